From an optimization exercise on the open Yosys and OpenROAD flow, aimed at small area and a short achievable clock period; shortcuts taken in it are not production practice.
The RTL was checked by simulation tests, not by an equivalence proof against the original design.
The runs stand in the order in which they began. Some may have run side by side, so a run need not build on the results above it, and the first need not be the original design.
Not every run is shown, and edits may drop behaviour that the tests do not exercise.

File: flow/design.v
package be_pkg;
  typedef union packed {
    struct packed {
      logic [6:0]                funct7;
      logic [5-1:0] rs2;
      logic [5-1:0] rs1;
      logic [2:0]                funct3;
      logic [5-1:0] rd;
      logic [6:0]                opcode;
    } rtype;
    struct packed {
      logic [11:0]               imm12;
      logic [5-1:0] rs1;
      logic [2:0]                funct3;
      logic [5-1:0] rd;
      logic [6:0]                opcode;
    } itype;
  } instr_u;
endpackage
`timescale 1ns/1ps
module issue_stage (
  input  logic                                         clk_i,
  input  logic                                         rst_n_i,
  input  logic                                         dispatch_v_i,
  input  logic                                         flush_i,
  input  be_pkg::instr_u                               instr_i,
  input  logic [32-1:0]                          rs1_data_i,
  input  logic [32-1:0]                          rs2_data_i,
  input  logic [3:0][5-1:0] fwd_rd_addr_i,
  input  logic [3:0]                     fwd_w_v_i,
  input  logic [3:0][32-1:0]       fwd_data_i,
  output be_pkg::instr_u                               ex_instr_o,
  output logic [32-1:0]                          ex_op_a_o,
  output logic [32-1:0]                          ex_op_b_o,
  output logic                                         ex_int_v_o,
  output logic                                         ex_mul_v_o,
  output logic                                         ex_rd_w_v_o
);
  localparam int unsigned src_cnt_lp = 3 + 1;
  logic                  is_op;
  logic                  is_op_imm;
  logic                  is_mul;
  logic                  is_int;
  logic                  alt_ok;
  logic                  int_v;
  logic                  mul_v;
  logic                  rd_w_v;
  logic [src_cnt_lp-1:0] match_rs1;
  logic [src_cnt_lp-1:0] match_rs2;
  logic [32-1:0]   bypass_rs1;
  logic [32-1:0]   bypass_rs2;
  logic [32-1:0]   imm_sext;
  logic [32-1:0]   op_b;
  be_pkg::instr_u              instr_r;
  logic [32-1:0]   op_a_r;
  logic [32-1:0]   op_b_r;
  logic                  int_v_r;
  logic                  mul_v_r;
  logic                  rd_w_v_r;
  assign is_op     = (instr_i.rtype.opcode == 7'b0110011);
  assign is_op_imm = (instr_i.itype.opcode == 7'b0010011);
  assign is_mul = is_op
                & (instr_i.rtype.funct7 == 7'b0000001)
                & (instr_i.rtype.funct3 == 3'b000);
  assign alt_ok = (instr_i.rtype.funct3 == 3'b000)
                | (instr_i.rtype.funct3 == 3'b101);
  always_comb
  begin
    is_int = 1'b0;
    if (is_op)
    begin
      is_int = (instr_i.rtype.funct7 == 7'b0000000)
             | ((instr_i.rtype.funct7 == 7'b0100000) & alt_ok);
    end
    else if (is_op_imm)
    begin
      case (instr_i.itype.funct3)
        3'b001:     is_int = (instr_i.rtype.funct7 == 7'b0000000);
        3'b101: is_int = (instr_i.rtype.funct7 == 7'b0000000)
                               | (instr_i.rtype.funct7 == 7'b0100000);
        default:        is_int = 1'b1;
      endcase
    end
  end
  assign int_v  = dispatch_v_i & ~flush_i & is_int;
  assign mul_v  = dispatch_v_i & ~flush_i & is_mul;
  assign rd_w_v = (int_v | mul_v) & (instr_i.rtype.rd != '0);
  for (genvar i = 0; i < src_cnt_lp; i++)
  begin : g_match
    assign match_rs1[i] = fwd_w_v_i[i] & (instr_i.rtype.rs1 != '0)
                        & (fwd_rd_addr_i[i] == instr_i.rtype.rs1);
    assign match_rs2[i] = fwd_w_v_i[i] & (instr_i.rtype.rs2 != '0)
                        & (fwd_rd_addr_i[i] == instr_i.rtype.rs2);
  end
  always_comb
  begin
    bypass_rs1 = rs1_data_i;
    bypass_rs2 = rs2_data_i;
    for (int i = src_cnt_lp - 1; i >= 0; i--)
    begin
      if (match_rs1[i])
        bypass_rs1 = fwd_data_i[i];
      if (match_rs2[i])
        bypass_rs2 = fwd_data_i[i];
    end
  end
  assign imm_sext = {{(32-12){instr_i.itype.imm12[11]}}, instr_i.itype.imm12};
  assign op_b     = is_op_imm ? imm_sext : bypass_rs2;
  always_ff @(posedge clk_i)
  begin
    instr_r <= instr_i;
    op_a_r  <= bypass_rs1;
    op_b_r  <= op_b;
  end
  always_ff @(posedge clk_i)
  begin
    if (!rst_n_i)
    begin
      int_v_r  <= 1'b0;
      mul_v_r  <= 1'b0;
      rd_w_v_r <= 1'b0;
    end
    else
    begin
      int_v_r  <= int_v;
      mul_v_r  <= mul_v;
      rd_w_v_r <= rd_w_v;
    end
  end
  assign ex_instr_o  = instr_r;
  assign ex_op_a_o   = op_a_r;
  assign ex_op_b_o   = op_b_r;
  assign ex_int_v_o  = int_v_r;
  assign ex_mul_v_o  = mul_v_r;
  assign ex_rd_w_v_o = rd_w_v_r;
endmodule
`timescale 1ns/1ps
module pipe_int (
  input  be_pkg::instr_u      instr_i,
  input  logic [32-1:0] op_a_i,
  input  logic [32-1:0] op_b_i,
  output logic [32-1:0] data_o
);
  logic                       is_sub;
  logic                       is_sra;
  logic [4:0]                 shamt;
  logic                       lt_signed;
  logic                       lt_unsigned;
  logic signed [32-1:0] sra_res;
  logic [32-1:0]        srl_res;
  assign is_sub = (instr_i.rtype.opcode == 7'b0110011) & instr_i.rtype.funct7[5];
  assign is_sra = instr_i.rtype.funct7[5];
  assign shamt = op_b_i[4:0];
  assign lt_signed   = ($signed(op_a_i) < $signed(op_b_i));
  assign lt_unsigned = (op_a_i < op_b_i);
  assign sra_res = $signed(op_a_i) >>> shamt;
  assign srl_res = op_a_i >> shamt;
  always_comb
  begin
    case (instr_i.rtype.funct3)
      3'b000: data_o = is_sub ? (op_a_i - op_b_i) : (op_a_i + op_b_i);
      3'b001:     data_o = op_a_i << shamt;
      3'b010:     data_o = {{(32-1){1'b0}}, lt_signed};
      3'b011:    data_o = {{(32-1){1'b0}}, lt_unsigned};
      3'b100:     data_o = op_a_i ^ op_b_i;
      3'b101: data_o = is_sra ? sra_res : srl_res;
      3'b110:      data_o = op_a_i | op_b_i;
      3'b111:     data_o = op_a_i & op_b_i;
      default:        data_o = '0;
    endcase
  end
endmodule
`timescale 1ns/1ps
module pipe_mul (
  input  logic                clk_i,
  input  logic                rst_n_i,
  input  logic                v_i,
  input  logic [32-1:0] op_a_i,
  input  logic [32-1:0] op_b_i,
  output logic [32-1:0] data_o,
  output logic                v_o
);
  localparam int unsigned depth_lp = 3 - 1;
  logic [32-1:0]               prod_lo;
  logic [depth_lp-1:0]               v_r;
  logic [depth_lp-1:0][32-1:0] prod_r;
  assign prod_lo = op_a_i * op_b_i;
  always_ff @(posedge clk_i)
  begin
    prod_r[0] <= prod_lo;
    for (int i = 1; i < depth_lp; i++)
      prod_r[i] <= prod_r[i-1];
  end
  always_ff @(posedge clk_i)
  begin
    if (!rst_n_i)
    begin
      v_r <= '0;
    end
    else
    begin
      v_r[0] <= v_i;
      for (int i = 1; i < depth_lp; i++)
        v_r[i] <= v_r[i-1];
    end
  end
  assign data_o = prod_r[depth_lp-1];
  assign v_o    = v_r[depth_lp-1];
endmodule
`timescale 1ns/1ps
module completion_pipe (
  input  logic                                         clk_i,
  input  logic                                         rst_n_i,
  input  logic                                         flush_i,
  input  logic                                         ex_v_i,
  input  logic [5-1:0]                    ex_rd_addr_i,
  input  logic                                         int_v_i,
  input  logic [32-1:0]                          int_data_i,
  input  logic                                         mul_v_i,
  input  logic [32-1:0]                          mul_data_i,
  output logic [3:0][5-1:0] fwd_rd_addr_o,
  output logic [3:0]                     fwd_w_v_o,
  output logic [3:0][32-1:0]       fwd_data_o,
  output logic                                         wb_v_o,
  output logic [5-1:0]                    wb_rd_addr_o,
  output logic [32-1:0]                          wb_data_o
);
  localparam int unsigned stages_lp = 3;
  logic [32-1:0]                      ex_data;
  logic [stages_lp-1:0]                     w_v_n;
  logic [stages_lp-1:0][5-1:0] rd_addr_n;
  logic [stages_lp-1:0][32-1:0]       data_n;
  logic [stages_lp-1:0]                     w_v_r;
  logic [stages_lp-1:0][5-1:0] rd_addr_r;
  logic [stages_lp-1:0][32-1:0]       data_r;
  assign ex_data = int_v_i ? int_data_i : '0;
  always_comb
  begin
    w_v_n     = {w_v_r[stages_lp-2:0], ex_v_i};
    rd_addr_n = {rd_addr_r[stages_lp-2:0], ex_rd_addr_i};
    data_n    = {data_r[stages_lp-2:0], ex_data};
    if (mul_v_i)
      data_n[stages_lp-1] = mul_data_i;
    for (int i = 0; i < stages_lp - 1; i++)
      w_v_n[i] = w_v_n[i] & ~flush_i;
  end
  always_ff @(posedge clk_i)
  begin
    rd_addr_r <= rd_addr_n;
    data_r    <= data_n;
  end
  always_ff @(posedge clk_i)
  begin
    if (!rst_n_i)
      w_v_r <= '0;
    else
      w_v_r <= w_v_n;
  end
  assign fwd_rd_addr_o = {rd_addr_r, ex_rd_addr_i};
  assign fwd_w_v_o     = {w_v_r, ex_v_i};
  assign fwd_data_o    = {data_r, ex_data};
  assign wb_v_o       = w_v_r[stages_lp-1];
  assign wb_rd_addr_o = rd_addr_r[stages_lp-1];
  assign wb_data_o    = data_r[stages_lp-1];
endmodule
`timescale 1ns/1ps
module calc_top (
  input  logic                      clk_i,
  input  logic                      rst_n_i,
  input  logic                      dispatch_v_i,
  input  logic [32-1:0]       instr_i,
  input  logic [32-1:0]       rs1_data_i,
  input  logic [32-1:0]       rs2_data_i,
  input  logic                      flush_i,
  output logic                      wb_v_o,
  output logic [5-1:0] wb_rd_addr_o,
  output logic [32-1:0]       wb_data_o
);
  be_pkg::instr_u                                     instr_w;
  be_pkg::instr_u                                     ex_instr;
  logic [32-1:0]                          ex_op_a;
  logic [32-1:0]                          ex_op_b;
  logic                                         ex_int_v;
  logic                                         ex_mul_v;
  logic                                         ex_rd_w_v;
  logic [32-1:0]                          int_data;
  logic [32-1:0]                          mul_data;
  logic                                         mul_v;
  logic [3:0][5-1:0] fwd_rd_addr;
  logic [3:0]                     fwd_w_v;
  logic [3:0][32-1:0]       fwd_data;
  assign instr_w = instr_i;
  issue_stage issue_stage_i (
    .clk_i         (clk_i),
    .rst_n_i       (rst_n_i),
    .dispatch_v_i  (dispatch_v_i),
    .flush_i       (flush_i),
    .instr_i       (instr_w),
    .rs1_data_i    (rs1_data_i),
    .rs2_data_i    (rs2_data_i),
    .fwd_rd_addr_i (fwd_rd_addr),
    .fwd_w_v_i     (fwd_w_v),
    .fwd_data_i    (fwd_data),
    .ex_instr_o    (ex_instr),
    .ex_op_a_o     (ex_op_a),
    .ex_op_b_o     (ex_op_b),
    .ex_int_v_o    (ex_int_v),
    .ex_mul_v_o    (ex_mul_v),
    .ex_rd_w_v_o   (ex_rd_w_v)
  );
  pipe_int pipe_int_i (
    .instr_i (ex_instr),
    .op_a_i  (ex_op_a),
    .op_b_i  (ex_op_b),
    .data_o  (int_data)
  );
  pipe_mul pipe_mul_i (
    .clk_i   (clk_i),
    .rst_n_i (rst_n_i),
    .v_i     (ex_mul_v),
    .op_a_i  (ex_op_a),
    .op_b_i  (ex_op_b),
    .data_o  (mul_data),
    .v_o     (mul_v)
  );
  completion_pipe completion_pipe_i (
    .clk_i         (clk_i),
    .rst_n_i       (rst_n_i),
    .flush_i       (flush_i),
    .ex_v_i        (ex_rd_w_v),
    .ex_rd_addr_i  (ex_instr.rtype.rd),
    .int_v_i       (ex_int_v),
    .int_data_i    (int_data),
    .mul_v_i       (mul_v),
    .mul_data_i    (mul_data),
    .fwd_rd_addr_o (fwd_rd_addr),
    .fwd_w_v_o     (fwd_w_v),
    .fwd_data_o    (fwd_data),
    .wb_v_o        (wb_v_o),
    .wb_rd_addr_o  (wb_rd_addr_o),
    .wb_data_o     (wb_data_o)
  );
endmodule
File: flow/run.sh
#!/bin/bash
# synth_recipe.tcl (not shown) runs the flow's synth.tcl, then flattens the netlist and writes it again
# the make line also repeats each setting of config.mk as NAME=value (left out here)
make -C /OpenROAD-flow-scripts/flow DESIGN_CONFIG=/design/flow/config.mk WORK_HOME=/design/flow/orfs CLKGATE_MAP_FILE= SYNTH_SCRIPT=/design/flow/synth_recipe.tcl finish
File: flow/config.mk
export PLATFORM = sky130hd
export DESIGN_NAME = calc_top
export DESIGN_NICKNAME = calc_top
export VERILOG_FILES = /design/flow/design.v
export SDC_FILE = /design/flow/constraint.sdc
export NUM_CORES = 4
export LEC_CHECK = 0
export CAP_MARGIN = 20
export CORE_MARGIN = 2
export CORE_UTILIZATION = 40
export SLEW_MARGIN = 20
File: flow/constraint.sdc
create_clock -name core_clock -period 8.0 [get_ports {clk_i}]
set_input_delay 1.6000 -clock core_clock [delete_from_list [all_inputs] [get_ports {clk_i}]]
set_output_delay 1.6000 -clock core_clock [all_outputs]
set_load 0.01 [all_outputs]
==> results.cfg, run 1 <==
[run_status]
status = no timing/DRC/antenna violations

[timing]
hold-worst-slack_ns = 0.325
setup-tns-final_ns = 0
grt_setup_unrepaired = false
hold_viol = 0
worst_slew_pin_slew_ns = 1.05
worst_clock_skew_ns = 0.0253
period_share = 0.952
maxSlewViolCount = 0
post-route-min-period_ns = 7.62
relSlewSlack = 0.293
clock.fmax_ghz = 0.131
setup_viol = 0

[layout]
multi_input_area_sq_um = 24000
seqCellArea_sq_um = 5280
areaGrowthSynthToFinish_pct = 10.8
drive_gt1_frac = 0.0813
fill_cells = 8070
fin_nets = 4571

[job]
maxCapViolCount = 0

[critical_path]
end_kind = register
worst-endpoint-arrival_ns = 8.10
cp_data_required_time_ns = 8.49
cp_max_fo = 10
critPathLaunchType = register
worst-setup-path-type = reg -> reg

[clock_network]
ctsHoldBuffers = 0
cts_setup_buffers = 0
insertion_delay_ns = 0.60
cts_max_level = 1
cts-resized-gates = 0
path_clk_slew_ns = 0.07
cts_buffer_depth = 3
cts_tree = done
numCtsBuffers = 28
clock-root-buffer = clkbuf_16
cts_sinks = 263

[floorplan]
initial_core_util = 0.403
placementRows = 104
die_h_um = 289
die_x_um = 289
pin_count = 138
die_area_sq_um = 83400
coreArea_sq_um = 80400

[grt]
grt_pass1_vias = 28700
overflow = 0
grt_max_degree = 65
antenna_found_initial = 5
grt_pass1_wl_um = 197000
grt_usage = 0.324

[route]
firstDrtPassIters = 6
vias_per_cell = 5.85
wl_per_cell_um = 27.3
ant_nets = 0
drt_iter0_markers = 3209
vias = 28800
drc = 0
route.final.wire_length_um = 134000

[yosys]
synthSimpleGateAreaFrac = 0.130
synth_fp_nets = 4567
async_flop_share = 0
synthCells = 3837
synth_mux_area_frac = 0.0800
avgSynthCellArea_sq_um = 8.45
synthXorXnorAreaFrac = 0.0421
yosys_warnings = 4
synthFlopType = dfxtp_1
ys_seq_elements = 263
synth_area_sq_um = 32400
yosysUniqueCellTypes = 86
synth_comb_area_leader = adder cells
synth_compound_area_frac = 0.148
seq_area_frac_synth = 0.162
synthAdderAreaFrac = 0.338
synth-edff-count = 0

[placement]
port_buffers = 137
gp_congestion = 1.01
hpwl_um = 105000

[hold_path]
hold_class = reg -> reg
[cell usage in the layout, fill, tap and decap left out, types with 106 or more instances in the layout]
cell type | netlist | layout
xnor2_1 | 121 | 121
buf_4 | 37 | 130
mux2i_1 | 106 | 106
ha_1 | 220 | 220
dfxtp_1 | 263 | 257
nand2_1 | 398 | 398
nor2_1 | 489 | 489
inv_1 | 504 | 503
a21oi_1 | 231 | 231
fa_1 | 410 | 410
clkdlybuf4s50_1 | 0 | 137
o21ai_0 | 165 | 165
a211oi_1 | 112 | 112
[cell usage after synthesis, types with 11 or more instances]
master      n  share of area
mux4_2     47          0.033
ha_1      220          0.085
dfxtp_1   263           0.16
nand4_1    11         0.0021
a21oi_1   231          0.036
or4_1      11         0.0025
a21o_1     21         0.0049
o221ai_1   22         0.0059
nand3_1    24         0.0037
nor3_1     29         0.0045
a31oi_1    12         0.0023
o21a_1     11         0.0025
nand2_1   398          0.046
buf_2      25         0.0039
mux2i_1   106          0.033
o21ai_0   165          0.025
mux2_2     42          0.015
o211ai_1   38         0.0088
nor2_1    489          0.057
xnor2_1   121          0.033
buf_4      37         0.0086
clkbuf_1  197          0.023
clkinv_1   11         0.0013
xor2_1     35         0.0095
buf_1      33         0.0038
o21bai_1   12         0.0028
a211oi_1  112          0.026
and2_1     11         0.0021
fa_1      410           0.25
inv_1     504          0.058
nor2b_1    12         0.0023
[registers in the layout, summed over array words and instances (netlist names)]
signal / flops
completion_pipe_i.data_r: 96
pipe_mul_i.prod_r: 64
issue_stage_i.op_a_r: 32
issue_stage_i.op_b_r: 32
issue_stage_i.instr_r: 16
completion_pipe_i.rd_addr_r: 15
completion_pipe_i.w_v_r: 3
pipe_mul_i.v_r: 2
issue_stage_i.int_v_r: 1
issue_stage_i.mul_v_r: 1
issue_stage_i.rd_w_v_r: 1
[final cells by class]
| cell class | instances | area share |
|---|---|---|
| antenna | 2 | 0.000139 |
| multi-input combinational | 2758 | 0.667 |
| timing repair buffer | 267 | 0.0653 |
| clock inverter | 20 | 0.00878 |
| clock buffer | 30 | 0.0200 |
| tap | 1060 | 0.0369 |
| sequential | 263 | 0.147 |
| inverter | 523 | 0.0547 |
[path summary, 6_finish.rpt]
| path | startpoint | to | slack (ns) | cells after the start |
|---|---|---|---|---|
| max | issue_stage_i.op_b_r[8] | pipe_mul_i.prod_r[31] | 0.38 | 27 |
| min | pipe_mul_i.prod_r[16] | pipe_mul_i.prod_r[48] | 0.32 | 0 |
| min reg2reg | pipe_mul_i.prod_r[16] | pipe_mul_i.prod_r[48] | 0.32 | 0 |
| max reg2reg | issue_stage_i.op_b_r[8] | pipe_mul_i.prod_r[31] | 0.38 | 27 |
[cells by family (layout without fill, tap and decap cells)]
logic type	after synthesis	count (layout)
mux	195	195
fa+ha+maj	630	630
other cells	0	2
flops	263	263
buf+inv	816	840
xor+xnor	156	156
compound gates	744	744
simple gates	1033	1033
[per-stage QoR]
step | instance area, sq um | std cells | util | setup WS, ns
6_report | 35900 | 4923 | 0.447 | 0.382
5_1_grt | 35900 | 4922 | 0.447 | 0.00324
4_1_cts | 35900 | 4921 | 0.447 | 0.431
3_5_place_dp | 34900 | 4871 | 0.434 | 0.481
3_3_place_gp | 34900 | 4871 | 0.434 | 0.620
2_1_floorplan | 32400 | 3837 | - | 0.219
[metal layers]
layer | part of all wire | GRT usage | wire length [um] | vias up
met3 | 0.12 | 0.0922 | 15700 | 332
met4 | 0.062 | 0.161 | 8400 | 0
met5 | 0 | 0 | 0 | -
met2 | 0.42 | 0.478 | 56800 | 1601
li1 | - | - | - | 12500
met1 | 0.40 | 0.434 | 53600 | 14300
[worst max-delay path, cell delays in order, from the launching register on]
cell,delay [ns]
dfxtp_1,0.73
ha_1,0.37
inv_1,0.13
fa_1,0.59
fa_1,0.44
inv_1,0.07
fa_1,0.15
inv_1,0.05
fa_1,0.50
inv_1,0.05
fa_1,0.50
inv_1,0.06
fa_1,0.53
inv_1,0.05
fa_1,0.49
fa_1,0.42
ha_1,0.34
nand3_1,0.11
a211oi_1,0.42
nand4_1,0.20
o21ai_0,0.18
a21oi_1,0.13
nor2b_1,0.23
o21ai_0,0.17
o21a_1,0.24
o21bai_1,0.12
a21oi_1,0.10
xnor2_1,0.13
Power of run 1 is not shown: the default activity estimate is doubtful for this run.
==> inputs of run 2 (changes only) <==
==> flow/design.v (replaced) <==
package be_pkg;
  typedef union packed {
    struct packed {
      logic [6:0]                funct7;
      logic [5-1:0] rs2;
      logic [5-1:0] rs1;
      logic [2:0]                funct3;
      logic [5-1:0] rd;
      logic [6:0]                opcode;
    } rtype;
    struct packed {
      logic [11:0]               imm12;
      logic [5-1:0] rs1;
      logic [2:0]                funct3;
      logic [5-1:0] rd;
      logic [6:0]                opcode;
    } itype;
  } instr_u;
endpackage
`timescale 1ns/1ps
module issue_stage (
  input  logic                                         clk_i,
  input  logic                                         rst_n_i,
  input  logic                                         dispatch_v_i,
  input  logic                                         flush_i,
  input  logic [32-1:0]                          instr_i,
  input  logic [32-1:0]                          rs1_data_i,
  input  logic [32-1:0]                          rs2_data_i,
  input  logic [3:0][5-1:0] fwd_rd_addr_i,
  input  logic [3:0]                     fwd_w_v_i,
  input  logic [3:0][32-1:0]       fwd_data_i,
  output logic [2:0]                                   ex_f3_o,
  output logic                                         ex_sub_o,
  output logic                                         ex_sra_o,
  output logic                                         ex_mul_o,
  output logic [5-1:0]                    ex_rd_o,
  output logic [32-1:0]                          ex_op_a_o,
  output logic [32-1:0]                          ex_op_b_o,
  output logic                                         ex_v_o
);
  localparam src_cnt_lp = 3 + 1;
  logic [6:0]            opcode;
  logic [2:0]            funct3;
  logic [6:0]            funct7;
  logic [4:0]            rs1;
  logic [4:0]            rs2;
  logic [4:0]            rd;
  logic                  is_op;
  logic                  is_op_imm;
  logic                  is_mul;
  logic                  is_int;
  logic                  alt_ok;
  logic                  rd_w_v;
  logic [src_cnt_lp-1:0] match_rs1;
  logic [src_cnt_lp-1:0] match_rs2;
  logic [32-1:0]   bypass_rs1;
  logic [32-1:0]   bypass_rs2;
  logic [32-1:0]   imm_sext;
  assign opcode = instr_i[6:0];
  assign rd     = instr_i[11:7];
  assign funct3 = instr_i[14:12];
  assign rs1    = instr_i[19:15];
  assign rs2    = instr_i[24:20];
  assign funct7 = instr_i[31:25];
  assign is_op     = (opcode == 7'b0110011);
  assign is_op_imm = (opcode == 7'b0010011);
  assign is_mul = is_op & (funct7 == 7'b0000001) & (funct3 == 3'b000);
  assign alt_ok = (funct3 == 3'b000) | (funct3 == 3'b101);
  always_comb
  begin
    is_int = 1'b0;
    if (is_op)
      is_int = (funct7 == 7'b0000000) | ((funct7 == 7'b0100000) & alt_ok);
    else if (is_op_imm)
    begin
      case (funct3)
        3'b001:     is_int = (funct7 == 7'b0000000);
        3'b101: is_int = (funct7 == 7'b0000000) | (funct7 == 7'b0100000);
        default:        is_int = 1'b1;
      endcase
    end
  end
  assign rd_w_v = dispatch_v_i & ~flush_i & (is_int | is_mul) & (rd != '0);
  for (genvar i = 0; i < src_cnt_lp; i++)
  begin : g_match
    assign match_rs1[i] = fwd_w_v_i[i] & (fwd_rd_addr_i[i] == rs1);
    assign match_rs2[i] = fwd_w_v_i[i] & (fwd_rd_addr_i[i] == rs2);
  end
  always_comb
  begin
    logic [src_cnt_lp:0] sel1;
    logic [src_cnt_lp:0] sel2;
    logic                older1;
    logic                older2;
    older1 = 1'b0;
    older2 = 1'b0;
    for (int i = 0; i < src_cnt_lp; i++)
    begin
      sel1[i] = match_rs1[i] & ~older1;
      sel2[i] = match_rs2[i] & ~older2;
      older1  = older1 | match_rs1[i];
      older2  = older2 | match_rs2[i];
    end
    sel1[src_cnt_lp] = ~older1;
    sel2[src_cnt_lp] = ~older2;
    bypass_rs1 = {32{sel1[src_cnt_lp]}} & rs1_data_i;
    bypass_rs2 = {32{sel2[src_cnt_lp]}} & rs2_data_i;
    for (int i = 0; i < src_cnt_lp; i++)
    begin
      bypass_rs1 = bypass_rs1 | ({32{sel1[i]}} & fwd_data_i[i]);
      bypass_rs2 = bypass_rs2 | ({32{sel2[i]}} & fwd_data_i[i]);
    end
  end
  assign imm_sext = {{(32-12){instr_i[31]}}, instr_i[31:20]};
  always_ff @(posedge clk_i)
  begin
    ex_op_a_o <= bypass_rs1;
    ex_op_b_o <= is_op_imm ? imm_sext : bypass_rs2;
    ex_f3_o   <= funct3;
    ex_sub_o  <= ((funct3 == 3'b000) & is_op & funct7[5])
               | (funct3 == 3'b010) | (funct3 == 3'b011);
    ex_sra_o  <= funct7[5];
    ex_mul_o  <= is_mul;
    ex_rd_o   <= rd;
  end
  always_ff @(posedge clk_i)
  begin
    if (!rst_n_i)
      ex_v_o <= 1'b0;
    else
      ex_v_o <= rd_w_v;
  end
endmodule
`timescale 1ns/1ps
module pipe_int (
  input  logic [2:0]          f3_i,
  input  logic                sub_i,
  input  logic                sra_i,
  input  logic                mul_i,
  input  logic [32-1:0] op_a_i,
  input  logic [32-1:0] op_b_i,
  output logic [32-1:0] data_o
);
  logic [32-1:0] b_x;
  logic [32-1:0] sum;
  logic                cout;
  logic                lt_s;
  logic                lt_u;
  logic                is_sll;
  logic [32-1:0] sh_in;
  logic                sh_fill;
  logic [32:0]   sh_ext;
  logic [32-1:0] sh_out;
  logic [32-1:0] sh_rev;
  logic [4:0]          shamt;
  logic [7:0]          sel;
  assign b_x         = op_b_i ^ {32{sub_i}};
  assign {cout, sum} = {1'b0, op_a_i} + {1'b0, b_x} + {{32{1'b0}}, sub_i};
  assign lt_u = ~cout;
  assign lt_s = (op_a_i[32-1] ^ op_b_i[32-1]) ? op_a_i[32-1] : sum[32-1];
  assign shamt  = op_b_i[4:0];
  assign is_sll = ~f3_i[2];
  always_comb
  begin
    for (int i = 0; i < 32; i++)
      sh_in[i] = is_sll ? op_a_i[32-1-i] : op_a_i[i];
  end
  assign sh_fill = sra_i & op_a_i[32-1] & ~is_sll;
  assign sh_ext  = $signed({sh_fill, sh_in}) >>> shamt;
  assign sh_out  = sh_ext[32-1:0];
  always_comb
  begin
    for (int i = 0; i < 32; i++)
      sh_rev[i] = sh_out[32-1-i];
  end
  always_comb
  begin
    for (int i = 0; i < 8; i++)
      sel[i] = ~mul_i & (f3_i == i[2:0]);
  end
  assign data_o = ({32{sel[0]}} & sum)
                | ({32{sel[1]}} & sh_rev)
                | {{(32-1){1'b0}}, (sel[2] & lt_s) | (sel[3] & lt_u)}
                | ({32{sel[4]}} & (op_a_i ^ op_b_i))
                | ({32{sel[5]}} & sh_out)
                | ({32{sel[6]}} & (op_a_i | op_b_i))
                | ({32{sel[7]}} & (op_a_i & op_b_i));
endmodule
`timescale 1ns/1ps
module pipe_mul (
  input  logic          en_i,
  input  logic [31:0]   a_i,
  input  logic [31:0]   b_i,
  output logic [31:0]   s_o,
  output logic [50:0] x_o
);
  wire one0 = en_i & (b_i[0] ^ 1'b0);
  wire two0 = en_i & ((b_i[1] & ~b_i[0] & ~1'b0) | (~b_i[1] & b_i[0] & 1'b0));
  wire neg0 = en_i & b_i[1] & ~(b_i[0] & 1'b0);
  wire p1_0 = one0 & ~b_i[1];
  wire m1_0 = one0 & b_i[1];
  wire p2_0 = two0 & ~b_i[1];
  wire m2_0 = two0 & b_i[1];
  wire pp0_0 = (p1_0 & a_i[0]) | (m1_0 & ~a_i[0]) | m2_0;
  wire pp0_1 = (p1_0 & a_i[1]) | (m1_0 & ~a_i[1]) | (p2_0 & a_i[0]) | (m2_0 & ~a_i[0]);
  wire pp0_2 = (p1_0 & a_i[2]) | (m1_0 & ~a_i[2]) | (p2_0 & a_i[1]) | (m2_0 & ~a_i[1]);
  wire pp0_3 = (p1_0 & a_i[3]) | (m1_0 & ~a_i[3]) | (p2_0 & a_i[2]) | (m2_0 & ~a_i[2]);
  wire pp0_4 = (p1_0 & a_i[4]) | (m1_0 & ~a_i[4]) | (p2_0 & a_i[3]) | (m2_0 & ~a_i[3]);
  wire pp0_5 = (p1_0 & a_i[5]) | (m1_0 & ~a_i[5]) | (p2_0 & a_i[4]) | (m2_0 & ~a_i[4]);
  wire pp0_6 = (p1_0 & a_i[6]) | (m1_0 & ~a_i[6]) | (p2_0 & a_i[5]) | (m2_0 & ~a_i[5]);
  wire pp0_7 = (p1_0 & a_i[7]) | (m1_0 & ~a_i[7]) | (p2_0 & a_i[6]) | (m2_0 & ~a_i[6]);
  wire pp0_8 = (p1_0 & a_i[8]) | (m1_0 & ~a_i[8]) | (p2_0 & a_i[7]) | (m2_0 & ~a_i[7]);
  wire pp0_9 = (p1_0 & a_i[9]) | (m1_0 & ~a_i[9]) | (p2_0 & a_i[8]) | (m2_0 & ~a_i[8]);
  wire pp0_10 = (p1_0 & a_i[10]) | (m1_0 & ~a_i[10]) | (p2_0 & a_i[9]) | (m2_0 & ~a_i[9]);
  wire pp0_11 = (p1_0 & a_i[11]) | (m1_0 & ~a_i[11]) | (p2_0 & a_i[10]) | (m2_0 & ~a_i[10]);
  wire pp0_12 = (p1_0 & a_i[12]) | (m1_0 & ~a_i[12]) | (p2_0 & a_i[11]) | (m2_0 & ~a_i[11]);
  wire pp0_13 = (p1_0 & a_i[13]) | (m1_0 & ~a_i[13]) | (p2_0 & a_i[12]) | (m2_0 & ~a_i[12]);
  wire pp0_14 = (p1_0 & a_i[14]) | (m1_0 & ~a_i[14]) | (p2_0 & a_i[13]) | (m2_0 & ~a_i[13]);
  wire pp0_15 = (p1_0 & a_i[15]) | (m1_0 & ~a_i[15]) | (p2_0 & a_i[14]) | (m2_0 & ~a_i[14]);
  wire pp0_16 = (p1_0 & a_i[16]) | (m1_0 & ~a_i[16]) | (p2_0 & a_i[15]) | (m2_0 & ~a_i[15]);
  wire pp0_17 = (p1_0 & a_i[17]) | (m1_0 & ~a_i[17]) | (p2_0 & a_i[16]) | (m2_0 & ~a_i[16]);
  wire pp0_18 = (p1_0 & a_i[18]) | (m1_0 & ~a_i[18]) | (p2_0 & a_i[17]) | (m2_0 & ~a_i[17]);
  wire pp0_19 = (p1_0 & a_i[19]) | (m1_0 & ~a_i[19]) | (p2_0 & a_i[18]) | (m2_0 & ~a_i[18]);
  wire pp0_20 = (p1_0 & a_i[20]) | (m1_0 & ~a_i[20]) | (p2_0 & a_i[19]) | (m2_0 & ~a_i[19]);
  wire pp0_21 = (p1_0 & a_i[21]) | (m1_0 & ~a_i[21]) | (p2_0 & a_i[20]) | (m2_0 & ~a_i[20]);
  wire pp0_22 = (p1_0 & a_i[22]) | (m1_0 & ~a_i[22]) | (p2_0 & a_i[21]) | (m2_0 & ~a_i[21]);
  wire pp0_23 = (p1_0 & a_i[23]) | (m1_0 & ~a_i[23]) | (p2_0 & a_i[22]) | (m2_0 & ~a_i[22]);
  wire pp0_24 = (p1_0 & a_i[24]) | (m1_0 & ~a_i[24]) | (p2_0 & a_i[23]) | (m2_0 & ~a_i[23]);
  wire pp0_25 = (p1_0 & a_i[25]) | (m1_0 & ~a_i[25]) | (p2_0 & a_i[24]) | (m2_0 & ~a_i[24]);
  wire pp0_26 = (p1_0 & a_i[26]) | (m1_0 & ~a_i[26]) | (p2_0 & a_i[25]) | (m2_0 & ~a_i[25]);
  wire pp0_27 = (p1_0 & a_i[27]) | (m1_0 & ~a_i[27]) | (p2_0 & a_i[26]) | (m2_0 & ~a_i[26]);
  wire pp0_28 = (p1_0 & a_i[28]) | (m1_0 & ~a_i[28]) | (p2_0 & a_i[27]) | (m2_0 & ~a_i[27]);
  wire pp0_29 = (p1_0 & a_i[29]) | (m1_0 & ~a_i[29]) | (p2_0 & a_i[28]) | (m2_0 & ~a_i[28]);
  wire pp0_30 = (p1_0 & a_i[30]) | (m1_0 & ~a_i[30]) | (p2_0 & a_i[29]) | (m2_0 & ~a_i[29]);
  wire pp0_31 = (p1_0 & a_i[31]) | (m1_0 & ~a_i[31]) | (p2_0 & a_i[30]) | (m2_0 & ~a_i[30]);
  wire one1 = en_i & (b_i[2] ^ b_i[1]);
  wire two1 = en_i & ((b_i[3] & ~b_i[2] & ~b_i[1]) | (~b_i[3] & b_i[2] & b_i[1]));
  wire neg1 = en_i & b_i[3] & ~(b_i[2] & b_i[1]);
  wire p1_1 = one1 & ~b_i[3];
  wire m1_1 = one1 & b_i[3];
  wire p2_1 = two1 & ~b_i[3];
  wire m2_1 = two1 & b_i[3];
  wire pp1_0 = (p1_1 & a_i[0]) | (m1_1 & ~a_i[0]) | m2_1;
  wire pp1_1 = (p1_1 & a_i[1]) | (m1_1 & ~a_i[1]) | (p2_1 & a_i[0]) | (m2_1 & ~a_i[0]);
  wire pp1_2 = (p1_1 & a_i[2]) | (m1_1 & ~a_i[2]) | (p2_1 & a_i[1]) | (m2_1 & ~a_i[1]);
  wire pp1_3 = (p1_1 & a_i[3]) | (m1_1 & ~a_i[3]) | (p2_1 & a_i[2]) | (m2_1 & ~a_i[2]);
  wire pp1_4 = (p1_1 & a_i[4]) | (m1_1 & ~a_i[4]) | (p2_1 & a_i[3]) | (m2_1 & ~a_i[3]);
  wire pp1_5 = (p1_1 & a_i[5]) | (m1_1 & ~a_i[5]) | (p2_1 & a_i[4]) | (m2_1 & ~a_i[4]);
  wire pp1_6 = (p1_1 & a_i[6]) | (m1_1 & ~a_i[6]) | (p2_1 & a_i[5]) | (m2_1 & ~a_i[5]);
  wire pp1_7 = (p1_1 & a_i[7]) | (m1_1 & ~a_i[7]) | (p2_1 & a_i[6]) | (m2_1 & ~a_i[6]);
  wire pp1_8 = (p1_1 & a_i[8]) | (m1_1 & ~a_i[8]) | (p2_1 & a_i[7]) | (m2_1 & ~a_i[7]);
  wire pp1_9 = (p1_1 & a_i[9]) | (m1_1 & ~a_i[9]) | (p2_1 & a_i[8]) | (m2_1 & ~a_i[8]);
  wire pp1_10 = (p1_1 & a_i[10]) | (m1_1 & ~a_i[10]) | (p2_1 & a_i[9]) | (m2_1 & ~a_i[9]);
  wire pp1_11 = (p1_1 & a_i[11]) | (m1_1 & ~a_i[11]) | (p2_1 & a_i[10]) | (m2_1 & ~a_i[10]);
  wire pp1_12 = (p1_1 & a_i[12]) | (m1_1 & ~a_i[12]) | (p2_1 & a_i[11]) | (m2_1 & ~a_i[11]);
  wire pp1_13 = (p1_1 & a_i[13]) | (m1_1 & ~a_i[13]) | (p2_1 & a_i[12]) | (m2_1 & ~a_i[12]);
  wire pp1_14 = (p1_1 & a_i[14]) | (m1_1 & ~a_i[14]) | (p2_1 & a_i[13]) | (m2_1 & ~a_i[13]);
  wire pp1_15 = (p1_1 & a_i[15]) | (m1_1 & ~a_i[15]) | (p2_1 & a_i[14]) | (m2_1 & ~a_i[14]);
  wire pp1_16 = (p1_1 & a_i[16]) | (m1_1 & ~a_i[16]) | (p2_1 & a_i[15]) | (m2_1 & ~a_i[15]);
  wire pp1_17 = (p1_1 & a_i[17]) | (m1_1 & ~a_i[17]) | (p2_1 & a_i[16]) | (m2_1 & ~a_i[16]);
  wire pp1_18 = (p1_1 & a_i[18]) | (m1_1 & ~a_i[18]) | (p2_1 & a_i[17]) | (m2_1 & ~a_i[17]);
  wire pp1_19 = (p1_1 & a_i[19]) | (m1_1 & ~a_i[19]) | (p2_1 & a_i[18]) | (m2_1 & ~a_i[18]);
  wire pp1_20 = (p1_1 & a_i[20]) | (m1_1 & ~a_i[20]) | (p2_1 & a_i[19]) | (m2_1 & ~a_i[19]);
  wire pp1_21 = (p1_1 & a_i[21]) | (m1_1 & ~a_i[21]) | (p2_1 & a_i[20]) | (m2_1 & ~a_i[20]);
  wire pp1_22 = (p1_1 & a_i[22]) | (m1_1 & ~a_i[22]) | (p2_1 & a_i[21]) | (m2_1 & ~a_i[21]);
  wire pp1_23 = (p1_1 & a_i[23]) | (m1_1 & ~a_i[23]) | (p2_1 & a_i[22]) | (m2_1 & ~a_i[22]);
  wire pp1_24 = (p1_1 & a_i[24]) | (m1_1 & ~a_i[24]) | (p2_1 & a_i[23]) | (m2_1 & ~a_i[23]);
  wire pp1_25 = (p1_1 & a_i[25]) | (m1_1 & ~a_i[25]) | (p2_1 & a_i[24]) | (m2_1 & ~a_i[24]);
  wire pp1_26 = (p1_1 & a_i[26]) | (m1_1 & ~a_i[26]) | (p2_1 & a_i[25]) | (m2_1 & ~a_i[25]);
  wire pp1_27 = (p1_1 & a_i[27]) | (m1_1 & ~a_i[27]) | (p2_1 & a_i[26]) | (m2_1 & ~a_i[26]);
  wire pp1_28 = (p1_1 & a_i[28]) | (m1_1 & ~a_i[28]) | (p2_1 & a_i[27]) | (m2_1 & ~a_i[27]);
  wire pp1_29 = (p1_1 & a_i[29]) | (m1_1 & ~a_i[29]) | (p2_1 & a_i[28]) | (m2_1 & ~a_i[28]);
  wire one2 = en_i & (b_i[4] ^ b_i[3]);
  wire two2 = en_i & ((b_i[5] & ~b_i[4] & ~b_i[3]) | (~b_i[5] & b_i[4] & b_i[3]));
  wire neg2 = en_i & b_i[5] & ~(b_i[4] & b_i[3]);
  wire p1_2 = one2 & ~b_i[5];
  wire m1_2 = one2 & b_i[5];
  wire p2_2 = two2 & ~b_i[5];
  wire m2_2 = two2 & b_i[5];
  wire pp2_0 = (p1_2 & a_i[0]) | (m1_2 & ~a_i[0]) | m2_2;
  wire pp2_1 = (p1_2 & a_i[1]) | (m1_2 & ~a_i[1]) | (p2_2 & a_i[0]) | (m2_2 & ~a_i[0]);
  wire pp2_2 = (p1_2 & a_i[2]) | (m1_2 & ~a_i[2]) | (p2_2 & a_i[1]) | (m2_2 & ~a_i[1]);
  wire pp2_3 = (p1_2 & a_i[3]) | (m1_2 & ~a_i[3]) | (p2_2 & a_i[2]) | (m2_2 & ~a_i[2]);
  wire pp2_4 = (p1_2 & a_i[4]) | (m1_2 & ~a_i[4]) | (p2_2 & a_i[3]) | (m2_2 & ~a_i[3]);
  wire pp2_5 = (p1_2 & a_i[5]) | (m1_2 & ~a_i[5]) | (p2_2 & a_i[4]) | (m2_2 & ~a_i[4]);
  wire pp2_6 = (p1_2 & a_i[6]) | (m1_2 & ~a_i[6]) | (p2_2 & a_i[5]) | (m2_2 & ~a_i[5]);
  wire pp2_7 = (p1_2 & a_i[7]) | (m1_2 & ~a_i[7]) | (p2_2 & a_i[6]) | (m2_2 & ~a_i[6]);
  wire pp2_8 = (p1_2 & a_i[8]) | (m1_2 & ~a_i[8]) | (p2_2 & a_i[7]) | (m2_2 & ~a_i[7]);
  wire pp2_9 = (p1_2 & a_i[9]) | (m1_2 & ~a_i[9]) | (p2_2 & a_i[8]) | (m2_2 & ~a_i[8]);
  wire pp2_10 = (p1_2 & a_i[10]) | (m1_2 & ~a_i[10]) | (p2_2 & a_i[9]) | (m2_2 & ~a_i[9]);
  wire pp2_11 = (p1_2 & a_i[11]) | (m1_2 & ~a_i[11]) | (p2_2 & a_i[10]) | (m2_2 & ~a_i[10]);
  wire pp2_12 = (p1_2 & a_i[12]) | (m1_2 & ~a_i[12]) | (p2_2 & a_i[11]) | (m2_2 & ~a_i[11]);
  wire pp2_13 = (p1_2 & a_i[13]) | (m1_2 & ~a_i[13]) | (p2_2 & a_i[12]) | (m2_2 & ~a_i[12]);
  wire pp2_14 = (p1_2 & a_i[14]) | (m1_2 & ~a_i[14]) | (p2_2 & a_i[13]) | (m2_2 & ~a_i[13]);
  wire pp2_15 = (p1_2 & a_i[15]) | (m1_2 & ~a_i[15]) | (p2_2 & a_i[14]) | (m2_2 & ~a_i[14]);
  wire pp2_16 = (p1_2 & a_i[16]) | (m1_2 & ~a_i[16]) | (p2_2 & a_i[15]) | (m2_2 & ~a_i[15]);
  wire pp2_17 = (p1_2 & a_i[17]) | (m1_2 & ~a_i[17]) | (p2_2 & a_i[16]) | (m2_2 & ~a_i[16]);
  wire pp2_18 = (p1_2 & a_i[18]) | (m1_2 & ~a_i[18]) | (p2_2 & a_i[17]) | (m2_2 & ~a_i[17]);
  wire pp2_19 = (p1_2 & a_i[19]) | (m1_2 & ~a_i[19]) | (p2_2 & a_i[18]) | (m2_2 & ~a_i[18]);
  wire pp2_20 = (p1_2 & a_i[20]) | (m1_2 & ~a_i[20]) | (p2_2 & a_i[19]) | (m2_2 & ~a_i[19]);
  wire pp2_21 = (p1_2 & a_i[21]) | (m1_2 & ~a_i[21]) | (p2_2 & a_i[20]) | (m2_2 & ~a_i[20]);
  wire pp2_22 = (p1_2 & a_i[22]) | (m1_2 & ~a_i[22]) | (p2_2 & a_i[21]) | (m2_2 & ~a_i[21]);
  wire pp2_23 = (p1_2 & a_i[23]) | (m1_2 & ~a_i[23]) | (p2_2 & a_i[22]) | (m2_2 & ~a_i[22]);
  wire pp2_24 = (p1_2 & a_i[24]) | (m1_2 & ~a_i[24]) | (p2_2 & a_i[23]) | (m2_2 & ~a_i[23]);
  wire pp2_25 = (p1_2 & a_i[25]) | (m1_2 & ~a_i[25]) | (p2_2 & a_i[24]) | (m2_2 & ~a_i[24]);
  wire pp2_26 = (p1_2 & a_i[26]) | (m1_2 & ~a_i[26]) | (p2_2 & a_i[25]) | (m2_2 & ~a_i[25]);
  wire pp2_27 = (p1_2 & a_i[27]) | (m1_2 & ~a_i[27]) | (p2_2 & a_i[26]) | (m2_2 & ~a_i[26]);
  wire one3 = en_i & (b_i[6] ^ b_i[5]);
  wire two3 = en_i & ((b_i[7] & ~b_i[6] & ~b_i[5]) | (~b_i[7] & b_i[6] & b_i[5]));
  wire neg3 = en_i & b_i[7] & ~(b_i[6] & b_i[5]);
  wire p1_3 = one3 & ~b_i[7];
  wire m1_3 = one3 & b_i[7];
  wire p2_3 = two3 & ~b_i[7];
  wire m2_3 = two3 & b_i[7];
  wire pp3_0 = (p1_3 & a_i[0]) | (m1_3 & ~a_i[0]) | m2_3;
  wire pp3_1 = (p1_3 & a_i[1]) | (m1_3 & ~a_i[1]) | (p2_3 & a_i[0]) | (m2_3 & ~a_i[0]);
  wire pp3_2 = (p1_3 & a_i[2]) | (m1_3 & ~a_i[2]) | (p2_3 & a_i[1]) | (m2_3 & ~a_i[1]);
  wire pp3_3 = (p1_3 & a_i[3]) | (m1_3 & ~a_i[3]) | (p2_3 & a_i[2]) | (m2_3 & ~a_i[2]);
  wire pp3_4 = (p1_3 & a_i[4]) | (m1_3 & ~a_i[4]) | (p2_3 & a_i[3]) | (m2_3 & ~a_i[3]);
  wire pp3_5 = (p1_3 & a_i[5]) | (m1_3 & ~a_i[5]) | (p2_3 & a_i[4]) | (m2_3 & ~a_i[4]);
  wire pp3_6 = (p1_3 & a_i[6]) | (m1_3 & ~a_i[6]) | (p2_3 & a_i[5]) | (m2_3 & ~a_i[5]);
  wire pp3_7 = (p1_3 & a_i[7]) | (m1_3 & ~a_i[7]) | (p2_3 & a_i[6]) | (m2_3 & ~a_i[6]);
  wire pp3_8 = (p1_3 & a_i[8]) | (m1_3 & ~a_i[8]) | (p2_3 & a_i[7]) | (m2_3 & ~a_i[7]);
  wire pp3_9 = (p1_3 & a_i[9]) | (m1_3 & ~a_i[9]) | (p2_3 & a_i[8]) | (m2_3 & ~a_i[8]);
  wire pp3_10 = (p1_3 & a_i[10]) | (m1_3 & ~a_i[10]) | (p2_3 & a_i[9]) | (m2_3 & ~a_i[9]);
  wire pp3_11 = (p1_3 & a_i[11]) | (m1_3 & ~a_i[11]) | (p2_3 & a_i[10]) | (m2_3 & ~a_i[10]);
  wire pp3_12 = (p1_3 & a_i[12]) | (m1_3 & ~a_i[12]) | (p2_3 & a_i[11]) | (m2_3 & ~a_i[11]);
  wire pp3_13 = (p1_3 & a_i[13]) | (m1_3 & ~a_i[13]) | (p2_3 & a_i[12]) | (m2_3 & ~a_i[12]);
  wire pp3_14 = (p1_3 & a_i[14]) | (m1_3 & ~a_i[14]) | (p2_3 & a_i[13]) | (m2_3 & ~a_i[13]);
  wire pp3_15 = (p1_3 & a_i[15]) | (m1_3 & ~a_i[15]) | (p2_3 & a_i[14]) | (m2_3 & ~a_i[14]);
  wire pp3_16 = (p1_3 & a_i[16]) | (m1_3 & ~a_i[16]) | (p2_3 & a_i[15]) | (m2_3 & ~a_i[15]);
  wire pp3_17 = (p1_3 & a_i[17]) | (m1_3 & ~a_i[17]) | (p2_3 & a_i[16]) | (m2_3 & ~a_i[16]);
  wire pp3_18 = (p1_3 & a_i[18]) | (m1_3 & ~a_i[18]) | (p2_3 & a_i[17]) | (m2_3 & ~a_i[17]);
  wire pp3_19 = (p1_3 & a_i[19]) | (m1_3 & ~a_i[19]) | (p2_3 & a_i[18]) | (m2_3 & ~a_i[18]);
  wire pp3_20 = (p1_3 & a_i[20]) | (m1_3 & ~a_i[20]) | (p2_3 & a_i[19]) | (m2_3 & ~a_i[19]);
  wire pp3_21 = (p1_3 & a_i[21]) | (m1_3 & ~a_i[21]) | (p2_3 & a_i[20]) | (m2_3 & ~a_i[20]);
  wire pp3_22 = (p1_3 & a_i[22]) | (m1_3 & ~a_i[22]) | (p2_3 & a_i[21]) | (m2_3 & ~a_i[21]);
  wire pp3_23 = (p1_3 & a_i[23]) | (m1_3 & ~a_i[23]) | (p2_3 & a_i[22]) | (m2_3 & ~a_i[22]);
  wire pp3_24 = (p1_3 & a_i[24]) | (m1_3 & ~a_i[24]) | (p2_3 & a_i[23]) | (m2_3 & ~a_i[23]);
  wire pp3_25 = (p1_3 & a_i[25]) | (m1_3 & ~a_i[25]) | (p2_3 & a_i[24]) | (m2_3 & ~a_i[24]);
  wire one4 = en_i & (b_i[8] ^ b_i[7]);
  wire two4 = en_i & ((b_i[9] & ~b_i[8] & ~b_i[7]) | (~b_i[9] & b_i[8] & b_i[7]));
  wire neg4 = en_i & b_i[9] & ~(b_i[8] & b_i[7]);
  wire p1_4 = one4 & ~b_i[9];
  wire m1_4 = one4 & b_i[9];
  wire p2_4 = two4 & ~b_i[9];
  wire m2_4 = two4 & b_i[9];
  wire pp4_0 = (p1_4 & a_i[0]) | (m1_4 & ~a_i[0]) | m2_4;
  wire pp4_1 = (p1_4 & a_i[1]) | (m1_4 & ~a_i[1]) | (p2_4 & a_i[0]) | (m2_4 & ~a_i[0]);
  wire pp4_2 = (p1_4 & a_i[2]) | (m1_4 & ~a_i[2]) | (p2_4 & a_i[1]) | (m2_4 & ~a_i[1]);
  wire pp4_3 = (p1_4 & a_i[3]) | (m1_4 & ~a_i[3]) | (p2_4 & a_i[2]) | (m2_4 & ~a_i[2]);
  wire pp4_4 = (p1_4 & a_i[4]) | (m1_4 & ~a_i[4]) | (p2_4 & a_i[3]) | (m2_4 & ~a_i[3]);
  wire pp4_5 = (p1_4 & a_i[5]) | (m1_4 & ~a_i[5]) | (p2_4 & a_i[4]) | (m2_4 & ~a_i[4]);
  wire pp4_6 = (p1_4 & a_i[6]) | (m1_4 & ~a_i[6]) | (p2_4 & a_i[5]) | (m2_4 & ~a_i[5]);
  wire pp4_7 = (p1_4 & a_i[7]) | (m1_4 & ~a_i[7]) | (p2_4 & a_i[6]) | (m2_4 & ~a_i[6]);
  wire pp4_8 = (p1_4 & a_i[8]) | (m1_4 & ~a_i[8]) | (p2_4 & a_i[7]) | (m2_4 & ~a_i[7]);
  wire pp4_9 = (p1_4 & a_i[9]) | (m1_4 & ~a_i[9]) | (p2_4 & a_i[8]) | (m2_4 & ~a_i[8]);
  wire pp4_10 = (p1_4 & a_i[10]) | (m1_4 & ~a_i[10]) | (p2_4 & a_i[9]) | (m2_4 & ~a_i[9]);
  wire pp4_11 = (p1_4 & a_i[11]) | (m1_4 & ~a_i[11]) | (p2_4 & a_i[10]) | (m2_4 & ~a_i[10]);
  wire pp4_12 = (p1_4 & a_i[12]) | (m1_4 & ~a_i[12]) | (p2_4 & a_i[11]) | (m2_4 & ~a_i[11]);
  wire pp4_13 = (p1_4 & a_i[13]) | (m1_4 & ~a_i[13]) | (p2_4 & a_i[12]) | (m2_4 & ~a_i[12]);
  wire pp4_14 = (p1_4 & a_i[14]) | (m1_4 & ~a_i[14]) | (p2_4 & a_i[13]) | (m2_4 & ~a_i[13]);
  wire pp4_15 = (p1_4 & a_i[15]) | (m1_4 & ~a_i[15]) | (p2_4 & a_i[14]) | (m2_4 & ~a_i[14]);
  wire pp4_16 = (p1_4 & a_i[16]) | (m1_4 & ~a_i[16]) | (p2_4 & a_i[15]) | (m2_4 & ~a_i[15]);
  wire pp4_17 = (p1_4 & a_i[17]) | (m1_4 & ~a_i[17]) | (p2_4 & a_i[16]) | (m2_4 & ~a_i[16]);
  wire pp4_18 = (p1_4 & a_i[18]) | (m1_4 & ~a_i[18]) | (p2_4 & a_i[17]) | (m2_4 & ~a_i[17]);
  wire pp4_19 = (p1_4 & a_i[19]) | (m1_4 & ~a_i[19]) | (p2_4 & a_i[18]) | (m2_4 & ~a_i[18]);
  wire pp4_20 = (p1_4 & a_i[20]) | (m1_4 & ~a_i[20]) | (p2_4 & a_i[19]) | (m2_4 & ~a_i[19]);
  wire pp4_21 = (p1_4 & a_i[21]) | (m1_4 & ~a_i[21]) | (p2_4 & a_i[20]) | (m2_4 & ~a_i[20]);
  wire pp4_22 = (p1_4 & a_i[22]) | (m1_4 & ~a_i[22]) | (p2_4 & a_i[21]) | (m2_4 & ~a_i[21]);
  wire pp4_23 = (p1_4 & a_i[23]) | (m1_4 & ~a_i[23]) | (p2_4 & a_i[22]) | (m2_4 & ~a_i[22]);
  wire one5 = en_i & (b_i[10] ^ b_i[9]);
  wire two5 = en_i & ((b_i[11] & ~b_i[10] & ~b_i[9]) | (~b_i[11] & b_i[10] & b_i[9]));
  wire neg5 = en_i & b_i[11] & ~(b_i[10] & b_i[9]);
  wire p1_5 = one5 & ~b_i[11];
  wire m1_5 = one5 & b_i[11];
  wire p2_5 = two5 & ~b_i[11];
  wire m2_5 = two5 & b_i[11];
  wire pp5_0 = (p1_5 & a_i[0]) | (m1_5 & ~a_i[0]) | m2_5;
  wire pp5_1 = (p1_5 & a_i[1]) | (m1_5 & ~a_i[1]) | (p2_5 & a_i[0]) | (m2_5 & ~a_i[0]);
  wire pp5_2 = (p1_5 & a_i[2]) | (m1_5 & ~a_i[2]) | (p2_5 & a_i[1]) | (m2_5 & ~a_i[1]);
  wire pp5_3 = (p1_5 & a_i[3]) | (m1_5 & ~a_i[3]) | (p2_5 & a_i[2]) | (m2_5 & ~a_i[2]);
  wire pp5_4 = (p1_5 & a_i[4]) | (m1_5 & ~a_i[4]) | (p2_5 & a_i[3]) | (m2_5 & ~a_i[3]);
  wire pp5_5 = (p1_5 & a_i[5]) | (m1_5 & ~a_i[5]) | (p2_5 & a_i[4]) | (m2_5 & ~a_i[4]);
  wire pp5_6 = (p1_5 & a_i[6]) | (m1_5 & ~a_i[6]) | (p2_5 & a_i[5]) | (m2_5 & ~a_i[5]);
  wire pp5_7 = (p1_5 & a_i[7]) | (m1_5 & ~a_i[7]) | (p2_5 & a_i[6]) | (m2_5 & ~a_i[6]);
  wire pp5_8 = (p1_5 & a_i[8]) | (m1_5 & ~a_i[8]) | (p2_5 & a_i[7]) | (m2_5 & ~a_i[7]);
  wire pp5_9 = (p1_5 & a_i[9]) | (m1_5 & ~a_i[9]) | (p2_5 & a_i[8]) | (m2_5 & ~a_i[8]);
  wire pp5_10 = (p1_5 & a_i[10]) | (m1_5 & ~a_i[10]) | (p2_5 & a_i[9]) | (m2_5 & ~a_i[9]);
  wire pp5_11 = (p1_5 & a_i[11]) | (m1_5 & ~a_i[11]) | (p2_5 & a_i[10]) | (m2_5 & ~a_i[10]);
  wire pp5_12 = (p1_5 & a_i[12]) | (m1_5 & ~a_i[12]) | (p2_5 & a_i[11]) | (m2_5 & ~a_i[11]);
  wire pp5_13 = (p1_5 & a_i[13]) | (m1_5 & ~a_i[13]) | (p2_5 & a_i[12]) | (m2_5 & ~a_i[12]);
  wire pp5_14 = (p1_5 & a_i[14]) | (m1_5 & ~a_i[14]) | (p2_5 & a_i[13]) | (m2_5 & ~a_i[13]);
  wire pp5_15 = (p1_5 & a_i[15]) | (m1_5 & ~a_i[15]) | (p2_5 & a_i[14]) | (m2_5 & ~a_i[14]);
  wire pp5_16 = (p1_5 & a_i[16]) | (m1_5 & ~a_i[16]) | (p2_5 & a_i[15]) | (m2_5 & ~a_i[15]);
  wire pp5_17 = (p1_5 & a_i[17]) | (m1_5 & ~a_i[17]) | (p2_5 & a_i[16]) | (m2_5 & ~a_i[16]);
  wire pp5_18 = (p1_5 & a_i[18]) | (m1_5 & ~a_i[18]) | (p2_5 & a_i[17]) | (m2_5 & ~a_i[17]);
  wire pp5_19 = (p1_5 & a_i[19]) | (m1_5 & ~a_i[19]) | (p2_5 & a_i[18]) | (m2_5 & ~a_i[18]);
  wire pp5_20 = (p1_5 & a_i[20]) | (m1_5 & ~a_i[20]) | (p2_5 & a_i[19]) | (m2_5 & ~a_i[19]);
  wire pp5_21 = (p1_5 & a_i[21]) | (m1_5 & ~a_i[21]) | (p2_5 & a_i[20]) | (m2_5 & ~a_i[20]);
  wire one6 = en_i & (b_i[12] ^ b_i[11]);
  wire two6 = en_i & ((b_i[13] & ~b_i[12] & ~b_i[11]) | (~b_i[13] & b_i[12] & b_i[11]));
  wire neg6 = en_i & b_i[13] & ~(b_i[12] & b_i[11]);
  wire p1_6 = one6 & ~b_i[13];
  wire m1_6 = one6 & b_i[13];
  wire p2_6 = two6 & ~b_i[13];
  wire m2_6 = two6 & b_i[13];
  wire pp6_0 = (p1_6 & a_i[0]) | (m1_6 & ~a_i[0]) | m2_6;
  wire pp6_1 = (p1_6 & a_i[1]) | (m1_6 & ~a_i[1]) | (p2_6 & a_i[0]) | (m2_6 & ~a_i[0]);
  wire pp6_2 = (p1_6 & a_i[2]) | (m1_6 & ~a_i[2]) | (p2_6 & a_i[1]) | (m2_6 & ~a_i[1]);
  wire pp6_3 = (p1_6 & a_i[3]) | (m1_6 & ~a_i[3]) | (p2_6 & a_i[2]) | (m2_6 & ~a_i[2]);
  wire pp6_4 = (p1_6 & a_i[4]) | (m1_6 & ~a_i[4]) | (p2_6 & a_i[3]) | (m2_6 & ~a_i[3]);
  wire pp6_5 = (p1_6 & a_i[5]) | (m1_6 & ~a_i[5]) | (p2_6 & a_i[4]) | (m2_6 & ~a_i[4]);
  wire pp6_6 = (p1_6 & a_i[6]) | (m1_6 & ~a_i[6]) | (p2_6 & a_i[5]) | (m2_6 & ~a_i[5]);
  wire pp6_7 = (p1_6 & a_i[7]) | (m1_6 & ~a_i[7]) | (p2_6 & a_i[6]) | (m2_6 & ~a_i[6]);
  wire pp6_8 = (p1_6 & a_i[8]) | (m1_6 & ~a_i[8]) | (p2_6 & a_i[7]) | (m2_6 & ~a_i[7]);
  wire pp6_9 = (p1_6 & a_i[9]) | (m1_6 & ~a_i[9]) | (p2_6 & a_i[8]) | (m2_6 & ~a_i[8]);
  wire pp6_10 = (p1_6 & a_i[10]) | (m1_6 & ~a_i[10]) | (p2_6 & a_i[9]) | (m2_6 & ~a_i[9]);
  wire pp6_11 = (p1_6 & a_i[11]) | (m1_6 & ~a_i[11]) | (p2_6 & a_i[10]) | (m2_6 & ~a_i[10]);
  wire pp6_12 = (p1_6 & a_i[12]) | (m1_6 & ~a_i[12]) | (p2_6 & a_i[11]) | (m2_6 & ~a_i[11]);
  wire pp6_13 = (p1_6 & a_i[13]) | (m1_6 & ~a_i[13]) | (p2_6 & a_i[12]) | (m2_6 & ~a_i[12]);
  wire pp6_14 = (p1_6 & a_i[14]) | (m1_6 & ~a_i[14]) | (p2_6 & a_i[13]) | (m2_6 & ~a_i[13]);
  wire pp6_15 = (p1_6 & a_i[15]) | (m1_6 & ~a_i[15]) | (p2_6 & a_i[14]) | (m2_6 & ~a_i[14]);
  wire pp6_16 = (p1_6 & a_i[16]) | (m1_6 & ~a_i[16]) | (p2_6 & a_i[15]) | (m2_6 & ~a_i[15]);
  wire pp6_17 = (p1_6 & a_i[17]) | (m1_6 & ~a_i[17]) | (p2_6 & a_i[16]) | (m2_6 & ~a_i[16]);
  wire pp6_18 = (p1_6 & a_i[18]) | (m1_6 & ~a_i[18]) | (p2_6 & a_i[17]) | (m2_6 & ~a_i[17]);
  wire pp6_19 = (p1_6 & a_i[19]) | (m1_6 & ~a_i[19]) | (p2_6 & a_i[18]) | (m2_6 & ~a_i[18]);
  wire one7 = en_i & (b_i[14] ^ b_i[13]);
  wire two7 = en_i & ((b_i[15] & ~b_i[14] & ~b_i[13]) | (~b_i[15] & b_i[14] & b_i[13]));
  wire neg7 = en_i & b_i[15] & ~(b_i[14] & b_i[13]);
  wire p1_7 = one7 & ~b_i[15];
  wire m1_7 = one7 & b_i[15];
  wire p2_7 = two7 & ~b_i[15];
  wire m2_7 = two7 & b_i[15];
  wire pp7_0 = (p1_7 & a_i[0]) | (m1_7 & ~a_i[0]) | m2_7;
  wire pp7_1 = (p1_7 & a_i[1]) | (m1_7 & ~a_i[1]) | (p2_7 & a_i[0]) | (m2_7 & ~a_i[0]);
  wire pp7_2 = (p1_7 & a_i[2]) | (m1_7 & ~a_i[2]) | (p2_7 & a_i[1]) | (m2_7 & ~a_i[1]);
  wire pp7_3 = (p1_7 & a_i[3]) | (m1_7 & ~a_i[3]) | (p2_7 & a_i[2]) | (m2_7 & ~a_i[2]);
  wire pp7_4 = (p1_7 & a_i[4]) | (m1_7 & ~a_i[4]) | (p2_7 & a_i[3]) | (m2_7 & ~a_i[3]);
  wire pp7_5 = (p1_7 & a_i[5]) | (m1_7 & ~a_i[5]) | (p2_7 & a_i[4]) | (m2_7 & ~a_i[4]);
  wire pp7_6 = (p1_7 & a_i[6]) | (m1_7 & ~a_i[6]) | (p2_7 & a_i[5]) | (m2_7 & ~a_i[5]);
  wire pp7_7 = (p1_7 & a_i[7]) | (m1_7 & ~a_i[7]) | (p2_7 & a_i[6]) | (m2_7 & ~a_i[6]);
  wire pp7_8 = (p1_7 & a_i[8]) | (m1_7 & ~a_i[8]) | (p2_7 & a_i[7]) | (m2_7 & ~a_i[7]);
  wire pp7_9 = (p1_7 & a_i[9]) | (m1_7 & ~a_i[9]) | (p2_7 & a_i[8]) | (m2_7 & ~a_i[8]);
  wire pp7_10 = (p1_7 & a_i[10]) | (m1_7 & ~a_i[10]) | (p2_7 & a_i[9]) | (m2_7 & ~a_i[9]);
  wire pp7_11 = (p1_7 & a_i[11]) | (m1_7 & ~a_i[11]) | (p2_7 & a_i[10]) | (m2_7 & ~a_i[10]);
  wire pp7_12 = (p1_7 & a_i[12]) | (m1_7 & ~a_i[12]) | (p2_7 & a_i[11]) | (m2_7 & ~a_i[11]);
  wire pp7_13 = (p1_7 & a_i[13]) | (m1_7 & ~a_i[13]) | (p2_7 & a_i[12]) | (m2_7 & ~a_i[12]);
  wire pp7_14 = (p1_7 & a_i[14]) | (m1_7 & ~a_i[14]) | (p2_7 & a_i[13]) | (m2_7 & ~a_i[13]);
  wire pp7_15 = (p1_7 & a_i[15]) | (m1_7 & ~a_i[15]) | (p2_7 & a_i[14]) | (m2_7 & ~a_i[14]);
  wire pp7_16 = (p1_7 & a_i[16]) | (m1_7 & ~a_i[16]) | (p2_7 & a_i[15]) | (m2_7 & ~a_i[15]);
  wire pp7_17 = (p1_7 & a_i[17]) | (m1_7 & ~a_i[17]) | (p2_7 & a_i[16]) | (m2_7 & ~a_i[16]);
  wire one8 = en_i & (b_i[16] ^ b_i[15]);
  wire two8 = en_i & ((b_i[17] & ~b_i[16] & ~b_i[15]) | (~b_i[17] & b_i[16] & b_i[15]));
  wire neg8 = en_i & b_i[17] & ~(b_i[16] & b_i[15]);
  wire p1_8 = one8 & ~b_i[17];
  wire m1_8 = one8 & b_i[17];
  wire p2_8 = two8 & ~b_i[17];
  wire m2_8 = two8 & b_i[17];
  wire pp8_0 = (p1_8 & a_i[0]) | (m1_8 & ~a_i[0]) | m2_8;
  wire pp8_1 = (p1_8 & a_i[1]) | (m1_8 & ~a_i[1]) | (p2_8 & a_i[0]) | (m2_8 & ~a_i[0]);
  wire pp8_2 = (p1_8 & a_i[2]) | (m1_8 & ~a_i[2]) | (p2_8 & a_i[1]) | (m2_8 & ~a_i[1]);
  wire pp8_3 = (p1_8 & a_i[3]) | (m1_8 & ~a_i[3]) | (p2_8 & a_i[2]) | (m2_8 & ~a_i[2]);
  wire pp8_4 = (p1_8 & a_i[4]) | (m1_8 & ~a_i[4]) | (p2_8 & a_i[3]) | (m2_8 & ~a_i[3]);
  wire pp8_5 = (p1_8 & a_i[5]) | (m1_8 & ~a_i[5]) | (p2_8 & a_i[4]) | (m2_8 & ~a_i[4]);
  wire pp8_6 = (p1_8 & a_i[6]) | (m1_8 & ~a_i[6]) | (p2_8 & a_i[5]) | (m2_8 & ~a_i[5]);
  wire pp8_7 = (p1_8 & a_i[7]) | (m1_8 & ~a_i[7]) | (p2_8 & a_i[6]) | (m2_8 & ~a_i[6]);
  wire pp8_8 = (p1_8 & a_i[8]) | (m1_8 & ~a_i[8]) | (p2_8 & a_i[7]) | (m2_8 & ~a_i[7]);
  wire pp8_9 = (p1_8 & a_i[9]) | (m1_8 & ~a_i[9]) | (p2_8 & a_i[8]) | (m2_8 & ~a_i[8]);
  wire pp8_10 = (p1_8 & a_i[10]) | (m1_8 & ~a_i[10]) | (p2_8 & a_i[9]) | (m2_8 & ~a_i[9]);
  wire pp8_11 = (p1_8 & a_i[11]) | (m1_8 & ~a_i[11]) | (p2_8 & a_i[10]) | (m2_8 & ~a_i[10]);
  wire pp8_12 = (p1_8 & a_i[12]) | (m1_8 & ~a_i[12]) | (p2_8 & a_i[11]) | (m2_8 & ~a_i[11]);
  wire pp8_13 = (p1_8 & a_i[13]) | (m1_8 & ~a_i[13]) | (p2_8 & a_i[12]) | (m2_8 & ~a_i[12]);
  wire pp8_14 = (p1_8 & a_i[14]) | (m1_8 & ~a_i[14]) | (p2_8 & a_i[13]) | (m2_8 & ~a_i[13]);
  wire pp8_15 = (p1_8 & a_i[15]) | (m1_8 & ~a_i[15]) | (p2_8 & a_i[14]) | (m2_8 & ~a_i[14]);
  wire one9 = en_i & (b_i[18] ^ b_i[17]);
  wire two9 = en_i & ((b_i[19] & ~b_i[18] & ~b_i[17]) | (~b_i[19] & b_i[18] & b_i[17]));
  wire neg9 = en_i & b_i[19] & ~(b_i[18] & b_i[17]);
  wire p1_9 = one9 & ~b_i[19];
  wire m1_9 = one9 & b_i[19];
  wire p2_9 = two9 & ~b_i[19];
  wire m2_9 = two9 & b_i[19];
  wire pp9_0 = (p1_9 & a_i[0]) | (m1_9 & ~a_i[0]) | m2_9;
  wire pp9_1 = (p1_9 & a_i[1]) | (m1_9 & ~a_i[1]) | (p2_9 & a_i[0]) | (m2_9 & ~a_i[0]);
  wire pp9_2 = (p1_9 & a_i[2]) | (m1_9 & ~a_i[2]) | (p2_9 & a_i[1]) | (m2_9 & ~a_i[1]);
  wire pp9_3 = (p1_9 & a_i[3]) | (m1_9 & ~a_i[3]) | (p2_9 & a_i[2]) | (m2_9 & ~a_i[2]);
  wire pp9_4 = (p1_9 & a_i[4]) | (m1_9 & ~a_i[4]) | (p2_9 & a_i[3]) | (m2_9 & ~a_i[3]);
  wire pp9_5 = (p1_9 & a_i[5]) | (m1_9 & ~a_i[5]) | (p2_9 & a_i[4]) | (m2_9 & ~a_i[4]);
  wire pp9_6 = (p1_9 & a_i[6]) | (m1_9 & ~a_i[6]) | (p2_9 & a_i[5]) | (m2_9 & ~a_i[5]);
  wire pp9_7 = (p1_9 & a_i[7]) | (m1_9 & ~a_i[7]) | (p2_9 & a_i[6]) | (m2_9 & ~a_i[6]);
  wire pp9_8 = (p1_9 & a_i[8]) | (m1_9 & ~a_i[8]) | (p2_9 & a_i[7]) | (m2_9 & ~a_i[7]);
  wire pp9_9 = (p1_9 & a_i[9]) | (m1_9 & ~a_i[9]) | (p2_9 & a_i[8]) | (m2_9 & ~a_i[8]);
  wire pp9_10 = (p1_9 & a_i[10]) | (m1_9 & ~a_i[10]) | (p2_9 & a_i[9]) | (m2_9 & ~a_i[9]);
  wire pp9_11 = (p1_9 & a_i[11]) | (m1_9 & ~a_i[11]) | (p2_9 & a_i[10]) | (m2_9 & ~a_i[10]);
  wire pp9_12 = (p1_9 & a_i[12]) | (m1_9 & ~a_i[12]) | (p2_9 & a_i[11]) | (m2_9 & ~a_i[11]);
  wire pp9_13 = (p1_9 & a_i[13]) | (m1_9 & ~a_i[13]) | (p2_9 & a_i[12]) | (m2_9 & ~a_i[12]);
  wire one10 = en_i & (b_i[20] ^ b_i[19]);
  wire two10 = en_i & ((b_i[21] & ~b_i[20] & ~b_i[19]) | (~b_i[21] & b_i[20] & b_i[19]));
  wire neg10 = en_i & b_i[21] & ~(b_i[20] & b_i[19]);
  wire p1_10 = one10 & ~b_i[21];
  wire m1_10 = one10 & b_i[21];
  wire p2_10 = two10 & ~b_i[21];
  wire m2_10 = two10 & b_i[21];
  wire pp10_0 = (p1_10 & a_i[0]) | (m1_10 & ~a_i[0]) | m2_10;
  wire pp10_1 = (p1_10 & a_i[1]) | (m1_10 & ~a_i[1]) | (p2_10 & a_i[0]) | (m2_10 & ~a_i[0]);
  wire pp10_2 = (p1_10 & a_i[2]) | (m1_10 & ~a_i[2]) | (p2_10 & a_i[1]) | (m2_10 & ~a_i[1]);
  wire pp10_3 = (p1_10 & a_i[3]) | (m1_10 & ~a_i[3]) | (p2_10 & a_i[2]) | (m2_10 & ~a_i[2]);
  wire pp10_4 = (p1_10 & a_i[4]) | (m1_10 & ~a_i[4]) | (p2_10 & a_i[3]) | (m2_10 & ~a_i[3]);
  wire pp10_5 = (p1_10 & a_i[5]) | (m1_10 & ~a_i[5]) | (p2_10 & a_i[4]) | (m2_10 & ~a_i[4]);
  wire pp10_6 = (p1_10 & a_i[6]) | (m1_10 & ~a_i[6]) | (p2_10 & a_i[5]) | (m2_10 & ~a_i[5]);
  wire pp10_7 = (p1_10 & a_i[7]) | (m1_10 & ~a_i[7]) | (p2_10 & a_i[6]) | (m2_10 & ~a_i[6]);
  wire pp10_8 = (p1_10 & a_i[8]) | (m1_10 & ~a_i[8]) | (p2_10 & a_i[7]) | (m2_10 & ~a_i[7]);
  wire pp10_9 = (p1_10 & a_i[9]) | (m1_10 & ~a_i[9]) | (p2_10 & a_i[8]) | (m2_10 & ~a_i[8]);
  wire pp10_10 = (p1_10 & a_i[10]) | (m1_10 & ~a_i[10]) | (p2_10 & a_i[9]) | (m2_10 & ~a_i[9]);
  wire pp10_11 = (p1_10 & a_i[11]) | (m1_10 & ~a_i[11]) | (p2_10 & a_i[10]) | (m2_10 & ~a_i[10]);
  wire one11 = en_i & (b_i[22] ^ b_i[21]);
  wire two11 = en_i & ((b_i[23] & ~b_i[22] & ~b_i[21]) | (~b_i[23] & b_i[22] & b_i[21]));
  wire neg11 = en_i & b_i[23] & ~(b_i[22] & b_i[21]);
  wire p1_11 = one11 & ~b_i[23];
  wire m1_11 = one11 & b_i[23];
  wire p2_11 = two11 & ~b_i[23];
  wire m2_11 = two11 & b_i[23];
  wire pp11_0 = (p1_11 & a_i[0]) | (m1_11 & ~a_i[0]) | m2_11;
  wire pp11_1 = (p1_11 & a_i[1]) | (m1_11 & ~a_i[1]) | (p2_11 & a_i[0]) | (m2_11 & ~a_i[0]);
  wire pp11_2 = (p1_11 & a_i[2]) | (m1_11 & ~a_i[2]) | (p2_11 & a_i[1]) | (m2_11 & ~a_i[1]);
  wire pp11_3 = (p1_11 & a_i[3]) | (m1_11 & ~a_i[3]) | (p2_11 & a_i[2]) | (m2_11 & ~a_i[2]);
  wire pp11_4 = (p1_11 & a_i[4]) | (m1_11 & ~a_i[4]) | (p2_11 & a_i[3]) | (m2_11 & ~a_i[3]);
  wire pp11_5 = (p1_11 & a_i[5]) | (m1_11 & ~a_i[5]) | (p2_11 & a_i[4]) | (m2_11 & ~a_i[4]);
  wire pp11_6 = (p1_11 & a_i[6]) | (m1_11 & ~a_i[6]) | (p2_11 & a_i[5]) | (m2_11 & ~a_i[5]);
  wire pp11_7 = (p1_11 & a_i[7]) | (m1_11 & ~a_i[7]) | (p2_11 & a_i[6]) | (m2_11 & ~a_i[6]);
  wire pp11_8 = (p1_11 & a_i[8]) | (m1_11 & ~a_i[8]) | (p2_11 & a_i[7]) | (m2_11 & ~a_i[7]);
  wire pp11_9 = (p1_11 & a_i[9]) | (m1_11 & ~a_i[9]) | (p2_11 & a_i[8]) | (m2_11 & ~a_i[8]);
  wire one12 = en_i & (b_i[24] ^ b_i[23]);
  wire two12 = en_i & ((b_i[25] & ~b_i[24] & ~b_i[23]) | (~b_i[25] & b_i[24] & b_i[23]));
  wire neg12 = en_i & b_i[25] & ~(b_i[24] & b_i[23]);
  wire p1_12 = one12 & ~b_i[25];
  wire m1_12 = one12 & b_i[25];
  wire p2_12 = two12 & ~b_i[25];
  wire m2_12 = two12 & b_i[25];
  wire pp12_0 = (p1_12 & a_i[0]) | (m1_12 & ~a_i[0]) | m2_12;
  wire pp12_1 = (p1_12 & a_i[1]) | (m1_12 & ~a_i[1]) | (p2_12 & a_i[0]) | (m2_12 & ~a_i[0]);
  wire pp12_2 = (p1_12 & a_i[2]) | (m1_12 & ~a_i[2]) | (p2_12 & a_i[1]) | (m2_12 & ~a_i[1]);
  wire pp12_3 = (p1_12 & a_i[3]) | (m1_12 & ~a_i[3]) | (p2_12 & a_i[2]) | (m2_12 & ~a_i[2]);
  wire pp12_4 = (p1_12 & a_i[4]) | (m1_12 & ~a_i[4]) | (p2_12 & a_i[3]) | (m2_12 & ~a_i[3]);
  wire pp12_5 = (p1_12 & a_i[5]) | (m1_12 & ~a_i[5]) | (p2_12 & a_i[4]) | (m2_12 & ~a_i[4]);
  wire pp12_6 = (p1_12 & a_i[6]) | (m1_12 & ~a_i[6]) | (p2_12 & a_i[5]) | (m2_12 & ~a_i[5]);
  wire pp12_7 = (p1_12 & a_i[7]) | (m1_12 & ~a_i[7]) | (p2_12 & a_i[6]) | (m2_12 & ~a_i[6]);
  wire one13 = en_i & (b_i[26] ^ b_i[25]);
  wire two13 = en_i & ((b_i[27] & ~b_i[26] & ~b_i[25]) | (~b_i[27] & b_i[26] & b_i[25]));
  wire neg13 = en_i & b_i[27] & ~(b_i[26] & b_i[25]);
  wire p1_13 = one13 & ~b_i[27];
  wire m1_13 = one13 & b_i[27];
  wire p2_13 = two13 & ~b_i[27];
  wire m2_13 = two13 & b_i[27];
  wire pp13_0 = (p1_13 & a_i[0]) | (m1_13 & ~a_i[0]) | m2_13;
  wire pp13_1 = (p1_13 & a_i[1]) | (m1_13 & ~a_i[1]) | (p2_13 & a_i[0]) | (m2_13 & ~a_i[0]);
  wire pp13_2 = (p1_13 & a_i[2]) | (m1_13 & ~a_i[2]) | (p2_13 & a_i[1]) | (m2_13 & ~a_i[1]);
  wire pp13_3 = (p1_13 & a_i[3]) | (m1_13 & ~a_i[3]) | (p2_13 & a_i[2]) | (m2_13 & ~a_i[2]);
  wire pp13_4 = (p1_13 & a_i[4]) | (m1_13 & ~a_i[4]) | (p2_13 & a_i[3]) | (m2_13 & ~a_i[3]);
  wire pp13_5 = (p1_13 & a_i[5]) | (m1_13 & ~a_i[5]) | (p2_13 & a_i[4]) | (m2_13 & ~a_i[4]);
  wire one14 = en_i & (b_i[28] ^ b_i[27]);
  wire two14 = en_i & ((b_i[29] & ~b_i[28] & ~b_i[27]) | (~b_i[29] & b_i[28] & b_i[27]));
  wire neg14 = en_i & b_i[29] & ~(b_i[28] & b_i[27]);
  wire p1_14 = one14 & ~b_i[29];
  wire m1_14 = one14 & b_i[29];
  wire p2_14 = two14 & ~b_i[29];
  wire m2_14 = two14 & b_i[29];
  wire pp14_0 = (p1_14 & a_i[0]) | (m1_14 & ~a_i[0]) | m2_14;
  wire pp14_1 = (p1_14 & a_i[1]) | (m1_14 & ~a_i[1]) | (p2_14 & a_i[0]) | (m2_14 & ~a_i[0]);
  wire pp14_2 = (p1_14 & a_i[2]) | (m1_14 & ~a_i[2]) | (p2_14 & a_i[1]) | (m2_14 & ~a_i[1]);
  wire pp14_3 = (p1_14 & a_i[3]) | (m1_14 & ~a_i[3]) | (p2_14 & a_i[2]) | (m2_14 & ~a_i[2]);
  wire one15 = en_i & (b_i[30] ^ b_i[29]);
  wire two15 = en_i & ((b_i[31] & ~b_i[30] & ~b_i[29]) | (~b_i[31] & b_i[30] & b_i[29]));
  wire neg15 = en_i & b_i[31] & ~(b_i[30] & b_i[29]);
  wire p1_15 = one15 & ~b_i[31];
  wire m1_15 = one15 & b_i[31];
  wire p2_15 = two15 & ~b_i[31];
  wire m2_15 = two15 & b_i[31];
  wire pp15_0 = (p1_15 & a_i[0]) | (m1_15 & ~a_i[0]) | m2_15;
  wire pp15_1 = (p1_15 & a_i[1]) | (m1_15 & ~a_i[1]) | (p2_15 & a_i[0]) | (m2_15 & ~a_i[0]);
  wire s1, c2;
  assign s1 = neg1 ^ pp0_2;
  assign c2 = neg1 & pp0_2;
  wire s3, c4;
  assign s3 = pp0_3 ^ pp1_1;
  assign c4 = pp0_3 & pp1_1;
  wire s5, c6;
  assign s5 = neg2 ^ pp0_4 ^ pp1_2;
  assign c6 = (neg2 & (pp0_4 | pp1_2)) | (pp0_4 & pp1_2);
  wire s7, c8;
  assign s7 = pp2_0 ^ c4;
  assign c8 = pp2_0 & c4;
  wire s9, c10;
  assign s9 = pp0_5 ^ pp1_3 ^ pp2_1;
  assign c10 = (pp0_5 & (pp1_3 | pp2_1)) | (pp1_3 & pp2_1);
  wire s11, c12;
  assign s11 = c6 ^ c8;
  assign c12 = c6 & c8;
  wire s13, c14;
  assign s13 = neg3 ^ pp0_6 ^ pp1_4;
  assign c14 = (neg3 & (pp0_6 | pp1_4)) | (pp0_6 & pp1_4);
  wire s15, c16;
  assign s15 = pp2_2 ^ pp3_0 ^ c10;
  assign c16 = (pp2_2 & (pp3_0 | c10)) | (pp3_0 & c10);
  wire s17, c18;
  assign s17 = s13 ^ c12;
  assign c18 = s13 & c12;
  wire s19, c20;
  assign s19 = pp0_7 ^ pp1_5 ^ pp2_3;
  assign c20 = (pp0_7 & (pp1_5 | pp2_3)) | (pp1_5 & pp2_3);
  wire s21, c22;
  assign s21 = pp3_1 ^ c14 ^ s19;
  assign c22 = (pp3_1 & (c14 | s19)) | (c14 & s19);
  wire s23, c24;
  assign s23 = c16 ^ c18;
  assign c24 = c16 & c18;
  wire s25, c26;
  assign s25 = neg4 ^ pp0_8 ^ pp1_6;
  assign c26 = (neg4 & (pp0_8 | pp1_6)) | (pp0_8 & pp1_6);
  wire s27, c28;
  assign s27 = pp2_4 ^ pp3_2 ^ pp4_0;
  assign c28 = (pp2_4 & (pp3_2 | pp4_0)) | (pp3_2 & pp4_0);
  wire s29, c30;
  assign s29 = c20 ^ s25 ^ s27;
  assign c30 = (c20 & (s25 | s27)) | (s25 & s27);
  wire s31, c32;
  assign s31 = c22 ^ s29;
  assign c32 = c22 & s29;
  wire s33, c34;
  assign s33 = pp0_9 ^ pp1_7 ^ pp2_5;
  assign c34 = (pp0_9 & (pp1_7 | pp2_5)) | (pp1_7 & pp2_5);
  wire s35, c36;
  assign s35 = pp3_3 ^ pp4_1 ^ c26;
  assign c36 = (pp3_3 & (pp4_1 | c26)) | (pp4_1 & c26);
  wire s37, c38;
  assign s37 = c28 ^ s33 ^ c30;
  assign c38 = (c28 & (s33 | c30)) | (s33 & c30);
  wire s39, c40;
  assign s39 = s35 ^ c32;
  assign c40 = s35 & c32;
  wire s41, c42;
  assign s41 = neg5 ^ pp0_10 ^ pp1_8;
  assign c42 = (neg5 & (pp0_10 | pp1_8)) | (pp0_10 & pp1_8);
  wire s43, c44;
  assign s43 = pp2_6 ^ pp3_4 ^ pp4_2;
  assign c44 = (pp2_6 & (pp3_4 | pp4_2)) | (pp3_4 & pp4_2);
  wire s45, c46;
  assign s45 = pp5_0 ^ c34 ^ s41;
  assign c46 = (pp5_0 & (c34 | s41)) | (c34 & s41);
  wire s47, c48;
  assign s47 = s43 ^ c36 ^ s45;
  assign c48 = (s43 & (c36 | s45)) | (c36 & s45);
  wire s49, c50;
  assign s49 = c38 ^ c40;
  assign c50 = c38 & c40;
  wire s51, c52;
  assign s51 = pp0_11 ^ pp1_9 ^ pp2_7;
  assign c52 = (pp0_11 & (pp1_9 | pp2_7)) | (pp1_9 & pp2_7);
  wire s53, c54;
  assign s53 = pp3_5 ^ pp4_3 ^ pp5_1;
  assign c54 = (pp3_5 & (pp4_3 | pp5_1)) | (pp4_3 & pp5_1);
  wire s55, c56;
  assign s55 = c42 ^ c44 ^ s51;
  assign c56 = (c42 & (c44 | s51)) | (c44 & s51);
  wire s57, c58;
  assign s57 = s53 ^ c46 ^ s55;
  assign c58 = (s53 & (c46 | s55)) | (c46 & s55);
  wire s59, c60;
  assign s59 = neg6 ^ pp0_12 ^ pp1_10;
  assign c60 = (neg6 & (pp0_12 | pp1_10)) | (pp0_12 & pp1_10);
  wire s61, c62;
  assign s61 = pp2_8 ^ pp3_6 ^ pp4_4;
  assign c62 = (pp2_8 & (pp3_6 | pp4_4)) | (pp3_6 & pp4_4);
  wire s63, c64;
  assign s63 = pp5_2 ^ pp6_0 ^ c52;
  assign c64 = (pp5_2 & (pp6_0 | c52)) | (pp6_0 & c52);
  wire s65, c66;
  assign s65 = c54 ^ s59 ^ s61;
  assign c66 = (c54 & (s59 | s61)) | (s59 & s61);
  wire s67, c68;
  assign s67 = c56 ^ s63 ^ s65;
  assign c68 = (c56 & (s63 | s65)) | (s63 & s65);
  wire s69, c70;
  assign s69 = pp0_13 ^ pp1_11 ^ pp2_9;
  assign c70 = (pp0_13 & (pp1_11 | pp2_9)) | (pp1_11 & pp2_9);
  wire s71, c72;
  assign s71 = pp3_7 ^ pp4_5 ^ pp5_3;
  assign c72 = (pp3_7 & (pp4_5 | pp5_3)) | (pp4_5 & pp5_3);
  wire s73, c74;
  assign s73 = pp6_1 ^ c60 ^ c62;
  assign c74 = (pp6_1 & (c60 | c62)) | (c60 & c62);
  wire s75, c76;
  assign s75 = s69 ^ s71 ^ c64;
  assign c76 = (s69 & (s71 | c64)) | (s71 & c64);
  wire s77, c78;
  assign s77 = c66 ^ s73 ^ s75;
  assign c78 = (c66 & (s73 | s75)) | (s73 & s75);
  wire s79, c80;
  assign s79 = neg7 ^ pp0_14 ^ pp1_12;
  assign c80 = (neg7 & (pp0_14 | pp1_12)) | (pp0_14 & pp1_12);
  wire s81, c82;
  assign s81 = pp2_10 ^ pp3_8 ^ pp4_6;
  assign c82 = (pp2_10 & (pp3_8 | pp4_6)) | (pp3_8 & pp4_6);
  wire s83, c84;
  assign s83 = pp5_4 ^ pp6_2 ^ pp7_0;
  assign c84 = (pp5_4 & (pp6_2 | pp7_0)) | (pp6_2 & pp7_0);
  wire s85, c86;
  assign s85 = c70 ^ c72 ^ s79;
  assign c86 = (c70 & (c72 | s79)) | (c72 & s79);
  wire s87, c88;
  assign s87 = s81 ^ s83 ^ c74;
  assign c88 = (s81 & (s83 | c74)) | (s83 & c74);
  wire s89, c90;
  assign s89 = s85 ^ c76 ^ s87;
  assign c90 = (s85 & (c76 | s87)) | (c76 & s87);
  wire s91, c92;
  assign s91 = pp0_15 ^ pp1_13 ^ pp2_11;
  assign c92 = (pp0_15 & (pp1_13 | pp2_11)) | (pp1_13 & pp2_11);
  wire s93, c94;
  assign s93 = pp3_9 ^ pp4_7 ^ pp5_5;
  assign c94 = (pp3_9 & (pp4_7 | pp5_5)) | (pp4_7 & pp5_5);
  wire s95, c96;
  assign s95 = pp6_3 ^ pp7_1 ^ c80;
  assign c96 = (pp6_3 & (pp7_1 | c80)) | (pp7_1 & c80);
  wire s97, c98;
  assign s97 = c82 ^ c84 ^ s91;
  assign c98 = (c82 & (c84 | s91)) | (c84 & s91);
  wire s99, c100;
  assign s99 = s93 ^ c86 ^ s95;
  assign c100 = (s93 & (c86 | s95)) | (c86 & s95);
  wire s101, c102;
  assign s101 = s97 ^ c88 ^ s99;
  assign c102 = (s97 & (c88 | s99)) | (c88 & s99);
  wire s103, c104;
  assign s103 = neg8 ^ pp0_16 ^ pp1_14;
  assign c104 = (neg8 & (pp0_16 | pp1_14)) | (pp0_16 & pp1_14);
  wire s105, c106;
  assign s105 = pp2_12 ^ pp3_10 ^ pp4_8;
  assign c106 = (pp2_12 & (pp3_10 | pp4_8)) | (pp3_10 & pp4_8);
  wire s107, c108;
  assign s107 = pp5_6 ^ pp6_4 ^ pp7_2;
  assign c108 = (pp5_6 & (pp6_4 | pp7_2)) | (pp6_4 & pp7_2);
  wire s109, c110;
  assign s109 = pp8_0 ^ c92 ^ c94;
  assign c110 = (pp8_0 & (c92 | c94)) | (c92 & c94);
  wire s111, c112;
  assign s111 = s103 ^ s105 ^ s107;
  assign c112 = (s103 & (s105 | s107)) | (s105 & s107);
  wire s113, c114;
  assign s113 = c96 ^ c98 ^ s109;
  assign c114 = (c96 & (c98 | s109)) | (c98 & s109);
  wire s115, c116;
  assign s115 = s111 ^ c100 ^ s113;
  assign c116 = (s111 & (c100 | s113)) | (c100 & s113);
  wire s117, c118;
  assign s117 = pp0_17 ^ pp1_15 ^ pp2_13;
  assign c118 = (pp0_17 & (pp1_15 | pp2_13)) | (pp1_15 & pp2_13);
  wire s119, c120;
  assign s119 = pp3_11 ^ pp4_9 ^ pp5_7;
  assign c120 = (pp3_11 & (pp4_9 | pp5_7)) | (pp4_9 & pp5_7);
  wire s121, c122;
  assign s121 = pp6_5 ^ pp7_3 ^ pp8_1;
  assign c122 = (pp6_5 & (pp7_3 | pp8_1)) | (pp7_3 & pp8_1);
  wire s123, c124;
  assign s123 = c104 ^ c106 ^ c108;
  assign c124 = (c104 & (c106 | c108)) | (c106 & c108);
  wire s125, c126;
  assign s125 = s117 ^ s119 ^ s121;
  assign c126 = (s117 & (s119 | s121)) | (s119 & s121);
  wire s127, c128;
  assign s127 = c110 ^ c112 ^ s123;
  assign c128 = (c110 & (c112 | s123)) | (c112 & s123);
  wire s129, c130;
  assign s129 = s125 ^ c114 ^ s127;
  assign c130 = (s125 & (c114 | s127)) | (c114 & s127);
  wire s131, c132;
  assign s131 = neg9 ^ pp0_18 ^ pp1_16;
  assign c132 = (neg9 & (pp0_18 | pp1_16)) | (pp0_18 & pp1_16);
  wire s133, c134;
  assign s133 = pp2_14 ^ pp3_12 ^ pp4_10;
  assign c134 = (pp2_14 & (pp3_12 | pp4_10)) | (pp3_12 & pp4_10);
  wire s135, c136;
  assign s135 = pp5_8 ^ pp6_6 ^ pp7_4;
  assign c136 = (pp5_8 & (pp6_6 | pp7_4)) | (pp6_6 & pp7_4);
  wire s137, c138;
  assign s137 = pp8_2 ^ pp9_0 ^ c118;
  assign c138 = (pp8_2 & (pp9_0 | c118)) | (pp9_0 & c118);
  wire s139, c140;
  assign s139 = c120 ^ c122 ^ s131;
  assign c140 = (c120 & (c122 | s131)) | (c122 & s131);
  wire s141, c142;
  assign s141 = s133 ^ s135 ^ c124;
  assign c142 = (s133 & (s135 | c124)) | (s135 & c124);
  wire s143, c144;
  assign s143 = c126 ^ s137 ^ s139;
  assign c144 = (c126 & (s137 | s139)) | (s137 & s139);
  wire s145, c146;
  assign s145 = c128 ^ s141 ^ s143;
  assign c146 = (c128 & (s141 | s143)) | (s141 & s143);
  wire s147, c148;
  assign s147 = pp0_19 ^ pp1_17 ^ pp2_15;
  assign c148 = (pp0_19 & (pp1_17 | pp2_15)) | (pp1_17 & pp2_15);
  wire s149, c150;
  assign s149 = pp3_13 ^ pp4_11 ^ pp5_9;
  assign c150 = (pp3_13 & (pp4_11 | pp5_9)) | (pp4_11 & pp5_9);
  wire s151, c152;
  assign s151 = pp6_7 ^ pp7_5 ^ pp8_3;
  assign c152 = (pp6_7 & (pp7_5 | pp8_3)) | (pp7_5 & pp8_3);
  wire s153, c154;
  assign s153 = pp9_1 ^ c132 ^ c134;
  assign c154 = (pp9_1 & (c132 | c134)) | (c132 & c134);
  wire s155, c156;
  assign s155 = c136 ^ s147 ^ s149;
  assign c156 = (c136 & (s147 | s149)) | (s147 & s149);
  wire s157, c158;
  assign s157 = s151 ^ c138 ^ c140;
  assign c158 = (s151 & (c138 | c140)) | (c138 & c140);
  wire s159, c160;
  assign s159 = s153 ^ s155 ^ c142;
  assign c160 = (s153 & (s155 | c142)) | (s155 & c142);
  wire s161, c162;
  assign s161 = neg10 ^ pp0_20 ^ pp10_0;
  assign c162 = (neg10 & (pp0_20 | pp10_0)) | (pp0_20 & pp10_0);
  wire s163, c164;
  assign s163 = pp1_18 ^ pp2_16 ^ pp3_14;
  assign c164 = (pp1_18 & (pp2_16 | pp3_14)) | (pp2_16 & pp3_14);
  wire s165, c166;
  assign s165 = pp4_12 ^ pp5_10 ^ pp6_8;
  assign c166 = (pp4_12 & (pp5_10 | pp6_8)) | (pp5_10 & pp6_8);
  wire s167, c168;
  assign s167 = pp7_6 ^ pp8_4 ^ pp9_2;
  assign c168 = (pp7_6 & (pp8_4 | pp9_2)) | (pp8_4 & pp9_2);
  wire s169, c170;
  assign s169 = c148 ^ c150 ^ c152;
  assign c170 = (c148 & (c150 | c152)) | (c150 & c152);
  wire s171, c172;
  assign s171 = s161 ^ s163 ^ s165;
  assign c172 = (s161 & (s163 | s165)) | (s163 & s165);
  wire s173, c174;
  assign s173 = s167 ^ c154 ^ c156;
  assign c174 = (s167 & (c154 | c156)) | (c154 & c156);
  wire s175, c176;
  assign s175 = s169 ^ s171 ^ c158;
  assign c176 = (s169 & (s171 | c158)) | (s171 & c158);
  wire s177, c178;
  assign s177 = pp0_21 ^ pp10_1 ^ pp1_19;
  assign c178 = (pp0_21 & (pp10_1 | pp1_19)) | (pp10_1 & pp1_19);
  wire s179, c180;
  assign s179 = pp2_17 ^ pp3_15 ^ pp4_13;
  assign c180 = (pp2_17 & (pp3_15 | pp4_13)) | (pp3_15 & pp4_13);
  wire s181, c182;
  assign s181 = pp5_11 ^ pp6_9 ^ pp7_7;
  assign c182 = (pp5_11 & (pp6_9 | pp7_7)) | (pp6_9 & pp7_7);
  wire s183, c184;
  assign s183 = pp8_5 ^ pp9_3 ^ c162;
  assign c184 = (pp8_5 & (pp9_3 | c162)) | (pp9_3 & c162);
  wire s185, c186;
  assign s185 = c164 ^ c166 ^ c168;
  assign c186 = (c164 & (c166 | c168)) | (c166 & c168);
  wire s187, c188;
  assign s187 = s177 ^ s179 ^ s181;
  assign c188 = (s177 & (s179 | s181)) | (s179 & s181);
  wire s189, c190;
  assign s189 = c170 ^ c172 ^ s183;
  assign c190 = (c170 & (c172 | s183)) | (c172 & s183);
  wire s191, c192;
  assign s191 = s185 ^ s187 ^ c174;
  assign c192 = (s185 & (s187 | c174)) | (s187 & c174);
  wire s193, c194;
  assign s193 = neg11 ^ pp0_22 ^ pp10_2;
  assign c194 = (neg11 & (pp0_22 | pp10_2)) | (pp0_22 & pp10_2);
  wire s195, c196;
  assign s195 = pp11_0 ^ pp1_20 ^ pp2_18;
  assign c196 = (pp11_0 & (pp1_20 | pp2_18)) | (pp1_20 & pp2_18);
  wire s197, c198;
  assign s197 = pp3_16 ^ pp4_14 ^ pp5_12;
  assign c198 = (pp3_16 & (pp4_14 | pp5_12)) | (pp4_14 & pp5_12);
  wire s199, c200;
  assign s199 = pp6_10 ^ pp7_8 ^ pp8_6;
  assign c200 = (pp6_10 & (pp7_8 | pp8_6)) | (pp7_8 & pp8_6);
  wire s201, c202;
  assign s201 = pp9_4 ^ c178 ^ c180;
  assign c202 = (pp9_4 & (c178 | c180)) | (c178 & c180);
  wire s203, c204;
  assign s203 = c182 ^ s193 ^ s195;
  assign c204 = (c182 & (s193 | s195)) | (s193 & s195);
  wire s205, c206;
  assign s205 = s197 ^ s199 ^ c184;
  assign c206 = (s197 & (s199 | c184)) | (s199 & c184);
  wire s207, c208;
  assign s207 = c186 ^ c188 ^ s201;
  assign c208 = (c186 & (c188 | s201)) | (c188 & s201);
  wire s209, c210;
  assign s209 = s203 ^ c190 ^ s205;
  assign c210 = (s203 & (c190 | s205)) | (c190 & s205);
  wire s211, c212;
  assign s211 = pp0_23 ^ pp10_3 ^ pp11_1;
  assign c212 = (pp0_23 & (pp10_3 | pp11_1)) | (pp10_3 & pp11_1);
  wire s213, c214;
  assign s213 = pp1_21 ^ pp2_19 ^ pp3_17;
  assign c214 = (pp1_21 & (pp2_19 | pp3_17)) | (pp2_19 & pp3_17);
  wire s215, c216;
  assign s215 = pp4_15 ^ pp5_13 ^ pp6_11;
  assign c216 = (pp4_15 & (pp5_13 | pp6_11)) | (pp5_13 & pp6_11);
  wire s217, c218;
  assign s217 = pp7_9 ^ pp8_7 ^ pp9_5;
  assign c218 = (pp7_9 & (pp8_7 | pp9_5)) | (pp8_7 & pp9_5);
  wire s219, c220;
  assign s219 = c194 ^ c196 ^ c198;
  assign c220 = (c194 & (c196 | c198)) | (c196 & c198);
  wire s221, c222;
  assign s221 = c200 ^ s211 ^ s213;
  assign c222 = (c200 & (s211 | s213)) | (s211 & s213);
  wire s223, c224;
  assign s223 = s215 ^ s217 ^ c202;
  assign c224 = (s215 & (s217 | c202)) | (s217 & c202);
  wire s225, c226;
  assign s225 = c204 ^ s219 ^ s221;
  assign c226 = (c204 & (s219 | s221)) | (s219 & s221);
  wire s227, c228;
  assign s227 = c206 ^ c208 ^ s223;
  assign c228 = (c206 & (c208 | s223)) | (c208 & s223);
  wire s229, c230;
  assign s229 = neg12 ^ pp0_24 ^ pp10_4;
  assign c230 = (neg12 & (pp0_24 | pp10_4)) | (pp0_24 & pp10_4);
  wire s231, c232;
  assign s231 = pp11_2 ^ pp12_0 ^ pp1_22;
  assign c232 = (pp11_2 & (pp12_0 | pp1_22)) | (pp12_0 & pp1_22);
  wire s233, c234;
  assign s233 = pp2_20 ^ pp3_18 ^ pp4_16;
  assign c234 = (pp2_20 & (pp3_18 | pp4_16)) | (pp3_18 & pp4_16);
  wire s235, c236;
  assign s235 = pp5_14 ^ pp6_12 ^ pp7_10;
  assign c236 = (pp5_14 & (pp6_12 | pp7_10)) | (pp6_12 & pp7_10);
  wire s237, c238;
  assign s237 = pp8_8 ^ pp9_6 ^ c212;
  assign c238 = (pp8_8 & (pp9_6 | c212)) | (pp9_6 & c212);
  wire s239, c240;
  assign s239 = c214 ^ c216 ^ c218;
  assign c240 = (c214 & (c216 | c218)) | (c216 & c218);
  wire s241, c242;
  assign s241 = s229 ^ s231 ^ s233;
  assign c242 = (s229 & (s231 | s233)) | (s231 & s233);
  wire s243, c244;
  assign s243 = s235 ^ c220 ^ c222;
  assign c244 = (s235 & (c220 | c222)) | (c220 & c222);
  wire s245, c246;
  assign s245 = s237 ^ s239 ^ s241;
  assign c246 = (s237 & (s239 | s241)) | (s239 & s241);
  wire s247, c248;
  assign s247 = c224 ^ c226 ^ s243;
  assign c248 = (c224 & (c226 | s243)) | (c226 & s243);
  wire s249, c250;
  assign s249 = pp0_25 ^ pp10_5 ^ pp11_3;
  assign c250 = (pp0_25 & (pp10_5 | pp11_3)) | (pp10_5 & pp11_3);
  wire s251, c252;
  assign s251 = pp12_1 ^ pp1_23 ^ pp2_21;
  assign c252 = (pp12_1 & (pp1_23 | pp2_21)) | (pp1_23 & pp2_21);
  wire s253, c254;
  assign s253 = pp3_19 ^ pp4_17 ^ pp5_15;
  assign c254 = (pp3_19 & (pp4_17 | pp5_15)) | (pp4_17 & pp5_15);
  wire s255, c256;
  assign s255 = pp6_13 ^ pp7_11 ^ pp8_9;
  assign c256 = (pp6_13 & (pp7_11 | pp8_9)) | (pp7_11 & pp8_9);
  wire s257, c258;
  assign s257 = pp9_7 ^ c230 ^ c232;
  assign c258 = (pp9_7 & (c230 | c232)) | (c230 & c232);
  wire s259, c260;
  assign s259 = c234 ^ c236 ^ s249;
  assign c260 = (c234 & (c236 | s249)) | (c236 & s249);
  wire s261, c262;
  assign s261 = s251 ^ s253 ^ s255;
  assign c262 = (s251 & (s253 | s255)) | (s253 & s255);
  wire s263, c264;
  assign s263 = c238 ^ c240 ^ c242;
  assign c264 = (c238 & (c240 | c242)) | (c240 & c242);
  wire s265, c266;
  assign s265 = s257 ^ s259 ^ s261;
  assign c266 = (s257 & (s259 | s261)) | (s259 & s261);
  wire s267, c268;
  assign s267 = c244 ^ c246 ^ s263;
  assign c268 = (c244 & (c246 | s263)) | (c246 & s263);
  wire s269, c270;
  assign s269 = neg13 ^ pp0_26 ^ pp10_6;
  assign c270 = (neg13 & (pp0_26 | pp10_6)) | (pp0_26 & pp10_6);
  wire s271, c272;
  assign s271 = pp11_4 ^ pp12_2 ^ pp13_0;
  assign c272 = (pp11_4 & (pp12_2 | pp13_0)) | (pp12_2 & pp13_0);
  wire s273, c274;
  assign s273 = pp1_24 ^ pp2_22 ^ pp3_20;
  assign c274 = (pp1_24 & (pp2_22 | pp3_20)) | (pp2_22 & pp3_20);
  wire s275, c276;
  assign s275 = pp4_18 ^ pp5_16 ^ pp6_14;
  assign c276 = (pp4_18 & (pp5_16 | pp6_14)) | (pp5_16 & pp6_14);
  wire s277, c278;
  assign s277 = pp7_12 ^ pp8_10 ^ pp9_8;
  assign c278 = (pp7_12 & (pp8_10 | pp9_8)) | (pp8_10 & pp9_8);
  wire s279, c280;
  assign s279 = c250 ^ c252 ^ c254;
  assign c280 = (c250 & (c252 | c254)) | (c252 & c254);
  wire s281, c282;
  assign s281 = c256 ^ s269 ^ s271;
  assign c282 = (c256 & (s269 | s271)) | (s269 & s271);
  wire s283, c284;
  assign s283 = s273 ^ s275 ^ s277;
  assign c284 = (s273 & (s275 | s277)) | (s275 & s277);
  wire s285, c286;
  assign s285 = c258 ^ c260 ^ c262;
  assign c286 = (c258 & (c260 | c262)) | (c260 & c262);
  wire s287, c288;
  assign s287 = s279 ^ s281 ^ s283;
  assign c288 = (s279 & (s281 | s283)) | (s281 & s283);
  wire s289, c290;
  assign s289 = c264 ^ c266 ^ s285;
  assign c290 = (c264 & (c266 | s285)) | (c266 & s285);
  wire s291, c292;
  assign s291 = pp0_27 ^ pp10_7 ^ pp11_5;
  assign c292 = (pp0_27 & (pp10_7 | pp11_5)) | (pp10_7 & pp11_5);
  wire s293, c294;
  assign s293 = pp12_3 ^ pp13_1 ^ pp1_25;
  assign c294 = (pp12_3 & (pp13_1 | pp1_25)) | (pp13_1 & pp1_25);
  wire s295, c296;
  assign s295 = pp2_23 ^ pp3_21 ^ pp4_19;
  assign c296 = (pp2_23 & (pp3_21 | pp4_19)) | (pp3_21 & pp4_19);
  wire s297, c298;
  assign s297 = pp5_17 ^ pp6_15 ^ pp7_13;
  assign c298 = (pp5_17 & (pp6_15 | pp7_13)) | (pp6_15 & pp7_13);
  wire s299, c300;
  assign s299 = pp8_11 ^ pp9_9 ^ c270;
  assign c300 = (pp8_11 & (pp9_9 | c270)) | (pp9_9 & c270);
  wire s301, c302;
  assign s301 = c272 ^ c274 ^ c276;
  assign c302 = (c272 & (c274 | c276)) | (c274 & c276);
  wire s303, c304;
  assign s303 = c278 ^ s291 ^ s293;
  assign c304 = (c278 & (s291 | s293)) | (s291 & s293);
  wire s305, c306;
  assign s305 = s295 ^ s297 ^ c280;
  assign c306 = (s295 & (s297 | c280)) | (s297 & c280);
  wire s307, c308;
  assign s307 = c282 ^ c284 ^ s299;
  assign c308 = (c282 & (c284 | s299)) | (c284 & s299);
  wire s309, c310;
  assign s309 = s301 ^ s303 ^ c286;
  assign c310 = (s301 & (s303 | c286)) | (s303 & c286);
  wire s311, c312;
  assign s311 = s305 ^ c288 ^ s307;
  assign c312 = (s305 & (c288 | s307)) | (c288 & s307);
  wire s313, c314;
  assign s313 = neg14 ^ pp0_28 ^ pp10_8;
  assign c314 = (neg14 & (pp0_28 | pp10_8)) | (pp0_28 & pp10_8);
  wire s315, c316;
  assign s315 = pp11_6 ^ pp12_4 ^ pp13_2;
  assign c316 = (pp11_6 & (pp12_4 | pp13_2)) | (pp12_4 & pp13_2);
  wire s317, c318;
  assign s317 = pp14_0 ^ pp1_26 ^ pp2_24;
  assign c318 = (pp14_0 & (pp1_26 | pp2_24)) | (pp1_26 & pp2_24);
  wire s319, c320;
  assign s319 = pp3_22 ^ pp4_20 ^ pp5_18;
  assign c320 = (pp3_22 & (pp4_20 | pp5_18)) | (pp4_20 & pp5_18);
  wire s321, c322;
  assign s321 = pp6_16 ^ pp7_14 ^ pp8_12;
  assign c322 = (pp6_16 & (pp7_14 | pp8_12)) | (pp7_14 & pp8_12);
  wire s323, c324;
  assign s323 = pp9_10 ^ c292 ^ c294;
  assign c324 = (pp9_10 & (c292 | c294)) | (c292 & c294);
  wire s325, c326;
  assign s325 = c296 ^ c298 ^ s313;
  assign c326 = (c296 & (c298 | s313)) | (c298 & s313);
  wire s327, c328;
  assign s327 = s315 ^ s317 ^ s319;
  assign c328 = (s315 & (s317 | s319)) | (s317 & s319);
  wire s329, c330;
  assign s329 = s321 ^ c300 ^ c302;
  assign c330 = (s321 & (c300 | c302)) | (c300 & c302);
  wire s331, c332;
  assign s331 = c304 ^ s323 ^ s325;
  assign c332 = (c304 & (s323 | s325)) | (s323 & s325);
  wire s333, c334;
  assign s333 = s327 ^ c306 ^ c308;
  assign c334 = (s327 & (c306 | c308)) | (c306 & c308);
  wire s335, c336;
  assign s335 = pp0_29 ^ pp10_9 ^ pp11_7;
  assign c336 = (pp0_29 & (pp10_9 | pp11_7)) | (pp10_9 & pp11_7);
  wire s337, c338;
  assign s337 = pp12_5 ^ pp13_3 ^ pp14_1;
  assign c338 = (pp12_5 & (pp13_3 | pp14_1)) | (pp13_3 & pp14_1);
  wire s339, c340;
  assign s339 = pp1_27 ^ pp2_25 ^ pp3_23;
  assign c340 = (pp1_27 & (pp2_25 | pp3_23)) | (pp2_25 & pp3_23);
  wire s341, c342;
  assign s341 = pp4_21 ^ pp5_19 ^ pp6_17;
  assign c342 = (pp4_21 & (pp5_19 | pp6_17)) | (pp5_19 & pp6_17);
  wire s343, c344;
  assign s343 = pp7_15 ^ pp8_13 ^ pp9_11;
  assign c344 = (pp7_15 & (pp8_13 | pp9_11)) | (pp8_13 & pp9_11);
  wire s345, c346;
  assign s345 = c314 ^ c316 ^ c318;
  assign c346 = (c314 & (c316 | c318)) | (c316 & c318);
  wire s347, c348;
  assign s347 = c320 ^ c322 ^ s335;
  assign c348 = (c320 & (c322 | s335)) | (c322 & s335);
  wire s349, c350;
  assign s349 = s337 ^ s339 ^ s341;
  assign c350 = (s337 & (s339 | s341)) | (s339 & s341);
  wire s351, c352;
  assign s351 = s343 ^ c324 ^ c326;
  assign c352 = (s343 & (c324 | c326)) | (c324 & c326);
  wire s353, c354;
  assign s353 = c328 ^ s345 ^ s347;
  assign c354 = (c328 & (s345 | s347)) | (s345 & s347);
  wire s355, c356;
  assign s355 = s349 ^ c330 ^ c332;
  assign c356 = (s349 & (c330 | c332)) | (c330 & c332);
  wire s357, c358;
  assign s357 = neg15 ^ pp0_30 ^ pp10_10;
  assign c358 = (neg15 & (pp0_30 | pp10_10)) | (pp0_30 & pp10_10);
  wire s359, c360;
  assign s359 = pp11_8 ^ pp12_6 ^ pp13_4;
  assign c360 = (pp11_8 & (pp12_6 | pp13_4)) | (pp12_6 & pp13_4);
  wire s361, c362;
  assign s361 = pp14_2 ^ pp15_0 ^ pp1_28;
  assign c362 = (pp14_2 & (pp15_0 | pp1_28)) | (pp15_0 & pp1_28);
  wire s363, c364;
  assign s363 = pp2_26 ^ pp3_24 ^ pp4_22;
  assign c364 = (pp2_26 & (pp3_24 | pp4_22)) | (pp3_24 & pp4_22);
  wire s365, c366;
  assign s365 = pp5_20 ^ pp6_18 ^ pp7_16;
  assign c366 = (pp5_20 & (pp6_18 | pp7_16)) | (pp6_18 & pp7_16);
  wire s367, c368;
  assign s367 = pp8_14 ^ pp9_12 ^ c336;
  assign c368 = (pp8_14 & (pp9_12 | c336)) | (pp9_12 & c336);
  wire s369, c370;
  assign s369 = c338 ^ c340 ^ c342;
  assign c370 = (c338 & (c340 | c342)) | (c340 & c342);
  wire s371, c372;
  assign s371 = c344 ^ s357 ^ s359;
  assign c372 = (c344 & (s357 | s359)) | (s357 & s359);
  wire s373, c374;
  assign s373 = s361 ^ s363 ^ s365;
  assign c374 = (s361 & (s363 | s365)) | (s363 & s365);
  wire s375, c376;
  assign s375 = c346 ^ c348 ^ c350;
  assign c376 = (c346 & (c348 | c350)) | (c348 & c350);
  wire s377, c378;
  assign s377 = s367 ^ s369 ^ s371;
  assign c378 = (s367 & (s369 | s371)) | (s369 & s371);
  wire s379, c380;
  assign s379 = s373 ^ c352 ^ c354;
  assign c380 = (s373 & (c352 | c354)) | (c352 & c354);
  wire s381, c382;
  assign s381 = pp0_31 ^ pp10_11 ^ pp11_9;
  assign c382 = (pp0_31 & (pp10_11 | pp11_9)) | (pp10_11 & pp11_9);
  wire s383, c384;
  assign s383 = pp12_7 ^ pp13_5 ^ pp14_3;
  assign c384 = (pp12_7 & (pp13_5 | pp14_3)) | (pp13_5 & pp14_3);
  wire s385, c386;
  assign s385 = pp15_1 ^ pp1_29 ^ pp2_27;
  assign c386 = (pp15_1 & (pp1_29 | pp2_27)) | (pp1_29 & pp2_27);
  wire s387, c388;
  assign s387 = pp3_25 ^ pp4_23 ^ pp5_21;
  assign c388 = (pp3_25 & (pp4_23 | pp5_21)) | (pp4_23 & pp5_21);
  wire s389, c390;
  assign s389 = pp6_19 ^ pp7_17 ^ pp8_15;
  assign c390 = (pp6_19 & (pp7_17 | pp8_15)) | (pp7_17 & pp8_15);
  wire s391, c392;
  assign s391 = pp9_13 ^ c358 ^ c360;
  assign c392 = (pp9_13 & (c358 | c360)) | (c358 & c360);
  wire s393, c394;
  assign s393 = c362 ^ c364 ^ c366;
  assign c394 = (c362 & (c364 | c366)) | (c364 & c366);
  wire s395, c396;
  assign s395 = s381 ^ s383 ^ s385;
  assign c396 = (s381 & (s383 | s385)) | (s383 & s385);
  wire s397, c398;
  assign s397 = s387 ^ s389 ^ c368;
  assign c398 = (s387 & (s389 | c368)) | (s389 & c368);
  wire s399, c400;
  assign s399 = c370 ^ c372 ^ c374;
  assign c400 = (c370 & (c372 | c374)) | (c372 & c374);
  wire s401, c402;
  assign s401 = s391 ^ s393 ^ s395;
  assign c402 = (s391 & (s393 | s395)) | (s393 & s395);
  wire s403, c404;
  assign s403 = c376 ^ s397 ^ c378;
  assign c404 = (c376 & (s397 | c378)) | (s397 & c378);
  assign s_o = {s399, s375, s351, s329, c290, s287, s265, s245, s225, s207, s189, s173, c144, c130, c116, c102, c90, c78, c68, c58, c48, s47, s37, c24, s21, s15, s9, s5, c2, pp1_0, pp0_1, neg0};
  assign x_o = {s403, c380, s401, s379, c356, s377, s355, c334, s353, s333, c312, c310, s331, s311, s309, s289, c268, s267, c248, s247, c228, s227, c210, s209, c192, s191, c176, s175, c160, c146, s159, s157, s145, s129, s115, s101, s89, s77, s67, c50, s57, s49, s39, s31, s23, s17, s11, s7, s3, s1, pp0_0};
endmodule
module mul_fin (
  input  logic [31:0]   s_i,
  input  logic [50:0] x_i,
  output logic [31:0]   p_o
);
  wire s1, c2;
  assign s1 = s_i[11] ^ x_i[10];
  assign c2 = s_i[11] & x_i[10];
  wire s3, c4;
  assign s3 = s_i[12] ^ x_i[12];
  assign c4 = s_i[12] & x_i[12];
  wire s5, c6;
  assign s5 = s_i[13] ^ x_i[13];
  assign c6 = s_i[13] & x_i[13];
  wire s7, c8;
  assign s7 = s_i[14] ^ x_i[14];
  assign c8 = s_i[14] & x_i[14];
  wire s9, c10;
  assign s9 = s_i[15] ^ x_i[15];
  assign c10 = s_i[15] & x_i[15];
  wire s11, c12;
  assign s11 = s_i[16] ^ x_i[16];
  assign c12 = s_i[16] & x_i[16];
  wire s13, c14;
  assign s13 = s_i[17] ^ x_i[17];
  assign c14 = s_i[17] & x_i[17];
  wire s15, c16;
  assign s15 = s_i[18] ^ x_i[18];
  assign c16 = s_i[18] & x_i[18];
  wire s17, c18;
  assign s17 = s_i[19] ^ x_i[19] ^ x_i[20];
  assign c18 = (s_i[19] & (x_i[19] | x_i[20])) | (x_i[19] & x_i[20]);
  wire s19, c20;
  assign s19 = x_i[21] ^ c16;
  assign c20 = x_i[21] & c16;
  wire s21, c22;
  assign s21 = s_i[20] ^ x_i[22] ^ x_i[23];
  assign c22 = (s_i[20] & (x_i[22] | x_i[23])) | (x_i[22] & x_i[23]);
  wire s23, c24;
  assign s23 = c18 ^ c20;
  assign c24 = c18 & c20;
  wire s25, c26;
  assign s25 = s_i[21] ^ x_i[24] ^ x_i[25];
  assign c26 = (s_i[21] & (x_i[24] | x_i[25])) | (x_i[24] & x_i[25]);
  wire s27, c28;
  assign s27 = c22 ^ s25;
  assign c28 = c22 & s25;
  wire s29, c30;
  assign s29 = s_i[22] ^ x_i[26] ^ x_i[27];
  assign c30 = (s_i[22] & (x_i[26] | x_i[27])) | (x_i[26] & x_i[27]);
  wire s31, c32;
  assign s31 = c26 ^ s29;
  assign c32 = c26 & s29;
  wire s33, c34;
  assign s33 = s_i[23] ^ x_i[28] ^ x_i[29];
  assign c34 = (s_i[23] & (x_i[28] | x_i[29])) | (x_i[28] & x_i[29]);
  wire s35, c36;
  assign s35 = c30 ^ s33;
  assign c36 = c30 & s33;
  wire s37, c38;
  assign s37 = s_i[24] ^ x_i[30] ^ x_i[31];
  assign c38 = (s_i[24] & (x_i[30] | x_i[31])) | (x_i[30] & x_i[31]);
  wire s39, c40;
  assign s39 = c34 ^ s37;
  assign c40 = c34 & s37;
  wire s41, c42;
  assign s41 = s_i[25] ^ x_i[32] ^ x_i[33];
  assign c42 = (s_i[25] & (x_i[32] | x_i[33])) | (x_i[32] & x_i[33]);
  wire s43, c44;
  assign s43 = c38 ^ s41;
  assign c44 = c38 & s41;
  wire s45, c46;
  assign s45 = s_i[26] ^ x_i[34] ^ x_i[35];
  assign c46 = (s_i[26] & (x_i[34] | x_i[35])) | (x_i[34] & x_i[35]);
  wire s47, c48;
  assign s47 = c42 ^ s45;
  assign c48 = c42 & s45;
  wire s49, c50;
  assign s49 = s_i[27] ^ x_i[36] ^ x_i[37];
  assign c50 = (s_i[27] & (x_i[36] | x_i[37])) | (x_i[36] & x_i[37]);
  wire s51, c52;
  assign s51 = c46 ^ s49;
  assign c52 = c46 & s49;
  wire s53, c54;
  assign s53 = s_i[28] ^ x_i[38] ^ x_i[39];
  assign c54 = (s_i[28] & (x_i[38] | x_i[39])) | (x_i[38] & x_i[39]);
  wire s55, c56;
  assign s55 = x_i[40] ^ x_i[41] ^ c50;
  assign c56 = (x_i[40] & (x_i[41] | c50)) | (x_i[41] & c50);
  wire s57, c58;
  assign s57 = s53 ^ c52;
  assign c58 = s53 & c52;
  wire s59, c60;
  assign s59 = s_i[29] ^ x_i[42] ^ x_i[43];
  assign c60 = (s_i[29] & (x_i[42] | x_i[43])) | (x_i[42] & x_i[43]);
  wire s61, c62;
  assign s61 = x_i[44] ^ c54 ^ s59;
  assign c62 = (x_i[44] & (c54 | s59)) | (c54 & s59);
  wire s63, c64;
  assign s63 = c56 ^ c58;
  assign c64 = c56 & c58;
  wire s65, c66;
  assign s65 = s_i[30] ^ x_i[45] ^ x_i[46];
  assign c66 = (s_i[30] & (x_i[45] | x_i[46])) | (x_i[45] & x_i[46]);
  wire s67, c68;
  assign s67 = x_i[47] ^ c60 ^ s65;
  assign c68 = (x_i[47] & (c60 | s65)) | (c60 & s65);
  wire s69, c70;
  assign s69 = c62 ^ s67;
  assign c70 = c62 & s67;
  wire s71, c72;
  assign s71 = s_i[31] ^ x_i[48] ^ x_i[49];
  assign c72 = (s_i[31] & (x_i[48] | x_i[49])) | (x_i[48] & x_i[49]);
  wire s73, c74;
  assign s73 = x_i[50] ^ c66 ^ s71;
  assign c74 = (x_i[50] & (c66 | s71)) | (c66 & s71);
  wire s75, c76;
  assign s75 = c68 ^ s73;
  assign c76 = c68 & s73;
  wire [31:0] r0 = {c70, c64, s61, s55, c48, c44, c40, c36, c32, c28, c24, s21, s17, c14, c12, c10, c8, c6, c4, c2, x_i[11], s_i[10], s_i[9], s_i[8], s_i[7], s_i[6], s_i[5], s_i[4], s_i[3], s_i[2], s_i[1], s_i[0]};
  wire [31:0] r1 = {s75, s69, s63, s57, s51, s47, s43, s39, s35, s31, s27, s23, s19, s15, s13, s11, s9, s7, s5, s3, s1, x_i[9], x_i[8], x_i[7], x_i[6], x_i[5], x_i[4], x_i[3], x_i[2], x_i[1], 1'b0, x_i[0]};
  assign p_o = r0 + r1;
endmodule
`timescale 1ns/1ps
module completion_pipe #(
  parameter NX = 31
) (
  input  logic                                         clk_i,
  input  logic                                         rst_n_i,
  input  logic                                         flush_i,
  input  logic                                         ex_v_i,
  input  logic [5-1:0]                    ex_rd_addr_i,
  input  logic                                         ex_mul_i,
  input  logic [32-1:0]                          int_data_i,
  input  logic [32-1:0]                          mul_s_i,
  input  logic [NX-1:0]                                mul_x_i,
  output logic [3:0][5-1:0] fwd_rd_addr_o,
  output logic [3:0]                     fwd_w_v_o,
  output logic [3:0][32-1:0]       fwd_data_o,
  output logic                                         wb_v_o,
  output logic [5-1:0]                    wb_rd_addr_o,
  output logic [32-1:0]                          wb_data_o
);
  logic [2:0]                      w_v_r;
  logic [2:0][5-1:0]  rd_addr_r;
  logic [2:0][32-1:0]        data_r;
  logic [NX-1:0]                   mul_x_r;
  logic [32-1:0]             fin;
  mul_fin mul_fin_i (
    .s_i (data_r[0]),
    .x_i (mul_x_r),
    .p_o (fin)
  );
  always_ff @(posedge clk_i)
  begin
    rd_addr_r <= {rd_addr_r[1:0], ex_rd_addr_i};
    data_r[0] <= int_data_i | mul_s_i;
    mul_x_r   <= mul_x_i;
    data_r[1] <= fin;
    data_r[2] <= data_r[1];
  end
  always_ff @(posedge clk_i)
  begin
    if (!rst_n_i)
      w_v_r <= '0;
    else
      w_v_r <= {w_v_r[1], w_v_r[0] & ~flush_i, ex_v_i & ~flush_i};
  end
  assign fwd_rd_addr_o = {rd_addr_r, ex_rd_addr_i};
  assign fwd_w_v_o     = {w_v_r, ex_v_i};
  assign fwd_data_o    = {data_r, int_data_i};
  assign wb_v_o       = w_v_r[2];
  assign wb_rd_addr_o = rd_addr_r[2];
  assign wb_data_o    = data_r[2];
endmodule
`timescale 1ns/1ps
module calc_top (
  input  logic                      clk_i,
  input  logic                      rst_n_i,
  input  logic                      dispatch_v_i,
  input  logic [32-1:0]       instr_i,
  input  logic [32-1:0]       rs1_data_i,
  input  logic [32-1:0]       rs2_data_i,
  input  logic                      flush_i,
  output logic                      wb_v_o,
  output logic [5-1:0] wb_rd_addr_o,
  output logic [32-1:0]       wb_data_o
);
  localparam NX = 51;
  logic [2:0]                                   ex_f3;
  logic                                         ex_sub;
  logic                                         ex_sra;
  logic                                         ex_mul;
  logic [5-1:0]                    ex_rd;
  logic [32-1:0]                          ex_op_a;
  logic [32-1:0]                          ex_op_b;
  logic                                         ex_v;
  logic [32-1:0]                          int_data;
  logic [32-1:0]                          mul_s;
  logic [NX-1:0]                                mul_x;
  logic [3:0][5-1:0] fwd_rd_addr;
  logic [3:0]                     fwd_w_v;
  logic [3:0][32-1:0]       fwd_data;
  issue_stage issue_stage_i (
    .clk_i         (clk_i),
    .rst_n_i       (rst_n_i),
    .dispatch_v_i  (dispatch_v_i),
    .flush_i       (flush_i),
    .instr_i       (instr_i),
    .rs1_data_i    (rs1_data_i),
    .rs2_data_i    (rs2_data_i),
    .fwd_rd_addr_i (fwd_rd_addr),
    .fwd_w_v_i     (fwd_w_v),
    .fwd_data_i    (fwd_data),
    .ex_f3_o       (ex_f3),
    .ex_sub_o      (ex_sub),
    .ex_sra_o      (ex_sra),
    .ex_mul_o      (ex_mul),
    .ex_rd_o       (ex_rd),
    .ex_op_a_o     (ex_op_a),
    .ex_op_b_o     (ex_op_b),
    .ex_v_o        (ex_v)
  );
  pipe_int pipe_int_i (
    .f3_i   (ex_f3),
    .sub_i  (ex_sub),
    .sra_i  (ex_sra),
    .mul_i  (ex_mul),
    .op_a_i (ex_op_a),
    .op_b_i (ex_op_b),
    .data_o (int_data)
  );
  pipe_mul pipe_mul_i (
    .en_i (ex_mul),
    .a_i  (ex_op_a),
    .b_i  (ex_op_b),
    .s_o  (mul_s),
    .x_o  (mul_x)
  );
  completion_pipe #(.NX(NX)) completion_pipe_i (
    .clk_i         (clk_i),
    .rst_n_i       (rst_n_i),
    .flush_i       (flush_i),
    .ex_v_i        (ex_v),
    .ex_rd_addr_i  (ex_rd),
    .ex_mul_i      (ex_mul),
    .int_data_i    (int_data),
    .mul_s_i       (mul_s),
    .mul_x_i       (mul_x),
    .fwd_rd_addr_o (fwd_rd_addr),
    .fwd_w_v_o     (fwd_w_v),
    .fwd_data_o    (fwd_data),
    .wb_v_o        (wb_v_o),
    .wb_rd_addr_o  (wb_rd_addr_o),
    .wb_data_o     (wb_data_o)
  );
endmodule
--- a/flow/config.mk
+++ b/flow/config.mk
@@ -7,2 +7,3 @@
 export LEC_CHECK = 0
+export ABC_CLOCK_PERIOD_IN_PS = 3000
 export CAP_MARGIN = 20
@@ -10,2 +11,3 @@
 export CORE_UTILIZATION = 40
+export SETUP_SLACK_MARGIN = 4.8
 export SLEW_MARGIN = 20
==> results.cfg, run 2 <==
[floorplan]
die_h_um = 267
placementRows = 96
die_x_um = 267
initial_core_util = 0.403
pin_count = 138
coreArea_sq_um = 68500
die_area_sq_um = 71200

[route]
vias_per_cell = 6.71
drc = 0
ant_nets = 0
vias = 29700
firstDrtPassIters = 10
wl_per_cell_um = 32.7
drt_iter0_markers = 4286
route.final.wire_length_um = 145000

[clock_network]
cts_max_level = 1
insertion_delay_ns = 0.58
ctsHoldBuffers = 0
cts_sinks = 241
numCtsBuffers = 27
cts_buffer_depth = 3
cts_tree = done
clock-root-buffer = clkbuf_16
path_clk_slew_ns = 0.07

[placement]
place_inst = 4059
hpwl_um = 88000
gp_congestion = 1.00
port_buffers = 137

[layout]
top_regs = completion_pipe_i.data_r (96), completion_pipe_i.mul_x_r (51)
final_cell_mix = nand2_1 (293), xnor2_1 (283), buf_4 (201)
areaGrowthSynthToFinish_pct = 39.7
largest-register = completion_pipe_i.data_r
largest_reg_flops = 96
drive_gt1_frac = 0.336
final_core_util = 0.564
fin_nets = 3988
instances_no_fill = 4425
layout_commonest_cell = nand2_1

[critical_path]
critPathLaunchType = register
cp.depth = 13
crit_chain = buf_12 -> buf_16 -> nand2_8 -> or3_4 -> buf_12 -> o22ai_4 -> a21oi_2 -> fa_2 -> fa_2 -> fa_1 -> inv_2 -> fa_2 -> or2_4
end_kind = register
cp_data_required_time_ns = 8.46
worst-endpoint-arrival_ns = 4.15
rr_worst_depth = 13
critPathSlowestCell = fa_1
cp_num_buf_inv = 4
worst-setup-path-type = reg -> reg
crit_family = adder cells
path_common_cell = fa_2
cp_max_fo = 6
slowest_delay_ns = 0.54

[timing]
worst_clock_skew_ns = 0.0198
setup_viol = 0
hold_viol = 0
period_share = 0.461
grt_setup_unrepaired = true
clock.fmax_ghz = 0.271
post-route-min-period_ns = 3.69
setup-tns-final_ns = 0
relSlewSlack = 0.391
maxSlewViolCount = 0
worst_slew_pin_slew_ns = 0.904

[grt]
overflow = 0
grt_pass1_wl_um = 198000
grt_pass1_vias = 27600
grt_usage = 0.386
grt_max_degree = 49
antenna_found_initial = 4

[run_status]
status = no timing/DRC/antenna violations

[yosys]
async_flop_share = 0
yosysUniqueCellTypes = 81
synthCells = 3301
avgSynthCellArea_sq_um = 8.37
synth_top_cell_by_area = dfxtp_1
seq_area_frac_synth = 0.175
yosys_warnings = 3
synth-edff-count = 0
synth_area_sq_um = 27600
synthFlopType = dfxtp_1
synth_common_cells = nand2_1 (335), xnor2_1 (295), clkbuf_1 (257), dfxtp_1 (241), inv_1 (226)
ys_seq_elements = 241
synth_top_area_share = 0.175
synth_fp_nets = 3768
yosysMostFrequentCell = nand2_1
synth_area_leaders = dfxtp_1 (17%), fa_1 (14%), xnor2_1 (9.4%), ha_1 (7.7%), nand2_1 (4.6%)

[job]
maxCapViolCount = 0

[hold_path]
whs_path_depth = 0
hold_class = reg -> reg
run 2: changes by cell type in the layout (fill, tap and decap cells not counted), sizes merged, moves of 50 or more:
cell	delta
mux2i	-55
xor2	+61
xnor2	+174
nand2	-59
o221ai	+81
o22ai	+132
ha	-50
inv	-292
buf	+242
fa	-213
nor2	-373
a221oi	+52
a211oi	-94
run 2: logic make-up after synthesis:
kind of cell    Yosys count  synth area share
xor+xnor                391             0.124
compound gates          965             0.242
simple gates            669             0.109
flops                   241             0.175
fa+ha+maj               367             0.220
mux                      93            0.0462
buf+inv                 575            0.0844
run 2: path summary, 6_finish.rpt:
check	from	to	slack (ns)
worst min register to register	completion_pipe_i.data_r[48]	completion_pipe_i.data_r[80]	0.36
worst max-delay path	issue_stage_i.ex_mul_o	completion_pipe_i.data_r[18]	4.31
worst min-delay path	completion_pipe_i.data_r[48]	completion_pipe_i.data_r[80]	0.36
worst max register to register	issue_stage_i.ex_mul_o	completion_pipe_i.data_r[18]	4.31
run 2: cell type report:
type / instances / area (sq um)
fillers: 5890 / 29900
multi-input cells: 2491 / 24300
repair buffers: 533 / 6520
flip-flops and latches: 241 / 4940
well taps: 882 / 1100
inverters: 227 / 880
clock buffers: 34 / 722
clock inverters: 15 / 135
diodes: 2 / 5.00
run 2: stage by stage:
stage | hold WS [ns] | setup WS [ns] | instance area, sq um
3_5_place_dp | 0.360 | 3.34 | 30000
5_1_grt | 0.374 | 4.26 | 38600
6_report | 0.365 | 4.31 | 38600
3_3_place_gp | 0.358 | 3.36 | 30000
4_1_cts | 0.358 | 4.39 | 35600
2_1_floorplan | 0.351 | 4.33 | 28900
run 2: per-layer routing:
layer | vias up | global-route usage | wire [um]
li1 | 12200 | - | -
met1 | 14300 | 0.459 | 50100
met2 | 2421 | 0.553 | 58400
met3 | 765 | 0.160 | 21600
met4 | 4 | 0.287 | 14700
met5 | - | 0 | 117
run 2: timing repair:
| action | CTS | global route |
|---|---|---|
| pin swaps | 144 | 179 |
| setup buffers | 172 | 98 |
| endpoints found under the setup margin | 149 | 138 |
| cloned | 31 | 14 |
| gates resized for setup | 587 | 409 |
run 2: worst register-to-register path, stage by stage, from the launching register on:
cell and delay [ns]:
dfxtp_4 0.40, buf_12 0.14, buf_16 0.15, nand2_8 0.06, or3_4 0.41, buf_12 0.16, o22ai_4 0.16, a21oi_2 0.06
fa_2 0.41, fa_2 0.43, fa_1 0.54, inv_2 0.05, fa_2 0.36, or2_4 0.23
Power of run 2 is not shown: the default activity estimate is doubtful for this run.
==> inputs of run 3 (changes only) <==
--- a/flow/config.mk
+++ b/flow/config.mk
@@ -7,3 +7,3 @@
 export LEC_CHECK = 0
-export ABC_CLOCK_PERIOD_IN_PS = 3000
+export ABC_CLOCK_PERIOD_IN_PS = 2500
 export CAP_MARGIN = 20
@@ -11,3 +11,3 @@
 export CORE_UTILIZATION = 40
-export SETUP_SLACK_MARGIN = 4.8
+export SETUP_SLACK_MARGIN = 5
 export SLEW_MARGIN = 20
==> results.cfg, run 3 <==
[critical_path]
cp_num_buf_inv = 5
critPathLaunchType = register
path_common_cell = fa_2
slowest_delay_ns = 0.58
worst-endpoint-arrival_ns = 4.17
crit_chain = buf_16 -> buf_4 -> nand2_4 -> or3_4 -> buf_12 -> buf_4 -> o22ai_2 -> a21oi_2 -> fa_2 -> fa_2 -> fa_1 -> inv_1 -> fa_2
end_kind = register
cp_data_required_time_ns = 8.47
worst-setup-path-type = reg -> reg
crit_family = adder cells
cp_max_fo = 9
critPathSlowestCell = fa_2

[yosys]
synth_area_leaders = dfxtp_1 (17%), fa_1 (14%), xnor2_1 (9.4%), ha_1 (7.7%), nand2_1 (4.6%)
yosysUniqueCellTypes = 81
yosysMostFrequentCell = nand2_1
synthCells = 3301
avgSynthCellArea_sq_um = 8.37
synth_top_cell_by_area = dfxtp_1
seq_area_frac_synth = 0.175
synth_fp_nets = 3768
async_flop_share = 0
synthFlopType = dfxtp_1
synth_common_cells = nand2_1 (335), xnor2_1 (295), clkbuf_1 (257), dfxtp_1 (241), inv_1 (226)
synth_top_area_share = 0.175
yosys_warnings = 3
synth_area_sq_um = 27600
synth-edff-count = 0
ys_seq_elements = 241

[route]
route.final.wire_length_um = 153000
firstDrtPassIters = 9
drc = 0
ant_nets = 0
wl_per_cell_um = 34.0
drt_iter0_markers = 5373
vias = 31000
vias_per_cell = 6.89

[clock_network]
path_clk_slew_ns = 0.07
cts_sinks = 241
cts_buffer_depth = 3
insertion_delay_ns = 0.61
clock-root-buffer = clkbuf_16
ctsHoldBuffers = 0
cts_tree = done
cts_max_level = 1
numCtsBuffers = 29

[floorplan]
die_x_um = 267
die_h_um = 267
pin_count = 138
placementRows = 96
initial_core_util = 0.403
coreArea_sq_um = 68500
die_area_sq_um = 71200

[placement]
pre_cts_slack_ns = 3.31
hpwl_um = 88600
port_buffers = 137
gp_congestion = 1.04

[layout]
drive_gt1_frac = 0.369
final_core_util = 0.580
seqCellArea_sq_um = 4970
areaGrowthSynthToFinish_pct = 43.8
layout_commonest_cell = xnor2_1
top_regs = completion_pipe_i.data_r (96), completion_pipe_i.mul_x_r (51)
largest_reg_flops = 96
final_cell_mix = xnor2_1 (280), nand2_1 (277), buf_4 (246)
largest-register = completion_pipe_i.data_r
fill_cells = 5679
fin_nets = 4059
multi_input_area_sq_um = 24600

[timing]
grt_setup_unrepaired = true
clock.fmax_ghz = 0.271
maxSlewViolCount = 0
fin_ws_ns = 4.31
hold_viol = 0
worst_slew_pin_slew_ns = 0.728
setup-tns-final_ns = 0
relSlewSlack = 0.501
post-route-min-period_ns = 3.69
hold-worst-slack_ns = 0.376
period_share = 0.462
worst_clock_skew_ns = 0.0272
setup_viol = 0

[grt]
antenna_found_initial = 8
grt_pass1_vias = 28600
grt_usage = 0.404
grt_max_degree = 57
grt_pass1_wl_um = 207000
overflow = 0

[job]
maxCapViolCount = 0

[run_status]
status = no timing/DRC/antenna violations

[hold_path]
hold_class = reg -> reg
run 3: metrics by stage:
stage          std cells  instance area [sq um]
3_3_place_gp        4061                  30200
4_1_cts             4378                  37100
5_1_grt             4498                  39700
3_5_place_dp        4062                  30200
6_report            4499                  39700
2_1_floorplan       3301                  29200
run 3: path summary, 6_finish.rpt:
check                                                   from                       endpoint  slack (ns)  cells past startpoint
worst max-delay path                  issue_stage_i.ex_mul_o  completion_pipe_i.mul_x_r[18]        4.31                     13
worst min-delay path            completion_pipe_i.data_r[51]   completion_pipe_i.data_r[83]        0.38                      0
worst max register to register        issue_stage_i.ex_mul_o  completion_pipe_i.mul_x_r[18]        4.31                     13
worst min register to register  completion_pipe_i.data_r[51]   completion_pipe_i.data_r[83]        0.38                      0
run 3: routing by layer:
metal  global-route usage  vias to the layer above  share of wire
met2                0.561                     2874           0.39
met1                0.490                    14800           0.34
met4                0.291                       16           0.10
met3                0.181                      940           0.17
li1                     -                    12400              -
met5               0.0215                        -         0.0023
run 3: worst register-to-register path, delay by kind of cell, from the launching register on:
family / cells / cell delay (ns)
AO/OA/AOI/OAI: 2 / 0.20
adder cells (fa/ha/maj): 4 / 1.79
buffers and inverters: 5 / 0.71
flip-flops: 1 / 0.42
AND/OR/NAND/NOR: 2 / 0.41
run 3: area by class of cell:
class                      count  share of cell area
timing repair buffer         600               0.182
multi-input combinational   2493               0.619
tap                          882              0.0278
clock inverter                12             0.00239
clock buffer                  41              0.0212
antenna                        3            0.000189
sequential                   241               0.125
inverter                     227              0.0220
run 3: logic make-up (layout without fill, tap and decap cells):
kind of cell	count (synthesis)	count (layout)	synth area share
AOI/OAI and AO/OA	965	965	0.242
xor gates and xnor gates	391	391	0.124
adders and majority gates	367	367	0.220
buffers and inverters	575	880	0.0844
DFF	241	241	0.175
muxes	93	93	0.0462
other	0	3	0
and+or+nand+nor	669	677	0.109
run 3: timing repair:
item,4_1_cts,5_1_grt
gates cloned,43,7
endpoints found under the setup margin,191,151
pin swaps,180,239
setup buffers,220,111
gates resized for setup,763,316
hold endpoints to repair,0,0
Power of run 3 is not shown: the default activity estimate is doubtful for this run.
==> inputs of run 4 (changes only) <==
--- a/flow/design.v
+++ b/flow/design.v
@@ -55,2 +55,3 @@
   logic [src_cnt_lp-1:0] match_rs2;
+  logic [src_cnt_lp-1:0] shadow;
   logic [32-1:0]   bypass_rs1;
@@ -90,23 +91,17 @@
   begin
-    logic [src_cnt_lp:0] sel1;
-    logic [src_cnt_lp:0] sel2;
-    logic                older1;
-    logic                older2;
-    older1 = 1'b0;
-    older2 = 1'b0;
     for (int i = 0; i < src_cnt_lp; i++)
     begin
-      sel1[i] = match_rs1[i] & ~older1;
-      sel2[i] = match_rs2[i] & ~older2;
-      older1  = older1 | match_rs1[i];
-      older2  = older2 | match_rs2[i];
+      shadow[i] = 1'b0;
+      for (int j = 0; j < i; j++)
+        shadow[i] = shadow[i] | (fwd_w_v_i[j] & (fwd_rd_addr_i[j] == fwd_rd_addr_i[i]));
     end
-    sel1[src_cnt_lp] = ~older1;
-    sel2[src_cnt_lp] = ~older2;
-    bypass_rs1 = {32{sel1[src_cnt_lp]}} & rs1_data_i;
-    bypass_rs2 = {32{sel2[src_cnt_lp]}} & rs2_data_i;
+  end
+  always_comb
+  begin
+    bypass_rs1 = {32{~|match_rs1}} & rs1_data_i;
+    bypass_rs2 = {32{~|match_rs2}} & rs2_data_i;
     for (int i = 0; i < src_cnt_lp; i++)
     begin
-      bypass_rs1 = bypass_rs1 | ({32{sel1[i]}} & fwd_data_i[i]);
-      bypass_rs2 = bypass_rs2 | ({32{sel2[i]}} & fwd_data_i[i]);
+      bypass_rs1 = bypass_rs1 | ({32{match_rs1[i] & ~shadow[i]}} & fwd_data_i[i]);
+      bypass_rs2 = bypass_rs2 | ({32{match_rs2[i] & ~shadow[i]}} & fwd_data_i[i]);
     end
@@ -138,3 +133,2 @@
   input  logic                sra_i,
-  input  logic                mul_i,
   input  logic [32-1:0] op_a_i,
@@ -178,3 +172,3 @@
     for (int i = 0; i < 8; i++)
-      sel[i] = ~mul_i & (f3_i == i[2:0]);
+      sel[i] = (f3_i == i[2:0]);
   end
@@ -190,3 +184,2 @@
 module pipe_mul (
-  input  logic          en_i,
   input  logic [31:0]   a_i,
@@ -196,5 +189,5 @@
 );
-  wire one0 = en_i & (b_i[0] ^ 1'b0);
-  wire two0 = en_i & ((b_i[1] & ~b_i[0] & ~1'b0) | (~b_i[1] & b_i[0] & 1'b0));
-  wire neg0 = en_i & b_i[1] & ~(b_i[0] & 1'b0);
+  wire one0 = b_i[0] ^ 1'b0;
+  wire two0 = (b_i[1] & ~b_i[0] & ~1'b0) | (~b_i[1] & b_i[0] & 1'b0);
+  wire neg0 = b_i[1] & ~(b_i[0] & 1'b0);
   wire p1_0 = one0 & ~b_i[1];
@@ -235,5 +228,5 @@
   wire pp0_31 = (p1_0 & a_i[31]) | (m1_0 & ~a_i[31]) | (p2_0 & a_i[30]) | (m2_0 & ~a_i[30]);
-  wire one1 = en_i & (b_i[2] ^ b_i[1]);
-  wire two1 = en_i & ((b_i[3] & ~b_i[2] & ~b_i[1]) | (~b_i[3] & b_i[2] & b_i[1]));
-  wire neg1 = en_i & b_i[3] & ~(b_i[2] & b_i[1]);
+  wire one1 = b_i[2] ^ b_i[1];
+  wire two1 = (b_i[3] & ~b_i[2] & ~b_i[1]) | (~b_i[3] & b_i[2] & b_i[1]);
+  wire neg1 = b_i[3] & ~(b_i[2] & b_i[1]);
   wire p1_1 = one1 & ~b_i[3];
@@ -272,5 +265,5 @@
   wire pp1_29 = (p1_1 & a_i[29]) | (m1_1 & ~a_i[29]) | (p2_1 & a_i[28]) | (m2_1 & ~a_i[28]);
-  wire one2 = en_i & (b_i[4] ^ b_i[3]);
-  wire two2 = en_i & ((b_i[5] & ~b_i[4] & ~b_i[3]) | (~b_i[5] & b_i[4] & b_i[3]));
-  wire neg2 = en_i & b_i[5] & ~(b_i[4] & b_i[3]);
+  wire one2 = b_i[4] ^ b_i[3];
+  wire two2 = (b_i[5] & ~b_i[4] & ~b_i[3]) | (~b_i[5] & b_i[4] & b_i[3]);
+  wire neg2 = b_i[5] & ~(b_i[4] & b_i[3]);
   wire p1_2 = one2 & ~b_i[5];
@@ -307,5 +300,5 @@
   wire pp2_27 = (p1_2 & a_i[27]) | (m1_2 & ~a_i[27]) | (p2_2 & a_i[26]) | (m2_2 & ~a_i[26]);
-  wire one3 = en_i & (b_i[6] ^ b_i[5]);
-  wire two3 = en_i & ((b_i[7] & ~b_i[6] & ~b_i[5]) | (~b_i[7] & b_i[6] & b_i[5]));
-  wire neg3 = en_i & b_i[7] & ~(b_i[6] & b_i[5]);
+  wire one3 = b_i[6] ^ b_i[5];
+  wire two3 = (b_i[7] & ~b_i[6] & ~b_i[5]) | (~b_i[7] & b_i[6] & b_i[5]);
+  wire neg3 = b_i[7] & ~(b_i[6] & b_i[5]);
   wire p1_3 = one3 & ~b_i[7];
@@ -340,5 +333,5 @@
   wire pp3_25 = (p1_3 & a_i[25]) | (m1_3 & ~a_i[25]) | (p2_3 & a_i[24]) | (m2_3 & ~a_i[24]);
-  wire one4 = en_i & (b_i[8] ^ b_i[7]);
-  wire two4 = en_i & ((b_i[9] & ~b_i[8] & ~b_i[7]) | (~b_i[9] & b_i[8] & b_i[7]));
-  wire neg4 = en_i & b_i[9] & ~(b_i[8] & b_i[7]);
+  wire one4 = b_i[8] ^ b_i[7];
+  wire two4 = (b_i[9] & ~b_i[8] & ~b_i[7]) | (~b_i[9] & b_i[8] & b_i[7]);
+  wire neg4 = b_i[9] & ~(b_i[8] & b_i[7]);
   wire p1_4 = one4 & ~b_i[9];
@@ -371,5 +364,5 @@
   wire pp4_23 = (p1_4 & a_i[23]) | (m1_4 & ~a_i[23]) | (p2_4 & a_i[22]) | (m2_4 & ~a_i[22]);
-  wire one5 = en_i & (b_i[10] ^ b_i[9]);
-  wire two5 = en_i & ((b_i[11] & ~b_i[10] & ~b_i[9]) | (~b_i[11] & b_i[10] & b_i[9]));
-  wire neg5 = en_i & b_i[11] & ~(b_i[10] & b_i[9]);
+  wire one5 = b_i[10] ^ b_i[9];
+  wire two5 = (b_i[11] & ~b_i[10] & ~b_i[9]) | (~b_i[11] & b_i[10] & b_i[9]);
+  wire neg5 = b_i[11] & ~(b_i[10] & b_i[9]);
   wire p1_5 = one5 & ~b_i[11];
@@ -400,5 +393,5 @@
   wire pp5_21 = (p1_5 & a_i[21]) | (m1_5 & ~a_i[21]) | (p2_5 & a_i[20]) | (m2_5 & ~a_i[20]);
-  wire one6 = en_i & (b_i[12] ^ b_i[11]);
-  wire two6 = en_i & ((b_i[13] & ~b_i[12] & ~b_i[11]) | (~b_i[13] & b_i[12] & b_i[11]));
-  wire neg6 = en_i & b_i[13] & ~(b_i[12] & b_i[11]);
+  wire one6 = b_i[12] ^ b_i[11];
+  wire two6 = (b_i[13] & ~b_i[12] & ~b_i[11]) | (~b_i[13] & b_i[12] & b_i[11]);
+  wire neg6 = b_i[13] & ~(b_i[12] & b_i[11]);
   wire p1_6 = one6 & ~b_i[13];
@@ -427,5 +420,5 @@
   wire pp6_19 = (p1_6 & a_i[19]) | (m1_6 & ~a_i[19]) | (p2_6 & a_i[18]) | (m2_6 & ~a_i[18]);
-  wire one7 = en_i & (b_i[14] ^ b_i[13]);
-  wire two7 = en_i & ((b_i[15] & ~b_i[14] & ~b_i[13]) | (~b_i[15] & b_i[14] & b_i[13]));
-  wire neg7 = en_i & b_i[15] & ~(b_i[14] & b_i[13]);
+  wire one7 = b_i[14] ^ b_i[13];
+  wire two7 = (b_i[15] & ~b_i[14] & ~b_i[13]) | (~b_i[15] & b_i[14] & b_i[13]);
+  wire neg7 = b_i[15] & ~(b_i[14] & b_i[13]);
   wire p1_7 = one7 & ~b_i[15];
@@ -452,5 +445,5 @@
   wire pp7_17 = (p1_7 & a_i[17]) | (m1_7 & ~a_i[17]) | (p2_7 & a_i[16]) | (m2_7 & ~a_i[16]);
-  wire one8 = en_i & (b_i[16] ^ b_i[15]);
-  wire two8 = en_i & ((b_i[17] & ~b_i[16] & ~b_i[15]) | (~b_i[17] & b_i[16] & b_i[15]));
-  wire neg8 = en_i & b_i[17] & ~(b_i[16] & b_i[15]);
+  wire one8 = b_i[16] ^ b_i[15];
+  wire two8 = (b_i[17] & ~b_i[16] & ~b_i[15]) | (~b_i[17] & b_i[16] & b_i[15]);
+  wire neg8 = b_i[17] & ~(b_i[16] & b_i[15]);
   wire p1_8 = one8 & ~b_i[17];
@@ -475,5 +468,5 @@
   wire pp8_15 = (p1_8 & a_i[15]) | (m1_8 & ~a_i[15]) | (p2_8 & a_i[14]) | (m2_8 & ~a_i[14]);
-  wire one9 = en_i & (b_i[18] ^ b_i[17]);
-  wire two9 = en_i & ((b_i[19] & ~b_i[18] & ~b_i[17]) | (~b_i[19] & b_i[18] & b_i[17]));
-  wire neg9 = en_i & b_i[19] & ~(b_i[18] & b_i[17]);
+  wire one9 = b_i[18] ^ b_i[17];
+  wire two9 = (b_i[19] & ~b_i[18] & ~b_i[17]) | (~b_i[19] & b_i[18] & b_i[17]);
+  wire neg9 = b_i[19] & ~(b_i[18] & b_i[17]);
   wire p1_9 = one9 & ~b_i[19];
@@ -496,5 +489,5 @@
   wire pp9_13 = (p1_9 & a_i[13]) | (m1_9 & ~a_i[13]) | (p2_9 & a_i[12]) | (m2_9 & ~a_i[12]);
-  wire one10 = en_i & (b_i[20] ^ b_i[19]);
-  wire two10 = en_i & ((b_i[21] & ~b_i[20] & ~b_i[19]) | (~b_i[21] & b_i[20] & b_i[19]));
-  wire neg10 = en_i & b_i[21] & ~(b_i[20] & b_i[19]);
+  wire one10 = b_i[20] ^ b_i[19];
+  wire two10 = (b_i[21] & ~b_i[20] & ~b_i[19]) | (~b_i[21] & b_i[20] & b_i[19]);
+  wire neg10 = b_i[21] & ~(b_i[20] & b_i[19]);
   wire p1_10 = one10 & ~b_i[21];
@@ -515,5 +508,5 @@
   wire pp10_11 = (p1_10 & a_i[11]) | (m1_10 & ~a_i[11]) | (p2_10 & a_i[10]) | (m2_10 & ~a_i[10]);
-  wire one11 = en_i & (b_i[22] ^ b_i[21]);
-  wire two11 = en_i & ((b_i[23] & ~b_i[22] & ~b_i[21]) | (~b_i[23] & b_i[22] & b_i[21]));
-  wire neg11 = en_i & b_i[23] & ~(b_i[22] & b_i[21]);
+  wire one11 = b_i[22] ^ b_i[21];
+  wire two11 = (b_i[23] & ~b_i[22] & ~b_i[21]) | (~b_i[23] & b_i[22] & b_i[21]);
+  wire neg11 = b_i[23] & ~(b_i[22] & b_i[21]);
   wire p1_11 = one11 & ~b_i[23];
@@ -532,5 +525,5 @@
   wire pp11_9 = (p1_11 & a_i[9]) | (m1_11 & ~a_i[9]) | (p2_11 & a_i[8]) | (m2_11 & ~a_i[8]);
-  wire one12 = en_i & (b_i[24] ^ b_i[23]);
-  wire two12 = en_i & ((b_i[25] & ~b_i[24] & ~b_i[23]) | (~b_i[25] & b_i[24] & b_i[23]));
-  wire neg12 = en_i & b_i[25] & ~(b_i[24] & b_i[23]);
+  wire one12 = b_i[24] ^ b_i[23];
+  wire two12 = (b_i[25] & ~b_i[24] & ~b_i[23]) | (~b_i[25] & b_i[24] & b_i[23]);
+  wire neg12 = b_i[25] & ~(b_i[24] & b_i[23]);
   wire p1_12 = one12 & ~b_i[25];
@@ -547,5 +540,5 @@
   wire pp12_7 = (p1_12 & a_i[7]) | (m1_12 & ~a_i[7]) | (p2_12 & a_i[6]) | (m2_12 & ~a_i[6]);
-  wire one13 = en_i & (b_i[26] ^ b_i[25]);
-  wire two13 = en_i & ((b_i[27] & ~b_i[26] & ~b_i[25]) | (~b_i[27] & b_i[26] & b_i[25]));
-  wire neg13 = en_i & b_i[27] & ~(b_i[26] & b_i[25]);
+  wire one13 = b_i[26] ^ b_i[25];
+  wire two13 = (b_i[27] & ~b_i[26] & ~b_i[25]) | (~b_i[27] & b_i[26] & b_i[25]);
+  wire neg13 = b_i[27] & ~(b_i[26] & b_i[25]);
   wire p1_13 = one13 & ~b_i[27];
@@ -560,5 +553,5 @@
   wire pp13_5 = (p1_13 & a_i[5]) | (m1_13 & ~a_i[5]) | (p2_13 & a_i[4]) | (m2_13 & ~a_i[4]);
-  wire one14 = en_i & (b_i[28] ^ b_i[27]);
-  wire two14 = en_i & ((b_i[29] & ~b_i[28] & ~b_i[27]) | (~b_i[29] & b_i[28] & b_i[27]));
-  wire neg14 = en_i & b_i[29] & ~(b_i[28] & b_i[27]);
+  wire one14 = b_i[28] ^ b_i[27];
+  wire two14 = (b_i[29] & ~b_i[28] & ~b_i[27]) | (~b_i[29] & b_i[28] & b_i[27]);
+  wire neg14 = b_i[29] & ~(b_i[28] & b_i[27]);
   wire p1_14 = one14 & ~b_i[29];
@@ -571,5 +564,5 @@
   wire pp14_3 = (p1_14 & a_i[3]) | (m1_14 & ~a_i[3]) | (p2_14 & a_i[2]) | (m2_14 & ~a_i[2]);
-  wire one15 = en_i & (b_i[30] ^ b_i[29]);
-  wire two15 = en_i & ((b_i[31] & ~b_i[30] & ~b_i[29]) | (~b_i[31] & b_i[30] & b_i[29]));
-  wire neg15 = en_i & b_i[31] & ~(b_i[30] & b_i[29]);
+  wire one15 = b_i[30] ^ b_i[29];
+  wire two15 = (b_i[31] & ~b_i[30] & ~b_i[29]) | (~b_i[31] & b_i[30] & b_i[29]);
+  wire neg15 = b_i[31] & ~(b_i[30] & b_i[29]);
   wire p1_15 = one15 & ~b_i[31];
@@ -1190,2 +1183,3 @@
 module mul_fin (
+  input  logic          en_i,
   input  logic [31:0]   s_i,
@@ -1195,34 +1189,34 @@
   wire s1, c2;
-  assign s1 = s_i[11] ^ x_i[10];
-  assign c2 = s_i[11] & x_i[10];
+  assign s1 = (en_i & x_i[10]) ^ (en_i & x_i[11]);
+  assign c2 = (en_i & x_i[10]) & (en_i & x_i[11]);
   wire s3, c4;
-  assign s3 = s_i[12] ^ x_i[12];
-  assign c4 = s_i[12] & x_i[12];
+  assign s3 = (en_i & x_i[12]) ^ s_i[12];
+  assign c4 = (en_i & x_i[12]) & s_i[12];
   wire s5, c6;
-  assign s5 = s_i[13] ^ x_i[13];
-  assign c6 = s_i[13] & x_i[13];
+  assign s5 = (en_i & x_i[13]) ^ s_i[13];
+  assign c6 = (en_i & x_i[13]) & s_i[13];
   wire s7, c8;
-  assign s7 = s_i[14] ^ x_i[14];
-  assign c8 = s_i[14] & x_i[14];
+  assign s7 = (en_i & x_i[14]) ^ s_i[14];
+  assign c8 = (en_i & x_i[14]) & s_i[14];
   wire s9, c10;
-  assign s9 = s_i[15] ^ x_i[15];
-  assign c10 = s_i[15] & x_i[15];
+  assign s9 = (en_i & x_i[15]) ^ s_i[15];
+  assign c10 = (en_i & x_i[15]) & s_i[15];
   wire s11, c12;
-  assign s11 = s_i[16] ^ x_i[16];
-  assign c12 = s_i[16] & x_i[16];
+  assign s11 = (en_i & x_i[16]) ^ s_i[16];
+  assign c12 = (en_i & x_i[16]) & s_i[16];
   wire s13, c14;
-  assign s13 = s_i[17] ^ x_i[17];
-  assign c14 = s_i[17] & x_i[17];
+  assign s13 = (en_i & x_i[17]) ^ s_i[17];
+  assign c14 = (en_i & x_i[17]) & s_i[17];
   wire s15, c16;
-  assign s15 = s_i[18] ^ x_i[18];
-  assign c16 = s_i[18] & x_i[18];
+  assign s15 = (en_i & x_i[18]) ^ s_i[18];
+  assign c16 = (en_i & x_i[18]) & s_i[18];
   wire s17, c18;
-  assign s17 = s_i[19] ^ x_i[19] ^ x_i[20];
-  assign c18 = (s_i[19] & (x_i[19] | x_i[20])) | (x_i[19] & x_i[20]);
+  assign s17 = (en_i & x_i[19]) ^ (en_i & x_i[20]) ^ (en_i & x_i[21]);
+  assign c18 = ((en_i & x_i[19]) & ((en_i & x_i[20]) | (en_i & x_i[21]))) | ((en_i & x_i[20]) & (en_i & x_i[21]));
   wire s19, c20;
-  assign s19 = x_i[21] ^ c16;
-  assign c20 = x_i[21] & c16;
+  assign s19 = s_i[19] ^ c16;
+  assign c20 = s_i[19] & c16;
   wire s21, c22;
-  assign s21 = s_i[20] ^ x_i[22] ^ x_i[23];
-  assign c22 = (s_i[20] & (x_i[22] | x_i[23])) | (x_i[22] & x_i[23]);
+  assign s21 = (en_i & x_i[22]) ^ (en_i & x_i[23]) ^ s_i[20];
+  assign c22 = ((en_i & x_i[22]) & ((en_i & x_i[23]) | s_i[20])) | ((en_i & x_i[23]) & s_i[20]);
   wire s23, c24;
@@ -1231,4 +1225,4 @@
   wire s25, c26;
-  assign s25 = s_i[21] ^ x_i[24] ^ x_i[25];
-  assign c26 = (s_i[21] & (x_i[24] | x_i[25])) | (x_i[24] & x_i[25]);
+  assign s25 = (en_i & x_i[24]) ^ (en_i & x_i[25]) ^ s_i[21];
+  assign c26 = ((en_i & x_i[24]) & ((en_i & x_i[25]) | s_i[21])) | ((en_i & x_i[25]) & s_i[21]);
   wire s27, c28;
@@ -1237,4 +1231,4 @@
   wire s29, c30;
-  assign s29 = s_i[22] ^ x_i[26] ^ x_i[27];
-  assign c30 = (s_i[22] & (x_i[26] | x_i[27])) | (x_i[26] & x_i[27]);
+  assign s29 = (en_i & x_i[26]) ^ (en_i & x_i[27]) ^ s_i[22];
+  assign c30 = ((en_i & x_i[26]) & ((en_i & x_i[27]) | s_i[22])) | ((en_i & x_i[27]) & s_i[22]);
   wire s31, c32;
@@ -1243,4 +1237,4 @@
   wire s33, c34;
-  assign s33 = s_i[23] ^ x_i[28] ^ x_i[29];
-  assign c34 = (s_i[23] & (x_i[28] | x_i[29])) | (x_i[28] & x_i[29]);
+  assign s33 = (en_i & x_i[28]) ^ (en_i & x_i[29]) ^ s_i[23];
+  assign c34 = ((en_i & x_i[28]) & ((en_i & x_i[29]) | s_i[23])) | ((en_i & x_i[29]) & s_i[23]);
   wire s35, c36;
@@ -1249,4 +1243,4 @@
   wire s37, c38;
-  assign s37 = s_i[24] ^ x_i[30] ^ x_i[31];
-  assign c38 = (s_i[24] & (x_i[30] | x_i[31])) | (x_i[30] & x_i[31]);
+  assign s37 = (en_i & x_i[30]) ^ (en_i & x_i[31]) ^ s_i[24];
+  assign c38 = ((en_i & x_i[30]) & ((en_i & x_i[31]) | s_i[24])) | ((en_i & x_i[31]) & s_i[24]);
   wire s39, c40;
@@ -1255,4 +1249,4 @@
   wire s41, c42;
-  assign s41 = s_i[25] ^ x_i[32] ^ x_i[33];
-  assign c42 = (s_i[25] & (x_i[32] | x_i[33])) | (x_i[32] & x_i[33]);
+  assign s41 = (en_i & x_i[32]) ^ (en_i & x_i[33]) ^ s_i[25];
+  assign c42 = ((en_i & x_i[32]) & ((en_i & x_i[33]) | s_i[25])) | ((en_i & x_i[33]) & s_i[25]);
   wire s43, c44;
@@ -1261,4 +1255,4 @@
   wire s45, c46;
-  assign s45 = s_i[26] ^ x_i[34] ^ x_i[35];
-  assign c46 = (s_i[26] & (x_i[34] | x_i[35])) | (x_i[34] & x_i[35]);
+  assign s45 = (en_i & x_i[34]) ^ (en_i & x_i[35]) ^ s_i[26];
+  assign c46 = ((en_i & x_i[34]) & ((en_i & x_i[35]) | s_i[26])) | ((en_i & x_i[35]) & s_i[26]);
   wire s47, c48;
@@ -1267,4 +1261,4 @@
   wire s49, c50;
-  assign s49 = s_i[27] ^ x_i[36] ^ x_i[37];
-  assign c50 = (s_i[27] & (x_i[36] | x_i[37])) | (x_i[36] & x_i[37]);
+  assign s49 = (en_i & x_i[36]) ^ (en_i & x_i[37]) ^ s_i[27];
+  assign c50 = ((en_i & x_i[36]) & ((en_i & x_i[37]) | s_i[27])) | ((en_i & x_i[37]) & s_i[27]);
   wire s51, c52;
@@ -1273,7 +1267,7 @@
   wire s53, c54;
-  assign s53 = s_i[28] ^ x_i[38] ^ x_i[39];
-  assign c54 = (s_i[28] & (x_i[38] | x_i[39])) | (x_i[38] & x_i[39]);
+  assign s53 = (en_i & x_i[38]) ^ (en_i & x_i[39]) ^ (en_i & x_i[40]);
+  assign c54 = ((en_i & x_i[38]) & ((en_i & x_i[39]) | (en_i & x_i[40]))) | ((en_i & x_i[39]) & (en_i & x_i[40]));
   wire s55, c56;
-  assign s55 = x_i[40] ^ x_i[41] ^ c50;
-  assign c56 = (x_i[40] & (x_i[41] | c50)) | (x_i[41] & c50);
+  assign s55 = (en_i & x_i[41]) ^ s_i[28] ^ c50;
+  assign c56 = ((en_i & x_i[41]) & (s_i[28] | c50)) | (s_i[28] & c50);
   wire s57, c58;
@@ -1282,7 +1276,7 @@
   wire s59, c60;
-  assign s59 = s_i[29] ^ x_i[42] ^ x_i[43];
-  assign c60 = (s_i[29] & (x_i[42] | x_i[43])) | (x_i[42] & x_i[43]);
+  assign s59 = (en_i & x_i[42]) ^ (en_i & x_i[43]) ^ (en_i & x_i[44]);
+  assign c60 = ((en_i & x_i[42]) & ((en_i & x_i[43]) | (en_i & x_i[44]))) | ((en_i & x_i[43]) & (en_i & x_i[44]));
   wire s61, c62;
-  assign s61 = x_i[44] ^ c54 ^ s59;
-  assign c62 = (x_i[44] & (c54 | s59)) | (c54 & s59);
+  assign s61 = s_i[29] ^ c54 ^ s59;
+  assign c62 = (s_i[29] & (c54 | s59)) | (c54 & s59);
   wire s63, c64;
@@ -1291,7 +1285,7 @@
   wire s65, c66;
-  assign s65 = s_i[30] ^ x_i[45] ^ x_i[46];
-  assign c66 = (s_i[30] & (x_i[45] | x_i[46])) | (x_i[45] & x_i[46]);
+  assign s65 = (en_i & x_i[45]) ^ (en_i & x_i[46]) ^ (en_i & x_i[47]);
+  assign c66 = ((en_i & x_i[45]) & ((en_i & x_i[46]) | (en_i & x_i[47]))) | ((en_i & x_i[46]) & (en_i & x_i[47]));
   wire s67, c68;
-  assign s67 = x_i[47] ^ c60 ^ s65;
-  assign c68 = (x_i[47] & (c60 | s65)) | (c60 & s65);
+  assign s67 = s_i[30] ^ c60 ^ s65;
+  assign c68 = (s_i[30] & (c60 | s65)) | (c60 & s65);
   wire s69, c70;
@@ -1300,7 +1294,7 @@
   wire s71, c72;
-  assign s71 = s_i[31] ^ x_i[48] ^ x_i[49];
-  assign c72 = (s_i[31] & (x_i[48] | x_i[49])) | (x_i[48] & x_i[49]);
+  assign s71 = (en_i & x_i[48]) ^ (en_i & x_i[49]) ^ (en_i & x_i[50]);
+  assign c72 = ((en_i & x_i[48]) & ((en_i & x_i[49]) | (en_i & x_i[50]))) | ((en_i & x_i[49]) & (en_i & x_i[50]));
   wire s73, c74;
-  assign s73 = x_i[50] ^ c66 ^ s71;
-  assign c74 = (x_i[50] & (c66 | s71)) | (c66 & s71);
+  assign s73 = s_i[31] ^ c66 ^ s71;
+  assign c74 = (s_i[31] & (c66 | s71)) | (c66 & s71);
   wire s75, c76;
@@ -1308,4 +1302,4 @@
   assign c76 = c68 & s73;
-  wire [31:0] r0 = {c70, c64, s61, s55, c48, c44, c40, c36, c32, c28, c24, s21, s17, c14, c12, c10, c8, c6, c4, c2, x_i[11], s_i[10], s_i[9], s_i[8], s_i[7], s_i[6], s_i[5], s_i[4], s_i[3], s_i[2], s_i[1], s_i[0]};
-  wire [31:0] r1 = {s75, s69, s63, s57, s51, s47, s43, s39, s35, s31, s27, s23, s19, s15, s13, s11, s9, s7, s5, s3, s1, x_i[9], x_i[8], x_i[7], x_i[6], x_i[5], x_i[4], x_i[3], x_i[2], x_i[1], 1'b0, x_i[0]};
+  wire [31:0] r0 = {c70, c64, s61, s55, c48, c44, c40, c36, c32, c28, c24, s21, s17, c14, c12, c10, c8, c6, c4, c2, s_i[11], s_i[10], s_i[9], s_i[8], s_i[7], s_i[6], s_i[5], s_i[4], s_i[3], s_i[2], s_i[1], s_i[0]};
+  wire [31:0] r1 = {s75, s69, s63, s57, s51, s47, s43, s39, s35, s31, s27, s23, s19, s15, s13, s11, s9, s7, s5, s3, s1, (en_i & x_i[9]), (en_i & x_i[8]), (en_i & x_i[7]), (en_i & x_i[6]), (en_i & x_i[5]), (en_i & x_i[4]), (en_i & x_i[3]), (en_i & x_i[2]), (en_i & x_i[1]), 1'b0, (en_i & x_i[0])};
   assign p_o = r0 + r1;
@@ -1336,4 +1330,6 @@
   logic [NX-1:0]                   mul_x_r;
+  logic                            mul_r;
   logic [32-1:0]             fin;
   mul_fin mul_fin_i (
+    .en_i (mul_r),
     .s_i (data_r[0]),
@@ -1345,4 +1341,5 @@
     rd_addr_r <= {rd_addr_r[1:0], ex_rd_addr_i};
-    data_r[0] <= int_data_i | mul_s_i;
+    data_r[0] <= ex_mul_i ? mul_s_i : int_data_i;
     mul_x_r   <= mul_x_i;
+    mul_r     <= ex_mul_i;
     data_r[1] <= fin;
@@ -1416,3 +1413,2 @@
     .sra_i  (ex_sra),
-    .mul_i  (ex_mul),
     .op_a_i (ex_op_a),
@@ -1422,3 +1418,2 @@
   pipe_mul pipe_mul_i (
-    .en_i (ex_mul),
     .a_i  (ex_op_a),
==> flow/flow/run.sh (new file) <==
#!/bin/bash
# The standard layout (standard.sh, all ORFS stages unchanged) with
# one change: the ports are buffered with buf_2 cells instead of the cell
# buffer_ports picks on its own (clkdlybuf4s50_1). Every port still gets
# its own buffer. make's full output goes to flow_make.log here; each ORFS
# step keeps its own log under orfs/logs/.
set -euo pipefail
bash standard.sh "BUFFER_PORTS_ARGS=-buffer_cell sky130_fd_sc_hd__buf_2" finish > flow_make.log 2>&1
==> flow/standard.sh (new file) <==
#!/bin/bash
# synth_recipe.tcl (not shown) runs the flow's synth.tcl, then flattens the netlist and writes it again
# the make line also repeats each setting of config.mk as NAME=value (left out here)
make -C /OpenROAD-flow-scripts/flow DESIGN_CONFIG=/design/flow/config.mk WORK_HOME=/design/flow/orfs CLKGATE_MAP_FILE= SYNTH_SCRIPT=/design/flow/synth_recipe.tcl "${@:-finish}"
--- a/flow/config.mk
+++ b/flow/config.mk
@@ -7,3 +7,3 @@
 export LEC_CHECK = 0
-export ABC_CLOCK_PERIOD_IN_PS = 2500
+export ABC_CLOCK_PERIOD_IN_PS = 3000
 export CAP_MARGIN = 20
@@ -11,3 +11,5 @@
 export CORE_UTILIZATION = 40
-export SETUP_SLACK_MARGIN = 5
+export CTS_BUF_LIST = sky130_fd_sc_hd__clkbuf_8
+export SETUP_SLACK_MARGIN = 4.4
 export SLEW_MARGIN = 20
+export TNS_END_PERCENT = 5
removed: flow/run.sh
==> results.cfg, run 4 <==
[run_status]
status = no timing/DRC/antenna violations

[placement]
hpwl_um = 107000
gp_congestion = 1.07
port_buffers = 137
place_inst = 4489

[route]
route.final.wire_length_um = 156000
ant_nets = 0
firstDrtPassIters = 10
vias = 33100
drt_iter0_markers = 6373
wl_per_cell_um = 33.4
vias_per_cell = 7.06
drc = 0

[critical_path]
worst-setup-path-type = reg -> reg
worst-endpoint-arrival_ns = 4.25
cp_max_fo = 30
cp_num_buf_inv = 3
slowest_delay_ns = 0.64
crit_chain = buf_4 -> buf_16 -> buf_12 -> mux4_2 -> mux2_2 -> mux2i_1 -> o221ai_1 -> a311oi_1 -> o211ai_1
cp_data_required_time_ns = 8.48
end_kind = register
regToRegStartpoint = issue_stage_i.ex_op_b_o[1]
crit_family = multiplexers
r2r_slack_ns = 4.23
critPathSlowestCell = o221ai_1
critPathLaunchType = register
reg2reg_to = issue_stage_i.ex_op_a_o[31]
rr_worst_depth = 9

[clock_network]
path_clk_slew_ns = 0.07
cts_sinks = 242
numCtsBuffers = 43
ctsHoldBuffers = 0
cts_buffer_depth = 3
cts_max_level = 2
insertion_delay_ns = 0.69
clock-root-buffer = clkbuf_8
cts_tree = done

[floorplan]
placementRows = 101
pin_count = 138
die_h_um = 281
die_x_um = 281
initial_core_util = 0.404
die_area_sq_um = 78800
coreArea_sq_um = 75800

[yosys]
synth_fp_nets = 4183
synth-edff-count = 0
async_flop_share = 0
synth_area_leaders = dfxtp_1 (16%), fa_1 (13%), ha_1 (6.9%), a221o_1 (5.4%), a21oi_1 (5.0%)
synth_common_cells = a21oi_1 (307), clkbuf_1 (293), inv_1 (274), dfxtp_1 (242), nor2_1 (239)
synth_top_cell_by_area = dfxtp_1
avgSynthCellArea_sq_um = 8.24
synthCells = 3716
yosys_warnings = 3
synthFlopType = dfxtp_1
yosysMostFrequentCell = a21oi_1
seq_area_frac_synth = 0.158
synth_top_area_share = 0.158
synth_area_sq_um = 30600
yosysUniqueCellTypes = 94
ys_seq_elements = 242

[layout]
top_regs = completion_pipe_i.data_r (96), completion_pipe_i.mul_x_r (51)
final_cell_mix = a21oi_1 (296), inv_1 (268), nor2_1 (223)
largest-register = completion_pipe_i.data_r
drive_gt1_frac = 0.197
areaGrowthSynthToFinish_pct = 14.4
fin_nets = 4146
layout_commonest_cell = a21oi_1
instances_no_fill = 4690
largest_reg_flops = 96

[timing]
grt_setup_unrepaired = true
setup_viol = 0
clock.fmax_ghz = 0.265
relSlewSlack = 0.162
worst_clock_skew_ns = 0.0776
hold_viol = 0
maxSlewViolCount = 0
period_share = 0.471
setup-tns-final_ns = 0
post-route-min-period_ns = 3.77
worst_slew_pin_slew_ns = 1.26

[job]
maxCapViolCount = 0

[grt]
grt_max_degree = 62
overflow = 0
grt_pass1_vias = 29800
grt_pass1_wl_um = 219000
grt_usage = 0.382
antenna_found_initial = 6

[hold_path]
whs_path_depth = 0
hold_class = reg -> reg
hold_end = completion_pipe_i.data_r[72]
hp-start = completion_pipe_i.data_r[40]
run 4: metrics by stage:
stage | area [sq um] | utilization | setup WS [ns] | hold WS, ns
after floorplan | 30800 | - | 4.37 | 0.326
after global placement | 31400 | 0.415 | 3.18 | 0.358
after detailed placement | 31400 | 0.415 | 3.06 | 0.359
after CTS | 33900 | 0.448 | 4.19 | 0.351
after global routing | 35000 | 0.462 | 4.16 | 0.346
final | 35000 | 0.462 | 4.23 | 0.365
run 4: layer usage:
layer / routed length (um) / GRT usage
met1: 57000 / 0.493
met3: 22600 / 0.128
met5: 50 / 0
met4: 13300 / 0.227
met2: 63400 / 0.549
run 4: cell type report:
| class | instances | area, sq um |
|---|---|---|
| inverters | 289 | 1180 |
| fillers | 7485 | 40800 |
| multi-input cells | 2740 | 23400 |
| repair inverters | 1 | 7.51 |
| flip-flops and latches | 242 | 4950 |
| diodes | 2 | 5.00 |
| repair buffers | 362 | 3310 |
| well taps | 978 | 1220 |
| clock inverters | 25 | 235 |
| clock buffers | 51 | 702 |
run 4: logic make-up after synthesis:
logic type      Yosys count  synth area share
compound gates         1330             0.306
buf+inv                 735             0.102
mux                     163            0.0791
fa+ha+maj               367             0.198
xor+xnor                180            0.0515
flops                   242             0.158
simple gates            699             0.105
run 4: worst max path at each step:
stage                               start                      endpoint  slack [ns]  cells after the start
2_1_floorplan  issue_stage_i.ex_op_b_o[3]  completion_pipe_i.data_r[16]        4.37                     13
3_3_place_gp   issue_stage_i.ex_op_b_o[5]  completion_pipe_i.data_r[18]        3.18                     13
3_5_place_dp   issue_stage_i.ex_op_b_o[5]  completion_pipe_i.data_r[18]        3.06                     13
4_1_cts           completion_pipe_i.mul_r  completion_pipe_i.data_r[60]        4.19                     12
5_1_grt            issue_stage_i.ex_sub_o   issue_stage_i.ex_op_b_o[15]        4.16                     12
6_report       issue_stage_i.ex_op_b_o[1]   issue_stage_i.ex_op_a_o[31]        4.23                      9
run 4: repair_timing:
item,CTS,global route
setup endpoints to repair,155,132
gates resized for setup,189,151
gates cloned,14,7
pin swaps,12,20
setup buffers,58,44
Power of run 4 is not shown: the default activity estimate is doubtful for this run.
==> inputs of run 5 (changes only) <==
--- a/flow/config.mk
+++ b/flow/config.mk
@@ -12,4 +12,5 @@
 export CTS_BUF_LIST = sky130_fd_sc_hd__clkbuf_8
+export PLACE_DENSITY = 0.5
 export SETUP_SLACK_MARGIN = 4.4
 export SLEW_MARGIN = 20
-export TNS_END_PERCENT = 5
+export TNS_END_PERCENT = 20
==> results.cfg, run 5 <==
[critical_path]
critPathLaunchType = register
worst-setup-path-type = reg -> reg
reg2reg_to = issue_stage_i.ex_op_a_o[31]
worst-endpoint-arrival_ns = 4.29
cp_data_required_time_ns = 8.52
crit_chain = buf_16 -> buf_12 -> mux4_2 -> a211oi_1 -> o21ai_0 -> o211ai_1 -> o221ai_1 -> a311oi_1 -> o211ai_1
slowest_delay_ns = 0.60
critPathSlowestCell = a311oi_1
crit_end = issue_stage_i.ex_op_a_o[31]
r2r_slack_ns = 4.23
end_kind = register
path_common_cell = o211ai_1
rr_worst_depth = 9
cp-startpoint = issue_stage_i.ex_op_b_o[1]
regToRegStartpoint = issue_stage_i.ex_op_b_o[1]
cp_max_fo = 47

[floorplan]
placementRows = 101
initial_core_util = 0.404
die_area_sq_um = 78800
coreArea_sq_um = 75800
die_h_um = 281
pin_count = 138
die_x_um = 281

[route]
firstDrtPassIters = 11
route.final.wire_length_um = 175000
drc = 0
drt_iter0_markers = 5723
vias_per_cell = 7.13
ant_nets = 0
vias = 33700
wl_per_cell_um = 36.9

[placement]
place_inst = 4487
gp_congestion = 1.04
postPlaceCellArea_sq_um = 31400
hpwl_um = 119000
pre_cts_slack_ns = 2.83
port_buffers = 137

[yosys]
synthFlopType = dfxtp_1
synth_top_cell_by_area = dfxtp_1
yosysUniqueCellTypes = 94
ys_seq_elements = 242
synth-edff-count = 0
async_flop_share = 0
synth_area_leaders = dfxtp_1 (16%), fa_1 (13%), ha_1 (6.9%), a221o_1 (5.4%), a21oi_1 (5.0%)
avgSynthCellArea_sq_um = 8.24
synthCells = 3716
synth_common_cells = a21oi_1 (307), clkbuf_1 (293), inv_1 (274), dfxtp_1 (242), nor2_1 (239)
seq_area_frac_synth = 0.158
yosys_warnings = 3
yosysMostFrequentCell = a21oi_1
synth_fp_nets = 4183
synth_top_area_share = 0.158
synth_area_sq_um = 30600

[layout]
seqCellArea_sq_um = 4970
multi_input_area_sq_um = 23600
areaGrowthSynthToFinish_pct = 16.8
fill_cells = 7428
final_cell_mix = a21oi_1 (286), inv_1 (259), nor2_1 (219)
drive_gt1_frac = 0.215
fin_area_sq_um = 35800
layout_commonest_cell = a21oi_1
fin_nets = 4172
largest-register = completion_pipe_i.data_r
largest_reg_flops = 96
instances_no_fill = 4725
top_regs = completion_pipe_i.data_r (96), completion_pipe_i.mul_x_r (51)

[timing]
worst_slew_pin_slew_ns = 1.09
worst_clock_skew_ns = 0.110
setup_viol = 0
fin_ws_ns = 4.23
grt_setup_unrepaired = true
period_share = 0.472
maxSlewViolCount = 0
hold_viol = 0
setup-tns-final_ns = 0
post-route-min-period_ns = 3.77
relSlewSlack = 0.272
clock.fmax_ghz = 0.265

[run_status]
status = no timing/DRC/antenna violations

[grt]
grt_pass1_vias = 31700
grt_usage = 0.429
grt_max_degree = 64
grt_pass1_wl_um = 242000
overflow = 0
antenna_found_initial = 8

[clock_network]
cts_buffer_depth = 3
clock-root-buffer = clkbuf_8
path_clk_slew_ns = 0.07
cts_sinks = 242
insertion_delay_ns = 0.73
cts_max_level = 2
numCtsBuffers = 47
cts_tree = done
ctsHoldBuffers = 0

[job]
maxCapViolCount = 0

[hold_path]
hold_class = reg -> reg
==> run 5: kinds of logic (layout without fill, tap and decap cells) <==
| family | Yosys count | count (layout) | synth area share |
|---|---|---|---|
| XOR/XNOR | 180 | 180 | 0.0515 |
| AO/OA/AOI/OAI | 1330 | 1330 | 0.306 |
| AND/OR/NAND/NOR | 699 | 700 | 0.105 |
| multiplexers | 163 | 163 | 0.0791 |
| flip-flops | 242 | 242 | 0.158 |
| adder cells (fa/ha/maj) | 367 | 367 | 0.198 |
| buffers and inverters | 735 | 757 | 0.102 |
| other | 0 | 8 | 0 |
==> run 5: timing repair <==
item	CTS	global route
pin swaps	19	19
endpoints found under the setup margin	150	119
resized for setup	273	120
cloned	22	3
setup buffers	94	28
==> run 5: worst min-delay path by stage <==
stage / depth (start not counted) / startpoint / slack, ns / end
after detailed placement: 0 / completion_pipe_i.data_r[39] / 0.36 / completion_pipe_i.data_r[71]
after global placement: 0 / completion_pipe_i.data_r[41] / 0.36 / completion_pipe_i.data_r[73]
final: 0 / completion_pipe_i.data_r[39] / 0.37 / completion_pipe_i.data_r[71]
after global routing: 0 / completion_pipe_i.data_r[39] / 0.38 / completion_pipe_i.data_r[71]
after floorplan: 0 / issue_stage_i.ex_rd_o[1] / 0.33 / completion_pipe_i.rd_addr_r[1]
after CTS: 0 / completion_pipe_i.data_r[33] / 0.37 / completion_pipe_i.data_r[65]
==> run 5: critical path: cells and delay by family, from the launching register on <==
kind / cells / cell delay, ns
AO/OA/AOI/OAI: 6 / 2.20
multiplexers: 1 / 0.55
buffers and inverters: 2 / 0.48
flip-flops: 1 / 0.39
==> run 5: routing by layer <==
layer / up-vias / share of wire / GRT usage
met5: - / 0.00021 / 0
met1: 16600 / 0.37 / 0.540
met3: 776 / 0.12 / 0.118
li1: 13700 / - / -
met4: 6 / 0.090 / 0.282
met2: 2696 / 0.42 / 0.644
==> run 5: cell type report <==
cell class | count | area share
multi-input combinational | 2740 | 0.660
timing repair inverter | 1 | 0.000210
timing repair buffer | 384 | 0.103
antenna | 8 | 0.000559
sequential | 242 | 0.139
inverter | 289 | 0.0336
clock inverter | 24 | 0.00657
tap | 978 | 0.0342
clock buffer | 59 | 0.0227
==> run 5: stage by stage <==
step                      utilization  hold slack (ns)
after floorplan                     -            0.326
after global placement          0.414            0.360
after detailed placement        0.415            0.361
after CTS                       0.462            0.367
after global routing            0.472            0.379
final                           0.472            0.370
Power of run 5 is not shown: the default activity estimate is doubtful for this run.
==> inputs of run 6 (changes only) <==
==> flow/design.v: back to that of run 2 <==
--- a/flow/config.mk
+++ b/flow/config.mk
@@ -12,5 +12,4 @@
 export CTS_BUF_LIST = sky130_fd_sc_hd__clkbuf_8
-export PLACE_DENSITY = 0.5
 export SETUP_SLACK_MARGIN = 4.4
 export SLEW_MARGIN = 20
-export TNS_END_PERCENT = 20
+export TNS_END_PERCENT = 5
==> results.cfg, run 6 <==
[timing]
maxSlewViolCount = 0
clock.fmax_ghz = 0.265
relSlewSlack = 0.354
setup_viol = 0
hold_viol = 0
fin_ws_ns = 4.23
period_share = 0.471
worst_slew_pin_slew_ns = 0.959
grt_setup_unrepaired = true
post-route-min-period_ns = 3.77
setup-tns-final_ns = 0
worst_clock_skew_ns = 0.0476

[layout]
layout_commonest_cell = nand2_1
largest-register = completion_pipe_i.data_r
fin_nets = 3808
areaGrowthSynthToFinish_pct = 17.1
drive_gt1_frac = 0.200
top_regs = completion_pipe_i.data_r (96), completion_pipe_i.mul_x_r (51)
final_cell_mix = nand2_1 (317), xnor2_1 (294), inv_1 (221)
fin_area_sq_um = 32400
largest_reg_flops = 96

[critical_path]
r2r_slack_ns = 4.29
cp_max_fo = 32
crit_family = compound AO/OA/AOI/OAI gates
critPathLaunchType = input pin
worst-setup-path-type = in -> reg
critPathSlowestCell = a221oi_1
reg2reg_to = issue_stage_i.ex_op_b_o[24]
crit_chain = buf_2 -> xor2_1 -> nor4_1 -> and3_4 -> nor3b_2 -> buf_4 -> a221o_1 -> a221oi_1 -> o22ai_1
crit_end = issue_stage_i.ex_op_b_o[25]
regToRegStartpoint = issue_stage_i.ex_mul_o
end_kind = register
cp-startpoint = instr_i[22]
cp_num_buf_inv = 2
cp_data_required_time_ns = 8.50
slowest_delay_ns = 0.61
cp.depth = 9
worst-endpoint-arrival_ns = 4.27
rr_worst_depth = 11

[route]
vias_per_cell = 6.62
wl_per_cell_um = 30.6
ant_nets = 0
vias = 28200
drt_iter0_markers = 3845
drc = 0
firstDrtPassIters = 8
route.final.wire_length_um = 130000

[job]
maxCapViolCount = 0

[floorplan]
die_x_um = 267
pin_count = 138
coreArea_sq_um = 68500
placementRows = 96
die_area_sq_um = 71200
initial_core_util = 0.403
die_h_um = 267

[run_status]
status = no timing/DRC/antenna violations

[grt]
antenna_found_initial = 11
grt_pass1_vias = 25800
grt_max_degree = 44
grt_pass1_wl_um = 180000
grt_usage = 0.345
overflow = 0

[yosys]
yosysUniqueCellTypes = 81
synth_area_leaders = dfxtp_1 (17%), fa_1 (14%), xnor2_1 (9.4%), ha_1 (7.7%), nand2_1 (4.6%)
yosysMostFrequentCell = nand2_1
synth_area_sq_um = 27600
avgSynthCellArea_sq_um = 8.37
ys_seq_elements = 241
synthFlopType = dfxtp_1
synth_top_area_share = 0.175
seq_area_frac_synth = 0.175
synth_top_cell_by_area = dfxtp_1
yosys_warnings = 3
async_flop_share = 0
synth_fp_nets = 3768
synth-edff-count = 0
synth_common_cells = nand2_1 (335), xnor2_1 (295), clkbuf_1 (257), dfxtp_1 (241), inv_1 (226)
synthCells = 3301

[clock_network]
cts_sinks = 241
ctsHoldBuffers = 0
cts_max_level = 2
insertion_delay_ns = 0.66
clock-root-buffer = clkbuf_8
cts_buffer_depth = 3
path_clk_slew_ns = 0.07
cts_tree = done
numCtsBuffers = 42

[hold_path]
hold_class = reg -> reg

[placement]
postPlaceCellArea_sq_um = 28800
hpwl_um = 86800
gp_congestion = 1.02
port_buffers = 137
pre_cts_slack_ns = 3.21
run 6: cell count changes in the layout (fill, tap and decap cells not counted), sizes merged, moves of 32 or more:
cell,change
o21ai,-84
nor2,-125
nand2,+126
a22oi,-53
xnor2,+216
mux4,-32
o221ai,+93
buf,-43
inv,-37
a221o,-123
a21oi,-90
a221oi,-75
run 6: cell type report:
class / count / area (sq um)
diodes: 3 / 7.51
clock buffers: 53 / 729
clock inverters: 22 / 190
fillers: 6668 / 36100
inverters: 227 / 868
multi-input cells: 2488 / 21400
flip-flops and latches: 241 / 4900
well taps: 882 / 1100
repair buffers: 340 / 3200
repair inverters: 1 / 7.51
run 6: what timing repair did:
item / 4_1_cts / 5_1_grt
setup endpoints to repair: 137 / 103
gates resized for setup: 108 / 184
endpoints found under the hold margin: 0 / 0
pin swaps: 5 / 48
setup buffers: 31 / 57
cloned: 10 / 16
run 6: worst reg2reg max path, cell delays in order, from the launching register on:
cell	delay, ns
dfxtp_4	0.38
buf_12	0.16
buf_4	0.17
nor2_1	0.27
nand2_1	0.44
nor2_2	0.59
nand2_1	0.38
o21ai_0	0.24
o21ai_0	0.11
o211ai_1	0.23
a21oi_2	0.21
o22ai_1	0.40
run 6: kinds of logic (layout without fill, tap and decap cells):
family | Yosys count | after routing | synth area share
flops | 241 | 241 | 0.175
fa+ha+maj | 367 | 367 | 0.220
compound gates | 965 | 965 | 0.242
buf+inv | 575 | 643 | 0.0844
simple gates | 669 | 672 | 0.109
xor+xnor | 391 | 391 | 0.124
mux | 93 | 93 | 0.0462
other cells | 0 | 3 | 0
run 6: worst min path at each step:
stage,to,slack [ns],start,cells after the start
3_5_place_dp,completion_pipe_i.data_r[81],0.36,completion_pipe_i.data_r[49],0
6_report,completion_pipe_i.data_r[85],0.37,completion_pipe_i.data_r[53],0
2_1_floorplan,completion_pipe_i.data_r[64],0.35,completion_pipe_i.data_r[32],0
3_3_place_gp,completion_pipe_i.data_r[76],0.36,completion_pipe_i.data_r[44],0
4_1_cts,completion_pipe_i.data_r[85],0.36,completion_pipe_i.data_r[53],0
5_1_grt,completion_pipe_i.data_r[85],0.37,completion_pipe_i.data_r[53],0
run 6: metrics by stage:
| stage | cells | hold slack (ns) | utilization |
|---|---|---|---|
| global route | 4256 | 0.374 | 0.473 |
| finish | 4257 | 0.368 | 0.473 |
| CTS | 4181 | 0.359 | 0.448 |
| detailed placement | 4065 | 0.360 | 0.421 |
| global placement | 4065 | 0.359 | 0.421 |
| floorplan | 3301 | 0.351 | - |
run 6: layer usage:
metal	track usage	up-vias	wire length (um)
met5	0	-	81
met4	0.216	14	10900
met3	0.0894	579	17100
met2	0.519	2099	54100
met1	0.439	13700	48200
li1	-	11800	-
Power of run 6 is not shown: the default activity estimate is doubtful for this run.
==> inputs of run 7 (changes only) <==
--- a/flow/config.mk
+++ b/flow/config.mk
@@ -10,3 +10,3 @@
 export CORE_MARGIN = 2
-export CORE_UTILIZATION = 40
+export CORE_UTILIZATION = 55
 export CTS_BUF_LIST = sky130_fd_sc_hd__clkbuf_8
==> results.cfg, run 7 <==
[critical_path]
regToRegStartpoint = issue_stage_i.ex_op_b_o[0]
end_kind = register
crit_chain = buf_2 -> xor2_1 -> nor4_2 -> nand3_1 -> buf_4 -> and2_1 -> and3b_1 -> buf_4 -> a222oi_1 -> o211ai_1
rr_worst_depth = 9
path_common_cell = buf_4
worst-endpoint-arrival_ns = 4.34
critPathLaunchType = input pin
r2r_slack_ns = 4.12
reg2reg_to = issue_stage_i.ex_op_b_o[1]
worst-setup-path-type = in -> reg
cp_data_required_time_ns = 8.44
cp_max_fo = 32
slowest_delay_ns = 0.73
critPathSlowestCell = a222oi_1

[clock_network]
cts_sinks = 241
numCtsBuffers = 43
cts_max_level = 2
ctsHoldBuffers = 0
cts_buffer_depth = 3
insertion_delay_ns = 0.67
path_clk_slew_ns = 0.07
clock-root-buffer = clkbuf_8
cts_tree = done

[timing]
post-route-min-period_ns = 3.91
grt_setup_unrepaired = true
relSlewSlack = 0.191
clock.fmax_ghz = 0.256
setup-tns-final_ns = 0
worst_clock_skew_ns = 0.0701
maxSlewViolCount = 0
hold_viol = 0
setup_viol = 0
worst_slew_pin_slew_ns = 1.20
period_share = 0.488

[yosys]
ys_seq_elements = 241
synth-edff-count = 0
synth_area_sq_um = 27600
yosysMostFrequentCell = nand2_1
synth_area_leaders = dfxtp_1 (17%), fa_1 (14%), xnor2_1 (9.4%), ha_1 (7.7%), nand2_1 (4.6%)
synthCells = 3301
avgSynthCellArea_sq_um = 8.37
seq_area_frac_synth = 0.175
synthFlopType = dfxtp_1
yosysUniqueCellTypes = 81
synth_top_cell_by_area = dfxtp_1
yosys_warnings = 3
synth_top_area_share = 0.175
async_flop_share = 0
synth_common_cells = nand2_1 (335), xnor2_1 (295), clkbuf_1 (257), dfxtp_1 (241), inv_1 (226)
synth_fp_nets = 3768

[layout]
final_cell_mix = nand2_1 (327), xnor2_1 (295), inv_1 (236)
top_regs = completion_pipe_i.data_r (96), completion_pipe_i.mul_x_r (51)
drive_gt1_frac = 0.164
fin_nets = 3738
largest_reg_flops = 96
areaGrowthSynthToFinish_pct = 11.5
largest-register = completion_pipe_i.data_r
layout_commonest_cell = nand2_1

[grt]
grt_pass1_wl_um = 188000
grt_max_degree = 53
grt_usage = 0.489
overflow = 0
antenna_found_initial = 8
grt_pass1_vias = 27300

[hold_path]
hold_class = reg -> reg
hold_end = completion_pipe_i.data_r[93]
whs_path_depth = 0
hp-start = completion_pipe_i.data_r[61]

[placement]
gp_congestion = 1.06
port_buffers = 137
hpwl_um = 91500

[route]
ant_nets = 0
wl_per_cell_um = 32.8
vias = 28600
vias_per_cell = 7.18
drt_iter0_markers = 4817
drc = 0
route.final.wire_length_um = 131000
firstDrtPassIters = 7

[floorplan]
placementRows = 82
die_h_um = 228
initial_core_util = 0.554
coreArea_sq_um = 49900
die_area_sq_um = 52000
die_x_um = 228
pin_count = 138

[run_status]
status = no timing/DRC/antenna violations

[job]
maxCapViolCount = 0
[run 7: cell families after synthesis]
| kind of cell | Yosys count | synth area share |
|---|---|---|
| xor gates and xnor gates | 391 | 0.124 |
| DFF | 241 | 0.175 |
| AOI/OAI and AO/OA | 965 | 0.242 |
| adders and majority gates | 367 | 0.220 |
| and+or+nand+nor | 669 | 0.109 |
| buffers and inverters | 575 | 0.0844 |
| muxes | 93 | 0.0462 |
[run 7: cell type report]
| type | instances | area (sq um) |
|---|---|---|
| inverters | 227 | 865 |
| flip-flops and latches | 241 | 4880 |
| clock buffers | 56 | 771 |
| clock inverters | 24 | 163 |
| repair buffers | 272 | 2210 |
| fillers | 4344 | 19100 |
| multi-input cells | 2486 | 21100 |
| diodes | 6 | 15.0 |
| well taps | 672 | 841 |
[run 7: how the worst max path moves through the flow]
stage | start | endpoint | slack [ns] | cells after the start
floorplan | instr_i[22] | issue_stage_i.ex_op_b_o[8] | 4.33 | 11
global placement | issue_stage_i.ex_op_b_o[3] | completion_pipe_i.data_r[18] | 3.33 | 11
detailed placement | issue_stage_i.ex_op_b_o[3] | completion_pipe_i.data_r[18] | 3.31 | 11
CTS | issue_stage_i.ex_op_b_o[5] | completion_pipe_i.data_r[18] | 4.23 | 11
global route | issue_stage_i.ex_mul_o | completion_pipe_i.data_r[18] | 4.10 | 12
finish | instr_i[17] | issue_stage_i.ex_op_a_o[24] | 4.09 | 10
[run 7: repair_timing]
action | in CTS | in global routing
endpoints found under the setup margin | 132 | 106
setup buffers | 20 | 16
gates resized for setup | 123 | 51
cloned | 9 | 0
pin swaps | 4 | 10
[run 7: through the flow]
step	hold WS [ns]	worst slack (ns)	util	std cells	instance area, sq um
2_1_floorplan	0.351	4.33	-	3301	28000
3_3_place_gp	0.355	3.33	0.572	3852	28500
3_5_place_dp	0.359	3.31	0.573	3853	28600
4_1_cts	0.358	4.23	0.611	3962	30500
5_1_grt	0.364	4.10	0.617	3979	30800
6_report	0.362	4.09	0.618	3984	30800
[run 7: worst max-delay path: cells and delay by family]
family,cells,cell delay (ns)
xor+xnor,1,0.18
simple gates,4,0.86
buf+inv,3,0.68
compound gates,2,0.99
[run 7: per-layer routing]
layer	wire length, um	vias to the layer above	track usage
met3	20600	626	0.187
met5	23	-	0
met1	47900	13700	0.630
met4	10200	4	0.298
li1	-	11700	-
met2	52000	2611	0.691
Power of run 7 is not shown: the default activity estimate is doubtful for this run.
==> inputs of run 8 (changes only) <==
--- a/flow/config.mk
+++ b/flow/config.mk
@@ -10,5 +10,5 @@
 export CORE_MARGIN = 2
-export CORE_UTILIZATION = 55
+export CORE_UTILIZATION = 40
 export CTS_BUF_LIST = sky130_fd_sc_hd__clkbuf_8
-export SETUP_SLACK_MARGIN = 4.4
+export SETUP_SLACK_MARGIN = 4.2
 export SLEW_MARGIN = 20
==> results.cfg, run 8 <==
[layout]
drive_gt1_frac = 0.152
fill_cells = 6857
top_regs = completion_pipe_i.data_r (96), completion_pipe_i.mul_x_r (51)
fin_nets = 3732
instances_no_fill = 4177
layout_commonest_cell = nand2_1
largest-register = completion_pipe_i.data_r
largest_reg_flops = 96
multi_input_area_sq_um = 20800
final_core_util = 0.448
seqCellArea_sq_um = 4890
areaGrowthSynthToFinish_pct = 10.9
final_cell_mix = nand2_1 (327), xnor2_1 (295), inv_1 (232)

[clock_network]
numCtsBuffers = 42
ctsHoldBuffers = 0
path_clk_slew_ns = 0.06
cts_sinks = 241
insertion_delay_ns = 0.67
cts_buffer_depth = 3
cts_max_level = 2
cts_tree = done
clock-root-buffer = clkbuf_8

[yosys]
synth_area_leaders = dfxtp_1 (17%), fa_1 (14%), xnor2_1 (9.4%), ha_1 (7.7%), nand2_1 (4.6%)
synthSimpleGateAreaFrac = 0.109
synth_fp_nets = 3768
synth_mux_area_frac = 0.0462
synth_top_area_share = 0.175
seq_area_frac_synth = 0.175
synth_compound_area_frac = 0.242
yosysMostFrequentCell = nand2_1
ys_seq_elements = 241
synth_area_sq_um = 27600
synthAdderAreaFrac = 0.220
synthCells = 3301
synth_top_cell_by_area = dfxtp_1
yosysUniqueCellTypes = 81
synth-edff-count = 0
synthXorXnorAreaFrac = 0.124
synth_comb_area_leader = compound AO/OA/AOI/OAI gates
synthFlopType = dfxtp_1
synth_common_cells = nand2_1 (335), xnor2_1 (295), clkbuf_1 (257), dfxtp_1 (241), inv_1 (226)
avgSynthCellArea_sq_um = 8.37
async_flop_share = 0
yosys_warnings = 3

[critical_path]
end_kind = register
worst-endpoint-arrival_ns = 4.38
cp_max_fo = 49
critPathSlowestCell = o21ai_0
worst-setup-path-type = reg -> reg
crit_chain = buf_8 -> mux4_2 -> mux2_2 -> mux2i_1 -> mux2i_1 -> o21ai_0 -> o211ai_1 -> a21oi_2 -> o22ai_1
path_common_cell = mux2i_1
slowest_delay_ns = 0.65
cp_num_buf_inv = 1
cp_data_required_time_ns = 8.47
crit_family = compound AO/OA/AOI/OAI gates
critPathLaunchType = register

[floorplan]
initial_core_util = 0.403
placementRows = 96
pin_count = 138
die_h_um = 267
die_area_sq_um = 71200
die_x_um = 267
coreArea_sq_um = 68500

[route]
topRoutingLayerUsed = met5
wl_per_cell_um = 28.7
m1WireLength_um = 45600
ant_nets = 0
route.met3.wl_um = 13700
vias = 27000
firstDrtPassIters = 9
route.final.wire_length_um = 120000
drc = 0
wl_met2_um = 51600
drt_iter0_markers = 3651
vias_per_cell = 6.46

[timing]
grt_setup_unrepaired = true
setup-tns-final_ns = 0
hold_viol = 0
clock.fmax_ghz = 0.256
relSlewSlack = 0.352
worst_clock_skew_ns = 0.0678
period_share = 0.489
maxSlewViolCount = 0
post-route-min-period_ns = 3.91
setup_viol = 0
worst_slew_pin_slew_ns = 0.961

[run_status]
status = no timing/DRC/antenna violations

[hold_path]
hold_class = reg -> reg

[grt]
grt_usage = 0.323
grt_pass1_vias = 24800
antenna_found_initial = 3
grt_max_degree = 50
overflow = 0
grt_pass1_wl_um = 170000

[placement]
place_inst = 4059
hpwl_um = 86800
gp_congestion = 1.04
port_buffers = 137

[job]
maxCapViolCount = 0
run 8: cell counts after synthesis:
Identical to the previous run, type by type.
run 8: per-stage QoR:
step	cell area (sq um)	setup slack, ns	hold slack (ns)
after global routing	30600	4.04	0.364
after global placement	28700	3.26	0.359
after CTS	30200	4.09	0.362
after floorplan	27700	4.21	0.351
final	30600	4.09	0.362
after detailed placement	28700	3.22	0.361
run 8: area by class of cell:
type	count	share of cell area
Multi-Input combinational cell	2487	0.680
Clock buffer	50	0.0225
Timing Repair Buffer	266	0.0655
Sequential cell	241	0.160
Antenna cell	3	0.000245
Tap cell	882	0.0360
Clock inverter	21	0.00808
Inverter	227	0.0282
run 8: routing by layer:
layer | vias up | global-route usage
met2 | 1882 | 0.489
li1 | 11700 | -
met1 | 13000 | 0.414
met5 | - | 0
met3 | 443 | 0.0726
met4 | 2 | 0.209
run 8: worst register-to-register path: cells and delay by family, from the launching register on:
kind / cells / cell delay (ns)
AOI/OAI and AO/OA: 4 / 1.45
muxes: 4 / 1.38
DFF: 1 / 0.54
buffers and inverters: 1 / 0.36
run 8: cell families (layout without fill, tap and decap cells):
kind of cell | after synthesis | count (layout)
compound gates | 965 | 965
simple gates | 669 | 671
buf+inv | 575 | 564
xor+xnor | 391 | 391
fa+ha+maj | 367 | 367
flops | 241 | 241
mux | 93 | 93
other cells | 0 | 3
run 8: path summary, 6_finish.rpt:
check	from	to	slack [ns]	depth (start not counted)
max	issue_stage_i.ex_op_b_o[0]	issue_stage_i.ex_op_b_o[19]	4.09	9
min reg2reg	completion_pipe_i.data_r[49]	completion_pipe_i.data_r[81]	0.36	0
min	completion_pipe_i.data_r[49]	completion_pipe_i.data_r[81]	0.36	0
max reg2reg	issue_stage_i.ex_op_b_o[0]	issue_stage_i.ex_op_b_o[19]	4.09	9
run 8: repair_timing:
item                       4_1_cts  5_1_grt
setup buffers                   22       15
cloned                           0        7
pin swaps                        2        3
setup endpoints to repair      123       74
resized for setup               76       41
Power of run 8 is not shown: the default activity estimate is doubtful for this run.
==> inputs of run 9 (changes only) <==
--- a/flow/config.mk
+++ b/flow/config.mk
@@ -12,3 +12,3 @@
 export CTS_BUF_LIST = sky130_fd_sc_hd__clkbuf_8
-export SETUP_SLACK_MARGIN = 4.2
+export SETUP_SLACK_MARGIN = 3.8
 export SLEW_MARGIN = 20
==> results.cfg, run 9 <==
[timing]
post-route-min-period_ns = 4.31
period_share = 0.538
relSlewSlack = 0.198
maxSlewViolCount = 0
clock.fmax_ghz = 0.232
setup_viol = 0
grt_setup_unrepaired = true
setup-tns-final_ns = 0
worst_slew_pin_slew_ns = 1.20
hold_viol = 0
worst_clock_skew_ns = 0.0486
fin_ws_ns = 3.69

[clock_network]
cts_max_level = 2
cts_tree = done
path_clk_slew_ns = 0.07
cts_sinks = 241
insertion_delay_ns = 0.67
cts_buffer_depth = 3
clock-root-buffer = clkbuf_8
numCtsBuffers = 43

[yosys]
synth_fp_nets = 3768
async_flop_share = 0
synth_top_area_share = 0.175
seq_area_frac_synth = 0.175
synth_common_cells = nand2_1 (335), xnor2_1 (295), clkbuf_1 (257), dfxtp_1 (241), inv_1 (226)
ys_seq_elements = 241
synth-edff-count = 0
yosysMostFrequentCell = nand2_1
synthFlopType = dfxtp_1
synth_area_leaders = dfxtp_1 (17%), fa_1 (14%), xnor2_1 (9.4%), ha_1 (7.7%), nand2_1 (4.6%)
yosys_warnings = 3
synth_top_cell_by_area = dfxtp_1
synthCells = 3301
synth_area_sq_um = 27600
avgSynthCellArea_sq_um = 8.37
yosysUniqueCellTypes = 81

[route]
firstDrtPassIters = 8
route.final.wire_length_um = 122000
ant_nets = 0
drt_iter0_markers = 3438
vias_per_cell = 6.44
vias = 26700
drc = 0
wl_per_cell_um = 29.3

[grt]
grt_usage = 0.333
grt_pass1_vias = 24800
grt_max_degree = 59
grt_pass1_wl_um = 174000
antenna_found_initial = 0
overflow = 0

[floorplan]
placementRows = 96
die_x_um = 267
die_h_um = 267
pin_count = 138
die_area_sq_um = 71200
coreArea_sq_um = 68500
initial_core_util = 0.403

[placement]
port_buffers = 137
pre_cts_slack_ns = 3.17
postPlaceCellArea_sq_um = 28700
hpwl_um = 89100
gp_congestion = 1.02

[hold_path]
hold_class = reg -> reg

[layout]
final_cell_mix = nand2_1 (331), xnor2_1 (295), inv_1 (235)
drive_gt1_frac = 0.134
top_regs = completion_pipe_i.data_r (96), completion_pipe_i.mul_x_r (51)
largest_reg_flops = 96
fin_area_sq_um = 29900
layout_commonest_cell = nand2_1
fin_nets = 3694
n_antenna_cell = 0
areaGrowthSynthToFinish_pct = 8.09
largest-register = completion_pipe_i.data_r
final_core_util = 0.436

[critical_path]
cp_max_fo = 36
worst-setup-path-type = reg -> reg
crit_chain = buf_6 -> ha_1 -> nand2_1 -> buf_4 -> o22ai_1 -> a21oi_1 -> fa_1 -> fa_1 -> fa_1 -> inv_1 -> fa_1 -> or2_2
worst-endpoint-arrival_ns = 4.83
end_kind = register
critPathSlowestCell = fa_1
cp_data_required_time_ns = 8.52
slowest_delay_ns = 0.54
critPathLaunchType = register
path_common_cell = fa_1

[run_status]
status = no timing/DRC/antenna violations

[job]
maxCapViolCount = 0
run 9: cell types whose count changed in the layout (fill, tap and decap cells not counted), sizes merged:
cell and change:
clkinv +3, or3 -2, clkbuf -1, bufinv -3, diode -3, inv +3, buf -32
run 9: cell families (layout without fill, tap and decap cells):
kind of cell,Yosys count,in the layout,synth area share
DFF,241,241,0.175
AOI/OAI and AO/OA,965,965,0.242
and+or+nand+nor,669,669,0.109
muxes,93,93,0.0462
buffers and inverters,575,534,0.0844
xor gates and xnor gates,391,391,0.124
adders and majority gates,367,367,0.220
run 9: timing repair:
item,CTS,global route
gates resized for setup,29,10
setup buffers,0,3
setup endpoints to repair,81,71
pin swaps,0,1
gates cloned,0,0
hold buffers,0,0
run 9: path summary, 6_finish.rpt:
path	from	endpoint	slack (ns)	cells past startpoint
worst max-delay path	issue_stage_i.ex_op_b_o[5]	completion_pipe_i.data_r[18]	3.69	12
worst min-delay path	completion_pipe_i.data_r[46]	completion_pipe_i.data_r[78]	0.37	0
worst max register to register	issue_stage_i.ex_op_b_o[5]	completion_pipe_i.data_r[18]	3.69	12
worst min register to register	completion_pipe_i.data_r[46]	completion_pipe_i.data_r[78]	0.37	0
run 9: stage by stage:
| step | hold WS (ns) | cells |
|---|---|---|
| 2_1_floorplan | 0.351 | 3301 |
| 3_3_place_gp | 0.357 | 4061 |
| 3_5_place_dp | 0.358 | 4061 |
| 4_1_cts | 0.365 | 4139 |
| 5_1_grt | 0.374 | 4142 |
| 6_report | 0.367 | 4142 |
run 9: per-layer routing:
metal	track usage	up-vias	wire length (um)
met1	0.437	13000	47400
li1	-	11600	-
met3	0.0720	352	13300
met4	0.184	0	7740
met5	0	-	0
met2	0.509	1733	53100
run 9: layout make-up:
class	instances	area, sq um
timing repair buffer	229	1450
clock buffer	54	743
inverter	227	852
multi-input combinational	2485	20700
fill	6931	38600
sequential	241	4870
tap	882	1100
clock inverter	24	188
run 9: worst max-delay path: cells and delay by family, from the launching register on:
family / cells / cell delay (ns)
and+or+nand+nor: 2 / 0.59
adders and majority gates: 5 / 2.12
DFF: 1 / 0.32
buffers and inverters: 3 / 0.79
AOI/OAI and AO/OA: 2 / 0.31
Power of run 9 is not shown: the default activity estimate is doubtful for this run.
==> inputs of run 10 (changes only) <==
--- a/flow/config.mk
+++ b/flow/config.mk
@@ -10,5 +10,5 @@
 export CORE_MARGIN = 2
-export CORE_UTILIZATION = 40
+export CORE_UTILIZATION = 48
 export CTS_BUF_LIST = sky130_fd_sc_hd__clkbuf_8
-export SETUP_SLACK_MARGIN = 3.8
+export SETUP_SLACK_MARGIN = 4.2
 export SLEW_MARGIN = 20
==> results.cfg, run 10 <==
[layout]
fin_nets = 3764
top_regs = completion_pipe_i.data_r (96), completion_pipe_i.mul_x_r (51)
final_cell_mix = nand2_1 (328), xnor2_1 (295), inv_1 (238)
drive_gt1_frac = 0.161
areaGrowthSynthToFinish_pct = 11.8
largest-register = completion_pipe_i.data_r
fill_cells = 5241
largest_reg_flops = 96
layout_commonest_cell = nand2_1

[yosys]
yosys_warnings = 3
synth_area_leaders = dfxtp_1 (17%), fa_1 (14%), xnor2_1 (9.4%), ha_1 (7.7%), nand2_1 (4.6%)
async_flop_share = 0
seq_area_frac_synth = 0.175
synth_area_sq_um = 27600
synth_fp_nets = 3768
synthCells = 3301
synth_top_cell_by_area = dfxtp_1
synth-edff-count = 0
synthFlopType = dfxtp_1
yosysUniqueCellTypes = 81
synth_common_cells = nand2_1 (335), xnor2_1 (295), clkbuf_1 (257), dfxtp_1 (241), inv_1 (226)
ys_seq_elements = 241
avgSynthCellArea_sq_um = 8.37
synth_top_area_share = 0.175
yosysMostFrequentCell = nand2_1

[critical_path]
path_common_cell = buf_4
worst-setup-path-type = reg -> reg
crit_chain = clkbuf_8 -> xor2_1 -> ha_2 -> and2_1 -> nand3_1 -> nor3_1 -> a31oi_1 -> a21oi_2 -> buf_4 -> xnor2_1 -> a221oi_2 -> buf_4 -> nand2_1
cp_data_required_time_ns = 8.49
crit_family = compound AO/OA/AOI/OAI gates
critPathLaunchType = register
critPathSlowestCell = a221oi_2
end_kind = register
cp_num_buf_inv = 3
slowest_delay_ns = 0.47
cp_max_fo = 23
worst-endpoint-arrival_ns = 4.41

[grt]
grt_pass1_wl_um = 190000
antenna_found_initial = 5
grt_pass1_vias = 26700
overflow = 0
grt_max_degree = 48
grt_usage = 0.438

[hold_path]
hold_class = reg -> reg

[placement]
hpwl_um = 95500
pre_cts_slack_ns = 3.12
port_buffers = 137
gp_congestion = 1.07

[clock_network]
clock-root-buffer = clkbuf_8
cts_buffer_depth = 3
cts_sinks = 241
cts_tree = done
numCtsBuffers = 46
cts_max_level = 2
insertion_delay_ns = 0.68
ctsHoldBuffers = 0
path_clk_slew_ns = 0.07

[floorplan]
initial_core_util = 0.488
coreArea_sq_um = 56600
placementRows = 87
die_area_sq_um = 59500
die_h_um = 244
pin_count = 138
die_x_um = 244

[route]
route.final.wire_length_um = 133000
firstDrtPassIters = 9
drc = 0
drt_iter0_markers = 4424
ant_nets = 0
wl_per_cell_um = 32.5
vias = 28100
vias_per_cell = 6.86

[timing]
setup_viol = 0
setup-tns-final_ns = 0
clock.fmax_ghz = 0.255
worst_slew_pin_slew_ns = 0.976
grt_setup_unrepaired = true
worst_clock_skew_ns = 0.0568
relSlewSlack = 0.342
fin_ws_ns = 4.08
hold_viol = 0
post-route-min-period_ns = 3.92
period_share = 0.490
maxSlewViolCount = 0

[job]
maxCapViolCount = 0

[run_status]
status = no timing/DRC/antenna violations
run 10: kinds of logic (layout without fill, tap and decap cells):
group | Yosys count | in the layout | synth area share
AO/OA/AOI/OAI | 965 | 965 | 0.242
adder cells (fa/ha/maj) | 367 | 367 | 0.220
AND/OR/NAND/NOR | 669 | 669 | 0.109
XOR/XNOR | 391 | 391 | 0.124
flip-flops | 241 | 241 | 0.175
multiplexers | 93 | 93 | 0.0462
buffers and inverters | 575 | 607 | 0.0844
other | 0 | 5 | 0
run 10: worst paths after layout:
check | from | to | slack (ns) | cells after the start
min | completion_pipe_i.data_r[44] | completion_pipe_i.data_r[76] | 0.37 | 0
min reg2reg | completion_pipe_i.data_r[44] | completion_pipe_i.data_r[76] | 0.37 | 0
max reg2reg | issue_stage_i.ex_op_b_o[17] | completion_pipe_i.data_r[23] | 4.08 | 13
max | issue_stage_i.ex_op_b_o[17] | completion_pipe_i.data_r[23] | 4.08 | 13
run 10: cell type report:
class,count,area [sq um],area share
diodes,5,12.5,0.000405
clock buffers,56,771,0.0250
clock inverters,28,191,0.00620
inverters,227,862,0.0279
multi-input cells,2485,20900,0.675
flip-flops and latches,241,4880,0.158
well taps,756,946,0.0306
repair buffers,296,2370,0.0766
run 10: metal layers:
metal | vias to the layer above | share of wire | global-route usage | routed length (um)
met1 | 13600 | 0.38 | 0.583 | 51100
met2 | 2243 | 0.40 | 0.618 | 53100
li1 | 11700 | - | - | -
met4 | 4 | 0.072 | 0.251 | 9550
met5 | - | 0.0021 | 0.0343 | 285
met3 | 521 | 0.14 | 0.140 | 18900
run 10: repair_timing:
action,CTS,global route
pin swaps,6,5
endpoints found under the setup margin,132,87
gates cloned,7,0
resized for setup,98,31
setup buffers,29,15
run 10: per-stage QoR:
stage / util / std cells / area, sq um / hold WS [ns]
detailed placement: 0.508 / 3954 / 28700 / 0.360
CTS: 0.540 / 4074 / 30600 / 0.368
finish: 0.546 / 4094 / 30900 / 0.369
floorplan: - / 3301 / 27700 / 0.351
global placement: 0.507 / 3953 / 28700 / 0.355
global route: 0.546 / 4091 / 30900 / 0.375
run 10: worst register-to-register path, stage by stage (launching register included):
cell      delay (ns)
dfxtp_1         0.35
clkbuf_8        0.36
xor2_1          0.16
ha_2            0.45
and2_1          0.23
nand3_1         0.22
nor3_1          0.31
a31oi_1         0.14
a21oi_2         0.30
buf_4           0.17
xnor2_1         0.18
a221oi_2        0.47
buf_4           0.26
nand2_1         0.13
Power of run 10 is not shown: the default activity estimate is doubtful for this run.

## what the ideal ports hide
How much do the figures lean on ideal ports? The routed layouts below were timed once more, with nothing changed but the port constraints.
Step 1: set_driving_cell puts a clkbuf_16 on clk_i and a buf_2 on each other input, an assumption about the parent block.
Step 2 also shifts input and output timing later by t, the mid clock arrival at the registers, as if the neighbouring blocks saw the same clock.
Slacks: ideal ports / drivers / drivers and shift; pairs: ideal ports / drivers.
run	t (ns)	setup WS [ns]	slew at the worst register clock pin (ns)	worst slew at a driven data input, ns
run 1	0.653	0.382 / 0.382 / 0.382	0.09 / 0.09	0.06
run 2	0.639	4.310 / 4.310 / 4.002	0.07 / 0.07	0.06
run 3	0.663	4.308 / 4.308 / 4.092	0.07 / 0.07	0.10
run 4	0.710	4.232 / 4.232 / 3.608	0.07 / 0.07	0.04
run 5	0.735	4.228 / 4.228 / 3.785	0.09 / 0.09	0.05
run 6	0.705	4.228 / 4.273 / 3.568	0.07 / 0.07	0.08
run 7	0.702	4.094 / 4.119 / 3.436	0.08 / 0.08	0.06
run 8	0.695	4.087 / 4.087 / 3.496	0.07 / 0.07	0.08
run 9	0.706	3.694 / 3.694 / 3.368	0.08 / 0.08	0.06
run 10	0.709	4.084 / 4.084 / 3.507	0.09 / 0.09	0.08
After both steps every run listed still meets setup and hold. The setup slack of run 6, which loses most, moves by +0.045 ns with the drivers and by -0.660 ns with both steps.
